What follows belongs to an exercise in optimizing a design on an open flow for small area, a short achievable clock period and few clock cycles per item; a production flow would make more cautious choices. Where RTL was checked, it was by simulation tests only, not by an equivalence proof against the original. The runs stand in the order in which they began. Some may have run side by side, so a run need not build on the results above it, and the first need not be the original design. Not every run is shown, and edits may drop behaviour that the tests do not exercise. No functional check of the RTL was part of runs 5, 6, 8, 9, 13 to 15, 21 and 22. No activity file was given, so power comes from the tool's default toggle rates.

==> flow/design.v <==
package alu_ops_pkg;
    localparam int DATA_W    = 32;
    localparam int HALF_W    = 16;
    localparam int BYTE_W    = 8;
    localparam int DIV_STEPS = 17;
    typedef enum logic [4:0] {
        NOP,
        OR,
        AND,
        EOR,
        ADD,
        SUB,
        CMP,
        ADDX,
        SUBX,
        MOVE,
        ASL,
        LSL,
        ROL,
        ROXL,
        ASR,
        LSR,
        ROR,
        ROXR,
        DIV
    } alu_op_e;
    typedef enum logic [1:0] {
        BYTE = 2'd0,
        WORD = 2'd1,
        LONG = 2'd2
    } alu_size_e;
    typedef struct packed {
        alu_op_e           op;
        alu_size_e         size;
        logic              div_signed;
        logic [DATA_W-1:0] operand1;
        logic [DATA_W-1:0] operand2;
    } alu_req_t;
    function automatic logic size_msb(input logic [DATA_W-1:0] data, input logic [1:0] size);
        case (size)
            BYTE:    size_msb = data[BYTE_W-1];
            WORD:    size_msb = data[HALF_W-1];
            default: size_msb = data[DATA_W-1];
        endcase
    endfunction
    function automatic logic size_zero(input logic [DATA_W-1:0] data, input logic [1:0] size);
        case (size)
            BYTE:    size_zero = data[BYTE_W-1:0] == '0;
            WORD:    size_zero = data[HALF_W-1:0] == '0;
            default: size_zero = data == '0;
        endcase
    endfunction
endpackage
package alu_flags_pkg;
    typedef struct packed {
        logic x;
        logic n;
        logic z;
        logic v;
        logic c;
    } alu_ccr_t;
    typedef struct packed {
        logic [15:0] remainder;
        logic [15:0] quotient;
    } alu_div_word_t;
    typedef union packed {
        logic [31:0] long_word;
        alu_div_word_t     div;
    } alu_result_u;
    typedef struct packed {
        alu_result_u result;
        alu_ccr_t    ccr;
    } alu_unit_out_t;
    typedef struct packed {
        logic        done;
        logic        trap;
        logic        overflow;
        logic        zero_div;
        alu_result_u result;
    } alu_div_status_t;
endpackage
`timescale 1ns/1ps
import alu_ops_pkg::*;
import alu_flags_pkg::*;
module alu_arith
(
    input  alu_ops_pkg::alu_req_t      req,
    input  alu_flags_pkg::alu_ccr_t      ccr,
    output alu_flags_pkg::alu_unit_out_t out
);
    logic              extended;
    logic              x_in;
    logic [DATA_W-1:0] sum;
    logic [DATA_W-1:0] diff;
    logic [DATA_W-1:0] res;
    logic              sm;
    logic              dm;
    logic              rm;
    logic              res_zero;
    logic              zero_flag;
    assign extended = (req.op == ADDX) || (req.op == SUBX);
    assign x_in     = extended ? ccr.x : 1'b0;
    assign sum      = req.operand1 + req.operand2 + DATA_W'(x_in);
    assign diff     = req.operand1 - req.operand2 - DATA_W'(x_in);
    always_comb begin
        case (req.op)
            OR:             res = req.operand1 | req.operand2;
            AND:            res = req.operand1 & req.operand2;
            EOR:            res = req.operand1 ^ req.operand2;
            ADD, ADDX:      res = sum;
            SUB, SUBX, CMP: res = diff;
            default:        res = req.operand1;
        endcase
    end
    assign sm       = alu_ops_pkg::size_msb(req.operand2, req.size);
    assign dm       = alu_ops_pkg::size_msb(req.operand1, req.size);
    assign rm       = alu_ops_pkg::size_msb(res, req.size);
    assign res_zero = alu_ops_pkg::size_zero(res, req.size);
    assign zero_flag = extended ? (ccr.z & res_zero) : res_zero;
    always_comb begin
        out.result.long_word = res;
        out.ccr              = ccr;
        case (req.op)
            OR, AND, EOR, MOVE: begin
                out.ccr.n = rm;
                out.ccr.z = res_zero;
                out.ccr.v = 1'b0;
                out.ccr.c = 1'b0;
            end
            ADD, ADDX: begin
                out.ccr.n = rm;
                out.ccr.z = zero_flag;
                out.ccr.v = (sm & dm & ~rm) | (~sm & ~dm & rm);
                out.ccr.c = (sm & dm) | (~rm & dm) | (sm & ~rm);
                out.ccr.x = out.ccr.c;
            end
            SUB, SUBX, CMP: begin
                out.ccr.n = rm;
                out.ccr.z = zero_flag;
                out.ccr.v = (~sm & dm & ~rm) | (sm & ~dm & rm);
                out.ccr.c = (sm & ~dm) | (rm & ~dm) | (sm & rm);
                if (req.op != CMP) begin
                    out.ccr.x = out.ccr.c;
                end
            end
            default: ;
        endcase
    end
endmodule
`timescale 1ns/1ps
import alu_ops_pkg::*;
import alu_flags_pkg::*;
module alu_shift
(
    input  alu_ops_pkg::alu_req_t      req,
    input  alu_flags_pkg::alu_ccr_t      ccr,
    output alu_flags_pkg::alu_unit_out_t out
);
    logic              shift_left;
    logic              shift_right;
    logic              dm;
    logic              lbit;
    logic              rbit;
    logic [DATA_W-1:0] res;
    logic              rm;
    assign shift_left  = (req.op == ASL) || (req.op == LSL) || (req.op == ROL) || (req.op == ROXL);
    assign shift_right = (req.op == ASR) || (req.op == LSR) || (req.op == ROR) || (req.op == ROXR);
    assign dm          = alu_ops_pkg::size_msb(req.operand1, req.size);
    assign lbit = ((req.op == ROL) & dm) | ((req.op == ROXL) & ccr.x);
    assign rbit = ((req.op == ASR) & dm) | ((req.op == ROR) & req.operand1[0])
                | ((req.op == ROXR) & ccr.x);
    always_comb begin
        if (shift_left) begin
            res = {req.operand1[DATA_W-2:0], lbit};
        end else begin
            res = {1'b0, req.operand1[DATA_W-1:1]};
            case (req.size)
                BYTE:    res[BYTE_W-1] = rbit;
                WORD:    res[HALF_W-1] = rbit;
                default: res[DATA_W-1] = rbit;
            endcase
        end
    end
    assign rm = alu_ops_pkg::size_msb(res, req.size);
    always_comb begin
        out.result.long_word = res;
        out.ccr              = ccr;
        if (shift_left) begin
            out.ccr.c = dm;
            out.ccr.v = (req.op == ASL) ? (rm ^ dm) : 1'b0;
            if (req.op != ROL) begin
                out.ccr.x = dm;
            end
        end else if (shift_right) begin
            out.ccr.c = req.operand1[0];
            out.ccr.v = 1'b0;
            if (req.op != ROR) begin
                out.ccr.x = req.operand1[0];
            end
        end
        if (shift_left || shift_right) begin
            out.ccr.n = rm;
            out.ccr.z = alu_ops_pkg::size_zero(res, req.size);
        end
    end
endmodule
`timescale 1ns/1ps
import alu_ops_pkg::*;
import alu_flags_pkg::*;
module alu_divider
(
    input  logic            clock,
    input  logic            reset_n,
    input  alu_ops_pkg::alu_req_t        req,
    output alu_flags_pkg::alu_div_status_t status,
    output logic            div_ready
);
    localparam int              CNT_W     = $clog2(DIV_STEPS + 2);
    localparam logic [CNT_W-1:0] CNT_START = CNT_W'(DIV_STEPS + 1);
    localparam logic [HALF_W-1:0] NEG_LIMIT = HALF_W'(1) << (HALF_W - 1);
    logic [CNT_W-1:0]  count;
    logic [DATA_W-1:0] rem_q;
    logic [DATA_W-1:0] dvs_q;
    logic [HALF_W:0]   quo_q;
    logic              signed_q;
    logic              quo_neg_q;
    logic              rem_neg_q;
    logic              div_req;
    logic              idle;
    logic              waiting;
    logic              zero_divisor;
    logic              start;
    logic              collect;
    logic [DATA_W:0]   diff;
    logic [HALF_W-1:0] divisor;
    logic              overflow;
    assign div_req      = req.op == DIV;
    assign idle         = count == '0;
    assign waiting      = count == CNT_W'(1);
    assign div_ready    = idle || waiting;
    assign divisor      = req.operand2[HALF_W-1:0];
    assign zero_divisor = divisor == '0;
    assign start        = div_req && idle && !zero_divisor;
    assign collect      = div_req && waiting;
    assign diff         = {1'b0, rem_q} - {1'b0, dvs_q};
    always_ff @(posedge clock or negedge reset_n) begin
        if (!reset_n) begin
            count <= '0;
        end else if (start) begin
            count <= CNT_START;
        end else if (count > CNT_W'(1)) begin
            count <= count - CNT_W'(1);
        end else if (collect) begin
            count <= '0;
        end
    end
    always_ff @(posedge clock) begin
        if (start) begin
            signed_q  <= req.div_signed;
            quo_neg_q <= req.div_signed & (req.operand1[DATA_W-1] ^ divisor[HALF_W-1]);
            rem_neg_q <= req.div_signed & req.operand1[DATA_W-1];
            rem_q     <= (req.div_signed && req.operand1[DATA_W-1]) ? -req.operand1
                                                                    : req.operand1;
            dvs_q     <= (req.div_signed && divisor[HALF_W-1]) ? {-divisor, HALF_W'(0)}
                                                               : {divisor, HALF_W'(0)};
            quo_q     <= '0;
        end else if (count > CNT_W'(1)) begin
            if (!diff[DATA_W]) begin
                rem_q <= diff[DATA_W-1:0];
                quo_q <= {quo_q[HALF_W-1:0], 1'b1};
            end else begin
                quo_q <= {quo_q[HALF_W-1:0], 1'b0};
            end
            dvs_q <= dvs_q >> 1;
        end
    end
    assign overflow = quo_q[HALF_W]
                    | (signed_q & (quo_neg_q ? (quo_q[HALF_W-1:0] > NEG_LIMIT)
                                             : quo_q[HALF_W-1]));
    always_comb begin
        status                      = '0;
        status.zero_div             = div_req && idle && zero_divisor;
        status.overflow             = collect && overflow;
        status.done                 = collect || status.zero_div;
        status.trap                 = status.zero_div || status.overflow;
        status.result.div.quotient  = quo_neg_q ? -quo_q[HALF_W-1:0] : quo_q[HALF_W-1:0];
        status.result.div.remainder = rem_neg_q ? -rem_q[HALF_W-1:0] : rem_q[HALF_W-1:0];
    end
endmodule
`timescale 1ns/1ps
import alu_ops_pkg::*;
import alu_flags_pkg::*;
module alu_result_reg
(
    input  logic              clock,
    input  logic              reset_n,
    input  alu_ops_pkg::alu_req_t          req,
    input  alu_flags_pkg::alu_unit_out_t     arith_out,
    input  alu_flags_pkg::alu_unit_out_t     shift_out,
    input  alu_flags_pkg::alu_div_status_t   div_status,
    output logic [alu_ops_pkg::DATA_W-1:0] result,
    output alu_flags_pkg::alu_ccr_t          ccr,
    output logic              div_trap
);
    alu_flags_pkg::alu_ccr_t          div_ccr;
    logic [HALF_W-1:0] quotient;
    assign quotient = div_status.result.long_word[HALF_W-1:0];
    always_comb begin
        div_ccr = ccr;
        if (div_status.zero_div) begin
            div_ccr.n = 1'b0;
            div_ccr.z = 1'b0;
            div_ccr.v = 1'b0;
            div_ccr.c = 1'b0;
        end else if (div_status.overflow) begin
            div_ccr.n = 1'b1;
            div_ccr.z = 1'b0;
            div_ccr.v = 1'b1;
            div_ccr.c = 1'b0;
        end else begin
            div_ccr.n = quotient[HALF_W-1];
            div_ccr.z = quotient == '0;
            div_ccr.v = 1'b0;
            div_ccr.c = 1'b0;
        end
    end
    always_ff @(posedge clock or negedge reset_n) begin
        if (!reset_n) begin
            result   <= '0;
            ccr      <= '0;
            div_trap <= 1'b0;
        end else begin
            case (req.op)
                OR, AND, EOR, ADD, SUB, ADDX, SUBX, MOVE: begin
                    result <= arith_out.result.long_word;
                    ccr    <= arith_out.ccr;
                end
                CMP: ccr <= arith_out.ccr;
                ASL, LSL, ROL, ROXL, ASR, LSR, ROR, ROXR: begin
                    result <= shift_out.result.long_word;
                    ccr    <= shift_out.ccr;
                end
                DIV: begin
                    if (div_status.done) begin
                        div_trap <= div_status.trap;
                        ccr      <= div_ccr;
                        if (!div_status.trap) begin
                            result <= div_status.result.long_word;
                        end
                    end
                end
                default: ;
            endcase
        end
    end
endmodule
`timescale 1ns/1ps
import alu_ops_pkg::*;
import alu_flags_pkg::*;
module alu_top
(
    input  logic              clock,
    input  logic              reset_n,
    input  logic [4:0]        op,
    input  logic [1:0]        size,
    input  logic              div_signed,
    input  logic [alu_ops_pkg::DATA_W-1:0] operand1,
    input  logic [alu_ops_pkg::DATA_W-1:0] operand2,
    output logic [alu_ops_pkg::DATA_W-1:0] result,
    output logic [4:0]        ccr,
    output logic              div_trap,
    output logic              div_ready
);
    alu_ops_pkg::alu_req_t        req;
    alu_flags_pkg::alu_ccr_t        ccr_q;
    alu_flags_pkg::alu_unit_out_t   arith_out;
    alu_flags_pkg::alu_unit_out_t   shift_out;
    alu_flags_pkg::alu_div_status_t div_status;
    assign req = {op, size, div_signed, operand1, operand2};
    assign ccr = ccr_q;
    alu_arith u_arith (
        .req (req),
        .ccr (ccr_q),
        .out (arith_out)
    );
    alu_shift u_shift (
        .req (req),
        .ccr (ccr_q),
        .out (shift_out)
    );
    alu_divider u_div (
        .clock     (clock),
        .reset_n   (reset_n),
        .req       (req),
        .status    (div_status),
        .div_ready (div_ready)
    );
    alu_result_reg u_result (
        .clock      (clock),
        .reset_n    (reset_n),
        .req        (req),
        .arith_out  (arith_out),
        .shift_out  (shift_out),
        .div_status (div_status),
        .result     (result),
        .ccr        (ccr_q),
        .div_trap   (div_trap)
    );
endmodule
==> flow/run.sh <==
#!/bin/bash
# synth_recipe.tcl (not shown) runs the flow's synth.tcl, then flattens the netlist and writes it again
# the make line also repeats each setting of config.mk as NAME=value (left out here)
make -C /OpenROAD-flow-scripts/flow DESIGN_CONFIG=/design/flow/config.mk WORK_HOME=/design/flow/orfs CLKGATE_MAP_FILE= SYNTH_SCRIPT=/design/flow/synth_recipe.tcl finish
==> flow/config.mk <==
export PLATFORM = sky130hd
export DESIGN_NAME = alu_top
export DESIGN_NICKNAME = alu_top
export VERILOG_FILES = /design/flow/design.v
export SDC_FILE = /design/flow/constraint.sdc
export NUM_CORES = 4
export LEC_CHECK = 0
export CAP_MARGIN = 20
export CORE_MARGIN = 2
export CORE_UTILIZATION = 40
export SLEW_MARGIN = 20
==> flow/constraint.sdc <==
create_clock -name core_clock -period 6.0 [get_ports {clock}]
set_input_delay 1.2000 -clock core_clock [delete_from_list [all_inputs] [get_ports {clock}]]
set_output_delay 1.2000 -clock core_clock [all_outputs]
set_load 0.01 [all_outputs]
==> impl_metrics.py, run 1 <==
metrics = {
    "run_status": {
        "status": "timing/DRC/antenna clean",
    },
    "clocking": {
        "clk_latency_ps": 460,
        "cts_tree": "done",
        "numClockSinks": 127,
        "h-tree-depth": 4,
        "cts_setup_buffers": 0,
        "path_clk_slew_ps": 70,
        "cts-root-buf": "clkbuf_16",
        "holdBufCountCts": 0,
        "cts_buffer_depth": 2,
        "cts_resized": 0,
        "numCtsBuffers": 17,
    },
    "synth": {
        "syn_area_per_cell_um2": 7.70,
        "synth_top_area_share": 0.131,
        "ys_warn_count": 4,
        "synth_edf_count": 67,
        "yosysSeqAreaShare": 0.219,
        "async_flop_share": 0.339,
        "ys_top_cells_by_count": "nand2_1 (200), a21oi_1 (186), nor2_1 (167)",
        "syn-cell-area_um2": 15600,
        "synth_seq_cells": 127,
        "ys.flop_type": "edfxtp_1",
        "yosys-top-cells-area": "ha_1 (13%), edfxtp_1 (13%), dfrtp_1 (6.9%)",
        "yosysTopAreaCell": "ha_1",
        "synthDistinctLibCells": 88,
        "synthCells": 2029,
        "synth.most_common_cell": "nand2_1",
        "synth_nets": 2271,
    },
    "die": {
        "dieArea_um2": 40700,
        "ios": 113,
        "die_h_um": 202,
        "std_cell_rows": 72,
        "initial_core_util": 0.404,
        "die_w_um": 202,
        "core_um2": 38600,
    },
    "layout": {
        "fillers": 3886,
        "multi_input_area_um2": 11200,
        "seq_area_um2": 3430,
        "nNetsFinal": 2452,
        "fin_cells": 2742,
        "drive_gt1_frac": 0.110,
        "synthToLayoutAreaGrowth_pct": 20.6,
    },
    "timing": {
        "holdWs_ps": 478,
        "slew_headroom": 0.325,
        "worst-slew-pin-transition_ps": 1010,
        "rsz0062_at_grt": "false",
        "setup_ws_ps": 325,
        "fin_skew_ps": 18.1,
        "fin_crit_sh": 0.946,
        "max_freq_mhz": 176,
        "fin_crit_ps": 5680,
        "setup_violations": 0,
        "drv_slew": 0,
        "final_hold_viol_count": 0,
    },
    "global_route": {
        "overflow": 0,
        "grt_pass1_vias": 15900,
        "antenna_found_initial": 0,
        "grtUsageTotal": 0.324,
        "grt_first_pass_wirelength_um": 99400,
        "grt_max_degree": 90,
    },
    "placed_design": {
        "portBuffers": 112,
        "dpl.hpwl_um": 53400,
        "dp_cells": 2709,
        "place_congestion": 1.05,
        "place_ws_ps": -326,
    },
    "critical_path": {
        "crit_type": "input port to register",
        "endpoint_kind": "register",
        "worstPathArrival_ps": 6030,
        "critPathMaxFanout": 3,
        "cp-start-kind": "input port",
        "cp.required_ps": 6360,
        "reg2reg_depth": 15,
    },
    "power": {
        "irDropWorstVdd_mv": 0.321,
        "total_leakage_power_nw": 8.03,
        "switching_power_mw": 3.17,
        "seqPwrFrac": 0.264,
        "p_int_mw": 3.84,
        "power.density_nw_per_um2": 372,
        "p_sw_frac": 0.453,
        "pwr-share-clk": 0.151,
        "combPwrFrac": 0.585,
    },
    "route": {
        "drt_iter0_drc": 1566,
        "ant_nets": 0,
        "firstDrtPassIters": 8,
        "drc": 0,
        "num_vias": 16500,
        "wl_per_cell_um": 24.2,
        "drt_wl_total_um": 66500,
        "viasPerCell": 6.01,
    },
    "worst_hold_path": {
        "whs_path_depth": 2,
        "hold_path_class": "register to register",
    },
    "job": {
        "max_cap_violations": 0,
    },
}
## final timing paths
check	start	to	slack (ps)
hold reg to reg	u_div.quo_q[16]	u_div.quo_q[16]	480
setup reg to reg	u_div.rem_q[0]	u_div.rem_q[25]	870
hold / removal	u_div.quo_q[16]	u_div.quo_q[16]	480
max in group asynchronous	reset_n	u_result.result[8]	4750
min in group asynchronous	reset_n	u_div.count[2]	830
setup / recovery	op[1]	u_result.ccr[2]	320
## cell usage in the layout, fill, tap and decap left out, types with 41 or more instances in the layout
cell             count
nand2_1            200
a21oi_1            186
nor2_1             165
ha_1               163
inv_1              162
buf_4              158
o21ai_0            127
clkdlybuf4s50_1    110
xnor2_1             83
edfxtp_1            67
mux2i_1             52
xor2_1              52
dfrtp_1             43
nand3_1             41
## sequential cells by signal, summed over array words and instances (netlist names)
register	flops
u_div.count	5
u_div.dvs_q	32
u_div.quo_neg_q	1
u_div.quo_q	17
u_div.rem_neg_q	1
u_div.rem_q	32
u_div.signed_q	1
u_result.ccr	5
u_result.div_trap	1
u_result.result	32
## area by class of cell
class | instances | area share
timing repair buffer | 272 | 0.124
sequential | 127 | 0.182
clock buffer | 18 | 0.0239
multi-input combinational | 1629 | 0.595
tap | 518 | 0.0344
inverter | 163 | 0.0325
clock inverter | 14 | 0.00757
antenna | 1 | 0.000133
## through the flow
step	power [mW]	TNS [ps]	instance area [µm²]	utilization
3_3_place_gp	5.78	-249	18200	0.471
5_1_grt	7.53	0	18800	0.487
3_5_place_dp	5.86	-337	18200	0.471
2_1_floorplan	4.57	0	15600	-
6_report	7.01	0	18800	0.488
4_1_cts	6.96	0	18800	0.487
## critical path: stages
cell	delay (ps)
clkdlybuf4s50_1	480
nor3_4	200
nand2_1	110
o21ai_2	110
nand3b_1	160
fa_1	450
fa_1	430
o21ai_2	210
a221oi_1	130
or3_1	370
a31oi_1	250
o31ai_1	140
a211oi_1	200
nand3_1	160
nor4_4	290
buf_4	160
o211ai_1	110
or4_1	560
o41ai_2	310
## power by group through the flow
stage / registers [mW] / logic (mW) / clock network (mW)
finish: 1.85 / 4.10 / 1.06
detailed placement: 1.85 / 4.01 / 0
CTS: 1.84 / 4.04 / 1.08
global route: 1.90 / 4.53 / 1.11
global placement: 1.84 / 3.93 / 0
floorplan: 1.77 / 2.79 / 0
## kinds of logic (layout without fill, tap and decap cells)
family          count (synthesis)  in the layout  synth area share
flops                         127            127             0.219
mux                            60             60            0.0392
simple gates                  618            618             0.193
fa+ha+maj                     169            169             0.138
compound gates                647            647             0.268
buf+inv                       273            467            0.0673
xor+xnor                      135            135            0.0757
other cells                     0              1                 0
## routing by layer
metal / GRT usage / share of wire / vias up
met5: 0 / 0 / -
met4: 0.167 / 0.051 / 0
met3: 0.0500 / 0.080 / 132
met2: 0.515 / 0.45 / 762
met1: 0.426 / 0.42 / 7887
li1: - / - / 7701
Testbench counts, summed over its fixed seeds: cycles 27,162, ops 19,200.
==> inputs of run 2 (changes only) <==
==> flow/design.v (replaced) <==
package alu_ops_pkg;
    localparam int DATA_W    = 32;
    localparam int HALF_W    = 16;
    localparam int BYTE_W    = 8;
    localparam int DIV_STEPS = 17;
    typedef enum logic [4:0] {
        NOP,
        OR,
        AND,
        EOR,
        ADD,
        SUB,
        CMP,
        ADDX,
        SUBX,
        MOVE,
        ASL,
        LSL,
        ROL,
        ROXL,
        ASR,
        LSR,
        ROR,
        ROXR,
        DIV
    } alu_op_e;
    typedef enum logic [1:0] {
        BYTE = 2'd0,
        WORD = 2'd1,
        LONG = 2'd2
    } alu_size_e;
    typedef struct packed {
        alu_op_e           op;
        alu_size_e         size;
        logic              div_signed;
        logic [DATA_W-1:0] operand1;
        logic [DATA_W-1:0] operand2;
    } alu_req_t;
    function automatic logic size_msb(input logic [DATA_W-1:0] data, input logic [1:0] size);
        case (size)
            BYTE:    size_msb = data[BYTE_W-1];
            WORD:    size_msb = data[HALF_W-1];
            default: size_msb = data[DATA_W-1];
        endcase
    endfunction
    function automatic logic size_zero(input logic [DATA_W-1:0] data, input logic [1:0] size);
        case (size)
            BYTE:    size_zero = data[BYTE_W-1:0] == '0;
            WORD:    size_zero = data[HALF_W-1:0] == '0;
            default: size_zero = data == '0;
        endcase
    endfunction
endpackage
package alu_flags_pkg;
    typedef struct packed {
        logic x;
        logic n;
        logic z;
        logic v;
        logic c;
    } alu_ccr_t;
    typedef struct packed {
        logic [15:0] remainder;
        logic [15:0] quotient;
    } alu_div_word_t;
    typedef union packed {
        logic [31:0] long_word;
        alu_div_word_t     div;
    } alu_result_u;
    typedef struct packed {
        alu_result_u result;
        alu_ccr_t    ccr;
    } alu_unit_out_t;
    typedef struct packed {
        logic        done;
        logic        trap;
        logic        overflow;
        logic        zero_div;
        alu_result_u result;
    } alu_div_status_t;
endpackage
`timescale 1ns/1ps
module alu_divider
(
    input  logic        clock,
    input  logic        reset_n,
    input  logic        div_req,
    input  logic        div_signed,
    input  logic [31:0] dividend,
    input  logic [15:0] divisor,
    output logic        div_ready,
    output logic        zero_div,     
    output logic        collect,      
    output logic        overflow,     
    output logic [31:0] div_word,     
    output logic        quo_n,        
    output logic        quo_z         
);
    logic        pending;
    logic        busy;
    logic [2:0]  cnt;
    logic [15:0] rem_q;
    logic [15:0] quo_q;
    logic [15:0] dvs_q;     
    logic        dcin_q;    
    logic        signed_q;
    logic        quo_neg_q;
    logic        rem_neg_q;
    logic        ovf_q;
    logic        start;
    logic        a_neg;
    logic        d_neg;
    logic [31:0] a_abs;
    logic [15:0] dvs_in;
    logic        dcin_in;
    logic [17:0] ovf_sum;
    assign div_ready = !busy;
    assign zero_div  = div_req && !pending && (divisor == 16'd0);
    assign start     = div_req && !pending && (divisor != 16'd0);
    assign collect   = div_req && pending;
    assign a_neg   = div_signed && dividend[31];
    assign d_neg   = div_signed && divisor[15];
    assign a_abs   = a_neg ? -dividend : dividend;
    assign dvs_in  = d_neg ? divisor : ~divisor;
    assign dcin_in = !d_neg;
    assign ovf_sum = {2'b00, a_abs[31:16]} + {2'b01, dvs_in} + {17'd0, dcin_in};
    logic [16:0] t1, t2;
    logic [17:0] s1, s2;
    logic [15:0] r1, r2;
    logic        q1, q2;
    assign t1 = {rem_q, quo_q[15]};
    assign s1 = {1'b0, t1} + {2'b01, dvs_q} + {17'd0, dcin_q};
    assign q1 = s1[17];
    assign r1 = q1 ? s1[15:0] : t1[15:0];
    assign t2 = {r1, quo_q[14]};
    assign s2 = {1'b0, t2} + {2'b01, dvs_q} + {17'd0, dcin_q};
    assign q2 = s2[17];
    assign r2 = q2 ? s2[15:0] : t2[15:0];
    always_ff @(posedge clock or negedge reset_n) begin
        if (!reset_n) begin
            pending <= 1'b0;
            busy    <= 1'b0;
        end else begin
            if (start) begin
                pending <= 1'b1;
                busy    <= 1'b1;
            end else begin
                if (collect) pending <= 1'b0;
                if (cnt == 3'd7) busy <= 1'b0;
            end
        end
    end
    always_ff @(posedge clock) begin
        if (start) begin
            cnt       <= 3'd0;
            rem_q     <= a_abs[31:16];
            quo_q     <= a_abs[15:0];
            dvs_q     <= dvs_in;
            dcin_q    <= dcin_in;
            signed_q  <= div_signed;
            quo_neg_q <= a_neg ^ d_neg;
            rem_neg_q <= a_neg;
            ovf_q     <= ovf_sum[17];
        end else if (busy) begin
            cnt   <= cnt + 3'd1;
            rem_q <= r2;
            quo_q <= {quo_q[13:0], q1, q2};
        end
    end
    logic quo_nz;
    assign quo_nz   = quo_q != 16'd0;
    assign overflow = ovf_q | (signed_q & (quo_neg_q ? (quo_q[15] & (quo_q[14:0] != 15'd0))
                                                     : quo_q[15]));
    assign quo_n    = quo_neg_q ? quo_nz : quo_q[15];
    assign quo_z    = !quo_nz;
    assign div_word = {rem_neg_q ? -rem_q : rem_q, quo_neg_q ? -quo_q : quo_q};
endmodule
`timescale 1ns/1ps
module alu_top
(
    input  logic        clock,
    input  logic        reset_n,
    input  logic [4:0]  op,
    input  logic [1:0]  size,
    input  logic        div_signed,
    input  logic [31:0] operand1,
    input  logic [31:0] operand2,
    output logic [31:0] result,
    output logic [4:0]  ccr,
    output logic        div_trap,
    output logic        div_ready
);
    logic [31:0] a, b;
    logic        x_q, n_q, z_q, v_q, c_q;
    assign a   = operand1;
    assign b   = operand2;
    assign ccr = {x_q, n_q, z_q, v_q, c_q};
    logic op_or, op_and, op_eor, op_add, op_sub, op_cmp, op_addx, op_subx, op_move;
    logic op_asl, op_lsl, op_rol, op_roxl, op_asr, op_lsr, op_ror, op_roxr, op_div;
    assign op_or   = op == 5'd1;
    assign op_and  = op == 5'd2;
    assign op_eor  = op == 5'd3;
    assign op_add  = op == 5'd4;
    assign op_sub  = op == 5'd5;
    assign op_cmp  = op == 5'd6;
    assign op_addx = op == 5'd7;
    assign op_subx = op == 5'd8;
    assign op_move = op == 5'd9;
    assign op_asl  = op == 5'd10;
    assign op_lsl  = op == 5'd11;
    assign op_rol  = op == 5'd12;
    assign op_roxl = op == 5'd13;
    assign op_asr  = op == 5'd14;
    assign op_lsr  = op == 5'd15;
    assign op_ror  = op == 5'd16;
    assign op_roxr = op == 5'd17;
    assign op_div  = op == 5'd18;
    logic is_logic, is_arith, is_left, is_right, subtract, extended;
    assign is_logic = op_or | op_and | op_eor | op_move;
    assign is_arith = op_add | op_sub | op_cmp | op_addx | op_subx;
    assign is_left  = op_asl | op_lsl | op_rol | op_roxl;
    assign is_right = op_asr | op_lsr | op_ror | op_roxr;
    assign subtract = op_sub | op_cmp | op_subx;
    assign extended = op_addx | op_subx;
    function automatic logic msb_of(input logic [31:0] d, input logic [1:0] s);
        case (s)
            2'd0:    msb_of = d[7];
            2'd1:    msb_of = d[15];
            default: msb_of = d[31];
        endcase
    endfunction
    function automatic logic zero_of(input logic [31:0] d, input logic [1:0] s);
        case (s)
            2'd0:    zero_of = d[7:0] == 8'd0;
            2'd1:    zero_of = d[15:0] == 16'd0;
            default: zero_of = d == 32'd0;
        endcase
    endfunction
    logic        xin;
    logic [31:0] sum;
    assign xin = extended & x_q;
    assign sum = a + (b ^ {32{subtract}}) + {31'd0, subtract ^ xin};
    logic [31:0] lres;
    always_comb begin
        case (1'b1)
            op_or:   lres = a | b;
            op_and:  lres = a & b;
            op_eor:  lres = a ^ b;
            default: lres = a;
        endcase
    end
    logic        dm;
    logic        lbit, rbit;
    logic [31:0] shres;
    assign dm   = msb_of(a, size);
    assign lbit = (op_rol & dm) | (op_roxl & x_q);
    assign rbit = (op_asr & dm) | (op_ror & a[0]) | (op_roxr & x_q);
    always_comb begin
        if (is_left) begin
            shres = {a[30:0], lbit};
        end else begin
            shres = {1'b0, a[31:1]};
            case (size)
                2'd0:    shres[7]  = rbit;
                2'd1:    shres[15] = rbit;
                default: shres[31] = rbit;
            endcase
        end
    end
    logic [31:0] res;
    always_comb begin
        if (is_arith)                 res = sum;
        else if (is_left | is_right)  res = shres;
        else                          res = lres;
    end
    logic rm, rz, sm, bm, carry;
    assign rm    = msb_of(res, size);
    assign rz    = zero_of(res, size);
    assign sm    = msb_of(b, size);
    assign bm    = sm ^ subtract;
    assign carry = (dm & bm) | (~rm & (dm | bm));
    logic        dv_zero_div, dv_collect, dv_overflow, dv_n, dv_z;
    logic [31:0] dv_word;
    alu_divider u_div (
        .clock      (clock),
        .reset_n    (reset_n),
        .div_req    (op_div),
        .div_signed (div_signed),
        .dividend   (a),
        .divisor    (b[15:0]),
        .div_ready  (div_ready),
        .zero_div   (dv_zero_div),
        .collect    (dv_collect),
        .overflow   (dv_overflow),
        .div_word   (dv_word),
        .quo_n      (dv_n),
        .quo_z      (dv_z)
    );
    always_ff @(posedge clock or negedge reset_n) begin
        if (!reset_n) begin
            result   <= 32'd0;
            x_q      <= 1'b0;
            n_q      <= 1'b0;
            z_q      <= 1'b0;
            v_q      <= 1'b0;
            c_q      <= 1'b0;
            div_trap <= 1'b0;
        end else begin
            if (is_logic) begin
                result <= res;
                n_q    <= rm;
                z_q    <= rz;
                v_q    <= 1'b0;
                c_q    <= 1'b0;
            end
            if (is_arith) begin
                if (!op_cmp) result <= res;
                n_q <= rm;
                z_q <= extended ? (z_q & rz) : rz;
                v_q <= (dm == bm) & (rm != dm);
                c_q <= carry ^ subtract;
                if (!op_cmp) x_q <= carry ^ subtract;
            end
            if (is_left) begin
                result <= res;
                n_q    <= rm;
                z_q    <= rz;
                v_q    <= op_asl & (rm ^ dm);
                c_q    <= dm;
                if (!op_rol) x_q <= dm;
            end
            if (is_right) begin
                result <= res;
                n_q    <= rm;
                z_q    <= rz;
                v_q    <= 1'b0;
                c_q    <= a[0];
                if (!op_ror) x_q <= a[0];
            end
            if (dv_zero_div) begin
                div_trap <= 1'b1;
                n_q      <= 1'b0;
                z_q      <= 1'b0;
                v_q      <= 1'b0;
                c_q      <= 1'b0;
            end
            if (dv_collect) begin
                div_trap <= dv_overflow;
                n_q      <= dv_overflow | dv_n;
                z_q      <= !dv_overflow & dv_z;
                v_q      <= dv_overflow;
                c_q      <= 1'b0;
                if (!dv_overflow) result <= dv_word;
            end
        end
    end
endmodule
==> impl_metrics.py, run 2 <==
metrics = {
    "clocking": {
        "cts_tree": "done",
        "cts_buffer_depth": 2,
        "numClockSinks": 96,
        "cts_resized": 0,
        "cts_setup_buffers": 0,
        "path_clk_slew_ps": 70,
        "numCtsBuffers": 9,
        "cts-root-buf": "clkbuf_16",
        "holdBufCountCts": 0,
        "clk_latency_ps": 360,
        "h-tree-depth": 3,
    },
    "run_status": {
        "status": "timing/DRC/antenna clean",
    },
    "global_route": {
        "met3_usage": 0.0323,
        "grtUsageTotal": 0.259,
        "overflow": 0,
        "antenna_found_initial": 0,
        "grt_pass1_vias": 11100,
        "use_met2": 0.392,
        "grt.busiest_layer": "met2",
        "use_met1": 0.386,
        "grt_first_pass_wirelength_um": 66300,
        "grt_max_degree": 64,
    },
    "critical_path": {
        "worstReg2RegStart": "u_div.dcin_q",
        "critPathMaxFanout": 18,
        "reg2reg_slack_ps": 370,
        "cp-start-kind": "register",
        "crit_type": "register to register",
        "cp.required_ps": 6100,
        "worstPathArrival_ps": 5730,
        "reg2reg_depth": 26,
        "endpoint_kind": "register",
        "timing.rr.end": "u_div.rem_q[0]",
    },
    "power": {
        "irDropWorstVdd_mv": 0.238,
        "switching_power_mw": 2.15,
        "combPwrFrac": 0.637,
        "p_sw_frac": 0.438,
        "p_int_mw": 2.76,
        "total_leakage_power_nw": 6.07,
        "pwr-share-clk": 0.128,
        "power.density_nw_per_um2": 335,
        "seqPwrFrac": 0.235,
    },
    "timing": {
        "worst-slew-pin-transition_ps": 1060,
        "setup_violations": 0,
        "fin_skew_ps": 7.95,
        "final_hold_viol_count": 0,
        "max_freq_mhz": 177,
        "fin_crit_sh": 0.939,
        "holdWs_ps": 493,
        "slew_headroom": 0.292,
        "drv_slew": 0,
        "fin_crit_ps": 5630,
    },
    "die": {
        "die_h_um": 181,
        "die_w_um": 181,
        "core_um2": 30800,
        "initial_core_util": 0.408,
        "ios": 113,
        "std_cell_rows": 64,
        "dieArea_um2": 32900,
    },
    "layout": {
        "diodes": 0,
        "largest_reg_flops": 32,
        "fin_cells": 2066,
        "largest-register": "result",
        "synthToLayoutAreaGrowth_pct": 16.5,
        "drive_gt1_frac": 0.0772,
        "layout_commonest_cell": "nand2_1",
        "layout_common_cells": "nand2_1 (162), ha_1 (146), xnor2_1 (122)",
        "nNetsFinal": 1891,
        "fillers": 2988,
    },
    "synth": {
        "ys.flop_type": "edfxtp_1",
        "synth_seq_cells": 96,
        "synth_nets": 1795,
        "synth_top_area_share": 0.145,
        "synthCells": 1569,
        "syn_area_per_cell_um2": 8.02,
        "synth_edf_count": 53,
        "synth.most_common_cell": "nand2_1",
        "yosysSeqAreaShare": 0.211,
        "syn-cell-area_um2": 12600,
        "yosysTopAreaCell": "ha_1",
        "ys_warn_count": 2,
        "async_flop_share": 0.417,
        "ys_top_cells_by_count": "nand2_1 (163), ha_1 (146), xnor2_1 (122)",
        "synthDistinctLibCells": 85,
        "yosys-top-cells-area": "ha_1 (15%), edfxtp_1 (13%), xnor2_1 (8.5%)",
    },
    "worst_hold_path": {
        "hold_path_class": "register to register",
        "whs_path_depth": 1,
        "worst_hold_startpoint": "n_q",
        "hold-path-endpoint": "n_q",
    },
    "route": {
        "drt_iter0_drc": 1342,
        "viasPerCell": 5.90,
        "drt_wl_total_um": 43200,
        "drc": 0,
        "wl_per_cell_um": 20.9,
        "ant_nets": 0,
        "num_vias": 12200,
        "firstDrtPassIters": 8,
    },
    "placed_design": {
        "dp_cells": 2050,
        "place_congestion": 0.979,
        "dpl.hpwl_um": 34700,
        "portBuffers": 112,
    },
    "job": {
        "max_cap_violations": 0,
    },
}
[run 2: changes by cell type in the layout (fill, tap and decap cells not counted), moves of 24 or more]
cell / previous run / this run
buf_4: 158 / 60
a21oi_1: 186 / 112
xnor2_1: 83 / 122
nand2_1: 200 / 162
nor2_1: 165 / 117
inv_1: 162 / 96
o22ai_1: 28 / 4
o21ai_0: 127 / 65
o21ai_1: 9 / 53
[run 2: worst max-delay path by stage]
stage	start	depth (start not counted)	end
3_3_place_gp	op[3]	20	z_q
2_1_floorplan	op[0]	21	z_q
4_1_cts	u_div.dcin_q	25	u_div.rem_q[1]
3_5_place_dp	op[2]	20	z_q
6_report	u_div.dcin_q	26	u_div.rem_q[0]
5_1_grt	u_div.dcin_q	26	u_div.rem_q[0]
[run 2: kinds of logic after synthesis]
| group | count (synthesis) | share of synthesized area |
|---|---|---|
| AO/OA/AOI/OAI | 454 | 0.237 |
| XOR/XNOR | 156 | 0.109 |
| adder cells (fa/ha/maj) | 152 | 0.155 |
| buffers and inverters | 188 | 0.0622 |
| flip-flops | 96 | 0.211 |
| multiplexers | 71 | 0.0582 |
| AND/OR/NAND/NOR | 452 | 0.169 |
[run 2: cell type report]
class / count / area [µm²] / area share
clock inverter: 7 / 96.3 / 0.00657
timing repair buffer: 175 / 1640 / 0.112
tap: 396 / 495 / 0.0338
multi-input combinational: 1285 / 9200 / 0.627
sequential: 96 / 2650 / 0.181
clock buffer: 9 / 225 / 0.0154
inverter: 98 / 368 / 0.0251
[run 2: metrics by stage]
stage | TNS, ps | setup WS, ps | utilization | area (µm²) | power, mW
6_report | 0 | 366 | 0.476 | 14700 | 4.92
5_1_grt | -59.2 | -59.2 | 0.476 | 14700 | 5.32
3_3_place_gp | 0 | 185 | 0.465 | 14300 | 4.18
4_1_cts | 0 | 205 | 0.475 | 14600 | 4.87
3_5_place_dp | 0 | 78.0 | 0.465 | 14300 | 4.23
2_1_floorplan | 0 | 423 | - | 12600 | 3.32
[run 2: critical path: stages, from the launching register on]
cell	delay, ps
edfxtp_1	420
fa_1	470
a21oi_1	210
o211ai_1	200
o21bai_1	220
a21oi_1	140
o41ai_2	350
a21oi_1	130
nand2_1	110
nand2_1	160
mux2i_1	240
inv_1	90
ha_1	260
nor2b_1	120
o21ai_1	160
a21boi_1	140
o41ai_2	320
o21ai_1	160
o41ai_1	310
buf_4	180
o21a_1	150
o21ai_1	130
a21oi_2	200
buf_12	170
nor2_1	50
a211oi_1	210
a21oi_1	60
[run 2: per-layer routing]
metal	routed length, µm	part of all wire
met3	3250	0.075
met4	1050	0.024
met2	18800	0.43
met5	0	0
met1	20100	0.47
[run 2: power groups by stage]
stage          clock [mW]  sequential (mW)  combinational, mW
3_3_place_gp            0             1.16               3.02
5_1_grt             0.668             1.18               3.48
3_5_place_dp            0             1.16               3.07
6_report            0.630             1.15               3.13
2_1_floorplan           0             1.14               2.18
4_1_cts             0.640             1.15               3.08
Testbench counts for the RTL of run 2, summed over its fixed seeds: cycles 22,090, ops 19,200.
==> inputs of run 3 (changes only) <==
--- a/flow/config.mk
+++ b/flow/config.mk
@@ -6,6 +6,8 @@
 export NUM_CORES = 4
 export LEC_CHECK = 0
+export ABC_CLOCK_PERIOD_IN_PS = 3500
 export CAP_MARGIN = 20
 export CORE_MARGIN = 2
 export CORE_UTILIZATION = 40
+export SETUP_SLACK_MARGIN = 2.5
 export SLEW_MARGIN = 20
==> impl_metrics.py, run 3 <==
metrics = {
    "synth": {
        "yosysTopAreaCell": "ha_1",
        "ys_top_cells_by_count": "nand2_1 (163), ha_1 (146), xnor2_1 (122)",
        "ys_warn_count": 2,
        "syn-cell-area_um2": 12600,
        "synth_top_area_share": 0.145,
        "syn_area_per_cell_um2": 8.02,
        "async_flop_share": 0.417,
        "synth_edf_count": 53,
        "synthDistinctLibCells": 85,
        "ys.flop_type": "edfxtp_1",
        "synth.most_common_cell": "nand2_1",
        "synthCells": 1569,
        "yosys-top-cells-area": "ha_1 (15%), edfxtp_1 (13%), xnor2_1 (8.5%)",
        "synth_seq_cells": 96,
        "yosysSeqAreaShare": 0.211,
        "synth_nets": 1795,
    },
    "timing": {
        "drv_slew": 0,
        "final_hold_viol_count": 0,
        "fin_crit_sh": 0.862,
        "tns_ps": 0,
        "worst-slew-pin-transition_ps": 819,
        "holdWs_ps": 511,
        "slew_headroom": 0.454,
        "max_freq_mhz": 193,
        "rsz0062_at_grt": "true",
        "fin_skew_ps": 7.41,
        "fin_crit_ps": 5170,
        "setup_violations": 0,
    },
    "layout": {
        "nNetsFinal": 2024,
        "layout_common_cells": "buf_4 (157), nand2_1 (139), ha_1 (122)",
        "diodes": 0,
        "layout_commonest_cell": "buf_4",
        "synthToLayoutAreaGrowth_pct": 40.2,
        "drive_gt1_frac": 0.289,
        "largest_reg_flops": 32,
        "fillers": 2666,
        "largest-register": "result",
        "fin_util": 0.572,
    },
    "clocking": {
        "clk_latency_ps": 360,
        "numClockSinks": 96,
        "cts-root-buf": "clkbuf_16",
        "h-tree-depth": 3,
        "cts_tree": "done",
        "path_clk_slew_ps": 70,
        "numCtsBuffers": 9,
        "cts_buffer_depth": 2,
    },
    "worst_hold_path": {
        "hold_path_class": "register to register",
    },
    "power": {
        "p_int_mw": 3.54,
        "combPwrFrac": 0.708,
        "p_sw_frac": 0.434,
        "switching_power_mw": 2.71,
        "seqPwrFrac": 0.187,
        "pwr-share-clk": 0.105,
        "power.density_nw_per_um2": 354,
        "total_leakage_power_nw": 7.27,
        "irDropWorstVdd_mv": 0.274,
    },
    "global_route": {
        "grt_first_pass_wirelength_um": 72500,
        "antenna_found_initial": 1,
        "grtUsageTotal": 0.281,
        "overflow": 0,
        "grt_pass1_vias": 12600,
        "grt_max_degree": 51,
    },
    "critical_path": {
        "worstPathArrival_ps": 5370,
        "endpoint_kind": "register",
        "cp-start-kind": "register",
        "cp.required_ps": 6200,
        "critPathMaxFanout": 8,
        "crit_type": "register to register",
    },
    "route": {
        "drt_wl_total_um": 48600,
        "drt_iter0_drc": 1415,
        "viasPerCell": 6.07,
        "ant_nets": 0,
        "wl_per_cell_um": 22.1,
        "num_vias": 13300,
        "firstDrtPassIters": 8,
        "drc": 0,
    },
    "placed_design": {
        "place_congestion": 0.986,
        "dpl.hpwl_um": 35200,
        "portBuffers": 112,
    },
    "die": {
        "initial_core_util": 0.408,
        "die_h_um": 181,
        "std_cell_rows": 64,
        "ios": 113,
        "core_um2": 30800,
        "die_w_um": 181,
        "dieArea_um2": 32900,
    },
    "run_status": {
        "status": "timing/DRC/antenna clean",
    },
    "job": {
        "max_cap_violations": 0,
    },
}
run 3: changes by cell type in the layout (fill, tap and decap cells not counted), moves of 23 or more:
cell / previous run / this run
buf_4: 60 / 157
a21oi_1: 112 / 72
a21oi_2: 2 / 34
clkdlybuf4s50_1: 109 / 79
buf_6: 0 / 28
ha_1: 146 / 122
nand2_1: 162 / 139
run 3: area by class of cell:
cell class | count | area (µm²) | area share
clock buffers | 10 | 239 | 0.0135
clock inverters | 6 | 90.1 | 0.00510
inverters | 98 | 392 | 0.0222
multi-input cells | 1286 | 10900 | 0.619
flip-flops and latches | 96 | 2650 | 0.150
well taps | 396 | 495 | 0.0281
repair buffers | 307 | 2860 | 0.162
run 3: final timing paths:
check | slack, ps | from | cells after the start | to
max reg2reg | 830 | u_div.dcin_q | 25 | u_div.rem_q[12]
min in group asynchronous | 840 | reset_n | 1 | v_q
min | 510 | n_q | 1 | n_q
max | 830 | u_div.dcin_q | 25 | u_div.rem_q[12]
min reg2reg | 510 | n_q | 1 | n_q
max in group asynchronous | 4740 | reset_n | 1 | result[25]
run 3: logic make-up after synthesis:
family | Yosys count | synth area share
adders and majority gates | 152 | 0.155
DFF | 96 | 0.211
xor gates and xnor gates | 156 | 0.109
AOI/OAI and AO/OA | 454 | 0.237
buffers and inverters | 188 | 0.0622
and+or+nand+nor | 452 | 0.169
muxes | 71 | 0.0582
run 3: critical path, cell delays in order, from the launching register on:
cell and delay (ps):
edfxtp_1 430, fa_2 430, a21oi_2 170, o211ai_1 150
o21bai_1 250, a21oi_2 100, o41ai_2 310, a21oi_2 160
nand2_2 120, nand2_4 90, mux2i_4 210, inv_2 90
ha_4 200, nor2b_4 130, o21ai_4 200, a21boi_4 100
o41ai_4 410, o21ai_2 110, o41ai_2 370, o21a_1 220
o21ai_4 80, a21oi_4 160, buf_12 150, buf_12 120
nand2_2 60, a31oi_2 200
run 3: power groups by stage:
stage	Combinational [mW]	Sequential (mW)	Clock [mW]
after floorplan	2.36	1.14	0
after global placement	3.11	1.17	0
after detailed placement	3.16	1.18	0
after CTS	3.90	1.16	0.661
after global routing	4.75	1.19	0.684
final	4.42	1.17	0.656
run 3: per-stage QoR:
step,cell area [µm²],cells,worst slack (ps),power (mW)
finish,17600,2199,826,6.24
global placement,14500,2037,187,4.28
global route,17600,2199,665,6.63
CTS,16600,2156,882,5.72
floorplan,13000,1569,878,3.51
detailed placement,14500,2037,97.1,4.34
run 3: per-layer routing:
metal  part of all wire  global-route usage  routed length, µm
met5            0.00029                   0                 14
met4              0.039              0.0998               1890
met3              0.087              0.0305               4240
met2               0.45               0.446              21600
met1               0.43               0.397              20800
run 3: timing repair:
action	4_1_cts	5_1_grt
setup buffers	99	43
endpoints found under the hold margin	0	0
pin swaps	113	108
cloned	4	0
endpoints found under the setup margin	110	115
hold buffers	0	0
resized for setup	265	144
==> inputs of run 4 (changes only) <==
--- a/flow/config.mk
+++ b/flow/config.mk
@@ -6,8 +6,8 @@
 export NUM_CORES = 4
 export LEC_CHECK = 0
-export ABC_CLOCK_PERIOD_IN_PS = 3500
+export ABC_CLOCK_PERIOD_IN_PS = 4500
 export CAP_MARGIN = 20
 export CORE_MARGIN = 2
 export CORE_UTILIZATION = 40
-export SETUP_SLACK_MARGIN = 2.5
+export SETUP_SLACK_MARGIN = 1.5
 export SLEW_MARGIN = 20
==> impl_metrics.py, run 4 <==
metrics = {
    "timing": {
        "worst-slew-pin-transition_ps": 965,
        "max_freq_mhz": 190,
        "fin_crit_sh": 0.878,
        "rsz0062_at_grt": "true",
        "final_hold_viol_count": 0,
        "fin_skew_ps": 10.6,
        "slew_headroom": 0.354,
        "setup_ws_ps": 733,
        "fin_crit_ps": 5270,
        "tns_ps": 0,
        "setup_violations": 0,
        "drv_slew": 0,
    },
    "critical_path": {
        "timing.rr.end": "u_div.rem_q[3]",
        "reg2reg_slack_ps": 730,
        "cp.required_ps": 6080,
        "worstReg2RegStart": "u_div.dvs_q[2]",
        "critPathMaxFanout": 5,
        "critPathLaunch": "u_div.dvs_q[2]",
        "slowest_delay_ps": 490,
        "critical_path.slowest_cell": "edfxtp_1",
        "endpoint_kind": "register",
        "reg2reg_depth": 26,
        "crit_type": "register to register",
        "cp-start-kind": "register",
        "worstPathArrival_ps": 5350,
    },
    "clocking": {
        "cts_buffer_depth": 2,
        "h-tree-depth": 3,
        "clk_latency_ps": 360,
        "numCtsBuffers": 9,
        "cts_tree": "done",
        "holdBufCountCts": 0,
        "path_clk_slew_ps": 80,
        "cts-root-buf": "clkbuf_16",
        "numClockSinks": 96,
    },
    "worst_hold_path": {
        "whs_path_depth": 2,
        "worst_hold_startpoint": "u_div.cnt[2]",
        "hold_path_class": "register to register",
        "hold-path-endpoint": "u_div.cnt[2]",
    },
    "synth": {
        "syn-cell-area_um2": 12600,
        "ys.flop_type": "edfxtp_1",
        "synth.most_common_cell": "nand2_1",
        "yosysSeqAreaShare": 0.211,
        "synth_top_area_share": 0.145,
        "yosysTopAreaCell": "ha_1",
        "synthDistinctLibCells": 85,
        "ys_warn_count": 2,
        "yosys-top-cells-area": "ha_1 (15%), edfxtp_1 (13%), xnor2_1 (8.5%)",
        "synth_seq_cells": 96,
        "synthCells": 1569,
        "syn_area_per_cell_um2": 8.02,
        "synth_edf_count": 53,
        "async_flop_share": 0.417,
        "synth_nets": 1795,
        "ys_top_cells_by_count": "nand2_1 (163), ha_1 (146), xnor2_1 (122)",
    },
    "power": {
        "total_power_mw": 6.29,
        "power.density_nw_per_um2": 373,
        "irDropWorstVdd_mv": 0.276,
        "total_leakage_power_nw": 6.97,
    },
    "route": {
        "viasPerCell": 6.05,
        "drc": 0,
        "drt_iter0_drc": 1229,
        "drt_wl_total_um": 47700,
        "wl_per_cell_um": 22.0,
        "num_vias": 13100,
        "firstDrtPassIters": 6,
        "ant_nets": 0,
    },
    "layout": {
        "layout_commonest_cell": "buf_4",
        "nNetsFinal": 1997,
        "largest_reg_flops": 32,
        "synthToLayoutAreaGrowth_pct": 34.1,
        "diodes": 0,
        "drive_gt1_frac": 0.237,
        "layout_common_cells": "buf_4 (140), nand2_1 (138), ha_1 (136)",
        "fin_area_um2": 16900,
        "largest-register": "result",
        "fin_cells": 2172,
    },
    "job": {
        "max_cap_violations": 0,
    },
    "global_route": {
        "overflow": 0,
        "grtUsageTotal": 0.275,
        "use_met2": 0.425,
        "grt_first_pass_wirelength_um": 71400,
        "grt_pass1_vias": 12300,
        "antenna_found_initial": 0,
        "grt_max_degree": 48,
        "grt.busiest_layer": "met2",
        "use_met1": 0.398,
        "met3_usage": 0.0343,
    },
    "die": {
        "ios": 113,
        "die_h_um": 181,
        "die_w_um": 181,
        "initial_core_util": 0.408,
        "std_cell_rows": 64,
        "core_um2": 30800,
        "dieArea_um2": 32900,
    },
    "placed_design": {
        "place_congestion": 0.960,
        "dp_cells": 2041,
        "place_ws_ps": -3.53,
        "placed_cell_area_um2": 14300,
        "portBuffers": 112,
        "dpl.hpwl_um": 35000,
    },
    "run_status": {
        "status": "timing/DRC/antenna clean",
    },
}
==> run 4: cell counts after synthesis <==
No cell type changed its count.
==> run 4: repair_timing <==
item                       CTS  global route
setup buffers               67            43
gates resized for setup    125           160
gates cloned                 3             2
setup endpoints to repair   46            39
pin swaps                   62           100
==> run 4: worst max-delay path by stage <==
stage          slack, ps  cells past startpoint         endpoint
3_5_place_dp          -4                     19              z_q
3_3_place_gp         140                     19              z_q
2_1_floorplan        870                     22              z_q
6_report             730                     26   u_div.rem_q[3]
4_1_cts              830                     26  u_div.rem_q[13]
5_1_grt              550                     26   u_div.rem_q[0]
==> run 4: cell families after synthesis <==
family,Yosys count,synth area share
AOI/OAI and AO/OA,454,0.237
buffers and inverters,188,0.0622
and+or+nand+nor,452,0.169
muxes,71,0.0582
adders and majority gates,152,0.155
DFF,96,0.211
xor gates and xnor gates,156,0.109
==> run 4: final cells by class <==
class	count	area [µm²]
Fill cell	2804	13900
Clock buffer	10	239
Sequential cell	96	2650
Tap cell	396	495
Inverter	98	372
Clock inverter	6	115
Timing Repair Buffer	280	2620
Multi-Input combinational cell	1286	10400
==> run 4: through the flow <==
stage,utilization,hold slack (ps)
after floorplan,-,465
after global routing,0.548,544
after detailed placement,0.465,497
final,0.548,502
after global placement,0.465,478
after CTS,0.511,514
==> run 4: layer usage <==
layer  vias up  part of all wire
met5         -                 0
met4         0             0.035
met3        95             0.083
met2       642              0.44
met1      6303              0.44
li1       6108                 -
==> run 4: where the power goes <==
part,internal (mW),total (mW),switching [mW]
clock network,0.422,0.699,0.276
registers,0.983,1.17,0.182
logic,2.10,4.43,2.33
==> run 4: critical path: cells and delay by family, from the launching register on <==
kind            cells  cell delay, ps
flops               1             490
compound gates     14            2570
buf+inv             4             520
mux                 1             260
fa+ha+maj           2             590
simple gates        5             540
==> inputs of run 5 (changes only) <==
--- a/flow/design.v
+++ b/flow/design.v
@@ -97,4 +97,20 @@
     output logic        quo_z         
 );
+    function automatic logic [31:0] cneg32(input logic [31:0] x, input logic en);
+        logic seen;
+        seen = 1'b0;
+        for (int i = 0; i < 32; i++) begin
+            cneg32[i] = x[i] ^ (en & seen);
+            seen      = seen | x[i];
+        end
+    endfunction
+    function automatic logic [15:0] cneg16(input logic [15:0] x, input logic en);
+        logic seen;
+        seen = 1'b0;
+        for (int i = 0; i < 16; i++) begin
+            cneg16[i] = x[i] ^ (en & seen);
+            seen      = seen | x[i];
+        end
+    endfunction
     logic        pending;
     logic        busy;
@@ -114,5 +130,5 @@
     logic [15:0] dvs_in;
     logic        dcin_in;
-    logic [17:0] ovf_sum;
+    logic [18:0] ovf_sum;
     assign div_ready = !busy;
     assign zero_div  = div_req && !pending && (divisor == 16'd0);
@@ -121,18 +137,21 @@
     assign a_neg   = div_signed && dividend[31];
     assign d_neg   = div_signed && divisor[15];
-    assign a_abs   = a_neg ? -dividend : dividend;
+    assign a_abs   = cneg32(dividend, a_neg);
     assign dvs_in  = d_neg ? divisor : ~divisor;
     assign dcin_in = !d_neg;
-    assign ovf_sum = {2'b00, a_abs[31:16]} + {2'b01, dvs_in} + {17'd0, dcin_in};
+    assign ovf_sum = ({2'b00, a_abs[31:16], 1'b1} + {2'b01, dvs_in, dcin_in}) >> 1;
     logic [16:0] t1, t2;
     logic [17:0] s1, s2;
+    logic [18:0] s1w, s2w;
     logic [15:0] r1, r2;
     logic        q1, q2;
     assign t1 = {rem_q, quo_q[15]};
-    assign s1 = {1'b0, t1} + {2'b01, dvs_q} + {17'd0, dcin_q};
+    assign s1w = {1'b0, t1, 1'b1} + {2'b01, dvs_q, dcin_q};
+    assign s1  = s1w[18:1];
     assign q1 = s1[17];
     assign r1 = q1 ? s1[15:0] : t1[15:0];
     assign t2 = {r1, quo_q[14]};
-    assign s2 = {1'b0, t2} + {2'b01, dvs_q} + {17'd0, dcin_q};
+    assign s2w = {1'b0, t2, 1'b1} + {2'b01, dvs_q, dcin_q};
+    assign s2  = s2w[18:1];
     assign q2 = s2[17];
     assign r2 = q2 ? s2[15:0] : t2[15:0];
@@ -174,5 +193,5 @@
     assign quo_n    = quo_neg_q ? quo_nz : quo_q[15];
     assign quo_z    = !quo_nz;
-    assign div_word = {rem_neg_q ? -rem_q : rem_q, quo_neg_q ? -quo_q : quo_q};
+    assign div_word = {cneg16(rem_q, rem_neg_q), cneg16(quo_q, quo_neg_q)};
 endmodule
 `timescale 1ns/1ps
@@ -239,6 +258,8 @@
     logic        xin;
     logic [31:0] sum;
+    logic [32:0] sumw;
     assign xin = extended & x_q;
-    assign sum = a + (b ^ {32{subtract}}) + {31'd0, subtract ^ xin};
+    assign sumw = {a, 1'b1} + {b ^ {32{subtract}}, subtract ^ xin};
+    assign sum  = sumw[32:1];
     logic [31:0] lres;
     always_comb begin
--- a/flow/config.mk
+++ b/flow/config.mk
@@ -6,8 +6,6 @@
 export NUM_CORES = 4
 export LEC_CHECK = 0
-export ABC_CLOCK_PERIOD_IN_PS = 4500
 export CAP_MARGIN = 20
 export CORE_MARGIN = 2
 export CORE_UTILIZATION = 40
-export SETUP_SLACK_MARGIN = 1.5
 export SLEW_MARGIN = 20
==> impl_metrics.py, run 5 <==
metrics = {
    "run_status": {
        "status": "timing/DRC/antenna clean",
    },
    "synth": {
        "synth_top_area_share": 0.142,
        "ys_top_cells_by_count": "ha_1 (146), o21ai_0 (145), nand2_1 (139), nor2_1 (139), a21oi_1 (130)",
        "syn-cell-area_um2": 12900,
        "synth_comb_area_leader": "compound AO/OA/AOI/OAI gates",
        "synth_edf_count": 53,
        "synth.most_common_cell": "ha_1",
        "synth_nets": 1859,
        "synth_seq_cells": 96,
        "yosysSeqAreaShare": 0.206,
        "synth-xor-area-share": 0.102,
        "synth_mux_area_frac": 0.0623,
        "synthSimpleGateAreaFrac": 0.174,
        "ys.flop_type": "edfxtp_1",
        "syn_area_per_cell_um2": 7.87,
        "synth_compound_area_frac": 0.251,
        "ys_warn_count": 2,
        "synthAdderAreaFrac": 0.147,
        "synthDistinctLibCells": 79,
        "synthCells": 1636,
        "async_flop_share": 0.417,
        "yosys-top-cells-area": "ha_1 (14%), edfxtp_1 (12%), xnor2_1 (8.3%)",
        "yosysTopAreaCell": "ha_1",
    },
    "timing": {
        "fin_crit_ps": 5770,
        "tns_ps": 0,
        "final_hold_viol_count": 0,
        "fin_crit_sh": 0.962,
        "setup_violations": 0,
        "fin_skew_ps": 10.5,
        "max_freq_mhz": 173,
        "worst-slew-pin-transition_ps": 952,
        "rsz0062_at_grt": "true",
        "slew_headroom": 0.357,
        "drv_slew": 0,
    },
    "clocking": {
        "numCtsBuffers": 9,
        "cts_tree": "done",
        "numClockSinks": 96,
        "h-tree-depth": 3,
        "cts-root-buf": "clkbuf_16",
        "cts_buffer_depth": 2,
        "clk_latency_ps": 350,
        "path_clk_slew_ps": 60,
    },
    "layout": {
        "fin_area_um2": 15900,
        "nNetsFinal": 2075,
        "synthToLayoutAreaGrowth_pct": 23.5,
        "largest_reg_flops": 32,
        "fin_cells": 2259,
        "largest-register": "result",
        "fin_util": 0.503,
        "layout_common_cells": "buf_4 (183), ha_1 (146), o21ai_0 (141)",
        "diodes": 0,
        "drive_gt1_frac": 0.134,
        "layout_commonest_cell": "buf_4",
    },
    "global_route": {
        "grt_pass1_vias": 12500,
        "grt_max_degree": 63,
        "grt_first_pass_wirelength_um": 71400,
        "antenna_found_initial": 2,
        "overflow": 0,
        "grtUsageTotal": 0.273,
    },
    "die": {
        "initial_core_util": 0.407,
        "die_w_um": 183,
        "die_h_um": 183,
        "ios": 113,
        "std_cell_rows": 65,
        "dieArea_um2": 33600,
        "core_um2": 31600,
    },
    "job": {
        "max_cap_violations": 0,
    },
    "route": {
        "drc": 0,
        "drt_wl_total_um": 46100,
        "firstDrtPassIters": 5,
        "num_vias": 13200,
        "drt_iter0_drc": 1115,
        "viasPerCell": 5.85,
        "wl_per_cell_um": 20.4,
        "ant_nets": 0,
    },
    "critical_path": {
        "endpoint_kind": "register",
        "critical_path.slowest_cell": "clkdlybuf4s50_1",
        "reg2reg_depth": 22,
        "reg2reg_slack_ps": 370,
        "worstPathArrival_ps": 6030,
        "critPathBufInv": 3,
        "crit_end": "x_q",
        "cp.required_ps": 6260,
        "critPathMaxFanout": 7,
        "crit_type": "input port to register",
        "slowest_delay_ps": 560,
        "critPathTopFamily": "simple AND/OR/NAND/NOR gates",
        "worst-path-stages": 20,
        "critPathLaunch": "op[1]",
        "timing.rr.end": "u_div.rem_q[15]",
        "cp-start-kind": "input port",
        "crit_chain": "clkdlybuf4s50_1, nor2b_1, o21ai_0, nor2b_1, nor2_4, buf_4, xnor2_1, ha_1, o21a_1, o2111ai_1, a21oi_1, o21a_1, a21boi_0, nor2_1, or4_1, a31oi_1, buf_4, a21oi_1, or4_1, a31oi_1",
        "worstReg2RegStart": "u_div.dcin_q",
    },
    "placed_design": {
        "placed_cell_area_um2": 15500,
        "portBuffers": 112,
        "dp_cells": 2239,
        "place_congestion": 0.936,
        "dpl.hpwl_um": 37000,
    },
    "worst_hold_path": {
        "hold_path_class": "register to register",
    },
    "power": {
        "power.density_nw_per_um2": 315,
        "total_leakage_power_nw": 6.84,
        "irDropWorstVdd_mv": 0.207,
    },
}
==> run 5: cell count changes after synthesis, sizes merged, moves of 14 or more <==
cell / change
a21o: +14
a21oi: +25
a222oi: -24
a22oi: +14
clkbuf: +17
mux2i: +14
nand2: -24
nor2: +22
o211ai: -14
o21ai: +30
==> run 5: what timing repair did <==
action	in CTS	in global routing
hold buffers	0	0
gates resized for setup	0	11
setup buffers	0	4
endpoints found under the setup margin	0	20
==> run 5: area by class of cell <==
class,count,area [µm²]
timing repair buffer,299,2570
clock inverter,4,53.8
fill,3039,15700
tap,402,503
clock buffer,12,246
multi-input combinational,1357,9540
inverter,89,334
sequential,96,2650
==> run 5: worst min path at each step <==
stage,from,endpoint,slack (ps),cells past startpoint
final,div_trap,div_trap,510,2
after global routing,u_div.cnt[2],u_div.cnt[2],550,2
after CTS,div_trap,div_trap,510,2
after detailed placement,u_div.cnt[2],u_div.cnt[2],500,2
after global placement,u_div.cnt[1],u_div.cnt[1],480,2
after floorplan,u_div.cnt[1],u_div.cnt[1],460,2
==> run 5: per-layer routing <==
layer	track usage	vias to the layer above	share of wire
met5	0	-	0
met3	0.0381	77	0.073
met1	0.403	6226	0.48
li1	-	6389	-
met2	0.409	528	0.42
met4	0.0842	0	0.030
==> run 5: per-stage QoR <==
step	hold WS (ps)	power, mW	setup WS, ps
finish	510	5.01	226
global route	546	5.42	-2.88
CTS	514	4.96	151
detailed placement	495	4.35	-121
global placement	480	4.30	-26.9
floorplan	465	3.34	157
==> run 5: cells by family (layout without fill, tap and decap cells) <==
logic type / after synthesis / count (layout)
AOI/OAI and AO/OA: 513 / 513
xor gates and xnor gates: 150 / 150
adders and majority gates: 149 / 149
buffers and inverters: 183 / 404
DFF: 96 / 96
muxes: 79 / 79
and+or+nand+nor: 466 / 466
==> run 5: where the power goes <==
part           internal, mW  switching, mW
clock network         0.337          0.260
logic                  1.52           1.73
registers             0.985          0.174
==> run 5: tightest hold or removal path, delay by kind of cell, from the launching register on <==
| kind | cells | cell delay, ps |
|---|---|---|
| flip-flops | 1 | 350 |
| AND/OR/NAND/NOR | 2 | 120 |
==> inputs of run 6 (changes only) <==
--- a/flow/design.v
+++ b/flow/design.v
@@ -81,4 +81,36 @@
 endpackage
 `timescale 1ns/1ps
+module alu_pfx_add #(
+    parameter int N = 32
+) (
+    input  logic [N-1:0] a,
+    input  logic [N-1:0] b,
+    input  logic         cin,
+    output logic [N-1:0] sum,
+    output logic [N:0]   carry     
+);
+    logic [N-1:0] g0, p0;
+    logic [N-1:0] gg, pp;
+    always_comb begin
+        g0 = a & b;
+        p0 = a ^ b;
+        gg = g0;
+        pp = p0;
+        for (int l = 0; (1 << l) < N; l++) begin
+            for (int i = N - 1; i >= 0; i--) begin
+                if ((i >> l) & 1) begin
+                    int j;
+                    j = ((i >> l) << l) - 1;
+                    gg[i] = gg[i] | (pp[i] & gg[j]);
+                    pp[i] = pp[i] & pp[j];
+                end
+            end
+        end
+        carry[0] = cin;
+        for (int i = 0; i < N; i++) carry[i+1] = gg[i] | (pp[i] & cin);
+        sum = p0 ^ carry[N-1:0];
+    end
+endmodule
+`timescale 1ns/1ps
 module alu_divider
 (
@@ -130,5 +162,4 @@
     logic [15:0] dvs_in;
     logic        dcin_in;
-    logic [18:0] ovf_sum;
     assign div_ready = !busy;
     assign zero_div  = div_req && !pending && (divisor == 16'd0);
@@ -140,19 +171,36 @@
     assign dvs_in  = d_neg ? divisor : ~divisor;
     assign dcin_in = !d_neg;
-    assign ovf_sum = ({2'b00, a_abs[31:16], 1'b1} + {2'b01, dvs_in, dcin_in}) >> 1;
-    logic [16:0] t1, t2;
-    logic [17:0] s1, s2;
-    logic [18:0] s1w, s2w;
+    logic [16:0] ovf_sum;
+    logic [17:0] ovf_c;
+    alu_pfx_add #(.N(17)) u_ovf (
+        .a     ({1'b0, a_abs[31:16]}),
+        .b     ({1'b1, dvs_in}),
+        .cin   (dcin_in),
+        .sum   (ovf_sum),
+        .carry (ovf_c)
+    );
+    logic [16:0] t1, t2, s1, s2;
+    logic [17:0] c1, c2;
     logic [15:0] r1, r2;
     logic        q1, q2;
     assign t1 = {rem_q, quo_q[15]};
-    assign s1w = {1'b0, t1, 1'b1} + {2'b01, dvs_q, dcin_q};
-    assign s1  = s1w[18:1];
-    assign q1 = s1[17];
+    alu_pfx_add #(.N(17)) u_s1 (
+        .a     (t1),
+        .b     ({1'b1, dvs_q}),
+        .cin   (dcin_q),
+        .sum   (s1),
+        .carry (c1)
+    );
+    assign q1 = c1[17];
     assign r1 = q1 ? s1[15:0] : t1[15:0];
     assign t2 = {r1, quo_q[14]};
-    assign s2w = {1'b0, t2, 1'b1} + {2'b01, dvs_q, dcin_q};
-    assign s2  = s2w[18:1];
-    assign q2 = s2[17];
+    alu_pfx_add #(.N(17)) u_s2 (
+        .a     (t2),
+        .b     ({1'b1, dvs_q}),
+        .cin   (dcin_q),
+        .sum   (s2),
+        .carry (c2)
+    );
+    assign q2 = c2[17];
     assign r2 = q2 ? s2[15:0] : t2[15:0];
     always_ff @(posedge clock or negedge reset_n) begin
@@ -180,5 +228,5 @@
             quo_neg_q <= a_neg ^ d_neg;
             rem_neg_q <= a_neg;
-            ovf_q     <= ovf_sum[17];
+            ovf_q     <= ovf_c[17];
         end else if (busy) begin
             cnt   <= cnt + 3'd1;
@@ -235,70 +283,70 @@
     assign op_roxr = op == 5'd17;
     assign op_div  = op == 5'd18;
-    logic is_logic, is_arith, is_left, is_right, subtract, extended;
+    logic is_logic, is_arith, is_left, is_right, is_shift, subtract, extended;
     assign is_logic = op_or | op_and | op_eor | op_move;
     assign is_arith = op_add | op_sub | op_cmp | op_addx | op_subx;
     assign is_left  = op_asl | op_lsl | op_rol | op_roxl;
     assign is_right = op_asr | op_lsr | op_ror | op_roxr;
+    assign is_shift = is_left | is_right;
     assign subtract = op_sub | op_cmp | op_subx;
     assign extended = op_addx | op_subx;
-    function automatic logic msb_of(input logic [31:0] d, input logic [1:0] s);
-        case (s)
-            2'd0:    msb_of = d[7];
-            2'd1:    msb_of = d[15];
-            default: msb_of = d[31];
-        endcase
-    endfunction
-    function automatic logic zero_of(input logic [31:0] d, input logic [1:0] s);
-        case (s)
-            2'd0:    zero_of = d[7:0] == 8'd0;
-            2'd1:    zero_of = d[15:0] == 16'd0;
-            default: zero_of = d == 32'd0;
-        endcase
-    endfunction
-    logic        xin;
+    logic sz_b, sz_w, sz_l;
+    assign sz_b = size == 2'd0;
+    assign sz_w = size == 2'd1;
+    assign sz_l = size[1];
+    logic        cin;
+    logic [31:0] bx;
     logic [31:0] sum;
-    logic [32:0] sumw;
-    assign xin = extended & x_q;
-    assign sumw = {a, 1'b1} + {b ^ {32{subtract}}, subtract ^ xin};
-    assign sum  = sumw[32:1];
-    logic [31:0] lres;
-    always_comb begin
-        case (1'b1)
-            op_or:   lres = a | b;
-            op_and:  lres = a & b;
-            op_eor:  lres = a ^ b;
-            default: lres = a;
-        endcase
-    end
+    logic [32:0] carry;
+    assign cin = subtract ^ (extended & x_q);
+    assign bx  = b ^ {32{subtract}};
+    alu_pfx_add #(.N(32)) u_add (
+        .a     (a),
+        .b     (bx),
+        .cin   (cin),
+        .sum   (sum),
+        .carry (carry)
+    );
+    logic [31:0] zk, zbit;
+    logic        zs_b, zs_w, zs_l, zsum;
+    assign zk   = {a[30:0] | bx[30:0], cin};
+    assign zbit = ~(a ^ bx ^ zk);
+    assign zs_b = &zbit[7:0];
+    assign zs_w = zs_b & (&zbit[15:8]);
+    assign zs_l = zs_w & (&zbit[31:16]);
+    assign zsum = (sz_b & zs_b) | (sz_w & zs_w) | (sz_l & zs_l);
+    logic sn, sc, sv;
+    assign sn = (sz_b & sum[7]) | (sz_w & sum[15]) | (sz_l & sum[31]);
+    assign sc = (sz_b & carry[8]) | (sz_w & carry[16]) | (sz_l & carry[32]);
+    assign sv = (sz_b & (carry[8] ^ carry[7])) | (sz_w & (carry[16] ^ carry[15]))
+              | (sz_l & (carry[32] ^ carry[31]));
     logic        dm;
     logic        lbit, rbit;
-    logic [31:0] shres;
-    assign dm   = msb_of(a, size);
+    logic [31:0] nres;
+    assign dm   = (sz_b & a[7]) | (sz_w & a[15]) | (sz_l & a[31]);
     assign lbit = (op_rol & dm) | (op_roxl & x_q);
     assign rbit = (op_asr & dm) | (op_ror & a[0]) | (op_roxr & x_q);
     always_comb begin
         if (is_left) begin
-            shres = {a[30:0], lbit};
+            nres = {a[30:0], lbit};
+        end else if (is_right) begin
+            nres = {1'b0, a[31:1]};
+            if (sz_b) nres[7]  = rbit;
+            if (sz_w) nres[15] = rbit;
+            if (sz_l) nres[31] = rbit;
+        end else if (op_or) begin
+            nres = a | b;
+        end else if (op_and) begin
+            nres = a & b;
+        end else if (op_eor) begin
+            nres = a ^ b;
         end else begin
-            shres = {1'b0, a[31:1]};
-            case (size)
-                2'd0:    shres[7]  = rbit;
-                2'd1:    shres[15] = rbit;
-                default: shres[31] = rbit;
-            endcase
+            nres = a;
         end
     end
-    logic [31:0] res;
-    always_comb begin
-        if (is_arith)                 res = sum;
-        else if (is_left | is_right)  res = shres;
-        else                          res = lres;
-    end
-    logic rm, rz, sm, bm, carry;
-    assign rm    = msb_of(res, size);
-    assign rz    = zero_of(res, size);
-    assign sm    = msb_of(b, size);
-    assign bm    = sm ^ subtract;
-    assign carry = (dm & bm) | (~rm & (dm | bm));
+    logic nn, nz;
+    assign nn = (sz_b & nres[7]) | (sz_w & nres[15]) | (sz_l & nres[31]);
+    assign nz = (sz_b & (nres[7:0] == 8'd0)) | (sz_w & (nres[15:0] == 16'd0))
+              | (sz_l & (nres == 32'd0));
     logic        dv_zero_div, dv_collect, dv_overflow, dv_n, dv_z;
     logic [31:0] dv_word;
@@ -329,30 +377,30 @@
         end else begin
             if (is_logic) begin
-                result <= res;
-                n_q    <= rm;
-                z_q    <= rz;
+                result <= nres;
+                n_q    <= nn;
+                z_q    <= nz;
                 v_q    <= 1'b0;
                 c_q    <= 1'b0;
             end
             if (is_arith) begin
-                if (!op_cmp) result <= res;
-                n_q <= rm;
-                z_q <= extended ? (z_q & rz) : rz;
-                v_q <= (dm == bm) & (rm != dm);
-                c_q <= carry ^ subtract;
-                if (!op_cmp) x_q <= carry ^ subtract;
+                if (!op_cmp) result <= sum;
+                n_q <= sn;
+                z_q <= extended ? (z_q & zsum) : zsum;
+                v_q <= sv;
+                c_q <= sc ^ subtract;
+                if (!op_cmp) x_q <= sc ^ subtract;
             end
             if (is_left) begin
-                result <= res;
-                n_q    <= rm;
-                z_q    <= rz;
-                v_q    <= op_asl & (rm ^ dm);
+                result <= nres;
+                n_q    <= nn;
+                z_q    <= nz;
+                v_q    <= op_asl & (nn ^ dm);
                 c_q    <= dm;
                 if (!op_rol) x_q <= dm;
             end
             if (is_right) begin
-                result <= res;
-                n_q    <= rm;
-                z_q    <= rz;
+                result <= nres;
+                n_q    <= nn;
+                z_q    <= nz;
                 v_q    <= 1'b0;
                 c_q    <= a[0];
==> impl_metrics.py, run 6 <==
metrics = {
    "clocking": {
        "h-tree-depth": 3,
        "numCtsBuffers": 9,
        "path_clk_slew_ps": 80,
        "cts_buffer_depth": 2,
        "holdBufCountCts": 0,
        "clk_latency_ps": 380,
        "cts_resized": 0,
        "numClockSinks": 96,
        "cts_tree": "done",
        "cts-root-buf": "clkbuf_16",
        "cts_setup_buffers": 0,
    },
    "timing": {
        "fin_crit_ps": 5700,
        "worst-slew-pin-transition_ps": 1070,
        "drv_slew": 0,
        "fin_crit_sh": 0.950,
        "max_freq_mhz": 176,
        "fin_skew_ps": 15.6,
        "final_hold_viol_count": 0,
        "setup_violations": 0,
        "slew_headroom": 0.271,
        "tns_ps": 0,
        "rsz0062_at_grt": "false",
    },
    "critical_path": {
        "critPathBufInv": 2,
        "cp-start-kind": "register",
        "critPathLaunch": "u_div.rem_q[0]",
        "cp.required_ps": 6090,
        "reg2reg_slack_ps": 300,
        "slowest_delay_ps": 530,
        "critPathMaxFanout": 10,
        "worstPathArrival_ps": 5790,
        "critPathTopFamily": "compound AO/OA/AOI/OAI gates",
        "reg2reg_depth": 18,
        "critical_path.slowest_cell": "edfxtp_1",
        "worstReg2RegStart": "u_div.rem_q[0]",
        "timing.rr.end": "u_div.rem_q[0]",
        "endpoint_kind": "register",
        "crit_type": "register to register",
        "worst-path-stages": 18,
        "crit_end": "u_div.rem_q[0]",
        "crit_chain": "ha_1, o21ai_0, o21a_1, or3_1, a31oi_1, o41a_1, buf_4, mux2_2, ha_1, o21ai_0, o21a_1, o31a_1, a21oi_1, a221o_1, a211o_1, nor2_1, buf_4, a221oi_1",
    },
    "power": {
        "combPwrFrac": 0.646,
        "p_sw_frac": 0.458,
        "p_int_mw": 2.81,
        "total_power_mw": 5.19,
        "switching_power_mw": 2.38,
        "power.density_nw_per_um2": 326,
        "irDropWorstVdd_mv": 0.240,
        "total_leakage_power_nw": 6.63,
        "seqPwrFrac": 0.233,
        "pwr-share-clk": 0.120,
    },
    "synth": {
        "synth_seq_cells": 96,
        "synth_nets": 1940,
        "syn_area_per_cell_um2": 8.16,
        "synth_top_area_share": 0.161,
        "yosysSeqAreaShare": 0.193,
        "ys_warn_count": 4,
        "yosysTopAreaCell": "ha_1",
        "syn-cell-area_um2": 13800,
        "ys_top_cells_by_count": "ha_1 (177), xnor2_1 (145), nand2_1 (131)",
        "yosys-top-cells-area": "ha_1 (16%), edfxtp_1 (12%), xnor2_1 (9.2%)",
        "synthCells": 1686,
        "ys.flop_type": "edfxtp_1",
        "synthDistinctLibCells": 90,
        "async_flop_share": 0.417,
        "synth.most_common_cell": "ha_1",
        "synth_edf_count": 53,
    },
    "worst_hold_path": {
        "hold_path_class": "register to register",
        "worst_hold_startpoint": "u_div.cnt[1]",
    },
    "global_route": {
        "antenna_found_initial": 0,
        "grt_pass1_vias": 13200,
        "grt_max_degree": 47,
        "grtUsageTotal": 0.296,
        "grt_first_pass_wirelength_um": 81100,
        "overflow": 0,
    },
    "route": {
        "wl_per_cell_um": 24.2,
        "drt_iter0_drc": 1665,
        "ant_nets": 0,
        "firstDrtPassIters": 7,
        "drc": 0,
        "drt_wl_total_um": 54200,
        "viasPerCell": 6.27,
        "num_vias": 14000,
    },
    "job": {
        "max_cap_violations": 0,
    },
    "run_status": {
        "status": "timing/DRC/antenna clean",
    },
    "die": {
        "die_w_um": 189,
        "ios": 113,
        "initial_core_util": 0.408,
        "core_um2": 33700,
        "die_h_um": 189,
        "dieArea_um2": 35900,
        "std_cell_rows": 67,
    },
    "layout": {
        "multi_input_area_um2": 10300,
        "seq_area_um2": 2650,
        "largest_reg_flops": 32,
        "fin_cells": 2238,
        "largest-register": "result",
        "synthToLayoutAreaGrowth_pct": 15.6,
        "fin_area_um2": 15900,
        "layout_common_cells": "ha_1 (177), xnor2_1 (145), nand2_1 (130)",
        "diodes": 0,
        "fillers": 3359,
        "drive_gt1_frac": 0.0754,
        "nNetsFinal": 2039,
        "layout_commonest_cell": "ha_1",
    },
    "placed_design": {
        "portBuffers": 112,
        "place_congestion": 0.986,
        "dpl.hpwl_um": 41800,
        "placed_cell_area_um2": 15600,
        "dp_cells": 2218,
    },
}
## run 6: changes by cell type in the layout (fill, tap and decap cells not counted), sizes merged, moves of 18 or more
cell / delta
xnor2: +23
o21ai: -36
ha: +31
a21oi: -47
mux2i: -18
nor2: -45
buf: -113
nor3: +29
inv: +32
## run 6: worst reg2reg max path, stage by stage, from the launching register on
cell      delay [ps]
edfxtp_1         530
ha_1             390
o21ai_0          140
o21a_1           260
or3_1            460
a31oi_1          450
o41a_1           260
buf_4            160
mux2_2           360
ha_1             340
o21ai_0          260
o21a_1           200
o31a_1           240
a21oi_1          120
a221o_1          330
a211o_1          370
nor2_1           190
buf_4            260
a221oi_1         110
## run 6: how the worst min path moves through the flow
stage,end,slack (ps),cells after the start
after global routing,u_div.cnt[1],580,2
after detailed placement,u_div.cnt[1],490,2
after global placement,u_div.cnt[1],480,2
final,u_div.cnt[1],500,2
after floorplan,u_div.cnt[1],460,2
after CTS,u_div.cnt[1],510,2
## run 6: cell type report
| cell class | instances | share of cell area |
|---|---|---|
| multi-input cells | 1376 | 0.647 |
| inverters | 117 | 0.0276 |
| clock buffers | 9 | 0.0142 |
| repair buffers | 185 | 0.106 |
| well taps | 448 | 0.0353 |
| flip-flops and latches | 96 | 0.167 |
| clock inverters | 7 | 0.00386 |
## run 6: routing by layer
layer / GRT usage / part of all wire / up-vias
li1: - / - / 6403
met3: 0.0369 / 0.076 / 156
met5: 0 / 0 / -
met2: 0.476 / 0.44 / 724
met1: 0.392 / 0.42 / 6752
met4: 0.146 / 0.056 / 0
## run 6: metrics by stage
step                 util  worst slack [ps]  hold WS, ps
floorplan               -               512          465
global route        0.472              42.7          578
detailed placement  0.462               250          490
CTS                 0.471               229          509
global placement    0.462               298          479
finish              0.472               302          502
## run 6: cell families (layout without fill, tap and decap cells)
kind of cell,after synthesis,in the layout,share of synthesized area
flops,96,96,0.193
fa+ha+maj,180,180,0.165
buf+inv,214,318,0.0629
simple gates,439,439,0.160
compound gates,504,504,0.251
mux,65,65,0.0485
xor+xnor,188,188,0.120
## run 6: power by group through the flow
stage,logic (mW),clock network (mW),registers [mW]
floorplan,2.29,0,1.17
CTS,3.29,0.621,1.21
global route,3.69,0.651,1.23
finish,3.35,0.624,1.21
global placement,3.23,0,1.22
detailed placement,3.26,0,1.22
==> inputs of run 7 (changes only) <==
==> flow/design.v: back to that of run 2 <==
--- a/flow/config.mk
+++ b/flow/config.mk
@@ -6,4 +6,5 @@
 export NUM_CORES = 4
 export LEC_CHECK = 0
+export ABC_AREA = 1
 export CAP_MARGIN = 20
 export CORE_MARGIN = 2
==> impl_metrics.py, run 7 <==
metrics = {
    "timing": {
        "fin_crit_ps": 5410,
        "fin_crit_sh": 0.901,
        "rsz0062_at_grt": "false",
        "drv_slew": 0,
        "max_freq_mhz": 185,
        "final_hold_viol_count": 0,
        "worst-slew-pin-transition_ps": 984,
        "tns_ps": 0,
        "setup_violations": 0,
        "slew_headroom": 0.343,
        "fin_skew_ps": 10.0,
    },
    "route": {
        "wl_per_cell_um": 19.2,
        "drt_iter0_drc": 1217,
        "ant_nets": 0,
        "viasPerCell": 5.49,
        "drt_wl_total_um": 52000,
        "firstDrtPassIters": 5,
        "drc": 0,
        "num_vias": 14900,
    },
    "global_route": {
        "grt_first_pass_wirelength_um": 79800,
        "overflow": 0,
        "antenna_found_initial": 1,
        "grtUsageTotal": 0.287,
        "grt_pass1_vias": 13900,
        "grt_max_degree": 55,
    },
    "synth": {
        "yosysSeqAreaShare": 0.193,
        "syn_area_per_cell_um2": 6.33,
        "synth.most_common_cell": "nand2_1",
        "syn-cell-area_um2": 13700,
        "synth_top_area_share": 0.176,
        "synthCells": 2165,
        "synth_nets": 2391,
        "synth-xor-area-share": 0.0760,
        "synth_seq_cells": 96,
        "ys_warn_count": 2,
        "synthAdderAreaFrac": 0.142,
        "yosysTopAreaCell": "nand2_1",
        "yosys-top-cells-area": "nand2_1 (18%), ha_1 (13%), edfxtp_1 (12%)",
        "synth_compound_area_frac": 0.161,
        "synth_mux_area_frac": 0.00219,
        "synth_comb_area_leader": "simple AND/OR/NAND/NOR gates",
        "ys_top_cells_by_count": "nand2_1 (643), inv_1 (296), o21ai_0 (171)",
        "synth_edf_count": 53,
        "async_flop_share": 0.417,
        "synthDistinctLibCells": 60,
        "ys.flop_type": "edfxtp_1",
        "synthSimpleGateAreaFrac": 0.316,
    },
    "clocking": {
        "path_clk_slew_ps": 70,
        "numCtsBuffers": 9,
        "holdBufCountCts": 0,
        "cts_resized": 0,
        "numClockSinks": 96,
        "h-tree-depth": 3,
        "cts_buffer_depth": 2,
        "cts-root-buf": "clkbuf_16",
        "cts_setup_buffers": 0,
        "clk_latency_ps": 360,
        "cts_tree": "done",
    },
    "critical_path": {
        "crit_type": "input port to register",
        "endpoint_kind": "register",
        "critPathMaxFanout": 23,
        "slowest_delay_ps": 560,
        "critical_path.slowest_cell": "clkdlybuf4s50_1",
        "cpMostUsedCell": "nand2_1",
        "cp-start-kind": "input port",
        "reg2reg_slack_ps": 770,
        "cp.required_ps": 6290,
        "worstPathArrival_ps": 5700,
        "reg2reg_depth": 24,
    },
    "job": {
        "max_cap_violations": 0,
    },
    "layout": {
        "fin_util": 0.464,
        "fillers": 3553,
        "synthToLayoutAreaGrowth_pct": 13.6,
        "layout_commonest_cell": "nand2_1",
        "drive_gt1_frac": 0.0390,
        "multi_input_area_um2": 9570,
        "largest-register": "result",
        "fin_cells": 2706,
        "nNetsFinal": 2478,
        "layout_common_cells": "nand2_1 (643), inv_1 (296), o21ai_0 (171)",
        "seq_area_um2": 2650,
        "largest_reg_flops": 32,
    },
    "placed_design": {
        "dpl.hpwl_um": 42100,
        "place_congestion": 0.971,
        "dp_cells": 2689,
        "portBuffers": 112,
    },
    "power": {
        "power.density_nw_per_um2": 327,
        "total_leakage_power_nw": 7.91,
        "irDropWorstVdd_mv": 0.199,
        "total_power_mw": 5.10,
    },
    "die": {
        "die_w_um": 189,
        "initial_core_util": 0.408,
        "std_cell_rows": 67,
        "core_um2": 33600,
        "die_h_um": 189,
        "ios": 113,
        "dieArea_um2": 35800,
    },
    "worst_hold_path": {
        "hold_path_class": "register to register",
        "whs_path_depth": 2,
    },
    "run_status": {
        "status": "timing/DRC/antenna clean",
    },
}
==> run 7: cell types whose count changed after synthesis, moves of 60 or more <==
cell	change
inv_1	+179
nand3_1	+105
nand2_1	+512
o21ai_0	+60
xnor2_1	-132
xor2_1	+63
==> run 7: layout make-up <==
class                   count  share of cell area
multi-input cells        1696               0.614
flip-flops and latches     96               0.170
repair buffers            143              0.0866
inverters                 306              0.0739
well taps                 448              0.0360
clock buffers              11              0.0169
clock inverters             5             0.00241
diodes                      1            0.000161
==> run 7: kinds of logic after synthesis <==
logic type                 after synthesis
AOI/OAI and AO/OA                      397
adders and majority gates              152
muxes                                    3
and+or+nand+nor                       1025
xor gates and xnor gates               119
buffers and inverters                  373
DFF                                     96
==> run 7: metrics by stage <==
stage	hold slack, ps	setup WS [ps]	area, µm²
6_report	474	591	15600
5_1_grt	504	274	15600
4_1_cts	479	638	15600
3_5_place_dp	468	274	15300
3_3_place_gp	454	274	15300
2_1_floorplan	445	1690	13700
==> run 7: metal layers <==
metal	vias to the layer above	part of all wire	global-route usage	routed length, µm
li1	7241	-	-	-
met1	6881	0.46	0.413	24000
met2	632	0.43	0.450	22500
met3	100	0.078	0.0334	4040
met4	0	0.030	0.0865	1540
met5	-	0	0	0
==> run 7: critical path: cells and delay by family <==
family	cells	cell delay [ps]
simple gates	19	2770
fa+ha+maj	1	380
compound gates	1	120
xor+xnor	1	120
buf+inv	3	1090
==> run 7: final timing paths <==
kind	from	endpoint
worst min register to register	u_div.cnt[1]	u_div.cnt[1]
worst max register to register	u_div.rem_q[13]	u_div.rem_q[15]
worst min-delay path	u_div.cnt[1]	u_div.cnt[1]
worst max-delay path	op[0]	z_q
min in group asynchronous	reset_n	div_trap
max in group asynchronous	reset_n	result[26]
==> run 7: power by group <==
group / leakage [nW] / total, mW / internal (mW) / switching (mW)
logic: 6.78 / 3.30 / 1.28 / 2.02
registers: 0.976 / 1.20 / 1.01 / 0.183
clock network: 0.150 / 0.601 / 0.321 / 0.280
total: 7.91 / 5.10 / 2.62 / 2.48
Testbench counts for the RTL of run 7, summed over its fixed seeds: cycles 22,090, ops 19,200.
==> inputs of run 8 (changes only) <==
==> flow/design.v: back to that of run 6 <==
--- a/flow/config.mk
+++ b/flow/config.mk
@@ -10,3 +10,4 @@
 export CORE_MARGIN = 2
 export CORE_UTILIZATION = 40
+export SETUP_SLACK_MARGIN = 1.5
 export SLEW_MARGIN = 20
==> impl_metrics.py, run 8 <==
metrics = {
    "run_status": {
        "status": "timing/DRC/antenna clean",
    },
    "synth": {
        "ys_top_cells_by_count": "nand2_1 (417), inv_1 (239), ha_1 (177)",
        "synthCells": 1981,
        "yosysSeqAreaShare": 0.195,
        "synth_edf_count": 53,
        "synth_nets": 2235,
        "yosysTopAreaCell": "ha_1",
        "synth_compound_area_frac": 0.201,
        "syn-cell-area_um2": 13600,
        "synthSimpleGateAreaFrac": 0.251,
        "synth-xor-area-share": 0.0858,
        "synth_mux_area_frac": 0.000737,
        "async_flop_share": 0.417,
        "synthDistinctLibCells": 70,
        "synth_top_area_share": 0.163,
        "synth.most_common_cell": "nand2_1",
        "yosys-top-cells-area": "ha_1 (16%), edfxtp_1 (12%), nand2_1 (12%)",
        "synthAdderAreaFrac": 0.167,
        "ys_warn_count": 4,
        "synth_seq_cells": 96,
        "synth_comb_area_leader": "simple AND/OR/NAND/NOR gates",
        "syn_area_per_cell_um2": 6.86,
        "ys.flop_type": "edfxtp_1",
    },
    "layout": {
        "fin_area_um2": 17500,
        "drive_gt1_frac": 0.182,
        "synthToLayoutAreaGrowth_pct": 28.9,
        "layout_commonest_cell": "nand2_1",
        "nNetsFinal": 2440,
        "largest-register": "result",
        "diodes": 0,
        "layout_common_cells": "nand2_1 (387), inv_1 (229), ha_1 (159)",
        "largest_reg_flops": 32,
    },
    "global_route": {
        "grt_first_pass_wirelength_um": 87100,
        "grt_max_degree": 51,
        "grtUsageTotal": 0.322,
        "overflow": 0,
        "antenna_found_initial": 0,
        "grt_pass1_vias": 15000,
    },
    "critical_path": {
        "slowest_delay_ps": 460,
        "cp-start-kind": "register",
        "critPathMaxFanout": 6,
        "cp.required_ps": 6100,
        "critical_path.slowest_cell": "edfxtp_1",
        "endpoint_kind": "register",
        "worstReg2RegStart": "u_div.dvs_q[11]",
        "worstPathArrival_ps": 4750,
        "cpMostUsedCell": "nand2_2",
        "critPathTopFamily": "simple AND/OR/NAND/NOR gates",
        "crit_type": "register to register",
        "critPathBufInv": 4,
        "critPathLaunch": "u_div.dvs_q[11]",
    },
    "route": {
        "firstDrtPassIters": 5,
        "drt_wl_total_um": 58600,
        "viasPerCell": 5.78,
        "drt_iter0_drc": 1215,
        "num_vias": 15300,
        "wl_per_cell_um": 22.2,
        "ant_nets": 0,
        "wl_met1_um": 22700,
        "route.met2.wl_um": 27800,
        "drc": 0,
        "top_layer_used": "met4",
        "wl_met3_um": 3950,
    },
    "placed_design": {
        "place_congestion": 0.966,
        "portBuffers": 112,
        "dpl.hpwl_um": 43300,
        "placed_cell_area_um2": 15300,
    },
    "power": {
        "total_leakage_power_nw": 8.14,
        "power.density_nw_per_um2": 355,
        "irDropWorstVdd_mv": 0.375,
    },
    "timing": {
        "drv_slew": 0,
        "tns_ps": 0,
        "fin_skew_ps": 12.4,
        "fin_crit_ps": 4650,
        "final_hold_viol_count": 0,
        "setup_violations": 0,
        "max_freq_mhz": 215,
        "rsz0062_at_grt": "true",
        "worst-slew-pin-transition_ps": 1140,
        "fin_crit_sh": 0.775,
        "slew_headroom": 0.239,
    },
    "clocking": {
        "cts_buffer_depth": 2,
        "numCtsBuffers": 9,
        "cts-root-buf": "clkbuf_16",
        "numClockSinks": 96,
        "holdBufCountCts": 0,
        "path_clk_slew_ps": 80,
        "h-tree-depth": 3,
        "cts_tree": "done",
        "clk_latency_ps": 370,
    },
    "worst_hold_path": {
        "worst_hold_startpoint": "u_div.cnt[2]",
        "hold_path_class": "register to register",
    },
    "die": {
        "die_w_um": 188,
        "dieArea_um2": 35500,
        "std_cell_rows": 67,
        "die_h_um": 188,
        "core_um2": 33400,
        "ios": 113,
        "initial_core_util": 0.406,
    },
    "job": {
        "max_cap_violations": 0,
    },
}
run 8: cell types whose count changed in the layout (fill, tap and decap cells not counted), sizes merged, moves of 14 or more:
cell           previous run  this run
clkdlybuf4s50           111        92
ha                      146       177
nand3                   136       106
o2111ai                   3        23
buf                      32       159
nand2                   648       426
o21ai                   176       192
inv                     304       266
xnor2                    13        27
run 8: worst reg2reg max path: cells and delay by family (launching register included):
| family | cells | cell delay (ps) |
|---|---|---|
| AO/OA/AOI/OAI | 5 | 570 |
| AND/OR/NAND/NOR | 23 | 2340 |
| flip-flops | 1 | 460 |
| buffers and inverters | 4 | 390 |
| adder cells (fa/ha/maj) | 2 | 630 |
run 8: cell families after synthesis:
kind of cell               count (synthesis)
AOI/OAI and AO/OA                        460
xor gates and xnor gates                 133
adders and majority gates                180
buffers and inverters                    346
DFF                                       96
muxes                                      1
and+or+nand+nor                          765
run 8: per-stage QoR:
| step | hold WS (ps) | total power [mW] | utilization | std cells | setup slack [ps] |
|---|---|---|---|---|---|
| final | 477 | 6.22 | 0.523 | 2639 | 1350 |
| after detailed placement | 473 | 4.18 | 0.458 | 2515 | 453 |
| after CTS | 482 | 5.63 | 0.500 | 2607 | 1490 |
| after global routing | 515 | 6.68 | 0.523 | 2639 | 1170 |
| after floorplan | 445 | 3.21 | - | 1981 | 1580 |
| after global placement | 452 | 4.12 | 0.458 | 2515 | 523 |
run 8: layout make-up:
cell class | count | area [µm²]
inverters | 271 | 1030
clock buffers | 12 | 267
fillers | 3232 | 15900
multi-input cells | 1540 | 10500
clock inverters | 4 | 27.5
well taps | 448 | 561
repair buffers | 268 | 2430
flip-flops and latches | 96 | 2650
run 8: timing repair:
item / 4_1_cts / 5_1_grt
pin swaps: 39 / 61
resized for setup: 104 / 145
gates cloned: 4 / 0
setup endpoints to repair: 49 / 45
setup buffers: 72 / 32
run 8: final timing paths:
check / to / slack (ps) / cells after the start
max: u_div.rem_q[7] / 1350 / 34
min: u_div.cnt[2] / 480 / 2
max reg2reg: u_div.rem_q[7] / 1350 / 34
min reg2reg: u_div.cnt[2] / 480 / 2
max in group asynchronous: result[22] / 4610 / 2
min in group asynchronous: u_div.busy / 930 / 2
run 8: routing by layer:
metal	global-route usage	vias to the layer above
met3	0.0440	215
met5	0	-
met2	0.558	704
met1	0.383	7233
li1	-	7100
met4	0.183	0
run 8: power by group:
part / switching, mW / leakage, nW / internal (mW) / total, mW
sequential: 0.191 / 0.991 / 1.00 / 1.19
combinational: 2.43 / 7.00 / 2.01 / 4.43
clock: 0.280 / 0.149 / 0.316 / 0.596
==> inputs of run 9 (changes only) <==
==> flow/design.v: back to that of run 5 <==
--- a/flow/config.mk
+++ b/flow/config.mk
@@ -10,4 +10,4 @@
 export CORE_MARGIN = 2
 export CORE_UTILIZATION = 40
-export SETUP_SLACK_MARGIN = 1.5
+export SETUP_SLACK_MARGIN = 2.0
 export SLEW_MARGIN = 20
==> impl_metrics.py, run 9 <==
metrics = {
    "global_route": {
        "grtUsageTotal": 0.303,
        "grt_max_degree": 53,
        "antenna_found_initial": 0,
        "overflow": 0,
        "grt_first_pass_wirelength_um": 76600,
        "grt_pass1_vias": 13000,
    },
    "timing": {
        "setup_violations": 0,
        "worst-slew-pin-transition_ps": 1060,
        "slew_headroom": 0.292,
        "fin_crit_sh": 0.798,
        "fin_crit_ps": 4790,
        "rsz0062_at_grt": "true",
        "max_freq_mhz": 209,
        "drv_slew": 0,
        "fin_skew_ps": 10.6,
        "tns_ps": 0,
        "final_hold_viol_count": 0,
        "holdWs_ps": 472,
    },
    "power": {
        "combPwrFrac": 0.704,
        "p_sw_frac": 0.464,
        "power.density_nw_per_um2": 365,
        "seqPwrFrac": 0.186,
        "p_int_mw": 3.44,
        "pwr-share-clk": 0.110,
        "total_leakage_power_nw": 7.75,
        "switching_power_mw": 2.98,
        "irDropWorstVdd_mv": 0.290,
    },
    "critical_path": {
        "slowest_delay_ps": 450,
        "cp.required_ps": 6100,
        "worstPathArrival_ps": 4890,
        "critical_path.slowest_cell": "edfxtp_1",
        "endpoint_kind": "register",
        "crit_type": "register to register",
        "critPathMaxFanout": 7,
        "cpMostUsedCell": "nand2_1",
        "cp-start-kind": "register",
    },
    "job": {
        "max_cap_violations": 0,
    },
    "route": {
        "ant_nets": 0,
        "drc": 0,
        "viasPerCell": 5.85,
        "num_vias": 14400,
        "drt_iter0_drc": 1459,
        "firstDrtPassIters": 6,
        "wl_per_cell_um": 21.7,
        "drt_wl_total_um": 53500,
    },
    "clocking": {
        "cts_buffer_depth": 2,
        "path_clk_slew_ps": 70,
        "numCtsBuffers": 9,
        "clk_latency_ps": 360,
        "numClockSinks": 96,
        "cts-root-buf": "clkbuf_16",
        "h-tree-depth": 3,
        "cts_tree": "done",
        "holdBufCountCts": 0,
    },
    "synth": {
        "synth_top_area_share": 0.145,
        "async_flop_share": 0.417,
        "yosysSeqAreaShare": 0.211,
        "syn_area_per_cell_um2": 6.97,
        "synthDistinctLibCells": 58,
        "ys_top_cells_by_count": "nand2_1 (371), inv_1 (174), nor2_1 (147)",
        "yosysTopAreaCell": "ha_1",
        "synth_edf_count": 53,
        "synthCells": 1803,
        "synth_seq_cells": 96,
        "synth_nets": 2026,
        "yosys-top-cells-area": "ha_1 (15%), edfxtp_1 (13%), nand2_1 (11%)",
        "synth.most_common_cell": "nand2_1",
        "ys.flop_type": "edfxtp_1",
        "ys_warn_count": 2,
        "syn-cell-area_um2": 12600,
    },
    "layout": {
        "layout_common_cells": "nand2_1 (302), buf_4 (171), inv_1 (162)",
        "diodes": 0,
        "fillers": 2868,
        "seq_area_um2": 2650,
        "nNetsFinal": 2282,
        "multi_input_area_um2": 10500,
        "drive_gt1_frac": 0.273,
        "layout_commonest_cell": "nand2_1",
        "largest-register": "result",
        "largest_reg_flops": 32,
        "synthToLayoutAreaGrowth_pct": 40.0,
    },
    "worst_hold_path": {
        "hold_path_class": "register to register",
    },
    "placed_design": {
        "place_congestion": 0.964,
        "dpl.hpwl_um": 39100,
        "portBuffers": 112,
    },
    "die": {
        "initial_core_util": 0.408,
        "std_cell_rows": 64,
        "core_um2": 30700,
        "die_w_um": 181,
        "dieArea_um2": 32800,
        "die_h_um": 181,
        "ios": 113,
    },
    "run_status": {
        "status": "timing/DRC/antenna clean",
    },
}
-- run 9: cell count changes in the layout (fill, tap and decap cells not counted), sizes merged, moves of 15 or more --
cell,change
buf,+44
ha,-31
inv,-74
nand2,-45
nor2,+15
o2111ai,-22
o21ai,-21
o22ai,+29
xor2,+15
-- run 9: kinds of logic after synthesis --
group	count (synthesis)	synth area share
buffers and inverters	259	0.0816
AND/OR/NAND/NOR	720	0.258
XOR/XNOR	140	0.0982
flip-flops	96	0.211
adder cells (fa/ha/maj)	149	0.150
AO/OA/AOI/OAI	439	0.201
-- run 9: final cells by class --
cell class | count | share of cell area
flip-flops and latches | 96 | 0.151
multi-input cells | 1449 | 0.599
inverters | 194 | 0.0445
repair buffers | 306 | 0.156
well taps | 396 | 0.0282
clock buffers | 10 | 0.0142
clock inverters | 6 | 0.00640
repair inverters | 3 | 0.000996
-- run 9: path summary, 6_finish.rpt --
check	from	endpoint	slack [ps]	depth (start not counted)
min in group asynchronous	reset_n	result[25]	1000	1
worst min-delay path	u_div.cnt[1]	u_div.cnt[1]	470	2
worst max register to register	u_div.rem_q[3]	u_div.rem_q[2]	1210	32
worst max-delay path	u_div.rem_q[3]	u_div.rem_q[2]	1210	32
worst min register to register	u_div.cnt[1]	u_div.cnt[1]	470	2
max in group asynchronous	reset_n	result[5]	4390	1
-- run 9: power by group through the flow --
stage	Combinational, mW	Clock [mW]	Sequential [mW]
final	4.52	0.707	1.19
after global routing	4.87	0.737	1.21
after detailed placement	3.05	0	1.20
after floorplan	2.21	0	1.17
after global placement	2.99	0	1.20
after CTS	3.68	0.712	1.18
-- run 9: per-layer routing --
layer  up-vias  global-route usage  routed length (µm)
li1       6655                   -                   -
met1      6844               0.426               23100
met2       752               0.471               23500
met3       133              0.0427                4700
met4         0               0.111                2180
met5         -                   0                   0
-- run 9: per-stage QoR --
step / power [mW] / utilization / setup slack [ps] / instance area, µm² / cells
6_report: 6.41 / 0.572 / 1210 / 17600 / 2460
2_1_floorplan: 3.38 / - / 1580 / 12700 / 1803
4_1_cts: 5.57 / 0.519 / 1270 / 16000 / 2392
5_1_grt: 6.82 / 0.572 / 977 / 17600 / 2460
3_3_place_gp: 4.19 / 0.465 / 292 / 14300 / 2288
3_5_place_dp: 4.25 / 0.465 / 282 / 14300 / 2288
-- run 9: worst max-delay path, delay by kind of cell (launching register included) --
kind                     cells  cell delay (ps)
AO/OA/AOI/OAI               12             1430
flip-flops                   1              450
AND/OR/NAND/NOR             16             1800
buffers and inverters        2              260
adder cells (fa/ha/maj)      2              570
-- run 9: what timing repair did --
action                     CTS  global route
setup endpoints to repair   55            60
pin swaps                   81           135
resized for setup          218           262
setup buffers               85            65
hold endpoints to repair     0             0
cloned                       3             3
==> inputs of run 10 (changes only) <==
==> flow/design.v: back to that of run 2 <==
==> impl_metrics.py, run 10 <==
metrics = {
    "critical_path": {
        "worstPathArrival_ps": 4200,
        "cp-start-kind": "register",
        "critPathMaxFanout": 6,
        "cp.required_ps": 6090,
        "crit_chain": "fa_2, inv_2, fa_2, nand3b_1, nand2_2, inv_2, o221ai_2, a21boi_2, o21ai_1, xor2_1, o21ai_2, ha_4, nand2_4, nor4_2, nand2_1, o2111ai_2, nand2_1, nor3b_4, buf_6, nand2_8, nor2_4, buf_8, nand2_2, nand3_2",
        "critical_path.slowest_cell": "edfxtp_1",
        "endpoint_kind": "register",
        "critPathLaunch": "u_div.dcin_q",
        "slowest_delay_ps": 400,
        "reg2reg_depth": 24,
        "crit_type": "register to register",
        "reg2reg_slack_ps": 1890,
        "worstReg2RegStart": "u_div.dcin_q",
    },
    "route": {
        "viasPerCell": 5.46,
        "drt_iter0_drc": 1284,
        "wl_met3_um": 4230,
        "top_layer_used": "met4",
        "drc": 0,
        "ant_nets": 0,
        "firstDrtPassIters": 5,
        "num_vias": 15600,
        "route.met2.wl_um": 25400,
        "wl_per_cell_um": 19.5,
        "wl_met1_um": 24200,
        "drt_wl_total_um": 55400,
    },
    "layout": {
        "diodes": 0,
        "layout_common_cells": "nand2_1 (564), inv_1 (273), buf_4 (154)",
        "synthToLayoutAreaGrowth_pct": 33.3,
        "largest_reg_flops": 32,
        "drive_gt1_frac": 0.214,
        "largest-register": "result",
        "fin_cells": 2848,
        "nNetsFinal": 2621,
        "layout_commonest_cell": "nand2_1",
        "fin_util": 0.544,
    },
    "placed_design": {
        "portBuffers": 112,
        "place_congestion": 0.984,
        "dpl.hpwl_um": 41900,
        "dp_cells": 2687,
        "place_ws_ps": 505,
    },
    "die": {
        "std_cell_rows": 67,
        "dieArea_um2": 35800,
        "initial_core_util": 0.408,
        "core_um2": 33600,
        "die_h_um": 189,
        "die_w_um": 189,
        "ios": 113,
    },
    "worst_hold_path": {
        "hold_path_class": "register to register",
        "worst_hold_startpoint": "u_div.cnt[1]",
        "whs_path_depth": 2,
    },
    "run_status": {
        "status": "timing/DRC/antenna clean",
    },
    "power": {
        "seqPwrFrac": 0.180,
        "pwr-share-clk": 0.087,
        "irDropWorstVdd_mv": 0.245,
        "power.density_nw_per_um2": 357,
        "total_leakage_power_nw": 9.00,
        "switching_power_mw": 3.12,
        "combPwrFrac": 0.733,
        "p_int_mw": 3.40,
        "p_sw_frac": 0.478,
    },
    "synth": {
        "ys_top_cells_by_count": "nand2_1 (643), inv_1 (296), o21ai_0 (171)",
        "synthCells": 2165,
        "synthDistinctLibCells": 60,
        "async_flop_share": 0.417,
        "ys_warn_count": 2,
        "ys.flop_type": "edfxtp_1",
        "synth.most_common_cell": "nand2_1",
        "syn_area_per_cell_um2": 6.33,
        "yosysSeqAreaShare": 0.193,
        "synth_seq_cells": 96,
        "synth_nets": 2391,
        "yosys-top-cells-area": "nand2_1 (18%), ha_1 (13%), edfxtp_1 (12%)",
        "synth_edf_count": 53,
        "synth_top_area_share": 0.176,
        "yosysTopAreaCell": "nand2_1",
        "syn-cell-area_um2": 13700,
    },
    "timing": {
        "worst-slew-pin-transition_ps": 956,
        "tns_ps": 0,
        "fin_crit_ps": 4110,
        "holdWs_ps": 471,
        "setup_ws_ps": 1890,
        "slew_headroom": 0.363,
        "setup_violations": 0,
        "drv_slew": 0,
        "max_freq_mhz": 243,
        "fin_skew_ps": 14.3,
        "final_hold_viol_count": 0,
        "fin_crit_sh": 0.685,
        "rsz0062_at_grt": "true",
    },
    "clocking": {
        "h-tree-depth": 3,
        "cts-root-buf": "clkbuf_16",
        "clk_latency_ps": 360,
        "cts_buffer_depth": 2,
        "numClockSinks": 96,
        "path_clk_slew_ps": 80,
        "cts_tree": "done",
        "numCtsBuffers": 9,
        "holdBufCountCts": 0,
    },
    "global_route": {
        "grt_first_pass_wirelength_um": 82300,
        "antenna_found_initial": 0,
        "grtUsageTotal": 0.298,
        "grt_max_degree": 55,
        "overflow": 0,
        "grt_pass1_vias": 14400,
    },
    "job": {
        "max_cap_violations": 0,
    },
}
[run 10: cell count changes in the layout (fill, tap and decap cells not counted), moves of 12 or more]
cell,previous run,this run
o22ai_1,41,18
nand2_1,302,564
buf_4,171,154
nand3_2,25,38
o221ai_1,20,1
inv_1,162,273
nand2_2,52,71
nand3_1,77,93
nand2_4,24,12
o21ai_0,113,146
xor2_1,108,93
o21ai_1,33,12
[run 10: worst max-delay path: cells and delay by family (launching register included)]
kind,cells,cell delay [ps]
simple gates,11,1230
buf+inv,4,410
xor+xnor,1,230
fa+ha+maj,3,930
compound gates,5,640
flops,1,400
[run 10: routing by layer]
| layer | up-vias | global-route usage |
|---|---|---|
| met1 | 7245 | 0.417 |
| li1 | 7523 | - |
| met5 | - | 0 |
| met4 | 0 | 0.0965 |
| met2 | 695 | 0.477 |
| met3 | 93 | 0.0321 |
[run 10: what timing repair did]
item                                    4_1_cts  5_1_grt
gates cloned                                  6        0
hold endpoints to repair                      0        0
endpoints found under the setup margin       54       43
setup buffers                                87       52
pin swaps                                    79       93
resized for setup                           223      213
[run 10: cells by family after synthesis]
| logic type | synth area share |
|---|---|
| xor+xnor | 0.0760 |
| buf+inv | 0.109 |
| mux | 0.00219 |
| compound gates | 0.161 |
| simple gates | 0.316 |
| fa+ha+maj | 0.142 |
| flops | 0.193 |
[run 10: worst paths after layout]
| check | to |
|---|---|
| max | u_div.rem_q[13] |
| min | u_div.cnt[1] |
| max reg2reg | u_div.rem_q[13] |
| min reg2reg | u_div.cnt[1] |
| max in group asynchronous | result[28] |
| min in group asynchronous | div_trap |
[run 10: final cells by class]
type	instances	area (µm²)
clock buffer	10	229
clock inverter	6	50.0
fill	3319	15300
inverter	306	1180
multi-input combinational	1698	11000
sequential	96	2650
tap	448	561
timing repair buffer	284	2590
[run 10: per-stage QoR]
stage                     instance area, µm²  power (mW)
after detailed placement               15300        4.46
final                                  18300        6.52
after global routing                   18300        7.00
after global placement                 15300        4.45
after CTS                              17100        5.77
after floorplan                        13700        3.48
[run 10: power by group through the flow]
stage | logic, mW | clock network [mW] | registers (mW)
after floorplan | 2.31 | 0 | 1.18
after global placement | 3.24 | 0 | 1.20
after detailed placement | 3.26 | 0 | 1.21
after CTS | 4.02 | 0.576 | 1.18
after global routing | 5.21 | 0.596 | 1.20
final | 4.78 | 0.569 | 1.17
Testbench counts for the RTL of run 10, summed over its fixed seeds: cycles 22,090, ops 19,200.
==> inputs of run 11 (changes only) <==
--- a/flow/config.mk
+++ b/flow/config.mk
@@ -10,4 +10,4 @@
 export CORE_MARGIN = 2
 export CORE_UTILIZATION = 40
-export SETUP_SLACK_MARGIN = 2.0
+export SETUP_SLACK_MARGIN = 1.5
 export SLEW_MARGIN = 20
==> impl_metrics.py, run 11 <==
metrics = {
    "placed_design": {
        "place_ws_ps": 274,
        "portBuffers": 112,
        "place_congestion": 0.971,
        "dpl.hpwl_um": 42100,
    },
    "layout": {
        "multi_input_area_um2": 9870,
        "layout_common_cells": "nand2_1 (635), inv_1 (292), o21ai_0 (156)",
        "seq_area_um2": 2650,
        "nNetsFinal": 2513,
        "layout_commonest_cell": "nand2_1",
        "largest-register": "result",
        "largest_reg_flops": 32,
        "drive_gt1_frac": 0.0794,
        "fillers": 3497,
        "synthToLayoutAreaGrowth_pct": 18.2,
    },
    "die": {
        "die_w_um": 189,
        "std_cell_rows": 67,
        "die_h_um": 189,
        "dieArea_um2": 35800,
        "core_um2": 33600,
        "ios": 113,
        "initial_core_util": 0.408,
    },
    "critical_path": {
        "cp.required_ps": 6250,
        "worstPathArrival_ps": 4650,
        "cp-start-kind": "input port",
        "crit_chain": "clkbuf_2, nor2_4, buf_4, nand3_2, nand3_4, inv_4, nand2_8, nor3_2, buf_4, inv_1, o21ai_0, a21oi_1, or2_2",
        "reg2reg_depth": 23,
        "slowest_delay_ps": 570,
        "crit_type": "input port to register",
        "cpMostUsedCell": "buf_4",
        "endpoint_kind": "register",
        "critical_path.slowest_cell": "o21ai_0",
        "critPathMaxFanout": 31,
    },
    "global_route": {
        "antenna_found_initial": 1,
        "grt_first_pass_wirelength_um": 80200,
        "grtUsageTotal": 0.289,
        "grt_max_degree": 55,
        "overflow": 0,
        "grt_pass1_vias": 14000,
    },
    "route": {
        "firstDrtPassIters": 8,
        "drc": 0,
        "drt_iter0_drc": 1285,
        "num_vias": 15100,
        "ant_nets": 0,
        "viasPerCell": 5.50,
        "wl_per_cell_um": 19.4,
        "drt_wl_total_um": 53100,
    },
    "power": {
        "total_leakage_power_nw": 8.20,
        "switching_power_mw": 2.64,
        "combPwrFrac": 0.675,
        "seqPwrFrac": 0.215,
        "power.density_nw_per_um2": 338,
        "irDropWorstVdd_mv": 0.212,
        "p_int_mw": 2.84,
        "p_sw_frac": 0.482,
        "pwr-share-clk": 0.110,
    },
    "timing": {
        "setup_ws_ps": 1600,
        "rsz0062_at_grt": "false",
        "setup_violations": 0,
        "slew_headroom": 0.333,
        "fin_skew_ps": 10.6,
        "worst-slew-pin-transition_ps": 999,
        "final_hold_viol_count": 0,
        "tns_ps": 0,
        "fin_crit_sh": 0.733,
        "drv_slew": 0,
        "max_freq_mhz": 227,
        "fin_crit_ps": 4400,
    },
    "run_status": {
        "status": "timing/DRC/antenna clean",
    },
    "synth": {
        "ys_top_cells_by_count": "nand2_1 (643), inv_1 (296), o21ai_0 (171)",
        "synth_edf_count": 53,
        "yosys-top-cells-area": "nand2_1 (18%), ha_1 (13%), edfxtp_1 (12%)",
        "yosysTopAreaCell": "nand2_1",
        "ys_warn_count": 2,
        "ys.flop_type": "edfxtp_1",
        "synth.most_common_cell": "nand2_1",
        "yosysSeqAreaShare": 0.193,
        "async_flop_share": 0.417,
        "synthDistinctLibCells": 60,
        "synthCells": 2165,
        "synth_top_area_share": 0.176,
        "syn_area_per_cell_um2": 6.33,
        "syn-cell-area_um2": 13700,
        "synth_seq_cells": 96,
        "synth_nets": 2391,
    },
    "clocking": {
        "path_clk_slew_ps": 80,
        "numCtsBuffers": 9,
        "cts-root-buf": "clkbuf_16",
        "cts_buffer_depth": 2,
        "cts_tree": "done",
        "clk_latency_ps": 360,
        "h-tree-depth": 3,
        "numClockSinks": 96,
    },
    "job": {
        "max_cap_violations": 0,
    },
    "worst_hold_path": {
        "hold_path_class": "register to register",
        "whs_path_depth": 2,
    },
}
-- run 11: changes by cell type in the layout (fill, tap and decap cells not counted), moves of 12 or more --
cell / delta
xor2_1: +13
a21oi_2: -17
ha_1: +23
nand3_1: +34
nand2_1: +71
inv_1: +19
nor2_1: +16
nand3_2: -31
ha_4: -16
inv_2: -14
a21oi_1: +21
buf_4: -95
nand2_2: -62
xor2_2: -12
-- run 11: kinds of logic (layout without fill, tap and decap cells) --
family / after synthesis / in the layout / share of synthesized area
AND/OR/NAND/NOR: 1025 / 1025 / 0.316
AO/OA/AOI/OAI: 397 / 397 / 0.161
adder cells (fa/ha/maj): 152 / 152 / 0.142
multiplexers: 3 / 3 / 0.00219
XOR/XNOR: 119 / 119 / 0.0760
buffers and inverters: 373 / 500 / 0.109
other: 0 / 1 / 0
flip-flops: 96 / 96 / 0.193
-- run 11: metal layers --
metal	vias up	global-route usage	share of wire
met1	7029	0.413	0.45
met5	-	0	0
met2	634	0.455	0.44
met3	89	0.0343	0.079
met4	0	0.0841	0.027
li1	7311	-	-
-- run 11: power groups by stage --
stage	combinational (mW)	clock [mW]	sequential (mW)
6_report	3.70	0.601	1.18
5_1_grt	4.12	0.634	1.20
4_1_cts	3.38	0.609	1.18
3_5_place_dp	3.26	0	1.21
3_3_place_gp	3.23	0	1.20
2_1_floorplan	2.30	0	1.18
-- run 11: final cells by class --
class,count,share of cell area
multi-input combinational,1696,0.609
sequential,96,0.164
timing repair buffer,177,0.102
inverter,306,0.0715
tap,448,0.0346
clock buffer,11,0.0163
clock inverter,5,0.00232
timing repair inverter,1,0.000309
antenna,1,0.000154
-- run 11: worst paths after layout --
| path | startpoint | endpoint | slack, ps |
|---|---|---|---|
| min | u_div.cnt[1] | u_div.cnt[1] | 470 |
| min reg2reg | u_div.cnt[1] | u_div.cnt[1] | 470 |
| max in group asynchronous | reset_n | result[26] | 4380 |
| min in group asynchronous | reset_n | div_trap | 990 |
| max | op[0] | result[14] | 1600 |
| max reg2reg | u_div.dvs_q[13] | u_div.quo_q[0] | 1680 |
-- run 11: critical path, delay by kind of cell --
kind	cells	cell delay [ps]
AOI/OAI and AO/OA	2	690
buffers and inverters	5	1540
and+or+nand+nor	6	1170
-- run 11: repair_timing --
item,in CTS,in global routing
gates cloned,0,3
setup buffers,12,20
hold buffers,0,0
setup endpoints to repair,48,43
pin swaps,5,19
gates resized for setup,46,63
-- run 11: metrics by stage --
step | area, µm² | hold WS [ps] | cells | utilization | power, mW
5_1_grt | 16200 | 504 | 2740 | 0.482 | 5.96
6_report | 16200 | 474 | 2741 | 0.482 | 5.48
3_5_place_dp | 15300 | 468 | 2689 | 0.455 | 4.47
3_3_place_gp | 15300 | 454 | 2689 | 0.455 | 4.44
2_1_floorplan | 13700 | 445 | 2165 | - | 3.47
4_1_cts | 15800 | 479 | 2717 | 0.471 | 5.17
==> inputs of run 12 (changes only) <==
--- a/flow/config.mk
+++ b/flow/config.mk
@@ -9,5 +9,5 @@
 export CAP_MARGIN = 20
 export CORE_MARGIN = 2
-export CORE_UTILIZATION = 40
+export CORE_UTILIZATION = 60
 export SETUP_SLACK_MARGIN = 1.5
 export SLEW_MARGIN = 20
==> impl_metrics.py, run 12 <==
metrics = {
    "critical_path": {
        "timing.rr.end": "u_div.rem_q[15]",
        "critPathLaunch": "op[1]",
        "reg2reg_depth": 24,
        "worstReg2RegStart": "u_div.dvs_q[14]",
        "worstPathArrival_ps": 4670,
        "cp.required_ps": 6280,
        "endpoint_kind": "register",
        "cp-start-kind": "input port",
        "crit_chain": "clkbuf_2, inv_2, nor2_4, o21ai_2, nand2_4, buf_4, xor2_1, ha_1, or2_2, nand3_1, nand2_1, nand2_1, nand2_1, nand2_1, nand3_1, nand3_1, nand2_1, nor2_1, nand2_1, nor2_1, nand2_1, nand2_1, nand2_1, a21oi_1",
        "crit_end": "z_q",
        "slowest_delay_ps": 400,
        "critical_path.slowest_cell": "ha_1",
        "reg2reg_slack_ps": 1720,
        "cpMostUsedCell": "nand2_1",
        "crit_type": "input port to register",
        "critPathMaxFanout": 6,
    },
    "layout": {
        "largest_reg_flops": 32,
        "multi_input_area_um2": 9840,
        "layout_commonest_cell": "nand2_1",
        "nNetsFinal": 2496,
        "seq_area_um2": 2650,
        "fin_cells": 2561,
        "synthToLayoutAreaGrowth_pct": 15.5,
        "largest-register": "result",
        "layout_common_cells": "nand2_1 (640), inv_1 (293), o21ai_0 (164)",
        "fillers": 2026,
        "fin_area_um2": 15800,
        "drive_gt1_frac": 0.0703,
    },
    "timing": {
        "fin_crit_ps": 4390,
        "fin_skew_ps": 12.2,
        "slew_headroom": 0.350,
        "final_hold_viol_count": 0,
        "worst-slew-pin-transition_ps": 975,
        "drv_slew": 0,
        "setup_violations": 0,
        "rsz0062_at_grt": "true",
        "tns_ps": 0,
        "max_freq_mhz": 228,
        "fin_crit_sh": 0.731,
    },
    "route": {
        "wl_per_cell_um": 19.1,
        "ant_nets": 0,
        "viasPerCell": 6.01,
        "drc": 0,
        "drt_wl_total_um": 49000,
        "firstDrtPassIters": 6,
        "num_vias": 15400,
        "drt_iter0_drc": 1499,
    },
    "global_route": {
        "overflow": 0,
        "grt_first_pass_wirelength_um": 75400,
        "grt_pass1_vias": 14100,
        "grtUsageTotal": 0.400,
        "antenna_found_initial": 2,
        "grt_max_degree": 55,
    },
    "clocking": {
        "h-tree-depth": 3,
        "path_clk_slew_ps": 80,
        "numCtsBuffers": 9,
        "numClockSinks": 96,
        "cts_buffer_depth": 2,
        "cts-root-buf": "clkbuf_16",
        "cts_tree": "done",
        "clk_latency_ps": 360,
        "holdBufCountCts": 0,
    },
    "synth": {
        "ys_warn_count": 2,
        "async_flop_share": 0.417,
        "synth_seq_cells": 96,
        "synthDistinctLibCells": 60,
        "ys_top_cells_by_count": "nand2_1 (643), inv_1 (296), o21ai_0 (171)",
        "syn-cell-area_um2": 13700,
        "yosys-top-cells-area": "nand2_1 (18%), ha_1 (13%), edfxtp_1 (12%)",
        "synthCells": 2165,
        "ys.flop_type": "edfxtp_1",
        "synth_nets": 2391,
        "syn_area_per_cell_um2": 6.33,
        "yosysTopAreaCell": "nand2_1",
        "synth_top_area_share": 0.176,
        "synth_edf_count": 53,
        "synth.most_common_cell": "nand2_1",
        "yosysSeqAreaShare": 0.193,
    },
    "power": {
        "power.density_nw_per_um2": 340,
        "total_leakage_power_nw": 8.10,
        "irDropWorstVdd_mv": 0.272,
    },
    "placed_design": {
        "place_congestion": 1.03,
        "placed_cell_area_um2": 15000,
        "dp_cells": 2518,
        "dpl.hpwl_um": 38500,
        "portBuffers": 112,
    },
    "die": {
        "ios": 113,
        "die_w_um": 155,
        "std_cell_rows": 55,
        "initial_core_util": 0.608,
        "dieArea_um2": 24100,
        "die_h_um": 155,
        "core_um2": 22600,
    },
    "worst_hold_path": {
        "whs_path_depth": 2,
        "hold_path_class": "register to register",
    },
    "run_status": {
        "status": "timing/DRC/antenna clean",
    },
    "job": {
        "max_cap_violations": 0,
    },
}
[run 12: final cells by class]
cell class              count  share of cell area
multi-input cells        1696               0.621
well taps                 285              0.0225
clock buffers               9              0.0142
diodes                      1            0.000158
repair buffers            161              0.0962
flip-flops and latches     96               0.167
inverters                 306              0.0726
clock inverters             7             0.00569
[run 12: where the power goes]
group / internal (mW) / leakage, nW / total (mW) / switching (mW)
registers: 1.01 / 0.976 / 1.18 / 0.170
logic: 1.43 / 6.97 / 3.58 / 2.15
clock network: 0.337 / 0.157 / 0.624 / 0.287
total: 2.78 / 8.10 / 5.39 / 2.61
[run 12: how the worst min path moves through the flow]
| stage | start | to | slack (ps) |
|---|---|---|---|
| after floorplan | u_div.cnt[1] | u_div.cnt[1] | 440 |
| after global placement | u_div.cnt[1] | u_div.cnt[1] | 450 |
| after detailed placement | u_div.cnt[2] | u_div.cnt[2] | 460 |
| after CTS | u_div.cnt[2] | u_div.cnt[2] | 470 |
| after global routing | u_div.cnt[2] | u_div.cnt[2] | 510 |
| final | u_div.cnt[2] | u_div.cnt[2] | 470 |
[run 12: through the flow]
step | util | hold WS (ps) | total power [mW] | setup slack, ps
floorplan | - | 445 | 3.47 | 1690
global placement | 0.666 | 451 | 4.33 | 686
detailed placement | 0.666 | 461 | 4.43 | 590
CTS | 0.689 | 473 | 5.13 | 1490
global route | 0.702 | 509 | 5.82 | 1460
finish | 0.702 | 471 | 5.39 | 1610
[run 12: cell families after synthesis]
group                    after synthesis  synth area share
flip-flops                            96             0.193
XOR/XNOR                             119            0.0760
adder cells (fa/ha/maj)              152             0.142
AND/OR/NAND/NOR                     1025             0.316
AO/OA/AOI/OAI                        397             0.161
buffers and inverters                373             0.109
multiplexers                           3           0.00219
[run 12: layer usage]
metal	global-route usage	part of all wire
met5	0	0.00027
met4	0.185	0.055
met3	0.0830	0.11
met2	0.620	0.43
met1	0.538	0.40
[run 12: worst max-delay path, delay by kind of cell]
kind | cells | cell delay (ps)
adders and majority gates | 1 | 400
AOI/OAI and AO/OA | 2 | 320
buffers and inverters | 3 | 490
xor gates and xnor gates | 1 | 140
and+or+nand+nor | 17 | 2130
[run 12: repair_timing]
item / CTS / global route
endpoints found under the setup margin: 43 / 31
pin swaps: 5 / 17
gates resized for setup: 36 / 52
setup buffers: 9 / 16
gates cloned: 1 / 0
==> inputs of run 13 (changes only) <==
--- a/flow/design.v
+++ b/flow/design.v
@@ -97,4 +97,20 @@
     output logic        quo_z         
 );
+    function automatic logic [31:0] cneg32(input logic [31:0] x, input logic en);
+        logic seen;
+        seen = 1'b0;
+        for (int i = 0; i < 32; i++) begin
+            cneg32[i] = x[i] ^ (en & seen);
+            seen      = seen | x[i];
+        end
+    endfunction
+    function automatic logic [15:0] cneg16(input logic [15:0] x, input logic en);
+        logic seen;
+        seen = 1'b0;
+        for (int i = 0; i < 16; i++) begin
+            cneg16[i] = x[i] ^ (en & seen);
+            seen      = seen | x[i];
+        end
+    endfunction
     logic        pending;
     logic        busy;
@@ -121,5 +137,5 @@
     assign a_neg   = div_signed && dividend[31];
     assign d_neg   = div_signed && divisor[15];
-    assign a_abs   = a_neg ? -dividend : dividend;
+    assign a_abs   = cneg32(dividend, a_neg);
     assign dvs_in  = d_neg ? divisor : ~divisor;
     assign dcin_in = !d_neg;
@@ -174,5 +190,5 @@
     assign quo_n    = quo_neg_q ? quo_nz : quo_q[15];
     assign quo_z    = !quo_nz;
-    assign div_word = {rem_neg_q ? -rem_q : rem_q, quo_neg_q ? -quo_q : quo_q};
+    assign div_word = {cneg16(rem_q, rem_neg_q), cneg16(quo_q, quo_neg_q)};
 endmodule
 `timescale 1ns/1ps
--- a/flow/config.mk
+++ b/flow/config.mk
@@ -9,5 +9,5 @@
 export CAP_MARGIN = 20
 export CORE_MARGIN = 2
-export CORE_UTILIZATION = 60
+export CORE_UTILIZATION = 40
 export SETUP_SLACK_MARGIN = 1.5
 export SLEW_MARGIN = 20
==> impl_metrics.py, run 13 <==
metrics = {
    "run_status": {
        "status": "timing/DRC/antenna clean",
    },
    "timing": {
        "max_freq_mhz": 190,
        "drv_slew": 0,
        "slew_headroom": 0.348,
        "rsz0062_at_grt": "true",
        "setup_ws_ps": 741,
        "final_hold_viol_count": 0,
        "fin_skew_ps": 9.28,
        "tns_ps": 0,
        "setup_violations": 0,
        "worst-slew-pin-transition_ps": 976,
        "holdWs_ps": 472,
        "fin_crit_sh": 0.876,
        "fin_crit_ps": 5260,
    },
    "critical_path": {
        "cp-start-kind": "register",
        "worstReg2RegStart": "u_div.dvs_q[5]",
        "reg2reg_depth": 37,
        "critPathLaunch": "u_div.dvs_q[5]",
        "worstPathArrival_ps": 5350,
        "slowest_delay_ps": 490,
        "cp.required_ps": 6090,
        "critPathMaxFanout": 6,
        "timing.rr.end": "u_div.rem_q[0]",
        "critical_path.slowest_cell": "edfxtp_1",
        "endpoint_kind": "register",
        "cpMostUsedCell": "nand2_2",
        "reg2reg_slack_ps": 740,
        "crit_end": "u_div.rem_q[0]",
        "crit_type": "register to register",
    },
    "synth": {
        "synth_seq_cells": 96,
        "async_flop_share": 0.417,
        "ys.flop_type": "edfxtp_1",
        "synth_compound_area_frac": 0.211,
        "synthAdderAreaFrac": 0.156,
        "synth_top_area_share": 0.146,
        "synth_edf_count": 53,
        "synthSimpleGateAreaFrac": 0.233,
        "synthCells": 1776,
        "synth_comb_area_leader": "simple AND/OR/NAND/NOR gates",
        "ys_warn_count": 2,
        "syn_area_per_cell_um2": 6.90,
        "synth.most_common_cell": "nand2_1",
        "synthDistinctLibCells": 58,
        "yosys-top-cells-area": "ha_1 (15%), edfxtp_1 (13%), nand2_1 (12%)",
        "yosysSeqAreaShare": 0.216,
        "synth_nets": 1999,
        "ys_top_cells_by_count": "nand2_1 (379), inv_1 (186), o21ai_0 (184)",
        "syn-cell-area_um2": 12300,
        "synth-xor-area-share": 0.0986,
        "synth_mux_area_frac": 0,
        "yosysTopAreaCell": "ha_1",
    },
    "global_route": {
        "grt.busiest_layer": "met2",
        "use_met2": 0.453,
        "antenna_found_initial": 0,
        "grt_pass1_vias": 12500,
        "met3_usage": 0.0433,
        "grt_max_degree": 62,
        "overflow": 0,
        "grtUsageTotal": 0.289,
        "grt_first_pass_wirelength_um": 70600,
        "use_met1": 0.412,
    },
    "route": {
        "wl_per_cell_um": 19.5,
        "drc": 0,
        "drt_iter0_drc": 1161,
        "viasPerCell": 5.62,
        "firstDrtPassIters": 5,
        "num_vias": 13500,
        "drt_wl_total_um": 46800,
        "ant_nets": 0,
    },
    "clocking": {
        "path_clk_slew_ps": 70,
        "h-tree-depth": 3,
        "clk_latency_ps": 360,
        "cts_tree": "done",
        "numCtsBuffers": 9,
        "cts_buffer_depth": 2,
        "numClockSinks": 96,
        "cts-root-buf": "clkbuf_16",
    },
    "layout": {
        "nNetsFinal": 2220,
        "largest-register": "result",
        "drive_gt1_frac": 0.201,
        "layout_commonest_cell": "nand2_1",
        "largest_reg_flops": 32,
        "fillers": 2991,
        "seq_area_um2": 2650,
        "fin_cells": 2398,
        "multi_input_area_um2": 9400,
        "synthToLayoutAreaGrowth_pct": 30.9,
        "layout_common_cells": "nand2_1 (341), inv_1 (172), o21ai_0 (160)",
        "fin_util": 0.529,
        "diodes": 0,
        "fin_area_um2": 16000,
    },
    "die": {
        "core_um2": 30300,
        "ios": 113,
        "std_cell_rows": 64,
        "initial_core_util": 0.404,
        "die_h_um": 179,
        "dieArea_um2": 32000,
        "die_w_um": 179,
    },
    "job": {
        "max_cap_violations": 0,
    },
    "worst_hold_path": {
        "hold_path_class": "register to register",
    },
    "power": {
        "power.density_nw_per_um2": 378,
        "irDropWorstVdd_mv": 0.282,
        "total_leakage_power_nw": 7.42,
        "total_power_mw": 6.07,
    },
    "placed_design": {
        "dpl.hpwl_um": 35400,
        "dp_cells": 2265,
        "place_ws_ps": 128,
        "place_congestion": 0.992,
        "portBuffers": 112,
        "placed_cell_area_um2": 14100,
    },
}
## run 13: cell types whose count changed after synthesis, moves of 8 or more
cell      before  now
nand3_1      131   70
o221ai_1       2   23
nor2_1       153  139
o21ai_1        5   18
nand4_1       17   25
nor3_1        28   15
xor2_1       106  123
clkbuf_1      34   47
inv_1        296  186
o21ai_0      171  184
a22oi_1       14    3
o22ai_1       18   30
nand2_1      643  379
## run 13: area by class of cell
cell class	count	area share
clock buffer	10	0.0143
clock inverter	6	0.00421
inverter	202	0.0478
multi-input combinational	1412	0.586
sequential	96	0.165
tap	396	0.0309
timing repair buffer	276	0.152
## run 13: per-layer routing
metal  wire length [µm]  vias up
met3               3520       75
met2              20900      526
met5                  0        -
met4               1140        0
li1                   -     6462
met1              21200     6404
## run 13: worst min-delay path by stage
stage,from,end,slack (ps),cells past startpoint
after floorplan,u_div.cnt[1],u_div.cnt[1],440,2
after CTS,u_div.cnt[1],u_div.cnt[1],470,2
after global routing,u_div.cnt[1],u_div.cnt[1],520,2
after global placement,u_div.cnt[2],u_div.cnt[2],450,2
final,u_div.cnt[1],u_div.cnt[1],470,2
after detailed placement,u_div.cnt[1],u_div.cnt[1],460,2
## run 13: worst max-delay path: cells and delay by family (launching register included)
family / cells / cell delay (ps)
AOI/OAI and AO/OA: 14 / 1840
and+or+nand+nor: 16 / 1550
adders and majority gates: 2 / 560
buffers and inverters: 5 / 530
DFF: 1 / 490
## run 13: kinds of logic after synthesis
| kind of cell | Yosys count |
|---|---|
| and+or+nand+nor | 674 |
| AOI/OAI and AO/OA | 451 |
| buffers and inverters | 268 |
| adders and majority gates | 149 |
| xor gates and xnor gates | 138 |
| DFF | 96 |
## run 13: timing repair
| action | in CTS | in global routing |
|---|---|---|
| gates cloned | 1 | 0 |
| setup endpoints to repair | 48 | 34 |
| hold buffers | 0 | 0 |
| setup buffers | 81 | 35 |
| pin swaps | 76 | 98 |
| gates resized for setup | 152 | 108 |
## run 13: power breakdown
part	internal [mW]	leakage, nW	switching (mW)	total, mW
clock	0.325	0.139	0.265	0.590
combinational	1.99	6.31	2.30	4.29
sequential	1.01	0.973	0.182	1.19
total	3.32	7.42	2.75	6.07
==> inputs of run 14 (changes only) <==
--- a/flow/design.v
+++ b/flow/design.v
@@ -137,5 +137,5 @@
     assign a_neg   = div_signed && dividend[31];
     assign d_neg   = div_signed && divisor[15];
-    assign a_abs   = cneg32(dividend, a_neg);
+    assign a_abs   = a_neg ? -dividend : dividend;
     assign dvs_in  = d_neg ? divisor : ~divisor;
     assign dcin_in = !d_neg;
--- a/flow/config.mk
+++ b/flow/config.mk
@@ -9,5 +9,5 @@
 export CAP_MARGIN = 20
 export CORE_MARGIN = 2
-export CORE_UTILIZATION = 40
+export CORE_UTILIZATION = 60
 export SETUP_SLACK_MARGIN = 1.5
 export SLEW_MARGIN = 20
==> impl_metrics.py, run 14 <==
metrics = {
    "run_status": {
        "status": "timing/DRC/antenna clean",
    },
    "route": {
        "wl_per_cell_um": 19.6,
        "ant_nets": 0,
        "viasPerCell": 6.10,
        "drt_iter0_drc": 1747,
        "num_vias": 15400,
        "firstDrtPassIters": 6,
        "drt_wl_total_um": 49500,
        "drc": 0,
    },
    "critical_path": {
        "endpoint_kind": "register",
        "crit_chain": "clkdlybuf4s50_1, buf_4, clkinvlp_4, ha_2, nand2_1, nor2_2, nand4_1, nor3_4, nand2_2, nor2_1, a31oi_1, xor2_1, ha_1, nand2_1, nor2_1, a211oi_2, a21oi_1, a2111oi_2, o31ai_1",
        "worstPathArrival_ps": 4560,
        "slowest_delay_ps": 400,
        "cp.required_ps": 6110,
        "crit_type": "input port to register",
        "critPathMaxFanout": 6,
        "critical_path.slowest_cell": "clkdlybuf4s50_1",
        "cp-start-kind": "input port",
    },
    "timing": {
        "final_hold_viol_count": 0,
        "setup_violations": 0,
        "slew_headroom": 0.408,
        "fin_crit_ps": 4450,
        "max_freq_mhz": 225,
        "setup_ws_ps": 1550,
        "rsz0062_at_grt": "true",
        "tns_ps": 0,
        "drv_slew": 0,
        "fin_skew_ps": 12.3,
        "holdWs_ps": 473,
        "fin_crit_sh": 0.742,
        "worst-slew-pin-transition_ps": 887,
    },
    "layout": {
        "synthToLayoutAreaGrowth_pct": 16.9,
        "drive_gt1_frac": 0.0747,
        "layout_common_cells": "nand2_1 (620), inv_1 (293), nor2_1 (163)",
        "layout_commonest_cell": "nand2_1",
        "largest_reg_flops": 32,
        "diodes": 0,
        "nNetsFinal": 2469,
        "largest-register": "result",
    },
    "global_route": {
        "grt_pass1_vias": 14100,
        "overflow": 0,
        "antenna_found_initial": 0,
        "grt_max_degree": 56,
        "grtUsageTotal": 0.401,
        "grt_first_pass_wirelength_um": 75600,
    },
    "worst_hold_path": {
        "hold_path_class": "register to register",
    },
    "synth": {
        "async_flop_share": 0.417,
        "yosys-top-cells-area": "nand2_1 (18%), ha_1 (13%), edfxtp_1 (12%)",
        "synthDistinctLibCells": 52,
        "ys_warn_count": 2,
        "yosysSeqAreaShare": 0.198,
        "synth_seq_cells": 96,
        "synth_nets": 2359,
        "synth_top_area_share": 0.176,
        "syn_area_per_cell_um2": 6.29,
        "ys_top_cells_by_count": "nand2_1 (629), inv_1 (297), nor2_1 (174)",
        "synth.most_common_cell": "nand2_1",
        "yosysTopAreaCell": "nand2_1",
        "synth_edf_count": 53,
        "ys.flop_type": "edfxtp_1",
        "syn-cell-area_um2": 13400,
        "synthCells": 2135,
    },
    "clocking": {
        "numCtsBuffers": 9,
        "path_clk_slew_ps": 80,
        "holdBufCountCts": 0,
        "cts-root-buf": "clkbuf_16",
        "numClockSinks": 96,
        "cts_buffer_depth": 2,
        "h-tree-depth": 3,
        "cts_tree": "done",
        "clk_latency_ps": 370,
    },
    "placed_design": {
        "dpl.hpwl_um": 38400,
        "portBuffers": 112,
        "place_ws_ps": 596,
        "place_congestion": 1.06,
    },
    "die": {
        "die_h_um": 154,
        "die_w_um": 154,
        "dieArea_um2": 23600,
        "initial_core_util": 0.614,
        "std_cell_rows": 54,
        "core_um2": 21900,
        "ios": 113,
    },
    "power": {
        "power.density_nw_per_um2": 344,
        "total_leakage_power_nw": 8.09,
        "total_power_mw": 5.40,
        "irDropWorstVdd_mv": 0.254,
    },
    "job": {
        "max_cap_violations": 0,
    },
}
-- run 14: changes by cell type after synthesis, moves of 12 or more --
cell	delta
nor2_1	+35
o221ai_1	-21
a22oi_1	+12
nand3_1	+58
inv_1	+111
nand2_1	+250
o21ai_0	-34
-- run 14: layer usage --
metal,GRT usage,wire length (µm),up-vias
li1,-,-,7157
met1,0.556,19500,6991
met2,0.624,21500,1088
met3,0.0612,6220,195
met4,0.170,2310,0
met5,0,0,-
-- run 14: path summary, 6_finish.rpt --
kind                                 start              end  slack (ps)  cells past startpoint
min in group asynchronous          reset_n       result[20]         830                      1
min                           u_div.cnt[2]     u_div.cnt[2]         470                      2
min reg2reg                   u_div.cnt[2]     u_div.cnt[2]         470                      2
max in group asynchronous          reset_n       result[15]        4750                      1
max                            operand1[0]      u_div.ovf_q        1550                     19
max reg2reg                u_div.rem_q[12]  u_div.rem_q[13]        1650                     24
-- run 14: logic make-up (layout without fill, tap and decap cells) --
group / count (synthesis) / count (layout) / synth area share
AND/OR/NAND/NOR: 993 / 993 / 0.304
AO/OA/AOI/OAI: 392 / 392 / 0.164
buffers and inverters: 376 / 491 / 0.108
adder cells (fa/ha/maj): 150 / 150 / 0.143
XOR/XNOR: 128 / 128 / 0.0835
flip-flops: 96 / 96 / 0.198
-- run 14: timing repair --
| item | CTS | global route |
|---|---|---|
| pin swaps | 7 | 16 |
| setup buffers | 13 | 15 |
| endpoints found under the setup margin | 39 | 36 |
| gates resized for setup | 37 | 71 |
| gates cloned | 0 | 1 |
-- run 14: cell type report --
class	instances	area [µm²]
Clock buffer	9	225
Inverter	310	1170
Timing Repair Buffer	165	1550
Multi-Input combinational cell	1663	9660
Clock inverter	7	81.3
Sequential cell	96	2650
Fill cell	1873	6190
Tap cell	280	350
-- run 14: power by group --
group	switching [mW]	internal [mW]
sequential	0.170	1.01
combinational	2.17	1.44
clock	0.311	0.300
-- run 14: stage by stage --
stage               instance area [µm²]   util  instances
floorplan                         13400      -       2135
global placement                  14800  0.677       2485
detailed placement                14800  0.677       2485
CTS                               15300  0.700       2514
global route                      15700  0.717       2530
finish                            15700  0.717       2530
-- run 14: worst max-delay path: cells and delay by family --
kind                     cells  cell delay [ps]
AND/OR/NAND/NOR              8             1160
AO/OA/AOI/OAI                5              740
buffers and inverters        3              700
adder cells (fa/ha/maj)      2              550
XOR/XNOR                     1              190
==> inputs of run 15 (changes only) <==
--- a/flow/design.v
+++ b/flow/design.v
@@ -98,10 +98,13 @@
 );
     function automatic logic [31:0] cneg32(input logic [31:0] x, input logic en);
-        logic seen;
-        seen = 1'b0;
-        for (int i = 0; i < 32; i++) begin
-            cneg32[i] = x[i] ^ (en & seen);
-            seen      = seen | x[i];
+        logic [31:0] por;
+        por = x;
+        for (int l = 0; l < 5; l++) begin
+            for (int i = 31; i >= 0; i--) begin
+                if ((i >> l) & 1) por[i] = por[i] | por[((i >> l) << l) - 1];
+            end
         end
+        cneg32[0] = x[0];
+        for (int i = 1; i < 32; i++) cneg32[i] = x[i] ^ (en & por[i-1]);
     endfunction
     function automatic logic [15:0] cneg16(input logic [15:0] x, input logic en);
@@ -137,5 +140,5 @@
     assign a_neg   = div_signed && dividend[31];
     assign d_neg   = div_signed && divisor[15];
-    assign a_abs   = a_neg ? -dividend : dividend;
+    assign a_abs   = cneg32(dividend, a_neg);
     assign dvs_in  = d_neg ? divisor : ~divisor;
     assign dcin_in = !d_neg;
@@ -257,41 +260,38 @@
     assign xin = extended & x_q;
     assign sum = a + (b ^ {32{subtract}}) + {31'd0, subtract ^ xin};
-    logic [31:0] lres;
-    always_comb begin
-        case (1'b1)
-            op_or:   lres = a | b;
-            op_and:  lres = a & b;
-            op_eor:  lres = a ^ b;
-            default: lres = a;
-        endcase
-    end
+    logic sz_b, sz_w, sz_l;
+    assign sz_b = size == 2'd0;
+    assign sz_w = size == 2'd1;
+    assign sz_l = size[1];
     logic        dm;
     logic        lbit, rbit;
-    logic [31:0] shres;
-    assign dm   = msb_of(a, size);
+    logic [31:0] shl, shr;
+    assign dm   = (sz_b & a[7]) | (sz_w & a[15]) | (sz_l & a[31]);
     assign lbit = (op_rol & dm) | (op_roxl & x_q);
     assign rbit = (op_asr & dm) | (op_ror & a[0]) | (op_roxr & x_q);
+    assign shl  = {a[30:0], lbit};
     always_comb begin
-        if (is_left) begin
-            shres = {a[30:0], lbit};
-        end else begin
-            shres = {1'b0, a[31:1]};
-            case (size)
-                2'd0:    shres[7]  = rbit;
-                2'd1:    shres[15] = rbit;
-                default: shres[31] = rbit;
-            endcase
-        end
+        shr     = {1'b0, a[31:1]};
+        shr[7]  = sz_b ? rbit : a[8];
+        shr[15] = sz_w ? rbit : a[16];
+        shr[31] = sz_l & rbit;
     end
+    logic        s_add;
     logic [31:0] res;
-    always_comb begin
-        if (is_arith)                 res = sum;
-        else if (is_left | is_right)  res = shres;
-        else                          res = lres;
-    end
-    logic rm, rz, sm, bm, carry;
-    assign rm    = msb_of(res, size);
-    assign rz    = zero_of(res, size);
-    assign sm    = msb_of(b, size);
+    assign s_add = op_add | op_sub | op_addx | op_subx;
+    assign res = ({32{s_add}}   & sum)
+               | ({32{op_or}}   & (a | b))
+               | ({32{op_and}}  & (a & b))
+               | ({32{op_eor}}  & (a ^ b))
+               | ({32{op_move}} & a)
+               | ({32{is_left}} & shl)
+               | ({32{is_right}} & shr);
+    logic [31:0] fres;
+    logic        rm, rz, sm, bm, carry;
+    assign fres  = is_arith ? sum : res;
+    assign rm    = (sz_b & fres[7]) | (sz_w & fres[15]) | (sz_l & fres[31]);
+    assign rz    = (sz_b & (fres[7:0] == 8'd0)) | (sz_w & (fres[15:0] == 16'd0))
+                 | (sz_l & (fres == 32'd0));
+    assign sm    = (sz_b & b[7]) | (sz_w & b[15]) | (sz_l & b[31]);
     assign bm    = sm ^ subtract;
     assign carry = (dm & bm) | (~rm & (dm | bm));
@@ -313,4 +313,7 @@
         .quo_z      (dv_z)
     );
+    logic wr_res, w_div;
+    assign w_div  = dv_collect & !dv_overflow;
+    assign wr_res = s_add | is_logic | is_left | is_right;
     always_ff @(posedge clock or negedge reset_n) begin
         if (!reset_n) begin
@@ -323,6 +326,6 @@
             div_trap <= 1'b0;
         end else begin
+            result <= res | ({32{w_div}} & dv_word) | ({32{!(wr_res | w_div)}} & result);
             if (is_logic) begin
-                result <= res;
                 n_q    <= rm;
                 z_q    <= rz;
@@ -331,5 +334,4 @@
             end
             if (is_arith) begin
-                if (!op_cmp) result <= res;
                 n_q <= rm;
                 z_q <= extended ? (z_q & rz) : rz;
@@ -339,5 +341,4 @@
             end
             if (is_left) begin
-                result <= res;
                 n_q    <= rm;
                 z_q    <= rz;
@@ -347,5 +348,4 @@
             end
             if (is_right) begin
-                result <= res;
                 n_q    <= rm;
                 z_q    <= rz;
@@ -367,5 +367,4 @@
                 v_q      <= dv_overflow;
                 c_q      <= 1'b0;
-                if (!dv_overflow) result <= dv_word;
             end
         end
==> impl_metrics.py, run 15 <==
metrics = {
    "route": {
        "drt_wl_total_um": 51600,
        "num_vias": 15400,
        "wl_per_cell_um": 20.7,
        "drc": 0,
        "ant_nets": 0,
        "firstDrtPassIters": 10,
        "drt_iter0_drc": 1843,
        "viasPerCell": 6.16,
    },
    "synth": {
        "ys_top_cells_by_count": "nand2_1 (655), inv_1 (289), nand3_1 (153)",
        "synth_nets": 2309,
        "async_flop_share": 0.417,
        "synthCells": 2086,
        "synthDistinctLibCells": 60,
        "ys_warn_count": 2,
        "syn_area_per_cell_um2": 6.47,
        "yosysSeqAreaShare": 0.197,
        "yosysTopAreaCell": "nand2_1",
        "synth.most_common_cell": "nand2_1",
        "syn-cell-area_um2": 13500,
        "synth_edf_count": 53,
        "yosys-top-cells-area": "nand2_1 (18%), ha_1 (13%), edfxtp_1 (12%)",
        "synth_seq_cells": 96,
        "ys.flop_type": "edfxtp_1",
        "synth_top_area_share": 0.182,
    },
    "clocking": {
        "numCtsBuffers": 9,
        "cts-root-buf": "clkbuf_16",
        "numClockSinks": 96,
        "path_clk_slew_ps": 90,
        "h-tree-depth": 3,
        "cts_buffer_depth": 2,
        "clk_latency_ps": 360,
        "cts_tree": "done",
    },
    "worst_hold_path": {
        "hold_path_class": "register to register",
    },
    "power": {
        "combPwrFrac": 0.683,
        "switching_power_mw": 2.83,
        "irDropWorstVdd_mv": 0.229,
        "power.density_nw_per_um2": 358,
        "total_leakage_power_nw": 7.89,
        "seqPwrFrac": 0.212,
        "total_power_mw": 5.70,
        "pwr-share-clk": 0.105,
        "p_int_mw": 2.87,
        "p_sw_frac": 0.497,
    },
    "layout": {
        "diodes": 0,
        "synthToLayoutAreaGrowth_pct": 18.2,
        "fin_cells": 2497,
        "fin_util": 0.726,
        "nNetsFinal": 2435,
        "largest-register": "result",
        "layout_common_cells": "nand2_1 (645), inv_1 (287), nand3_1 (147)",
        "drive_gt1_frac": 0.105,
        "largest_reg_flops": 32,
        "layout_commonest_cell": "nand2_1",
    },
    "global_route": {
        "grt_max_degree": 41,
        "overflow": 0,
        "antenna_found_initial": 0,
        "grt_first_pass_wirelength_um": 76800,
        "grt_pass1_vias": 14200,
        "grtUsageTotal": 0.416,
    },
    "critical_path": {
        "endpoint_kind": "register",
        "reg2reg_slack_ps": 1660,
        "crit_type": "input port to register",
        "critPathMaxFanout": 7,
        "worstPathArrival_ps": 4470,
        "cp.required_ps": 6060,
        "cp-start-kind": "input port",
    },
    "die": {
        "std_cell_rows": 54,
        "core_um2": 22000,
        "ios": 113,
        "dieArea_um2": 23700,
        "initial_core_util": 0.614,
        "die_w_um": 154,
        "die_h_um": 154,
    },
    "placed_design": {
        "dpl.hpwl_um": 40300,
        "portBuffers": 112,
        "place_ws_ps": 492,
        "place_congestion": 1.05,
        "dp_cells": 2434,
    },
    "timing": {
        "fin_crit_sh": 0.735,
        "worst-slew-pin-transition_ps": 806,
        "fin_skew_ps": 17.8,
        "rsz0062_at_grt": "true",
        "final_hold_viol_count": 0,
        "tns_ps": 0,
        "max_freq_mhz": 227,
        "slew_headroom": 0.461,
        "drv_slew": 0,
        "fin_crit_ps": 4410,
        "setup_ws_ps": 1590,
        "setup_violations": 0,
    },
    "job": {
        "max_cap_violations": 0,
    },
    "run_status": {
        "status": "timing/DRC/antenna clean",
    },
}
run 15: cell types whose count changed after synthesis, sizes merged, moves of 10 or more:
cell	previous run	this run
a21oi	115	81
a22oi	15	2
buf	24	41
clkbuf	42	18
nand2	631	663
nand3	131	161
nand4	15	37
nor2	179	146
nor3	15	34
o2111ai	1	21
o211ai	23	13
o21ai	169	118
o21bai	15	2
xor2	116	105
run 15: layout make-up:
cell class	count	area, µm²
tap	280	350
clock inverter	7	71.3
inverter	304	1150
multi-input combinational	1627	9820
timing repair inverter	1	7.51
clock buffer	9	225
fill	1860	6020
timing repair buffer	173	1660
sequential	96	2650
run 15: cells by family (layout without fill, tap and decap cells):
| family | Yosys count | in the layout | share of synthesized area |
|---|---|---|---|
| and+or+nand+nor | 1077 | 1077 | 0.349 |
| buffers and inverters | 363 | 494 | 0.113 |
| AOI/OAI and AO/OA | 286 | 286 | 0.126 |
| adders and majority gates | 149 | 149 | 0.142 |
| xor gates and xnor gates | 115 | 115 | 0.0747 |
| DFF | 96 | 96 | 0.197 |
run 15: worst paths after layout:
path / startpoint / end / depth (start not counted)
worst min register to register: u_div.cnt[2] / u_div.cnt[2] / 2
min in group asynchronous: reset_n / result[6] / 2
worst max-delay path: operand1[1] / u_div.ovf_q / 19
worst max register to register: u_div.dvs_q[6] / u_div.rem_q[6] / 26
worst min-delay path: u_div.cnt[2] / u_div.cnt[2] / 2
max in group asynchronous: reset_n / result[15] / 2
run 15: critical path, stage by stage:
cell	delay, ps
clkdlybuf4s50_1	400
buf_4	180
nor2_2	140
nand2_2	100
nor2_4	130
nand3_2	120
nor2_4	180
nand3_2	150
inv_2	150
a31oi_2	120
a21oi_2	190
o21ai_2	100
a211oi_2	220
ha_1	280
and3_1	200
nand4_1	150
nor4_2	50
o211ai_1	150
o2111ai_2	220
run 15: what timing repair did:
action	CTS	global route
pin swaps	2	29
hold endpoints to repair	0	0
hold buffers	0	0
endpoints found under the setup margin	27	23
gates cloned	1	2
gates resized for setup	45	71
setup buffers	11	33
run 15: metal layers:
| metal | vias up | routed length [µm] | GRT usage |
|---|---|---|---|
| li1 | 7068 | - | - |
| met5 | - | 0 | 0 |
| met3 | 238 | 6470 | 0.0986 |
| met1 | 7025 | 19800 | 0.547 |
| met2 | 1049 | 22400 | 0.643 |
| met4 | 0 | 2940 | 0.204 |
run 15: power by group through the flow:
stage | logic [mW] | registers (mW) | clock network [mW]
3_3_place_gp | 3.10 | 1.20 | 0
6_report | 3.90 | 1.21 | 0.599
3_5_place_dp | 3.16 | 1.20 | 0
4_1_cts | 3.37 | 1.19 | 0.594
5_1_grt | 4.26 | 1.22 | 0.620
2_1_floorplan | 2.26 | 1.16 | 0
run 15: metrics by stage:
| stage | area [µm²] | hold WS, ps |
|---|---|---|
| 5_1_grt | 15900 | 506 |
| 3_3_place_gp | 14700 | 452 |
| 6_report | 15900 | 471 |
| 3_5_place_dp | 14700 | 461 |
| 4_1_cts | 15300 | 474 |
| 2_1_floorplan | 13500 | 445 |
==> inputs of run 16 (changes only) <==
==> flow/design.v: back to that of run 2 <==
==> flow/flow/run.sh (new file) <==
#!/bin/bash
# Standard layout, with the port buffers made from sky130_fd_sc_hd__buf_2
# cells instead of the delay cells buffer_ports picks by default
set -e
export BUFFER_PORTS_ARGS="-buffer_cell sky130_fd_sc_hd__buf_2"
bash standard.sh > standard.log 2>&1
==> flow/standard.sh (new file) <==
#!/bin/bash
# synth_recipe.tcl (not shown) runs the flow's synth.tcl, then flattens the netlist and writes it again
# the make line also repeats each setting of config.mk as NAME=value (left out here)
make -C /OpenROAD-flow-scripts/flow DESIGN_CONFIG=/design/flow/config.mk WORK_HOME=/design/flow/orfs CLKGATE_MAP_FILE= SYNTH_SCRIPT=/design/flow/synth_recipe.tcl "${@:-finish}"
removed: flow/run.sh
==> impl_metrics.py, run 16 <==
metrics = {
    "route": {
        "viasPerCell": 5.95,
        "wl_per_cell_um": 19.2,
        "firstDrtPassIters": 6,
        "drt_wl_total_um": 49100,
        "drt_iter0_drc": 1734,
        "num_vias": 15200,
        "drc": 0,
        "ant_nets": 0,
    },
    "power": {
        "combPwrFrac": 0.661,
        "total_leakage_power_nw": 8.04,
        "seqPwrFrac": 0.222,
        "p_int_mw": 2.66,
        "irDropWorstVdd_mv": 0.253,
        "p_sw_frac": 0.498,
        "total_power_mw": 5.31,
        "switching_power_mw": 2.64,
        "power.density_nw_per_um2": 347,
        "pwr-share-clk": 0.117,
    },
    "synth": {
        "synth_seq_cells": 96,
        "synth_compound_area_frac": 0.161,
        "ys.flop_type": "edfxtp_1",
        "synthDistinctLibCells": 60,
        "synth_mux_area_frac": 0.00219,
        "async_flop_share": 0.417,
        "syn_area_per_cell_um2": 6.33,
        "synthAdderAreaFrac": 0.142,
        "synthSimpleGateAreaFrac": 0.316,
        "synth_edf_count": 53,
        "synth_top_area_share": 0.176,
        "synthCells": 2165,
        "yosysTopAreaCell": "nand2_1",
        "yosys-top-cells-area": "nand2_1 (18%), ha_1 (13%), edfxtp_1 (12%)",
        "synth_nets": 2391,
        "synth.most_common_cell": "nand2_1",
        "yosysSeqAreaShare": 0.193,
        "synth-xor-area-share": 0.0760,
        "ys_top_cells_by_count": "nand2_1 (643), inv_1 (296), o21ai_0 (171)",
        "ys_warn_count": 2,
        "synth_comb_area_leader": "simple AND/OR/NAND/NOR gates",
        "syn-cell-area_um2": 13700,
    },
    "clocking": {
        "holdBufCountCts": 0,
        "cts_tree": "done",
        "numClockSinks": 96,
        "h-tree-depth": 3,
        "cts-root-buf": "clkbuf_16",
        "numCtsBuffers": 9,
        "cts_buffer_depth": 2,
        "clk_latency_ps": 350,
        "path_clk_slew_ps": 80,
    },
    "placed_design": {
        "dpl.hpwl_um": 38700,
        "place_congestion": 1.00,
        "portBuffers": 112,
    },
    "die": {
        "dieArea_um2": 24100,
        "core_um2": 22600,
        "std_cell_rows": 55,
        "initial_core_util": 0.608,
        "die_w_um": 155,
        "die_h_um": 155,
        "ios": 113,
    },
    "layout": {
        "synthToLayoutAreaGrowth_pct": 11.6,
        "seq_area_um2": 2650,
        "fillers": 2120,
        "diodes": 0,
        "multi_input_area_um2": 9870,
        "layout_commonest_cell": "nand2_1",
        "layout_common_cells": "nand2_1 (630), inv_1 (292), o21ai_0 (164)",
        "nNetsFinal": 2493,
        "drive_gt1_frac": 0.120,
        "largest-register": "result",
        "largest_reg_flops": 32,
    },
    "global_route": {
        "antenna_found_initial": 0,
        "grtUsageTotal": 0.398,
        "met3_usage": 0.0482,
        "use_met1": 0.552,
        "overflow": 0,
        "grt_first_pass_wirelength_um": 74800,
        "grt_max_degree": 56,
        "use_met2": 0.615,
        "grt.busiest_layer": "met2",
        "grt_pass1_vias": 13700,
    },
    "critical_path": {
        "critPathLaunch": "op[0]",
        "critPathMaxFanout": 10,
        "cp-start-kind": "input port",
        "cpMostUsedCell": "nand2_1",
        "slowest_delay_ps": 390,
        "worstReg2RegStart": "u_div.dvs_q[14]",
        "crit_type": "input port to register",
        "worstPathArrival_ps": 4620,
        "critical_path.slowest_cell": "fa_2",
        "endpoint_kind": "register",
        "cp.required_ps": 6250,
    },
    "timing": {
        "fin_crit_sh": 0.728,
        "slew_headroom": 0.388,
        "max_freq_mhz": 229,
        "setup_violations": 0,
        "tns_ps": 0,
        "fin_crit_ps": 4370,
        "final_hold_viol_count": 0,
        "drv_slew": 0,
        "fin_skew_ps": 10.7,
        "worst-slew-pin-transition_ps": 918,
        "rsz0062_at_grt": "false",
    },
    "worst_hold_path": {
        "hold_path_class": "register to register",
        "worst_hold_startpoint": "u_div.cnt[2]",
    },
    "job": {
        "max_cap_violations": 0,
    },
    "run_status": {
        "status": "timing/DRC/antenna clean",
    },
}
==> run 16: changes by cell type after synthesis, sizes merged, moves of 15 or more <==
cell	delta
a21oi	+41
clkbuf	+16
nand2	-15
nand3	-25
nand4	-20
nor2	+16
o2111ai	-18
o21ai	+58
==> run 16: power groups by stage <==
| stage | clock, mW | sequential [mW] | combinational (mW) |
|---|---|---|---|
| 2_1_floorplan | 0 | 1.18 | 2.30 |
| 3_3_place_gp | 0 | 1.19 | 3.00 |
| 3_5_place_dp | 0 | 1.20 | 3.07 |
| 4_1_cts | 0.619 | 1.18 | 3.22 |
| 5_1_grt | 0.646 | 1.20 | 3.89 |
| 6_report | 0.622 | 1.18 | 3.51 |
==> run 16: through the flow <==
step / cell area (µm²) / std cells / util / hold slack (ps) / setup WS [ps]
global route: 15300 / 2557 / 0.678 / 497 / 1480
finish: 15300 / 2557 / 0.678 / 474 / 1630
global placement: 14400 / 2509 / 0.638 / 451 / 885
detailed placement: 14400 / 2509 / 0.638 / 461 / 739
CTS: 14800 / 2533 / 0.657 / 474 / 1520
floorplan: 13700 / 2165 / - / 445 / 1690
==> run 16: repair_timing <==
action | 4_1_cts | 5_1_grt
cloned | 2 | 1
pin swaps | 3 | 18
resized for setup | 13 | 72
setup buffers | 6 | 23
hold endpoints to repair | 0 | 0
endpoints found under the setup margin | 21 | 25
==> run 16: final cells by class <==
cell class,instances,share of cell area
clock inverter,7,0.00605
tap,285,0.0233
clock buffer,9,0.0147
sequential,96,0.173
inverter,306,0.0764
timing repair buffer,156,0.0612
multi-input combinational,1698,0.645
==> run 16: routing by layer <==
layer	routed length (µm)	part of all wire
met5	0	0
met4	2670	0.054
met3	5440	0.11
met2	21200	0.43
met1	19800	0.40
==> run 16: final timing paths <==
kind | to | slack, ps | depth (start not counted)
worst max-delay path | c_q | 1630 | 27
worst min-delay path | u_div.cnt[2] | 470 | 2
worst max register to register | u_div.rem_q[12] | 1730 | 23
worst min register to register | u_div.cnt[2] | 470 | 2
max in group asynchronous | result[13] | 4450 | 1
min in group asynchronous | result[24] | 980 | 1
==> run 16: kinds of logic after synthesis <==
group,Yosys count
multiplexers,3
flip-flops,96
AND/OR/NAND/NOR,1025
adder cells (fa/ha/maj),152
buffers and inverters,373
XOR/XNOR,119
AO/OA/AOI/OAI,397
==> run 16: worst max-delay path: cells and delay by family <==
family | cells | cell delay, ps
xor+xnor | 1 | 190
fa+ha+maj | 1 | 390
buf+inv | 4 | 600
simple gates | 21 | 2230
Testbench counts for the RTL of run 16, summed over its fixed seeds: cycles 22,090, ops 19,200.
==> inputs of run 17 (changes only) <==
==> flow/flow/run.sh (replaced) <==
#!/bin/bash
# Standard layout, with the port buffers made from sky130_fd_sc_hd__buf_1
# cells instead of the delay cells buffer_ports picks by default
set -e
export BUFFER_PORTS_ARGS="-buffer_cell sky130_fd_sc_hd__buf_1"
bash standard.sh > standard.log 2>&1
==> impl_metrics.py, run 17 <==
metrics = {
    "global_route": {
        "grt_max_degree": 55,
        "grtUsageTotal": 0.397,
        "grt_first_pass_wirelength_um": 74500,
        "overflow": 0,
        "grt_pass1_vias": 13700,
        "antenna_found_initial": 1,
    },
    "synth": {
        "yosysTopAreaCell": "nand2_1",
        "yosysSeqAreaShare": 0.193,
        "ys_warn_count": 2,
        "synthCells": 2165,
        "syn-cell-area_um2": 13700,
        "synth.most_common_cell": "nand2_1",
        "async_flop_share": 0.417,
        "ys.flop_type": "edfxtp_1",
        "syn_area_per_cell_um2": 6.33,
        "synth_nets": 2391,
        "synth_edf_count": 53,
        "yosys-top-cells-area": "nand2_1 (18%), ha_1 (13%), edfxtp_1 (12%)",
        "synth_top_area_share": 0.176,
        "synth_seq_cells": 96,
        "ys_top_cells_by_count": "nand2_1 (643), inv_1 (296), o21ai_0 (171)",
        "synthDistinctLibCells": 60,
    },
    "power": {
        "total_power_mw": 5.23,
        "pwr-share-clk": 0.119,
        "irDropWorstVdd_mv": 0.223,
        "switching_power_mw": 2.59,
        "p_sw_frac": 0.496,
        "power.density_nw_per_um2": 350,
        "seqPwrFrac": 0.227,
        "p_int_mw": 2.64,
        "combPwrFrac": 0.654,
        "total_leakage_power_nw": 7.69,
    },
    "critical_path": {
        "critPathBufInv": 4,
        "cp-start-kind": "input port",
        "cp.required_ps": 6270,
        "worstPathArrival_ps": 4730,
        "critPathTopFamily": "simple AND/OR/NAND/NOR gates",
        "crit_type": "input port to register",
        "cpMostUsedCell": "nand2_1",
        "endpoint_kind": "register",
        "slowest_delay_ps": 390,
        "critical_path.slowest_cell": "fa_1",
        "critPathMaxFanout": 5,
    },
    "die": {
        "die_w_um": 155,
        "core_um2": 22600,
        "initial_core_util": 0.608,
        "die_h_um": 155,
        "std_cell_rows": 55,
        "ios": 113,
        "dieArea_um2": 24100,
    },
    "route": {
        "wl_per_cell_um": 19.3,
        "ant_nets": 0,
        "firstDrtPassIters": 6,
        "drc": 0,
        "drt_wl_total_um": 49200,
        "num_vias": 15300,
        "viasPerCell": 6.01,
        "drt_iter0_drc": 1758,
    },
    "timing": {
        "setup_violations": 0,
        "final_hold_viol_count": 0,
        "fin_skew_ps": 10.7,
        "drv_slew": 0,
        "worst-slew-pin-transition_ps": 1040,
        "max_freq_mhz": 224,
        "rsz0062_at_grt": "true",
        "fin_crit_ps": 4460,
        "fin_crit_sh": 0.743,
        "setup_ws_ps": 1540,
        "slew_headroom": 0.304,
        "holdWs_ps": 470,
        "tns_ps": 0,
    },
    "layout": {
        "synthToLayoutAreaGrowth_pct": 8.99,
        "fillers": 2117,
        "nNetsFinal": 2485,
        "layout_common_cells": "nand2_1 (636), inv_1 (296), o21ai_0 (164)",
        "drive_gt1_frac": 0.0587,
        "largest_reg_flops": 32,
        "largest-register": "result",
        "layout_commonest_cell": "nand2_1",
        "diodes": 0,
    },
    "clocking": {
        "path_clk_slew_ps": 80,
        "numClockSinks": 96,
        "clk_latency_ps": 360,
        "holdBufCountCts": 0,
        "numCtsBuffers": 9,
        "h-tree-depth": 3,
        "cts_tree": "done",
        "cts_buffer_depth": 2,
        "cts-root-buf": "clkbuf_16",
    },
    "worst_hold_path": {
        "hold_path_class": "register to register",
    },
    "placed_design": {
        "place_ws_ps": 709,
        "portBuffers": 112,
        "place_congestion": 1.01,
        "dpl.hpwl_um": 39100,
    },
    "job": {
        "max_cap_violations": 0,
    },
    "run_status": {
        "status": "timing/DRC/antenna clean",
    },
}
[run 17: cell type report]
cell class | count | area [µm²] | share of cell area
Tap cell | 285 | 357 | 0.0239
Timing Repair Buffer | 149 | 709 | 0.0475
Sequential cell | 96 | 2650 | 0.177
Clock buffer | 9 | 225 | 0.0151
Clock inverter | 7 | 97.6 | 0.00653
Inverter | 306 | 1160 | 0.0774
Multi-Input combinational cell | 1697 | 9750 | 0.652
[run 17: stage by stage]
step	instance area [µm²]	util	cells
finish	14900	0.662	2549
global route	14900	0.662	2549
CTS	14700	0.652	2535
detailed placement	14300	0.633	2513
global placement	14300	0.633	2513
floorplan	13700	-	2165
[run 17: logic make-up after synthesis]
group,count (synthesis),share of synthesized area
buf+inv,373,0.109
compound gates,397,0.161
mux,3,0.00219
flops,96,0.193
simple gates,1025,0.316
xor+xnor,119,0.0760
fa+ha+maj,152,0.142
[run 17: final timing paths]
check / slack [ps] / depth (start not counted) / endpoint / startpoint
min in group asynchronous: 1000 / 1 / result[22] / reset_n
hold / removal: 470 / 2 / u_div.cnt[2] / u_div.cnt[2]
max in group asynchronous: 4400 / 1 / u_div.pending / reset_n
hold reg to reg: 470 / 2 / u_div.cnt[2] / u_div.cnt[2]
setup / recovery: 1540 / 26 / z_q / op[4]
setup reg to reg: 1680 / 23 / u_div.rem_q[13] / u_div.dcin_q
[run 17: worst register-to-register path: stages (launching register included)]
cell	delay (ps)
edfxtp_1	410
fa_2	270
inv_1	60
fa_1	390
nand3b_1	170
nand2_1	120
inv_1	60
o221ai_2	190
a21boi_1	130
o21ai_1	160
xor2_1	200
o21ai_0	150
ha_1	380
nand2_1	130
nor4_2	280
nand2_1	80
o2111ai_1	120
nand2_1	90
nor3b_4	180
nand2_4	130
nor2_4	60
buf_4	180
nand2_1	60
nand3_1	70
[run 17: per-layer routing]
| metal | GRT usage | vias up | part of all wire |
|---|---|---|---|
| met1 | 0.545 | 6968 | 0.40 |
| met5 | 0 | - | 0 |
| met3 | 0.0607 | 193 | 0.11 |
| met2 | 0.610 | 919 | 0.43 |
| met4 | 0.201 | 0 | 0.058 |
| li1 | - | 7243 | - |
[run 17: what timing repair did]
item	CTS	global route
endpoints found under the setup margin	24	29
gates cloned	0	1
setup buffers	6	13
hold endpoints to repair	0	0
resized for setup	19	37
pin swaps	2	3
[run 17: power groups by stage]
stage	Combinational (mW)	Sequential (mW)	Clock (mW)
6_report	3.42	1.19	0.622
5_1_grt	3.80	1.21	0.651
4_1_cts	3.17	1.18	0.625
3_5_place_dp	3.05	1.20	0
3_3_place_gp	3.00	1.19	0
2_1_floorplan	2.30	1.18	0
==> inputs of run 18 (changes only) <==
--- a/flow/config.mk
+++ b/flow/config.mk
@@ -10,4 +10,4 @@
 export CORE_MARGIN = 2
 export CORE_UTILIZATION = 60
-export SETUP_SLACK_MARGIN = 1.5
+export SETUP_SLACK_MARGIN = 1.75
 export SLEW_MARGIN = 20
==> impl_metrics.py, run 18 <==
metrics = {
    "run_status": {
        "status": "timing/DRC/antenna clean",
    },
    "clocking": {
        "h-tree-depth": 3,
        "path_clk_slew_ps": 80,
        "numCtsBuffers": 9,
        "cts-root-buf": "clkbuf_16",
        "cts_buffer_depth": 2,
        "clk_latency_ps": 360,
        "cts_tree": "done",
        "numClockSinks": 96,
    },
    "synth": {
        "synth_nets": 2391,
        "syn_area_per_cell_um2": 6.33,
        "synth_seq_cells": 96,
        "yosysSeqAreaShare": 0.193,
        "yosys-top-cells-area": "nand2_1 (18%), ha_1 (13%), edfxtp_1 (12%)",
        "syn-cell-area_um2": 13700,
        "synthCells": 2165,
        "async_flop_share": 0.417,
        "synth.most_common_cell": "nand2_1",
        "synth_top_area_share": 0.176,
        "synthDistinctLibCells": 60,
        "ys_top_cells_by_count": "nand2_1 (643), inv_1 (296), o21ai_0 (171)",
        "synth_edf_count": 53,
        "ys.flop_type": "edfxtp_1",
        "ys_warn_count": 2,
        "yosysTopAreaCell": "nand2_1",
    },
    "layout": {
        "diodes": 0,
        "fin_util": 0.695,
        "nNetsFinal": 2525,
        "drive_gt1_frac": 0.108,
        "synthToLayoutAreaGrowth_pct": 14.5,
        "largest_reg_flops": 32,
        "largest-register": "result",
        "layout_common_cells": "nand2_1 (618), inv_1 (290), o21ai_0 (154)",
        "layout_commonest_cell": "nand2_1",
        "fin_cells": 2589,
        "fin_area_um2": 15700,
    },
    "route": {
        "wl_per_cell_um": 19.5,
        "drt_iter0_drc": 1792,
        "viasPerCell": 6.03,
        "firstDrtPassIters": 7,
        "num_vias": 15600,
        "ant_nets": 0,
        "drc": 0,
        "drt_wl_total_um": 50600,
    },
    "placed_design": {
        "place_ws_ps": 669,
        "place_congestion": 0.982,
        "placed_cell_area_um2": 14300,
        "dp_cells": 2512,
        "portBuffers": 112,
        "dpl.hpwl_um": 38900,
    },
    "power": {
        "switching_power_mw": 2.77,
        "p_int_mw": 2.75,
        "seqPwrFrac": 0.214,
        "combPwrFrac": 0.677,
        "irDropWorstVdd_mv": 0.239,
        "p_sw_frac": 0.502,
        "pwr-share-clk": 0.108,
        "power.density_nw_per_um2": 352,
        "total_leakage_power_nw": 7.97,
    },
    "timing": {
        "fin_skew_ps": 11.4,
        "final_hold_viol_count": 0,
        "max_freq_mhz": 237,
        "drv_slew": 0,
        "fin_crit_ps": 4220,
        "fin_crit_sh": 0.703,
        "worst-slew-pin-transition_ps": 964,
        "rsz0062_at_grt": "true",
        "setup_violations": 0,
        "slew_headroom": 0.353,
        "tns_ps": 0,
        "setup_ws_ps": 1780,
    },
    "global_route": {
        "overflow": 0,
        "antenna_found_initial": 1,
        "grt_max_degree": 41,
        "grt_first_pass_wirelength_um": 76800,
        "grtUsageTotal": 0.406,
        "grt_pass1_vias": 14300,
    },
    "die": {
        "die_w_um": 155,
        "dieArea_um2": 24100,
        "die_h_um": 155,
        "initial_core_util": 0.608,
        "ios": 113,
        "std_cell_rows": 55,
        "core_um2": 22600,
    },
    "job": {
        "max_cap_violations": 0,
    },
    "critical_path": {
        "crit_type": "input port to register",
        "cp.required_ps": 6270,
        "endpoint_kind": "register",
        "worstPathArrival_ps": 4490,
        "cp-start-kind": "input port",
        "critPathMaxFanout": 19,
    },
    "worst_hold_path": {
        "hold_path_class": "register to register",
    },
}
run 18: cell count changes in the layout (fill, tap and decap cells not counted), sizes merged:
cell / before / now
bufinv: 1 / 0
nor2: 162 / 163
clkbuf: 12 / 13
buf: 146 / 183
clkinv: 5 / 7
run 18: repair_timing:
action / CTS / global route
pin swaps: 6 / 44
cloned: 2 / 1
setup endpoints to repair: 44 / 39
setup buffers: 16 / 42
gates resized for setup: 42 / 124
hold buffers: 0 / 0
run 18: final timing paths:
| kind | endpoint | from | slack (ps) | cells past startpoint |
|---|---|---|---|---|
| max | z_q | op[2] | 1780 | 24 |
| max reg2reg | u_div.quo_q[0] | u_div.quo_q[15] | 1840 | 22 |
| min in group asynchronous | result[29] | reset_n | 990 | 1 |
| min reg2reg | u_div.cnt[1] | u_div.cnt[1] | 480 | 2 |
| min | u_div.cnt[1] | u_div.cnt[1] | 480 | 2 |
| max in group asynchronous | n_q | reset_n | 4430 | 1 |
run 18: per-stage QoR:
step / power (mW) / hold slack (ps)
after floorplan: 3.47 / 445
after global placement: 4.17 / 453
after detailed placement: 4.24 / 463
after CTS: 5.00 / 480
after global routing: 5.96 / 483
final: 5.53 / 477
run 18: critical path, stage by stage:
cell and delay (ps):
buf_2 150, inv_1 100, nor3_4 230, o21ai_2 100, nand2_4 140, buf_12 200
xor2_1 90, ha_2 390, nand2_1 110, nor2_1 200, nand2_1 160, nor3_1 210
nand2_2 130, nand2_1 80, nand2_1 50, nand3_1 120, nand2_1 170, nor2_1 130
nand2_1 70, nor2_1 100, nand2_1 70, nand2_1 70, nand2_1 70, a21oi_1 130
run 18: cells by family (layout without fill, tap and decap cells):
kind of cell    after synthesis  count (layout)  synth area share
compound gates              397             397             0.161
xor+xnor                    119             119            0.0760
fa+ha+maj                   152             152             0.142
buf+inv                     373             510             0.109
flops                        96              96             0.193
mux                           3               3           0.00219
simple gates               1025            1027             0.316
run 18: power groups by stage:
stage | clock network [mW] | logic, mW | registers (mW)
2_1_floorplan | 0 | 2.30 | 1.18
3_3_place_gp | 0 | 2.98 | 1.19
3_5_place_dp | 0 | 3.04 | 1.20
4_1_cts | 0.602 | 3.23 | 1.18
5_1_grt | 0.623 | 4.14 | 1.20
6_report | 0.600 | 3.75 | 1.18
run 18: metal layers:
| metal | global-route usage | routed length (µm) | vias to the layer above |
|---|---|---|---|
| met5 | 0 | 0 | - |
| met4 | 0.171 | 2650 | 0 |
| met3 | 0.0607 | 5540 | 195 |
| li1 | - | - | 7328 |
| met2 | 0.635 | 21800 | 973 |
| met1 | 0.563 | 20600 | 7103 |
run 18: area by class of cell:
type,count,area (µm²)
flip-flops and latches,96,2650
clock buffers,9,225
multi-input cells,1698,10200
repair inverters,1,5.00
clock inverters,7,81.3
well taps,285,357
inverters,306,1170
fillers,2019,6880
repair buffers,187,1030
==> inputs of run 19 (changes only) <==
--- a/flow/design.v
+++ b/flow/design.v
@@ -144,5 +144,5 @@
             if (start) begin
                 pending <= 1'b1;
-                busy    <= 1'b1;
+                busy    <= !ovf_sum[17];
             end else begin
                 if (collect) pending <= 1'b0;
==> impl_metrics.py, run 19 <==
metrics = {
    "run_status": {
        "status": "timing/DRC/antenna clean",
    },
    "critical_path": {
        "worstReg2RegStart": "u_div.dvs_q[14]",
        "timing.rr.end": "u_div.quo_q[0]",
        "critPathMaxFanout": 11,
        "worstPathArrival_ps": 4450,
        "crit_type": "register to register",
        "cp.required_ps": 6090,
        "reg2reg_depth": 20,
        "reg2reg_slack_ps": 1640,
        "cp-start-kind": "register",
        "endpoint_kind": "register",
    },
    "global_route": {
        "grt_first_pass_wirelength_um": 73800,
        "antenna_found_initial": 0,
        "grt_pass1_vias": 13800,
        "grt_max_degree": 57,
        "overflow": 0,
        "grtUsageTotal": 0.393,
    },
    "worst_hold_path": {
        "hold_path_class": "register to register",
        "whs_path_depth": 2,
        "hold-path-endpoint": "u_div.cnt[1]",
        "worst_hold_startpoint": "u_div.cnt[1]",
    },
    "synth": {
        "synthCells": 2163,
        "async_flop_share": 0.417,
        "yosys-top-cells-area": "nand2_1 (18%), ha_1 (13%), edfxtp_1 (12%)",
        "ys_top_cells_by_count": "nand2_1 (643), inv_1 (295), o21ai_0 (165)",
        "synthSimpleGateAreaFrac": 0.309,
        "yosysSeqAreaShare": 0.194,
        "synth_comb_area_leader": "simple AND/OR/NAND/NOR gates",
        "synth.most_common_cell": "nand2_1",
        "syn-cell-area_um2": 13600,
        "synth_top_area_share": 0.177,
        "synth_seq_cells": 96,
        "synthDistinctLibCells": 57,
        "synth-xor-area-share": 0.0745,
        "synth_mux_area_frac": 0.00220,
        "synth_edf_count": 53,
        "ys_warn_count": 2,
        "synthAdderAreaFrac": 0.143,
        "synth_compound_area_frac": 0.169,
        "synth_nets": 2389,
        "ys.flop_type": "edfxtp_1",
        "yosysTopAreaCell": "nand2_1",
        "syn_area_per_cell_um2": 6.31,
    },
    "timing": {
        "fin_crit_ps": 4360,
        "final_hold_viol_count": 0,
        "setup_violations": 0,
        "drv_slew": 0,
        "fin_crit_sh": 0.726,
        "max_freq_mhz": 229,
        "tns_ps": 0,
        "slew_headroom": 0.317,
        "rsz0062_at_grt": "true",
        "holdWs_ps": 471,
        "worst-slew-pin-transition_ps": 1020,
        "fin_skew_ps": 9.75,
    },
    "die": {
        "std_cell_rows": 55,
        "initial_core_util": 0.606,
        "dieArea_um2": 24000,
        "core_um2": 22500,
        "die_w_um": 155,
        "die_h_um": 155,
        "ios": 113,
    },
    "power": {
        "combPwrFrac": 0.619,
        "seqPwrFrac": 0.239,
        "switching_power_mw": 1.98,
        "pwr-share-clk": 0.142,
        "irDropWorstVdd_mv": 0.201,
        "p_int_mw": 2.19,
        "p_sw_frac": 0.475,
        "power.density_nw_per_um2": 259,
        "total_leakage_power_nw": 8.06,
    },
    "clocking": {
        "numCtsBuffers": 9,
        "path_clk_slew_ps": 80,
        "cts-root-buf": "clkbuf_16",
        "numClockSinks": 96,
        "holdBufCountCts": 0,
        "cts_tree": "done",
        "cts_buffer_depth": 2,
        "clk_latency_ps": 350,
        "h-tree-depth": 3,
    },
    "layout": {
        "synthToLayoutAreaGrowth_pct": 17.7,
        "fin_util": 0.713,
        "nNetsFinal": 2534,
        "layout_commonest_cell": "nand2_1",
        "fillers": 1977,
        "largest-register": "result",
        "layout_common_cells": "nand2_1 (601), inv_1 (284), o21ai_0 (146)",
        "largest_reg_flops": 32,
        "drive_gt1_frac": 0.144,
        "diodes": 0,
    },
    "placed_design": {
        "portBuffers": 112,
        "place_congestion": 0.976,
        "dpl.hpwl_um": 37400,
    },
    "route": {
        "drt_wl_total_um": 50200,
        "viasPerCell": 6.08,
        "drc": 0,
        "firstDrtPassIters": 6,
        "drt_iter0_drc": 1736,
        "wl_per_cell_um": 19.3,
        "ant_nets": 0,
        "num_vias": 15800,
    },
    "job": {
        "max_cap_violations": 0,
    },
}
[run 19: changes by cell type in the layout (fill, tap and decap cells not counted), moves of 6 or more]
cell / before / now
inv_2: 9 / 17
o21ai_1: 15 / 30
o21ai_2: 5 / 11
nor2_1: 148 / 126
nand3_2: 12 / 26
o21ai_0: 154 / 146
a21oi_1: 108 / 117
a31oi_1: 9 / 2
nand2_2: 24 / 42
nand2_1: 618 / 601
inv_1: 290 / 284
nor2_2: 3 / 15
nand3_1: 122 / 100
[run 19: cells by family after synthesis]
family | count (synthesis)
AO/OA/AOI/OAI | 415
XOR/XNOR | 116
adder cells (fa/ha/maj) | 152
buffers and inverters | 376
flip-flops | 96
multiplexers | 3
AND/OR/NAND/NOR | 1005
[run 19: what timing repair did]
item                                    4_1_cts  5_1_grt
setup buffers                                27       40
pin swaps                                    16       62
endpoints found under the setup margin       36       29
cloned                                        0        4
resized for setup                            50      204
[run 19: final cells by class]
type / count / area, µm² / area share
Multi-Input combinational cell: 1691 / 10300 / 0.643
Sequential cell: 96 / 2650 / 0.165
Timing Repair Buffer: 200 / 1240 / 0.0772
Inverter: 309 / 1170 / 0.0732
Tap cell: 285 / 357 / 0.0222
Clock buffer: 9 / 225 / 0.0140
Clock inverter: 7 / 77.6 / 0.00483
Timing Repair inverter: 1 / 5.00 / 0.000312
[run 19: critical path, cell delays in order (launching register included)]
cell	delay [ps]
edfxtp_1	500
ha_4	300
buf_4	140
a21o_1	200
a221oi_4	330
nand3_4	190
clkinv_4	120
buf_6	150
nand2_1	70
o21ai_2	100
ha_2	350
a21oi_1	210
o21ai_0	180
nand2_1	120
o2111ai_2	130
nand2_1	110
nor3b_4	320
nand2_4	150
nor2_4	220
buf_6	160
a21oi_2	30
[run 19: power groups by stage]
stage	combinational (mW)	sequential, mW	clock, mW
5_1_grt	2.81	1.01	0.615
3_5_place_dp	1.98	1.01	0
3_3_place_gp	1.95	1.01	0
2_1_floorplan	1.43	1.01	0
4_1_cts	2.14	0.992	0.587
6_report	2.58	0.997	0.591
[run 19: layer usage]
layer,up-vias,global-route usage,part of all wire
li1,7355,-,-
met1,7214,0.548,0.40
met2,1035,0.611,0.44
met3,183,0.0577,0.11
met4,0,0.160,0.049
met5,-,0,0
[run 19: worst max path at each step]
stage | startpoint | to | cells after the start
after global routing | u_div.dvs_q[14] | u_div.rem_q[13] | 20
after detailed placement | u_div.dvs_q[13] | u_div.quo_q[0] | 22
after floorplan | op[0] | z_q | 24
after global placement | u_div.dvs_q[13] | u_div.quo_q[0] | 22
after CTS | u_div.dvs_q[11] | u_div.quo_q[0] | 21
final | u_div.dvs_q[14] | u_div.quo_q[0] | 20
[run 19: per-stage QoR]
step	cells	power, mW	setup WS (ps)	cell area (µm²)
after floorplan	2163	2.43	1750	13600
after global placement	2511	2.96	511	14200
after detailed placement	2511	2.99	568	14200
after CTS	2554	3.72	1750	15000
after global routing	2598	4.43	1500	16100
final	2598	4.16	1640	16100
Testbench counts for the RTL of run 19, summed over its fixed seeds: cycles 21,876, ops 19,200.
==> inputs of run 20 (changes only) <==
--- a/flow/config.mk
+++ b/flow/config.mk
@@ -10,4 +10,4 @@
 export CORE_MARGIN = 2
 export CORE_UTILIZATION = 60
-export SETUP_SLACK_MARGIN = 1.75
+export SETUP_SLACK_MARGIN = 1.5
 export SLEW_MARGIN = 20
==> impl_metrics.py, run 20 <==
metrics = {
    "synth": {
        "synth_compound_area_frac": 0.169,
        "synthDistinctLibCells": 57,
        "synthAdderAreaFrac": 0.143,
        "synth.most_common_cell": "nand2_1",
        "ys_top_cells_by_count": "nand2_1 (643), inv_1 (295), o21ai_0 (165)",
        "synth_seq_cells": 96,
        "yosysTopAreaCell": "nand2_1",
        "synth_comb_area_leader": "simple AND/OR/NAND/NOR gates",
        "yosys-top-cells-area": "nand2_1 (18%), ha_1 (13%), edfxtp_1 (12%)",
        "synth_top_area_share": 0.177,
        "yosysSeqAreaShare": 0.194,
        "synthSimpleGateAreaFrac": 0.309,
        "synth_edf_count": 53,
        "ys_warn_count": 2,
        "syn-cell-area_um2": 13600,
        "synth_mux_area_frac": 0.00220,
        "syn_area_per_cell_um2": 6.31,
        "ys.flop_type": "edfxtp_1",
        "synthCells": 2163,
        "async_flop_share": 0.417,
        "synth-xor-area-share": 0.0745,
        "synth_nets": 2389,
    },
    "die": {
        "initial_core_util": 0.606,
        "ios": 113,
        "die_h_um": 155,
        "core_um2": 22500,
        "die_w_um": 155,
        "std_cell_rows": 55,
        "dieArea_um2": 24000,
    },
    "critical_path": {
        "critPathMaxFanout": 6,
        "cp.required_ps": 6010,
        "worstPathArrival_ps": 4400,
        "worstReg2RegStart": "u_div.rem_q[3]",
        "endpoint_kind": "register",
        "timing.rr.end": "u_div.quo_q[0]",
        "reg2reg_depth": 26,
        "crit_type": "input port to register",
        "reg2reg_slack_ps": 1670,
        "cp-start-kind": "input port",
    },
    "worst_hold_path": {
        "whs_path_depth": 2,
        "worst_hold_startpoint": "u_div.cnt[2]",
        "hold_path_class": "register to register",
        "hold-path-endpoint": "u_div.cnt[2]",
    },
    "timing": {
        "max_freq_mhz": 228,
        "setup_ws_ps": 1610,
        "fin_crit_sh": 0.731,
        "drv_slew": 0,
        "slew_headroom": 0.369,
        "setup_violations": 0,
        "fin_crit_ps": 4390,
        "fin_skew_ps": 14.4,
        "worst-slew-pin-transition_ps": 945,
        "rsz0062_at_grt": "false",
        "tns_ps": 0,
        "final_hold_viol_count": 0,
    },
    "clocking": {
        "cts-root-buf": "clkbuf_16",
        "numCtsBuffers": 9,
        "h-tree-depth": 3,
        "numClockSinks": 96,
        "clk_latency_ps": 350,
        "holdBufCountCts": 0,
        "cts_tree": "done",
        "cts_buffer_depth": 2,
        "path_clk_slew_ps": 80,
    },
    "route": {
        "num_vias": 15200,
        "wl_per_cell_um": 19.0,
        "drt_wl_total_um": 48500,
        "drt_iter0_drc": 1662,
        "drc": 0,
        "firstDrtPassIters": 8,
        "ant_nets": 0,
        "viasPerCell": 5.95,
    },
    "power": {
        "switching_power_mw": 1.83,
        "pwr-share-clk": 0.160,
        "p_sw_frac": 0.471,
        "seqPwrFrac": 0.256,
        "combPwrFrac": 0.583,
        "total_leakage_power_nw": 7.74,
        "irDropWorstVdd_mv": 0.164,
        "p_int_mw": 2.06,
        "power.density_nw_per_um2": 256,
    },
    "run_status": {
        "status": "timing/DRC/antenna clean",
    },
    "placed_design": {
        "portBuffers": 112,
        "dpl.hpwl_um": 37600,
        "place_congestion": 0.997,
        "place_ws_ps": 493,
    },
    "global_route": {
        "grt_first_pass_wirelength_um": 74200,
        "grt_max_degree": 57,
        "antenna_found_initial": 1,
        "overflow": 0,
        "grtUsageTotal": 0.391,
        "grt_pass1_vias": 14000,
    },
    "layout": {
        "largest-register": "result",
        "synthToLayoutAreaGrowth_pct": 11.5,
        "layout_commonest_cell": "nand2_1",
        "diodes": 0,
        "nNetsFinal": 2495,
        "largest_reg_flops": 32,
        "layout_common_cells": "nand2_1 (635), inv_1 (293), o21ai_0 (156)",
        "drive_gt1_frac": 0.0783,
    },
    "job": {
        "max_cap_violations": 0,
    },
}
==> run 20: cells by family (layout without fill, tap and decap cells) <==
kind of cell / count (synthesis) / in the layout
xor+xnor: 116 / 116
flops: 96 / 96
fa+ha+maj: 152 / 152
buf+inv: 376 / 487
compound gates: 415 / 415
simple gates: 1005 / 1005
mux: 3 / 3
==> run 20: area by class of cell <==
class,count,area [µm²]
clock buffers,9,225
clock inverters,7,97.6
fillers,2092,7290
inverters,309,1170
multi-input cells,1691,9870
flip-flops and latches,96,2650
well taps,285,357
repair buffers,162,845
==> run 20: power by group through the flow <==
stage | clock [mW] | combinational (mW) | sequential (mW)
finish | 0.624 | 2.27 | 0.999
CTS | 0.626 | 2.09 | 1.00
floorplan | 0 | 1.43 | 1.01
global placement | 0 | 1.96 | 1.01
detailed placement | 0 | 1.97 | 1.01
global route | 0.649 | 2.50 | 1.01
==> run 20: worst max-delay path, stage by stage <==
cell and delay [ps]:
buf_1 160, inv_2 210, ha_1 200, nand2_1 60, nor2_1 150, nand2_1 160
nor2_4 190, nand4_1 220, buf_4 220, o41ai_2 250, xor2_1 270, ha_1 300
nand2_1 100, inv_1 50, nand4_1 120, a21oi_1 50, a211oi_1 180, o211ai_1 300
==> run 20: routing by layer <==
layer | part of all wire | GRT usage | up-vias
met4 | 0.044 | 0.163 | 2
met3 | 0.11 | 0.0684 | 163
met1 | 0.41 | 0.537 | 6925
li1 | - | - | 7255
met5 | 0.00025 | 0 | -
met2 | 0.44 | 0.609 | 885
==> run 20: worst max path at each step <==
stage	slack, ps	end	startpoint
finish	1610	u_div.ovf_q	operand1[1]
global route	1490	u_div.ovf_q	operand1[0]
CTS	1500	u_div.quo_q[0]	u_div.dvs_q[13]
detailed placement	490	u_div.quo_q[0]	u_div.dvs_q[13]
global placement	500	u_div.quo_q[0]	u_div.dvs_q[13]
floorplan	1690	z_q	op[0]
==> run 20: metrics by stage <==
stage	util	instance area [µm²]	hold WS (ps)	cells	power (mW)
after floorplan	-	13600	445	2163	2.43
after global placement	0.633	14200	452	2509	2.97
after detailed placement	0.633	14200	461	2509	2.99
after CTS	0.656	14800	473	2533	3.72
after global routing	0.676	15200	488	2559	4.16
final	0.676	15200	470	2559	3.89
==> run 20: what timing repair did <==
item	in CTS	in global routing
setup buffers	8	26
pin swaps	3	17
gates resized for setup	27	64
endpoints found under the hold margin	0	0
endpoints found under the setup margin	24	25
==> inputs of run 21 (changes only) <==
--- a/flow/design.v
+++ b/flow/design.v
@@ -115,4 +115,6 @@
     logic        dcin_in;
     logic [17:0] ovf_sum;
+    logic [17:0] skip_sum;
+    logic        skip;
     assign div_ready = !busy;
     assign zero_div  = div_req && !pending && (divisor == 16'd0);
@@ -125,4 +127,6 @@
     assign dcin_in = !d_neg;
     assign ovf_sum = {2'b00, a_abs[31:16]} + {2'b01, dvs_in} + {17'd0, dcin_in};
+    assign skip_sum = {2'b00, a_abs[23:8]} + {2'b01, dvs_in} + {17'd0, dcin_in};
+    assign skip     = (a_abs[31:24] == 8'd0) && !skip_sum[17];
     logic [16:0] t1, t2;
     logic [17:0] s1, s2;
@@ -153,7 +157,7 @@
     always_ff @(posedge clock) begin
         if (start) begin
-            cnt       <= 3'd0;
-            rem_q     <= a_abs[31:16];
-            quo_q     <= a_abs[15:0];
+            cnt       <= skip ? 3'd4 : 3'd0;
+            rem_q     <= skip ? a_abs[23:8] : a_abs[31:16];
+            quo_q     <= skip ? {a_abs[7:0], 8'd0} : a_abs[15:0];
             dvs_q     <= dvs_in;
             dcin_q    <= dcin_in;
==> impl_metrics.py, run 21 <==
metrics = {
    "layout": {
        "multi_input_area_um2": 10700,
        "seq_area_um2": 2680,
        "fillers": 2059,
        "fin_util": 0.707,
        "largest-register": "result",
        "drive_gt1_frac": 0.130,
        "synthToLayoutAreaGrowth_pct": 16.3,
        "layout_commonest_cell": "nand2_1",
        "largest_reg_flops": 32,
        "layout_common_cells": "nand2_1 (585), inv_1 (275), nor2_1 (189)",
        "fin_area_um2": 16500,
        "nNetsFinal": 2656,
    },
    "placed_design": {
        "portBuffers": 112,
        "place_congestion": 1.08,
        "place_ws_ps": 488,
        "placed_cell_area_um2": 15000,
        "dpl.hpwl_um": 45300,
    },
    "critical_path": {
        "endpoint_kind": "register",
        "worstPathArrival_ps": 4750,
        "critical_path.slowest_cell": "fa_2",
        "slowest_delay_ps": 450,
        "reg2reg_depth": 20,
        "crit_type": "input port to register",
        "critPathMaxFanout": 4,
        "cp.required_ps": 6280,
        "cp-start-kind": "input port",
        "critPathLaunch": "op[3]",
        "worstReg2RegStart": "u_div.dcin_q",
        "cpMostUsedCell": "nand2_1",
    },
    "timing": {
        "slew_headroom": 0.343,
        "worst-slew-pin-transition_ps": 986,
        "drv_slew": 0,
        "final_hold_viol_count": 0,
        "tns_ps": 0,
        "setup_ws_ps": 1530,
        "setup_violations": 0,
        "max_freq_mhz": 224,
        "fin_skew_ps": 13.0,
        "fin_crit_sh": 0.745,
        "fin_crit_ps": 4470,
        "rsz0062_at_grt": "true",
        "holdWs_ps": 509,
    },
    "route": {
        "wl_per_cell_um": 21.5,
        "ant_nets": 0,
        "num_vias": 17100,
        "viasPerCell": 6.25,
        "drc": 0,
        "firstDrtPassIters": 8,
        "drt_wl_total_um": 58900,
        "drt_iter0_drc": 2390,
    },
    "synth": {
        "ys_top_cells_by_count": "nand2_1 (624), inv_1 (288), nor2_1 (205)",
        "synth_compound_area_frac": 0.179,
        "yosys-top-cells-area": "nand2_1 (16%), ha_1 (14%), edfxtp_1 (12%)",
        "synth.most_common_cell": "nand2_1",
        "synth_seq_cells": 96,
        "ys.flop_type": "edfxtp_1",
        "syn_area_per_cell_um2": 6.28,
        "synth-xor-area-share": 0.0695,
        "async_flop_share": 0.417,
        "synth_mux_area_frac": 0.00141,
        "synthCells": 2267,
        "yosysTopAreaCell": "nand2_1",
        "synthDistinctLibCells": 54,
        "synth_edf_count": 56,
        "synthAdderAreaFrac": 0.150,
        "ys_warn_count": 2,
        "synthSimpleGateAreaFrac": 0.305,
        "synth_nets": 2508,
        "synth_top_area_share": 0.165,
        "synth_comb_area_leader": "simple AND/OR/NAND/NOR gates",
        "syn-cell-area_um2": 14200,
        "yosysSeqAreaShare": 0.188,
    },
    "clocking": {
        "clk_latency_ps": 350,
        "path_clk_slew_ps": 90,
        "numCtsBuffers": 9,
        "holdBufCountCts": 0,
        "cts_buffer_depth": 2,
        "h-tree-depth": 3,
        "numClockSinks": 96,
        "cts_tree": "done",
        "cts-root-buf": "clkbuf_16",
    },
    "global_route": {
        "grt_pass1_vias": 15400,
        "use_met1": 0.531,
        "antenna_found_initial": 4,
        "use_met2": 0.743,
        "grtUsageTotal": 0.455,
        "overflow": 0,
        "grt.busiest_layer": "met2",
        "grt_first_pass_wirelength_um": 86200,
        "met3_usage": 0.102,
        "grt_max_degree": 59,
    },
    "worst_hold_path": {
        "worst_hold_startpoint": "c_q",
        "hold_path_class": "register to register",
        "whs_path_depth": 2,
    },
    "run_status": {
        "status": "timing/DRC/antenna clean",
    },
    "power": {
        "total_leakage_power_nw": 8.08,
        "irDropWorstVdd_mv": 0.187,
        "power.density_nw_per_um2": 206,
    },
    "die": {
        "core_um2": 23400,
        "die_w_um": 158,
        "die_h_um": 158,
        "dieArea_um2": 25000,
        "initial_core_util": 0.608,
        "ios": 113,
        "std_cell_rows": 56,
    },
    "job": {
        "max_cap_violations": 0,
    },
}
-- run 21: timing repair --
action	in CTS	in global routing
pin swaps	8	56
cloned	2	2
setup buffers	21	35
resized for setup	54	158
endpoints found under the setup margin	41	45
-- run 21: path summary, 6_finish.rpt --
check / to / slack, ps
worst min register to register: c_q / 510
min in group asynchronous: result[7] / 1000
max in group asynchronous: result[11] / 4390
worst max register to register: u_div.rem_q[0] / 1690
worst min-delay path: c_q / 510
worst max-delay path: z_q / 1530
-- run 21: kinds of logic after synthesis --
group / Yosys count
xor gates and xnor gates: 113
buffers and inverters: 383
and+or+nand+nor: 1045
AOI/OAI and AO/OA: 461
DFF: 96
adders and majority gates: 167
muxes: 2
-- run 21: critical path, delay by kind of cell --
family	cells	cell delay [ps]
AOI/OAI and AO/OA	2	190
xor gates and xnor gates	1	210
adders and majority gates	2	670
buffers and inverters	5	440
and+or+nand+nor	20	2040
-- run 21: area by class of cell --
class,instances,share of cell area
clock inverter,7,0.00491
clock buffer,9,0.0136
inverter,313,0.0721
antenna,1,0.000151
timing repair buffer,207,0.0771
sequential,96,0.162
multi-input combinational,1788,0.646
tap,319,0.0241
-- run 21: report_power, final --
group          switching [mW]  internal, mW
Clock                   0.292         0.300
Sequential             0.0774         0.835
Combinational            1.27         0.642
Total                    1.64          1.78
-- run 21: routing by layer --
layer / vias to the layer above / wire [µm]
met5: - / 38
met4: 6 / 5380
met3: 355 / 6670
met2: 1231 / 25900
met1: 7763 / 21000
li1: 7766 / -
-- run 21: per-stage QoR --
stage	power, mW	std cells
finish	3.41	2740
floorplan	2.04	2267
detailed placement	2.59	2663
global route	3.62	2739
CTS	3.21	2702
global placement	2.54	2663
==> inputs of run 22 (changes only) <==
--- a/flow/design.v
+++ b/flow/design.v
@@ -97,4 +97,12 @@
     output logic        quo_z         
 );
+    function automatic logic [15:0] cneg16(input logic [15:0] x, input logic en);
+        logic seen;
+        seen = 1'b0;
+        for (int i = 0; i < 16; i++) begin
+            cneg16[i] = x[i] ^ (en & seen);
+            seen      = seen | x[i];
+        end
+    endfunction
     logic        pending;
     logic        busy;
@@ -115,6 +123,4 @@
     logic        dcin_in;
     logic [17:0] ovf_sum;
-    logic [17:0] skip_sum;
-    logic        skip;
     assign div_ready = !busy;
     assign zero_div  = div_req && !pending && (divisor == 16'd0);
@@ -127,6 +133,4 @@
     assign dcin_in = !d_neg;
     assign ovf_sum = {2'b00, a_abs[31:16]} + {2'b01, dvs_in} + {17'd0, dcin_in};
-    assign skip_sum = {2'b00, a_abs[23:8]} + {2'b01, dvs_in} + {17'd0, dcin_in};
-    assign skip     = (a_abs[31:24] == 8'd0) && !skip_sum[17];
     logic [16:0] t1, t2;
     logic [17:0] s1, s2;
@@ -157,7 +161,7 @@
     always_ff @(posedge clock) begin
         if (start) begin
-            cnt       <= skip ? 3'd4 : 3'd0;
-            rem_q     <= skip ? a_abs[23:8] : a_abs[31:16];
-            quo_q     <= skip ? {a_abs[7:0], 8'd0} : a_abs[15:0];
+            cnt       <= 3'd0;
+            rem_q     <= a_abs[31:16];
+            quo_q     <= a_abs[15:0];
             dvs_q     <= dvs_in;
             dcin_q    <= dcin_in;
@@ -178,5 +182,5 @@
     assign quo_n    = quo_neg_q ? quo_nz : quo_q[15];
     assign quo_z    = !quo_nz;
-    assign div_word = {rem_neg_q ? -rem_q : rem_q, quo_neg_q ? -quo_q : quo_q};
+    assign div_word = {cneg16(rem_q, rem_neg_q), cneg16(quo_q, quo_neg_q)};
 endmodule
 `timescale 1ns/1ps
==> impl_metrics.py, run 22 <==
metrics = {
    "run_status": {
        "status": "timing/DRC/antenna clean",
    },
    "route": {
        "firstDrtPassIters": 6,
        "drt_wl_total_um": 52600,
        "drt_iter0_drc": 1980,
        "viasPerCell": 6.18,
        "wl_per_cell_um": 20.6,
        "num_vias": 15800,
        "drc": 0,
        "ant_nets": 0,
    },
    "critical_path": {
        "cp-start-kind": "register",
        "critPathMaxFanout": 6,
        "cp.required_ps": 6220,
        "worstReg2RegStart": "u_div.dvs_q[12]",
        "worstPathArrival_ps": 4880,
        "endpoint_kind": "register",
        "cpMostUsedCell": "nand2_1",
        "crit_chain": "ha_1, nand2_2, nor3b_4, nand4_1, nand3_4, clkinvlp_4, o21ai_0, ha_1, nand2_1, nand2_1, a21oi_4, o21ai_2, nand2_1, o2111ai_2, nand2_1, nor3b_4, nand2_4, nor2_4, clkbuf_16, nand2_1, nand3_1",
        "slowest_delay_ps": 520,
        "critical_path.slowest_cell": "ha_1",
        "crit_type": "register to register",
        "reg2reg_depth": 21,
        "critPathLaunch": "u_div.dvs_q[12]",
    },
    "timing": {
        "fin_skew_ps": 8.90,
        "slew_headroom": 0.417,
        "rsz0062_at_grt": "false",
        "final_hold_viol_count": 0,
        "setup_ws_ps": 1330,
        "holdWs_ps": 474,
        "tns_ps": 0,
        "drv_slew": 0,
        "max_freq_mhz": 214,
        "fin_crit_sh": 0.778,
        "fin_crit_ps": 4670,
        "worst-slew-pin-transition_ps": 873,
        "setup_violations": 0,
    },
    "layout": {
        "layout_commonest_cell": "nand2_1",
        "largest_reg_flops": 32,
        "synthToLayoutAreaGrowth_pct": 12.8,
        "fillers": 1999,
        "seq_area_um2": 2650,
        "layout_common_cells": "nand2_1 (612), inv_1 (290), nor2_1 (167)",
        "multi_input_area_um2": 9840,
        "largest-register": "result",
        "drive_gt1_frac": 0.0827,
        "nNetsFinal": 2492,
    },
    "global_route": {
        "antenna_found_initial": 0,
        "overflow": 0,
        "use_met1": 0.558,
        "grt_pass1_vias": 14000,
        "grtUsageTotal": 0.413,
        "use_met2": 0.677,
        "grt_max_degree": 56,
        "met3_usage": 0.0656,
        "grt.busiest_layer": "met2",
        "grt_first_pass_wirelength_um": 76800,
    },
    "synth": {
        "yosysTopAreaCell": "nand2_1",
        "synth_seq_cells": 96,
        "syn-cell-area_um2": 13600,
        "ys_warn_count": 2,
        "synth_nets": 2372,
        "synthCells": 2148,
        "ys.flop_type": "edfxtp_1",
        "async_flop_share": 0.417,
        "synth.most_common_cell": "nand2_1",
        "synthDistinctLibCells": 52,
        "yosys-top-cells-area": "nand2_1 (17%), ha_1 (13%), edfxtp_1 (12%)",
        "synth_edf_count": 53,
        "yosysSeqAreaShare": 0.196,
        "syn_area_per_cell_um2": 6.31,
        "ys_top_cells_by_count": "nand2_1 (624), inv_1 (294), o21ai_0 (175)",
        "synth_top_area_share": 0.173,
    },
    "clocking": {
        "numClockSinks": 96,
        "clk_latency_ps": 350,
        "path_clk_slew_ps": 80,
        "cts_tree": "done",
        "cts_buffer_depth": 2,
        "h-tree-depth": 3,
        "numCtsBuffers": 9,
        "holdBufCountCts": 0,
        "cts-root-buf": "clkbuf_16",
    },
    "die": {
        "die_h_um": 154,
        "initial_core_util": 0.604,
        "die_w_um": 154,
        "dieArea_um2": 23800,
        "std_cell_rows": 55,
        "ios": 113,
        "core_um2": 22400,
    },
    "placed_design": {
        "dpl.hpwl_um": 39800,
        "place_ws_ps": 795,
        "place_congestion": 1.01,
        "portBuffers": 112,
    },
    "power": {
        "total_leakage_power_nw": 7.80,
        "irDropWorstVdd_mv": 0.226,
        "power.density_nw_per_um2": 335,
    },
    "worst_hold_path": {
        "whs_path_depth": 2,
        "worst_hold_startpoint": "u_div.cnt[1]",
        "hold_path_class": "register to register",
    },
    "job": {
        "max_cap_violations": 0,
    },
}
## run 22: cell count changes after synthesis, sizes merged, moves of 6 or more
cell,delta
inv,-7
ha,-17
xor2,+19
o21ai,-42
nor2,-36
nor4,-6
nor3,-14
nand3,+9
a21oi,-9
o21bai,+6
## run 22: path summary, 6_finish.rpt
check	endpoint	slack [ps]
setup / recovery	u_div.rem_q[15]	1330
hold / removal	u_div.cnt[1]	470
setup reg to reg	u_div.rem_q[15]	1330
hold reg to reg	u_div.cnt[1]	470
max in group asynchronous	result[23]	4680
min in group asynchronous	result[4]	920
## run 22: cell families (layout without fill, tap and decap cells)
group | after synthesis | count (layout) | synth area share
other cells | 0 | 1 | 0
buf+inv | 370 | 495 | 0.107
xor+xnor | 127 | 127 | 0.0820
flops | 96 | 96 | 0.196
fa+ha+maj | 150 | 150 | 0.142
compound gates | 400 | 400 | 0.164
simple gates | 1005 | 1005 | 0.310
## run 22: area by class of cell
| class | instances | area share |
|---|---|---|
| Tap cell | 285 | 0.0233 |
| Timing Repair Buffer | 175 | 0.0640 |
| Clock buffer | 10 | 0.0164 |
| Timing Repair inverter | 1 | 0.000491 |
| Clock inverter | 6 | 0.00442 |
| Multi-Input combinational cell | 1682 | 0.643 |
| Inverter | 303 | 0.0749 |
| Antenna cell | 1 | 0.000164 |
| Sequential cell | 96 | 0.173 |
## run 22: repair_timing
action,4_1_cts,5_1_grt
gates cloned,0,3
setup endpoints to repair,31,41
pin swaps,2,27
setup buffers,12,24
endpoints found under the hold margin,0,0
resized for setup,13,92
## run 22: where the power goes
| part | total (mW) | switching (mW) | leakage, nW | internal (mW) |
|---|---|---|---|---|
| Clock | 0.613 | 0.292 | 0.157 | 0.321 |
| Sequential | 1.12 | 0.159 | 0.964 | 0.962 |
| Combinational | 3.39 | 2.08 | 6.68 | 1.31 |
| Total | 5.13 | 2.53 | 7.80 | 2.59 |
## run 22: worst max-delay path, delay by kind of cell (launching register included)
kind / cells / cell delay (ps)
and+or+nand+nor: 13 / 1970
DFF: 1 / 470
AOI/OAI and AO/OA: 4 / 820
adders and majority gates: 2 / 890
buffers and inverters: 2 / 370
## run 22: through the flow
step	utilization	power [mW]	area, µm²	cells
final	0.682	5.13	15300	2559
after global routing	0.682	5.42	15300	2558
after CTS	0.655	4.56	14700	2531
after detailed placement	0.634	3.79	14200	2503
after global placement	0.634	3.72	14200	2503
after floorplan	-	3.07	13600	2148
## run 22: per-layer routing
layer	up-vias	wire length (µm)
li1	7242	-
met1	7265	20500
met2	1092	23200
met3	205	6480
met4	0	2390
met5	-	0
==> inputs of run 23 (changes only) <==
--- a/flow/design.v
+++ b/flow/design.v
@@ -97,12 +97,4 @@
     output logic        quo_z         
 );
-    function automatic logic [15:0] cneg16(input logic [15:0] x, input logic en);
-        logic seen;
-        seen = 1'b0;
-        for (int i = 0; i < 16; i++) begin
-            cneg16[i] = x[i] ^ (en & seen);
-            seen      = seen | x[i];
-        end
-    endfunction
     logic        pending;
     logic        busy;
@@ -182,5 +174,5 @@
     assign quo_n    = quo_neg_q ? quo_nz : quo_q[15];
     assign quo_z    = !quo_nz;
-    assign div_word = {cneg16(rem_q, rem_neg_q), cneg16(quo_q, quo_neg_q)};
+    assign div_word = {rem_neg_q ? -rem_q : rem_q, quo_neg_q ? -quo_q : quo_q};
 endmodule
 `timescale 1ns/1ps
--- a/flow/config.mk
+++ b/flow/config.mk
@@ -9,5 +9,5 @@
 export CAP_MARGIN = 20
 export CORE_MARGIN = 2
-export CORE_UTILIZATION = 60
+export CORE_UTILIZATION = 70
 export SETUP_SLACK_MARGIN = 1.5
 export SLEW_MARGIN = 20
==> impl_metrics.py, run 23 <==
metrics = {
    "timing": {
        "fin_skew_ps": 20.1,
        "setup_violations": 0,
        "rsz0062_at_grt": "true",
        "holdWs_ps": 474,
        "max_freq_mhz": 225,
        "slew_headroom": 0.381,
        "tns_ps": 0,
        "fin_crit_ps": 4450,
        "fin_crit_sh": 0.742,
        "drv_slew": 0,
        "final_hold_viol_count": 0,
        "worst-slew-pin-transition_ps": 928,
    },
    "layout": {
        "layout_common_cells": "nand2_1 (633), inv_1 (292), o21ai_0 (160)",
        "synthToLayoutAreaGrowth_pct": 10.0,
        "fin_area_um2": 15000,
        "nNetsFinal": 2487,
        "largest-register": "result",
        "drive_gt1_frac": 0.0697,
        "fin_cells": 2531,
        "largest_reg_flops": 32,
        "layout_commonest_cell": "nand2_1",
        "diodes": 0,
        "fillers": 1547,
    },
    "global_route": {
        "grtUsageTotal": 0.456,
        "grt_first_pass_wirelength_um": 73500,
        "grt_pass1_vias": 14200,
        "overflow": 0,
        "antenna_found_initial": 0,
        "grt_max_degree": 57,
    },
    "placed_design": {
        "place_congestion": 1.10,
        "dpl.hpwl_um": 36800,
        "portBuffers": 112,
        "dp_cells": 2488,
        "placed_cell_area_um2": 14200,
    },
    "clocking": {
        "h-tree-depth": 3,
        "cts_tree": "done",
        "cts-root-buf": "clkbuf_16",
        "path_clk_slew_ps": 80,
        "holdBufCountCts": 0,
        "numCtsBuffers": 9,
        "numClockSinks": 96,
        "clk_latency_ps": 370,
        "cts_buffer_depth": 2,
    },
    "synth": {
        "ys.flop_type": "edfxtp_1",
        "ys_warn_count": 2,
        "synthDistinctLibCells": 57,
        "synthCells": 2163,
        "yosysSeqAreaShare": 0.194,
        "yosys-top-cells-area": "nand2_1 (18%), ha_1 (13%), edfxtp_1 (12%)",
        "synth.most_common_cell": "nand2_1",
        "synth_edf_count": 53,
        "async_flop_share": 0.417,
        "syn_area_per_cell_um2": 6.31,
        "synth_seq_cells": 96,
        "yosysTopAreaCell": "nand2_1",
        "syn-cell-area_um2": 13600,
        "ys_top_cells_by_count": "nand2_1 (643), inv_1 (295), o21ai_0 (165)",
        "synth_top_area_share": 0.177,
        "synth_nets": 2389,
    },
    "route": {
        "drt_iter0_drc": 2211,
        "viasPerCell": 6.25,
        "ant_nets": 0,
        "firstDrtPassIters": 6,
        "drc": 0,
        "wl_per_cell_um": 19.2,
        "drt_wl_total_um": 48500,
        "num_vias": 15800,
    },
    "critical_path": {
        "critPathLaunch": "u_div.dvs_q[2]",
        "critPathMaxFanout": 19,
        "reg2reg_depth": 25,
        "worstReg2RegStart": "u_div.dvs_q[2]",
        "cp-start-kind": "register",
        "worstPathArrival_ps": 4550,
        "crit_end": "u_div.rem_q[13]",
        "endpoint_kind": "register",
        "reg2reg_slack_ps": 1550,
        "timing.rr.end": "u_div.rem_q[13]",
        "cp.required_ps": 6100,
        "crit_type": "register to register",
    },
    "power": {
        "total_leakage_power_nw": 7.69,
        "total_power_mw": 3.86,
        "power.density_nw_per_um2": 257,
        "irDropWorstVdd_mv": 0.197,
    },
    "worst_hold_path": {
        "hold_path_class": "register to register",
    },
    "die": {
        "core_um2": 19300,
        "die_h_um": 144,
        "std_cell_rows": 51,
        "dieArea_um2": 20600,
        "die_w_um": 144,
        "ios": 113,
        "initial_core_util": 0.708,
    },
    "run_status": {
        "status": "timing/DRC/antenna clean",
    },
    "job": {
        "max_cap_violations": 0,
    },
}
run 23: changes by cell type after synthesis, moves of 12 or more:
cell     delta
o22ai_1    -13
xor2_1     -12
nor2_1     -29
a21oi_1    +14
o21ai_1    +13
nand2_1    +19
run 23: worst max-delay path, cell delays in order (launching register included):
cell and delay (ps):
edfxtp_1 470, ha_1 430, a21oi_1 130, o21ai_0 270, nand2_1 80, nand2_1 60, nand2_1 50, nand3_1 90
buf_6 140, inv_8 60, nand2_1 70, o21a_1 210, inv_1 70, ha_1 290, nand3b_1 90, nand2_1 130
a21oi_2 290, o21ai_2 120, nand2_1 70, o2111ai_1 110, nand2_1 100, nor3b_4 320, nand2_4 130, buf_12 180
nand3_1 90, nand3_1 110
run 23: cell families (layout without fill, tap and decap cells):
kind of cell / Yosys count / in the layout / synth area share
fa+ha+maj: 152 / 152 / 0.143
buf+inv: 376 / 479 / 0.108
flops: 96 / 96 / 0.194
simple gates: 1005 / 1005 / 0.309
xor+xnor: 116 / 116 / 0.0745
mux: 3 / 3 / 0.00220
compound gates: 415 / 415 / 0.169
run 23: stage by stage:
step	setup slack, ps	utilization
floorplan	1690	-
global placement	660	0.737
detailed placement	680	0.737
CTS	1500	0.762
global route	1300	0.779
finish	1550	0.779
run 23: area by class of cell:
cell class | count | area, µm² | area share
Timing Repair Buffer | 154 | 817 | 0.0544
Multi-Input combinational cell | 1691 | 9740 | 0.649
Clock buffer | 9 | 225 | 0.0150
Inverter | 309 | 1170 | 0.0778
Sequential cell | 96 | 2650 | 0.177
Tap cell | 265 | 332 | 0.0221
Clock inverter | 7 | 76.3 | 0.00509
run 23: how the worst min path moves through the flow:
stage                            start           end  depth (start not counted)
after floorplan           u_div.cnt[1]  u_div.cnt[1]                          2
after global placement    u_div.cnt[1]  u_div.cnt[1]                          2
after detailed placement  u_div.cnt[2]  u_div.cnt[2]                          2
after CTS                 u_div.cnt[1]  u_div.cnt[1]                          2
after global routing      u_div.cnt[2]  u_div.cnt[2]                          2
final                     u_div.cnt[1]  u_div.cnt[1]                          2
run 23: repair_timing:
action / in CTS / in global routing
setup buffers: 8 / 18
gates resized for setup: 17 / 52
pin swaps: 3 / 9
setup endpoints to repair: 22 / 25
cloned: 1 / 0
run 23: layer usage:
metal / GRT usage / vias to the layer above / wire length (µm)
met5: 0 / - / 0
li1: - / 7258 / -
met4: 0.211 / 0 / 2980
met1: 0.591 / 7094 / 18000
met3: 0.120 / 291 / 6540
met2: 0.712 / 1186 / 21000
run 23: report_power, final:
part           internal (mW)  switching (mW)
clock                  0.300           0.307
combinational          0.811            1.45
sequential             0.891           0.108
total                   2.00            1.86
Testbench counts for the RTL of run 23, summed over its fixed seeds: cycles 21,876, ops 19,200.

## re-timing with driven ports
The flow's constraints put no driver on any port. The routed layouts listed below were extracted and timed again, unchanged, in two steps. Step 1 (the two cells are an assumption about what drives the block):
set clk [get_ports {clock}]
set_driving_cell -lib_cell sky130_fd_sc_hd__clkbuf_16 $clk
set_driving_cell -lib_cell sky130_fd_sc_hd__buf_2 [delete_from_list [all_inputs] $clk]
Step 2 adds t to the input delays and takes it off the output delays; t is the mean of the earliest and latest rising clock arrival at the registers after step 1. Input paths then give back, and output paths get back, about the clock's delay inside the block. a / b / c = ideal / step 1 / step 2; a / b = the first two.
| run | t, ns | slack for setup (ns) | worst setup path at the end | worst data-port slew with drivers (ns) | cell pins on the clock port's net |
|---|---|---|---|---|---|
| run 1 | 0.499 | 0.325 / 0.348 / -0.151 | input to register | 0.07 | 1 |
| run 2 | 0.398 | 0.366 / 0.366 / -0.002 | input to register | 0.05 | 1 |
| run 3 | 0.398 | 0.826 / 0.826 / 0.623 | input to register | 0.08 | 1 |
| run 4 | 0.401 | 0.733 / 0.733 / 0.631 | input to register | 0.07 | 1 |
| run 5 | 0.386 | 0.226 / 0.244 / -0.141 | input to register | 0.05 | 1 |
| run 6 | 0.418 | 0.302 / 0.302 / 0.191 | input to register | 0.04 | 1 |
| run 7 | 0.403 | 0.591 / 0.615 / 0.212 | input to register | 0.04 | 1 |
| run 8 | 0.409 | 1.351 / 1.351 / 1.222 | input to register | 0.05 | 1 |
| run 9 | 0.399 | 1.214 / 1.214 / 1.013 | input to register | 0.08 | 1 |
| run 10 | 0.396 | 1.890 / 1.890 / 1.552 | input to register | 0.07 | 1 |
| run 11 | 0.403 | 1.600 / 1.621 / 1.218 | input to register | 0.04 | 1 |
| run 12 | 0.400 | 1.613 / 1.639 / 1.239 | input to register | 0.04 | 1 |
| run 13 | 0.401 | 0.741 / 0.741 / 0.741 | register to register | 0.04 | 1 |
| run 14 | 0.409 | 1.549 / 1.566 / 1.157 | input to register | 0.06 | 1 |
| run 15 | 0.401 | 1.590 / 1.616 / 1.215 | input to register | 0.05 | 1 |
| run 16 | 0.393 | 1.630 / 1.654 / 1.261 | input to register | 0.06 | 1 |
| run 17 | 0.397 | 1.544 / 1.566 / 1.169 | input to register | 0.07 | 1 |
| run 18 | 0.391 | 1.782 / 1.803 / 1.412 | input to register | 0.06 | 1 |
| run 19 | 0.391 | 1.642 / 1.642 / 1.394 | input to register | 0.06 | 1 |
| run 20 | 0.392 | 1.613 / 1.637 / 1.245 | input to register | 0.06 | 1 |
| run 21 | 0.396 | 1.531 / 1.555 / 1.159 | input to register | 0.07 | 1 |
| run 22 | 0.390 | 1.334 / 1.334 / 1.240 | input to register | 0.08 | 1 |
| run 23 | 0.396 | 1.547 / 1.547 / 1.193 | input to register | 0.06 | 1 |
With both steps, setup timing fails in run 1, run 2 and run 5, where it was met with ideal ports. The setup slack of run 1, which loses most, moves by +0.023 ns with the drivers and by -0.476 ns with both steps.
